What follows belongs to an exercise in optimizing a design on an open flow for small area; a production flow would make more cautious choices. Function was checked by simulation only, so behaviour that the tests miss may differ from the original. Runs are listed by start time; runs that overlapped did not see each other's results, and the first one shown may already differ from the original design. Some runs may be left out. An edit can pass the tests and still lose a function that they never use. Power figures rest on the tool's default switching activity, not on a simulated workload.

`flow/config.mk`:
```
export PLATFORM = sky130hd
export DESIGN_NAME = unlocker
export DESIGN_NICKNAME = unlocker
export VERILOG_FILES = /design/flow/design.v
export SDC_FILE = /design/flow/constraint.sdc
export NUM_CORES = 4
export LEC_CHECK = 0
export CAP_MARGIN = 20
export CORE_MARGIN = 2
export CORE_UTILIZATION = 40
export SLEW_MARGIN = 20
```
`flow/constraint.sdc`:
```
create_clock -name core_clock -period 10.0 [get_ports {clk}]
set_input_delay 2.0000 -clock core_clock [delete_from_list [all_inputs] [get_ports {clk}]]
set_output_delay 2.0000 -clock core_clock [all_outputs]
set_load 0.01 [all_outputs]
```
`flow/design.v`:
```
package unlockerPkg;
    localparam int digitW     = 4;
    localparam int codeDigits = 4;
    localparam int codeW      = digitW * codeDigits;
    localparam int tableDepth = 8;
    localparam int idxW       = 3;
    localparam int countW     = 4;   
    localparam int fullEntry = 8;    
    localparam int nameEntry = 4;    
    localparam int maxAttempts = 3;
    localparam logic [codeW-1:0] defaultName     = 16'h1234;
    localparam logic [codeW-1:0] defaultPassword = 16'h1234;
    typedef enum logic [1:0]
    {
        modeAdmin = 2'd0,
        modeUser  = 2'd1,
        modeGuest = 2'd2
    } userMode_e;
    typedef enum logic [1:0]
    {
        stLocked   = 2'd0,
        stUnlocked = 2'd1,
        stFlagged  = 2'd2
    } sessionState_e;
endpackage
module credentialMatcher
(
    input  logic [unlockerPkg::tableDepth-1:0][unlockerPkg::codeW-1:0] names,
    input  logic [unlockerPkg::tableDepth-1:0][unlockerPkg::codeW-1:0] passwords,
    input  logic [unlockerPkg::countW-1:0] count,
    input  logic [unlockerPkg::codeW-1:0]  nameCode,
    input  logic [unlockerPkg::codeW-1:0]  passwordCode,
    output logic                           nameHit,
    output logic [unlockerPkg::idxW-1:0]   nameIdx,
    output logic                           loginHit,
    output logic [unlockerPkg::idxW-1:0]   loginIdx
);
    logic [unlockerPkg::tableDepth-1:0] valid;
    always_comb
    begin
        for (int i = 0; i < unlockerPkg::tableDepth; i++)
        begin
            valid[i] = (i < count);
        end
    end
    always_comb
    begin
        nameHit  = 1'b0;
        nameIdx  = '0;
        loginHit = 1'b0;
        loginIdx = '0;
        for (int i = unlockerPkg::tableDepth - 1; i >= 0; i--)
        begin
            if (valid[i] && names[i] == nameCode)
            begin
                nameHit = 1'b1;
                nameIdx = unlockerPkg::idxW'(i);
                if (passwords[i] == passwordCode)
                begin
                    loginHit = 1'b1;
                    loginIdx = unlockerPkg::idxW'(i);
                end
            end
        end
    end
endmodule
module userTable
(
    input  logic                           clk,
    input  logic                           arstN,
    input  logic                           addEn,
    input  logic                           delEn,
    input  logic                           pwWrEn,
    input  logic                           switch1,      
    input  logic [unlockerPkg::codeW-1:0]  nameCode,
    input  logic [unlockerPkg::codeW-1:0]  passwordCode,
    input  logic [unlockerPkg::idxW-1:0]   nameIdx,
    input  logic [unlockerPkg::idxW-1:0]   curUser,
    output logic [unlockerPkg::tableDepth-1:0][unlockerPkg::codeW-1:0] names,
    output logic [unlockerPkg::tableDepth-1:0][unlockerPkg::codeW-1:0] passwords,
    output logic [unlockerPkg::tableDepth-1:0][1:0] modes,
    output logic [unlockerPkg::countW-1:0] count
);
    logic [unlockerPkg::idxW-1:0] addIdx;
    logic [unlockerPkg::idxW-1:0] lastIdx;
    assign addIdx  = count[unlockerPkg::idxW-1:0];            
    assign lastIdx = unlockerPkg::idxW'(count - 1'b1);
    always_ff @(posedge clk or negedge arstN)
    begin
        if (!arstN)
        begin
            for (int i = 0; i < unlockerPkg::tableDepth; i++)
            begin
                names[i]     <= '0;
                passwords[i] <= '0;
                modes[i]     <= unlockerPkg::modeGuest;
            end
            names[0]     <= unlockerPkg::defaultName;
            passwords[0] <= unlockerPkg::defaultPassword;
            modes[0]     <= unlockerPkg::modeAdmin;
            count        <= unlockerPkg::countW'(1);
        end
        else if (addEn)
        begin
            names[addIdx]     <= nameCode;
            passwords[addIdx] <= passwordCode;
            modes[addIdx]     <= switch1 ? unlockerPkg::modeUser : unlockerPkg::modeGuest;
            count             <= count + 1'b1;
        end
        else if (delEn)
        begin
            names[nameIdx]     <= names[lastIdx];
            passwords[nameIdx] <= passwords[lastIdx];
            modes[nameIdx]     <= modes[lastIdx];
            names[lastIdx]     <= '0;
            passwords[lastIdx] <= '0;
            modes[lastIdx]     <= unlockerPkg::modeGuest;
            count              <= count - 1'b1;
        end
        else if (pwWrEn)
        begin
            passwords[curUser] <= nameCode;   
        end
    end
endmodule
module sessionControl
(
    input  logic                           clk,
    input  logic                           arstN,
    input  logic                           locker,
    input  logic                           btn1,
    input  logic                           btn2,
    input  logic                           btn3,
    input  logic                           btn5,
    input  logic [3:0]                     inputCount,
    input  logic                           flagResolve,
    input  logic                           nameHit,
    input  logic                           loginHit,
    input  logic [unlockerPkg::idxW-1:0]   nameIdx,
    input  logic [unlockerPkg::idxW-1:0]   loginIdx,
    input  logic [unlockerPkg::tableDepth-1:0][1:0] modes,
    input  logic [unlockerPkg::countW-1:0] count,
    output logic                           lock,
    output logic                           flag,
    output logic                           flagSelect,
    output logic                           resetCount,
    output logic                           addEn,
    output logic                           delEn,
    output logic                           pwWrEn,
    output logic [unlockerPkg::idxW-1:0]   curUser
);
    unlockerPkg::sessionState_e   state;
    logic [1:0]                   attempts;    
    logic [1:0]                   curMode;
    logic                         isAdmin;
    logic                         unlocked;
    logic                         loginTry;
    logic                         lockCmd;
    logic                         consume;
    logic [unlockerPkg::idxW-1:0] lastIdx;
    assign curMode  = modes[curUser];
    assign isAdmin  = (curMode == unlockerPkg::modeAdmin);
    assign unlocked = (state == unlockerPkg::stUnlocked);
    assign lastIdx  = unlockerPkg::idxW'(count - 1'b1);
    assign loginTry = (state == unlockerPkg::stLocked) && (inputCount == unlockerPkg::fullEntry);
    assign lockCmd  = unlocked && (locker || btn1);
    assign pwWrEn = unlocked && !(locker || btn1) && btn2
                 && (curMode == unlockerPkg::modeAdmin || curMode == unlockerPkg::modeUser)
                 && (inputCount >= unlockerPkg::nameEntry);
    assign addEn = unlocked && !(locker || btn1) && !btn2 && btn3
                && isAdmin && (inputCount == unlockerPkg::fullEntry)
                && (count < unlockerPkg::tableDepth) && !nameHit;
    assign delEn = unlocked && !(locker || btn1) && !btn2 && !btn3 && btn5
                && isAdmin && (inputCount == unlockerPkg::nameEntry)
                && nameHit && (nameIdx != curUser);
    assign consume = loginTry || pwWrEn || addEn || delEn;
    always_ff @(posedge clk or negedge arstN)
    begin
        if (!arstN)
        begin
            state      <= unlockerPkg::stLocked;
            lock       <= 1'b1;
            flag       <= 1'b0;
            flagSelect <= 1'b0;
            resetCount <= 1'b0;
            attempts   <= '0;
            curUser    <= '0;
        end
        else
        begin
            resetCount <= consume;   
            case (state)
                unlockerPkg::stLocked:
                begin
                    if (loginTry && loginHit)
                    begin
                        state    <= unlockerPkg::stUnlocked;
                        lock     <= 1'b0;
                        curUser  <= loginIdx;
                        attempts <= '0;
                    end
                    else if (loginTry)
                    begin
                        state <= unlockerPkg::stFlagged;
                        flag  <= 1'b1;
                        if (attempts == 2'(unlockerPkg::maxAttempts - 1))
                        begin
                            flagSelect <= 1'b1;
                            attempts   <= '0;
                        end
                        else
                        begin
                            flagSelect <= 1'b0;
                            attempts   <= attempts + 1'b1;
                        end
                    end
                end
                unlockerPkg::stUnlocked:
                begin
                    if (lockCmd)
                    begin
                        state <= unlockerPkg::stLocked;
                        lock  <= 1'b1;
                    end
                    else if (delEn && curUser == lastIdx)
                    begin
                        curUser <= nameIdx;   
                    end
                end
                unlockerPkg::stFlagged:
                begin
                    if (flagResolve)
                    begin
                        state      <= unlockerPkg::stLocked;
                        flag       <= 1'b0;
                        flagSelect <= 1'b0;
                    end
                end
                default:
                begin
                    state <= unlockerPkg::stLocked;
                    lock  <= 1'b1;
                end
            endcase
        end
    end
endmodule
module unlocker
(
    input  logic              clk,
    input  logic              arstN,
    input  logic              locker,
    input  logic              btn1,
    input  logic              btn2,
    input  logic              btn3,
    input  logic              btn4,
    input  logic              btn5,
    input  logic              switch1,
    input  logic [3:0]        inputCount,
    input  logic [unlockerPkg::digitW-1:0] userNameInput0,
    input  logic [unlockerPkg::digitW-1:0] userNameInput1,
    input  logic [unlockerPkg::digitW-1:0] userNameInput2,
    input  logic [unlockerPkg::digitW-1:0] userNameInput3,
    input  logic [unlockerPkg::digitW-1:0] passwordInput0,
    input  logic [unlockerPkg::digitW-1:0] passwordInput1,
    input  logic [unlockerPkg::digitW-1:0] passwordInput2,
    input  logic [unlockerPkg::digitW-1:0] passwordInput3,
    input  logic              flagResolve,
    output logic              lock,
    output logic              flag,
    output logic              flagSelect,
    output logic              resetCount
);
    logic [unlockerPkg::codeW-1:0]  nameCode;
    logic [unlockerPkg::codeW-1:0]  passwordCode;
    logic [unlockerPkg::tableDepth-1:0][unlockerPkg::codeW-1:0] names;
    logic [unlockerPkg::tableDepth-1:0][unlockerPkg::codeW-1:0] passwords;
    logic [unlockerPkg::tableDepth-1:0][1:0] modes;
    logic [unlockerPkg::countW-1:0] count;
    logic              nameHit;
    logic              loginHit;
    logic [unlockerPkg::idxW-1:0]   nameIdx;
    logic [unlockerPkg::idxW-1:0]   loginIdx;
    logic              addEn;
    logic              delEn;
    logic              pwWrEn;
    logic [unlockerPkg::idxW-1:0]   curUser;
    assign nameCode     = {userNameInput3, userNameInput2, userNameInput1, userNameInput0};
    assign passwordCode = {passwordInput3, passwordInput2, passwordInput1, passwordInput0};
    credentialMatcher i_credentialMatcher (
        .names        (names),
        .passwords    (passwords),
        .count        (count),
        .nameCode     (nameCode),
        .passwordCode (passwordCode),
        .nameHit      (nameHit),
        .nameIdx      (nameIdx),
        .loginHit     (loginHit),
        .loginIdx     (loginIdx)
    );
    userTable i_userTable (
        .clk          (clk),
        .arstN        (arstN),
        .addEn        (addEn),
        .delEn        (delEn),
        .pwWrEn       (pwWrEn),
        .switch1      (switch1),
        .nameCode     (nameCode),
        .passwordCode (passwordCode),
        .nameIdx      (nameIdx),
        .curUser      (curUser),
        .names        (names),
        .passwords    (passwords),
        .modes        (modes),
        .count        (count)
    );
    sessionControl i_sessionControl (
        .clk         (clk),
        .arstN       (arstN),
        .locker      (locker),
        .btn1        (btn1),
        .btn2        (btn2),
        .btn3        (btn3),
        .btn5        (btn5),
        .inputCount  (inputCount),
        .flagResolve (flagResolve),
        .nameHit     (nameHit),
        .loginHit    (loginHit),
        .nameIdx     (nameIdx),
        .loginIdx    (loginIdx),
        .modes       (modes),
        .count       (count),
        .lock        (lock),
        .flag        (flag),
        .flagSelect  (flagSelect),
        .resetCount  (resetCount),
        .addEn       (addEn),
        .delEn       (delEn),
        .pwWrEn      (pwWrEn),
        .curUser     (curUser)
    );
endmodule
```
`flow/run.sh`:
```
#!/bin/bash
# synth_recipe.tcl (not shown) runs the flow's synth.tcl, then flattens the netlist and writes it again
# the make line also repeats each setting of config.mk as NAME=value (left out here)
make -C /OpenROAD-flow-scripts/flow DESIGN_CONFIG=/design/flow/config.mk WORK_HOME=/design/flow/orfs CLKGATE_MAP_FILE= SYNTH_SCRIPT=/design/flow/synth_recipe.tcl finish
```
==> results of run 1 <==
==> worst max-delay path: stages <==
cell and delay [ns]:
clkdlybuf4s50_1 0.76, buf_4 0.48, xor2_1 0.19, nor4_1 0.43, nand2_1 0.09, nor4bb_1 0.74, buf_4 0.25, inv_1 0.05
a21oi_1 0.25, o21ai_2 0.21, ha_1 0.26, ha_1 0.40, inv_1 0.19, ha_1 0.60, buf_4 0.46, a21oi_1 0.53
nand2_1 0.21, o21ai_0 0.32, a21oi_1 0.12, nor3_1 0.20
==> registers in the layout, indices dropped and copies added (netlist names), 2 cells and up <==
signal	count
i_sessionControl.state	2
i_sessionControl.attempts	2
i_userTable.names	128
i_sessionControl.curUser	3
i_userTable.count	4
i_userTable.modes	16
i_userTable.passwords	128
==> synthesized netlist by cell type, types with 7 or more instances <==
library cell    n
nand2_1       382
dfrtp_1       268
clkbuf_1      247
a22oi_1       197
nor2_1        149
xor2_1        141
xnor2_1       122
o211ai_1      100
a22o_1         96
o21ai_0        95
a21oi_1        76
a31oi_1        75
o2bb2ai_1      73
mux4_2         72
o22ai_1        70
nand3_1        61
nor3_1         53
nand4_1        48
buf_2          47
nor4_1         44
a32o_1         42
and2_1         38
a21o_1         35
o31ai_1        34
a32oi_1        33
inv_1          30
a41oi_1        28
ha_1           22
a221o_1        21
a221oi_1       19
buf_1          19
dfstp_2        19
o22a_1         18
a211oi_1       14
nor2b_1        14
a2111oi_0      13
nand2b_1       11
or4_1          11
and3_1         10
nor3b_1        10
or2_2           9
buf_6           8
o21ai_1         7
==> metal layers <==
layer | up-vias | share of wire [%] | global-route usage, %
met5 | - | 0.048 | 0.3008
met4 | 8 | 9.1 | 30.43
met3 | 755 | 14 | 12.91
met2 | 2631 | 42 | 58.55
met1 | 13590 | 35 | 48.76
li1 | 11160 | - | -
==> layout make-up <==
cell class                 instances  area [um^2]
antenna                            1        2.502
clock buffer                      60         1165
clock inverter                    11        166.4
fill                            6124        34910
inverter                          32        120.1
multi-input combinational       2326        16760
sequential                       287         7209
tap                              846         1059
timing repair buffer             158         1341
==> cells by family after synthesis <==
| group | synth area share (%) |
|---|---|
| adder cells (fa/ha/maj) | 1.092 |
| flip-flops | 28.59 |
| XOR/XNOR | 9.139 |
| AO/OA/AOI/OAI | 32.13 |
| buffers and inverters | 5.848 |
| multiplexers | 6.637 |
| AND/OR/NAND/NOR | 16.56 |
==> worst min-delay path by stage <==
stage	startpoint	to	slack, ns	depth (start not counted)
3_5_place_dp	i_sessionControl.flagSelect$_DFFE_PN0P_	i_sessionControl.flagSelect$_DFFE_PN0P_	0.50	2
5_1_grt	i_userTable.modes[13]$_DFFE_PN1P_	i_userTable.modes[13]$_DFFE_PN1P_	0.53	2
4_1_cts	i_userTable.modes[13]$_DFFE_PN1P_	i_userTable.modes[13]$_DFFE_PN1P_	0.51	2
3_3_place_gp	i_sessionControl.attempts[0]$_DFFE_PN0P_	i_sessionControl.attempts[0]$_DFFE_PN0P_	0.48	1
2_1_floorplan	i_sessionControl.attempts[1]$_DFFE_PN0P_	i_sessionControl.attempts[0]$_DFFE_PN0P_	0.47	1
6_report	i_sessionControl.flagSelect$_DFFE_PN0P_	i_sessionControl.flagSelect$_DFFE_PN0P_	0.50	2
==> power by group through the flow <==
| stage | Clock (uW) | Sequential (uW) | Combinational, uW |
|---|---|---|---|
| floorplan | 0 | 1190 | 98.4 |
| global placement | 0 | 1190 | 198 |
| detailed placement | 0 | 1190 | 198 |
| CTS | 1530 | 1170 | 200 |
| global route | 1570 | 1170 | 215 |
| finish | 1530 | 1170 | 207 |
==> per-stage QoR <==
stage	setup slack [ns]	utilization, %	std cells	cell area [um^2]	total power (uW)
floorplan	3.798	-	2970	25210	1292
global placement	1.557	42.17	3647	26460	1390
detailed placement	1.539	42.18	3648	26460	1391
CTS	2.145	44.30	3719	27790	2902
global route	1.703	44.35	3720	27830	2959
finish	1.755	44.36	3721	27830	2909
==> results by group, run 1 <==
Outcome
  • Status: complete, no violations

Routing
  • DR vias: 28140
  • Antenna-violating nets left: 0
  • DR iter-0 viols: 4957
  • Vias per cell: 7.562
  • WL per Instance: 35.59 um
  • WL final: 132.4 mm
  • Drt drc: 0
  • Drt first pass iters: 8

Timing
  • Relative slew slack: 11.38%
  • Worst-Margin Slew: 1.317 ns
  • Setup TNS: 0 ns
  • Worst Skew: 0.03292 ns
  • FMAX: 121.3 MHz
  • Minimum hold slack: 0.5048 ns
  • Final critical path time including I/O delays and setup: 8.245 ns
  • Unrepaired setup endpoints after global routing: false
  • Final setup fails: 0
  • Fin. max-slew vios: 0
  • Tcrit/Tclk final: 82.45%
  • Final Hold Fails: 0

CTS
  • Hold_buf cts: 0
  • CTS max path bufs: 3
  • Clock net sink count: 287
  • Clock buffer count from CTS: 39
  • CTS tree: built
  • Clk latency of the worst-skew pair: 0.60 ns
  • H-tree depth: 2
  • CTS Root Cell: clkbuf_16
  • # resized after CTS: 0
  • Postcts setup bufs: 0
  • CTS clk-pin slew, worst paths: 0.06 ns

Critical path
  • Required @ worst endpoint: 10.51 ns
  • Crit path DAT: 8.75 ns
  • Worst reg2reg endpoint: i_userTable.modes[3]$_DFFE_PN1P_
  • Startpoint types: input port
  • Register-to-Register Path Depth: 20
  • Launch point of the worst reg-to-reg path: i_userTable.count[0]$_DFFE_PN1P_
  • Crit path to: i_userTable.modes[3]$_DFFE_PN1P_
  • Critical Path Start: userNameInput1[2]
  • Crit Path Class: in2reg
  • Reg2Reg Setup Slack: 2.93 ns
  • Critical Path Fanout Max: 21
  • Worst Setup End Kind: flip-flop

Synthesis
  • Register area share after synthesis: 28.59%
  • Synth area leaders: dfrtp_1 (27%), mux4_2 (6.4%), a22oi_1 (5.9%), nand2_1 (5.7%), xor2_1 (4.9%)
  • Yosys reg bits: 287
  • Post-synth net total: 3038
  • FFs w/ async S/R, synth: 100.0%
  • Distinct cells, synth: 81
  • Synth area leader: dfrtp_1
  • Syn avg cell area: 8.487 um^2
  • Syn Inst Count: 2970
  • Mapped Area: 25210 um^2
  • Ys flop type: dfrtp_1
  • Post-synth EDFFs: 0
  • Synth Warn #: 3
  • Top cell type's share of synthesized area: 26.61%

Place
  • Post-DP HPWL: 86.80 mm
  • GP Congestion: 1.059
  • IO Port Bufs: 48

Final layout
  • Area grow syn2layout: 10.40%
  • Most frequent cells in the layout: nand2_1 (382), dfrtp_1 (268), a22oi_1 (197)
  • Share of post-route cells with drive strength above 1: 11.38%
  • Commonest non-fill, non-tap cell in the layout: nand2_1
  • Fin nets: 2912

Pwr
  • Reg power frac: 40.3%
  • Pwr Density: 104.5 nW/um^2
  • P_sw: 769.1 uW
  • Int Pwr: 2140 uW
  • Power share of the combinational group: 7.1%
  • Max IR drop VDD: 107.8 uV
  • Switching part of the total: 26.44%
  • Clock power share: 52.6%
  • Leakage: 0.009999 uW

Floorplanning
  • Cell Rows: 92
  • Core area: 62740 um^2
  • I/O Pins: 50
  • Starting Density: 40.18%
  • Die outline width: 255.0 um
  • DIE AREA: 65040 um^2
  • Die Span Y: 255.0 um

Global routing
  • Initial antenna violation count: 4
  • Total GRT Usage: 39.97%
  • Largest net degree at the start of global routing: 126
  • Vias in the first global route: 27170
  • Grt total ovfl: 0
  • First-pass GRT wire length: 190.0 mm

Run
  • Max-cap violations: 0

Min path
  • Hold Path Class: reg2reg
==> run 2: changes to the inputs <==
==> flow/design.v (replaced) <==
package unlockerPkg;
    localparam int digitW     = 4;
    localparam int codeDigits = 4;
    localparam int codeW      = digitW * codeDigits;
    localparam int tableDepth = 8;
    localparam int idxW       = 3;
    localparam int countW     = 4;   
    localparam int fullEntry = 8;    
    localparam int nameEntry = 4;    
    localparam int maxAttempts = 3;
    localparam logic [codeW-1:0] defaultName     = 16'h1234;
    localparam logic [codeW-1:0] defaultPassword = 16'h1234;
    typedef enum logic [1:0]
    {
        modeAdmin = 2'd0,
        modeUser  = 2'd1,
        modeGuest = 2'd2
    } userMode_e;
    typedef enum logic [1:0]
    {
        stLocked   = 2'd0,
        stUnlocked = 2'd1,
        stFlagged  = 2'd2
    } sessionState_e;
endpackage
module unlocker
(
    input  logic              clk,
    input  logic              arstN,
    input  logic              locker,
    input  logic              btn1,
    input  logic              btn2,
    input  logic              btn3,
    input  logic              btn4,
    input  logic              btn5,
    input  logic              switch1,
    input  logic [3:0]        inputCount,
    input  logic [unlockerPkg::digitW-1:0] userNameInput0,
    input  logic [unlockerPkg::digitW-1:0] userNameInput1,
    input  logic [unlockerPkg::digitW-1:0] userNameInput2,
    input  logic [unlockerPkg::digitW-1:0] userNameInput3,
    input  logic [unlockerPkg::digitW-1:0] passwordInput0,
    input  logic [unlockerPkg::digitW-1:0] passwordInput1,
    input  logic [unlockerPkg::digitW-1:0] passwordInput2,
    input  logic [unlockerPkg::digitW-1:0] passwordInput3,
    input  logic              flagResolve,
    output logic              lock,
    output logic              flag,
    output logic              flagSelect,
    output logic              resetCount
);
    localparam int D = unlockerPkg::tableDepth;
    localparam int W = unlockerPkg::codeW;
    logic [W-1:0]   nameCode;
    logic [W-1:0]   passwordCode;
    logic [D-1:1]          valid;
    logic [D-1:1][W-1:0]   names;
    logic [D-1:0][W-1:0]   passwords;
    logic [D-1:1]          isUser;      
    logic [1:0]     attempts;
    logic [2:0]     curUser;
    logic [D-1:0]   nameMatch;
    logic           nameHit;
    logic [W-1:0]   hitPassword;
    logic           loginHit;
    logic [2:0]     loginIdx;
    logic [D-1:1]   freeSel;
    logic           full;
    logic           unlocked;
    logic           locked;
    logic           loginTry;
    logic           lockReq;
    logic           go;
    logic           curAdmin;
    logic           curWrite;
    logic           pwWrEn;
    logic           addEn;
    logic           delEn;
    logic [W-1:0]   pwData;
    assign nameCode     = {userNameInput3, userNameInput2, userNameInput1, userNameInput0};
    assign passwordCode = {passwordInput3, passwordInput2, passwordInput1, passwordInput0};
    always_comb
    begin
        nameMatch[0] = (nameCode == unlockerPkg::defaultName);
        for (int i = 1; i < D; i++)
        begin
            nameMatch[i] = valid[i] && (names[i] == nameCode);
        end
    end
    assign nameHit = |nameMatch;
    always_comb
    begin
        hitPassword = '0;
        for (int i = 0; i < D; i++)
        begin
            hitPassword = hitPassword | (passwords[i] & {W{nameMatch[i]}});
        end
    end
    assign loginHit = nameHit && (hitPassword == passwordCode);
    always_comb
    begin
        loginIdx = '0;
        for (int i = 1; i < D; i++)
        begin
            loginIdx = loginIdx | (nameMatch[i] ? 3'(i) : 3'd0);
        end
    end
    always_comb
    begin
        freeSel = '0;
        for (int i = D - 1; i >= 1; i--)
        begin
            if (!valid[i])
            begin
                freeSel    = '0;
                freeSel[i] = 1'b1;
            end
        end
    end
    assign full = &valid;
    assign unlocked = !lock;
    assign locked   = lock && !flag;
    assign loginTry = locked && (inputCount == 4'(unlockerPkg::fullEntry));
    assign lockReq  = locker || btn1;
    assign go       = unlocked && !lockReq;
    assign curAdmin = (curUser == 3'd0);
    always_comb
    begin
        curWrite = curAdmin;
        for (int i = 1; i < D; i++)
        begin
            if (curUser == 3'(i))
            begin
                curWrite = isUser[i];
            end
        end
    end
    assign pwWrEn = go && btn2 && curWrite && (inputCount >= 4'(unlockerPkg::nameEntry));
    assign addEn  = go && !btn2 && btn3 && curAdmin
                 && (inputCount == 4'(unlockerPkg::fullEntry)) && !full && !nameHit;
    assign delEn  = go && !btn2 && !btn3 && btn5 && curAdmin
                 && (inputCount == 4'(unlockerPkg::nameEntry)) && nameHit && !nameMatch[0];
    assign pwData = btn2 ? nameCode : passwordCode;
    always_ff @(posedge clk or negedge arstN)
    begin
        if (!arstN)
        begin
            valid <= '0;
        end
        else
        begin
            for (int i = 1; i < D; i++)
            begin
                if (addEn && freeSel[i])
                begin
                    valid[i] <= 1'b1;
                end
                else if (delEn && nameMatch[i])
                begin
                    valid[i] <= 1'b0;
                end
            end
        end
    end
    always_ff @(posedge clk or negedge arstN)
    begin
        if (!arstN)
        begin
            passwords[0] <= unlockerPkg::defaultPassword;
        end
        else if (pwWrEn && curAdmin)
        begin
            passwords[0] <= nameCode;
        end
    end
    always_ff @(posedge clk)
    begin
        for (int i = 1; i < D; i++)
        begin
            if (addEn && freeSel[i])
            begin
                names[i]  <= nameCode;
                isUser[i] <= switch1;
            end
            if ((addEn && freeSel[i]) || (pwWrEn && curUser == 3'(i)))
            begin
                passwords[i] <= pwData;
            end
        end
    end
    always_ff @(posedge clk or negedge arstN)
    begin
        if (!arstN)
        begin
            lock       <= 1'b1;
            flag       <= 1'b0;
            flagSelect <= 1'b0;
            resetCount <= 1'b0;
            attempts   <= '0;
        end
        else
        begin
            resetCount <= loginTry || pwWrEn || addEn || delEn;
            if (unlocked)
            begin
                if (lockReq)
                begin
                    lock <= 1'b1;
                end
            end
            else if (flag)
            begin
                if (flagResolve)
                begin
                    flag       <= 1'b0;
                    flagSelect <= 1'b0;
                end
            end
            else if (loginTry)
            begin
                if (loginHit)
                begin
                    lock     <= 1'b0;
                    attempts <= '0;
                end
                else
                begin
                    flag <= 1'b1;
                    if (attempts == 2'(unlockerPkg::maxAttempts - 1))
                    begin
                        flagSelect <= 1'b1;
                        attempts   <= '0;
                    end
                    else
                    begin
                        flagSelect <= 1'b0;
                        attempts   <= attempts + 1'b1;
                    end
                end
            end
        end
    end
    always_ff @(posedge clk)
    begin
        if (loginTry && loginHit)
        begin
            curUser <= loginIdx;
        end
    end
endmodule
==> results by group, run 2 <==
Pwr
  • Int Pwr: 1838 uW (was 2140 uW)
  • Leakage: 0.004459 uW (was 0.009999 uW)
  • Power share of the combinational group: 4.8% (was 7.1%)
  • Max IR drop VDD: 97.05 uV (was 107.8 uV)
  • Clock power share: 43.0% (was 52.6%)
  • P_sw: 477.1 uW (was 769.1 uW)
  • Pwr Density: 175.5 nW/um^2 (was 104.5 nW/um^2)
  • Reg power frac: 52.2% (was 40.3%)
  • Switching part of the total: 20.61% (was 26.44%)

Synthesis
  • Synth Warn #: 1 (was 3)
  • Post-synth EDFFs: 234 (was 0)
  • Top cell type's share of synthesized area: 62.02% (was 26.61%)
  • Register area share after synthesis: 68.49% (was 28.59%)
  • Ys flop type: edfxtp_1 (was dfrtp_1)
  • Synth area leaders: edfxtp_1 (62%), xnor2_1 (6.3%), dfrtp_1 (5.1%), mux2_2 (3.0%), xor2_1 (1.9%) (was dfrtp_1 (27%), mux4_2 (6.4%), a22oi_1 (5.9%), nand2_1 (5.7%), xor2_1 (4.9%))
  • Syn avg cell area: 15.31 um^2 (was 8.487 um^2)
  • Syn Inst Count: 740 (was 2970)
  • Yosys reg bits: 263 (was 287)
  • Most frequent cell after synthesis: edfxtp_1 (was nand2_1)
  • Mapped Area: 11330 um^2 (was 25210 um^2)
  • Post-synth net total: 786 (was 3038)
  • FFs w/ async S/R, synth: 11.03% (was 100.0%)
  • Distinct cells, synth: 68 (was 81)
  • Most frequent cells after synthesis: edfxtp_1 (234), xnor2_1 (81), nand3_1 (35) (was nand2_1 (382), dfrtp_1 (268), clkbuf_1 (247))
  • Synth area leader: edfxtp_1 (was dfrtp_1)

Routing
  • DR vias: 6633 (was 28140)
  • Vias per cell: 5.468 (was 7.562)
  • Antenna-violating nets left: 0 (unchanged)
  • WL final: 27.55 mm (was 132.4 mm)
  • Drt first pass iters: 5 (was 8)
  • Drt drc: 0 (unchanged)
  • WL per Instance: 22.71 um (was 35.59 um)
  • DR iter-0 viols: 580 (was 4957)

Min path
  • Hold endpoint: passwords[7]$_DFFE_PN0P_ (was i_sessionControl.flagSelect$_DFFE_PN0P_)
  • Worst Hold Depth: 1 (was 2)
  • Min-delay src: passwords[7]$_DFFE_PN0P_ (was i_sessionControl.flagSelect$_DFFE_PN0P_)
  • Hold Path Class: reg2reg (unchanged)

Final layout
  • Fin nets: 860 (was 2912)
  • Share of post-route cells with drive strength above 1: 16.77% (was 11.38%)
  • Ant diodes: 0 (was 1)
  • Final core occ: 47.35% (was 44.36%)
  • Max reg flops: 128
  • Commonest non-fill, non-tap cell in the layout: edfxtp_1 (was nand2_1)
  • Largest registers: passwords x128, names x112 (was i_userTable.names x128, i_userTable.passwords x128, i_userTable.modes x16)
  • Area grow syn2layout: 16.43% (was 10.40%)
  • Most frequent cells in the layout: edfxtp_1 (234), xnor2_1 (81), clkdlybuf4s50_1 (48) (was nand2_1 (382), dfrtp_1 (268), a22oi_1 (197))
  • Reg with most FFs: passwords

Timing
  • Fin. max-slew vios: 0 (unchanged)
  • Relative slew slack: 23.97% (was 11.38%)
  • Worst-Margin Slew: 1.137 ns (was 1.317 ns)
  • Final Hold Fails: 0 (unchanged)
  • Final critical path time including I/O delays and setup: 6.107 ns (was 8.245 ns)
  • Minimum hold slack: 0.5092 ns (was 0.5048 ns)
  • Worst Skew: 0.01696 ns (was 0.03292 ns)
  • Setup TNS: 0 ns (unchanged)
  • Unrepaired setup endpoints after global routing: false (unchanged)
  • Tcrit/Tclk final: 61.07% (was 82.45%)
  • FMAX: 163.7 MHz (was 121.3 MHz)
  • Final setup fails: 0 (unchanged)

Floorplanning
  • Cell Rows: 61 (was 92)
  • I/O Pins: 50 (unchanged)
  • DIE AREA: 29690 um^2 (was 65040 um^2)
  • Die Span Y: 172.3 um (was 255.0 um)
  • Starting Density: 40.67% (was 40.18%)
  • Die outline width: 172.3 um (was 255.0 um)
  • Core area: 27860 um^2 (was 62740 um^2)

CTS
  • # resized after CTS: 0 (unchanged)
  • CTS clk-pin slew, worst paths: 0.06 ns (about the same)
  • CTS Root Cell: clkbuf_16 (unchanged)
  • H-tree depth: 1 (was 2)
  • Hold_buf cts: 0 (unchanged)
  • Clock buffer count from CTS: 28 (was 39)
  • CTS max path bufs: 3 (unchanged)
  • Postcts setup bufs: 0 (unchanged)
  • CTS tree: built (unchanged)
  • Clock net sink count: 263 (was 287)
  • Clk latency of the worst-skew pair: 0.54 ns (was 0.60 ns)

Place
  • Post-DP HPWL: 16.97 mm (was 86.80 mm)
  • IO Port Bufs: 48 (unchanged)
  • GP Congestion: 0.7833 (was 1.059)

Critical path
  • Worst Setup End Kind: flip-flop (unchanged)
  • Startpoint types: input port (unchanged)
  • Required @ worst endpoint: 10.15 ns (was 10.51 ns)
  • Launch point of the worst reg-to-reg path: names[22]$_DFFE_PP_ (was i_userTable.count[0]$_DFFE_PN1P_)
  • Register-to-Register Path Depth: 10 (was 20)
  • Worst reg2reg endpoint: passwords[118]$_DFFE_PP_ (was i_userTable.modes[3]$_DFFE_PN1P_)
  • Crit Path Class: in2reg (unchanged)
  • Reg2Reg Setup Slack: 5.78 ns (was 2.93 ns)
  • Crit path DAT: 6.26 ns (was 8.75 ns)
  • Critical Path Fanout Max: 16 (was 21)

Global routing
  • Grt total ovfl: 0 (unchanged)
  • Initial antenna violation count: 0 (was 4)
  • Vias in the first global route: 6553 (was 27170)
  • Total GRT Usage: 18.91% (was 39.97%)
  • First-pass GRT wire length: 41.19 mm (was 190.0 mm)
  • Largest net degree at the start of global routing: 30 (was 126)

Run
  • Max-cap violations: 0 (unchanged)

Outcome
  • Status: complete, no violations (unchanged)
==> run 2: how the worst max path moves through the flow <==
stage / start / endpoint / slack, ns / depth (start not counted)
after detailed placement: userNameInput1[2] / passwords[116]$_DFFE_PP_ / 3.32 / 13
after global placement: userNameInput1[1] / passwords[116]$_DFFE_PP_ / 3.29 / 13
after global routing: userNameInput1[2] / passwords[127]$_DFFE_PP_ / 3.72 / 13
after CTS: userNameInput1[2] / passwords[116]$_DFFE_PP_ / 3.87 / 13
final: userNameInput1[2] / passwords[118]$_DFFE_PP_ / 3.89 / 13
after floorplan: userNameInput2[1] / passwords[112]$_DFFE_PP_ / 4.33 / 13
==> run 2: layer usage <==
layer / share of wire [%] / track usage [%] / vias up
li1: - / - / 2994
met1: 46 / 27.33 / 3414
met2: 47 / 30.78 / 205
met3: 6.0 / 2.701 / 20
met4: 1.1 / 3.544 / 0
met5: 0 / 0 / -
==> run 2: power groups by stage <==
stage | Clock, uW | Sequential, uW | Combinational, uW
after floorplan | 0 | 1230 | 58.9
after global placement | 0 | 1230 | 110
after detailed placement | 0 | 1230 | 112
after CTS | 1010 | 1210 | 112
after global routing | 1050 | 1210 | 120
final | 995 | 1210 | 111
==> run 2: cells by family (layout without fill, tap and decap cells) <==
logic type             after synthesis  count (layout)  synth area share (%)
AO/OA/AOI/OAI                      103             103                 7.256
XOR/XNOR                           105             105                 8.117
buffers and inverters               58             153                 3.015
flip-flops                         263             263                 68.49
multiplexers                        31              31                 3.070
AND/OR/NAND/NOR                    180             180                 10.05
==> run 2: cell type report <==
type	instances	area, um^2
repair buffers	79	713.2
clock buffers	37	765.7
clock inverters	14	116.4
multi-input cells	419	3277
fillers	2419	14670
inverters	23	86.33
flip-flops and latches	263	7760
well taps	378	473.0
==> run 2: worst max-delay path, cell delays in order <==
cell and delay (ns):
clkdlybuf4s50_1 0.45, buf_4 0.24, inv_2 0.11, o221ai_1 0.27
nor3_1 0.11, buf_4 0.19, and2_1 0.43, or4_1 0.64
nor2_2 0.22, o211ai_2 0.23, or2_1 0.33, nor3_2 0.17
a31o_1 0.84
==> run 2: per-stage QoR <==
stage,power [uW],setup slack [ns],area (um^2),instances
after floorplan,1290,4.326,11330,740
after global placement,1342,3.294,12310,1162
after detailed placement,1343,3.319,12310,1162
after CTS,2332,3.868,13190,1213
after global routing,2384,3.720,13190,1213
final,2315,3.893,13190,1213
==> run 3: changes to the inputs <==
--- a/flow/config.mk
+++ b/flow/config.mk
@@ -10,2 +10,5 @@
 export CORE_UTILIZATION = 40
+export CTS_BUF_LIST = sky130_fd_sc_hd__clkbuf_16
+export CTS_CLUSTER_DIAMETER = 80
+export CTS_CLUSTER_SIZE = 25
 export SLEW_MARGIN = 20
==> results by group, run 3 <==
Routing
  • Drt drc: 0 (unchanged)
  • Vias per cell: 5.534 (was 5.468)
  • Antenna-violating nets left: 0 (unchanged)
  • DR vias: 6569 (was 6633)
  • WL met3: 1.510 mm (was 1.652 mm)
  • Drt first pass iters: 5 (unchanged)
  • Wire length on met2: 12.84 mm (was 12.86 mm)
  • WL per Instance: 23.03 um (was 22.71 um)
  • Met1 WL: 12.50 mm (was 12.72 mm)
  • DR iter-0 viols: 611 (was 580)
  • Top Layer Used: met4 (unchanged)
  • WL final: 27.34 mm (was 27.55 mm)

Synthesis
  • Syn avg cell area: 15.31 um^2 (unchanged)
  • FFs w/ async S/R, synth: 11.03% (unchanged)
  • Ys flop type: edfxtp_1 (unchanged)
  • Synth area leaders: edfxtp_1 (62%), xnor2_1 (6.3%), dfrtp_1 (5.1%), mux2_2 (3.0%), xor2_1 (1.9%) (unchanged)
  • Register area share after synthesis: 68.49% (unchanged)
  • Top cell type's share of synthesized area: 62.02% (unchanged)
  • Distinct cells, synth: 68 (unchanged)
  • Yosys reg bits: 263 (unchanged)
  • Post-synth net total: 786 (unchanged)
  • Syn Inst Count: 740 (unchanged)
  • Synth Warn #: 1 (unchanged)
  • Post-synth EDFFs: 234 (unchanged)
  • Mapped Area: 11330 um^2 (unchanged)
  • Most frequent cell after synthesis: edfxtp_1 (unchanged)
  • Most frequent cells after synthesis: edfxtp_1 (234), xnor2_1 (81), nand3_1 (35) (unchanged)
  • Synth area leader: edfxtp_1 (unchanged)

Floorplanning
  • Cell Rows: 61 (unchanged)
  • Die Span Y: 172.3 um (unchanged)
  • Die outline width: 172.3 um (unchanged)
  • I/O Pins: 50 (unchanged)
  • DIE AREA: 29690 um^2 (unchanged)
  • Starting Density: 40.67% (unchanged)
  • Core area: 27860 um^2 (unchanged)

Timing
  • Minimum hold slack: 0.5193 ns (was 0.5092 ns)
  • FMAX: 162.0 MHz (was 163.7 MHz)
  • Unrepaired setup endpoints after global routing: false (unchanged)
  • Setup TNS: 0 ns (unchanged)
  • Relative slew slack: 21.98% (was 23.97%)
  • Fin. max-slew vios: 0 (unchanged)
  • Final Hold Fails: 0 (unchanged)
  • Worst Skew: 0.02610 ns (was 0.01696 ns)
  • Final critical path time including I/O delays and setup: 6.173 ns (was 6.107 ns)
  • Tcrit/Tclk final: 61.73% (was 61.07%)
  • Worst-Margin Slew: 1.167 ns (was 1.137 ns)
  • Final setup fails: 0 (unchanged)

CTS
  • CTS clk-pin slew, worst paths: 0.10 ns (was 0.06 ns)
  • # resized after CTS: 0 (unchanged)
  • Clock net sink count: 263 (unchanged)
  • Clk latency of the worst-skew pair: 0.49 ns (was 0.54 ns)
  • Clock buffer count from CTS: 15 (was 28)
  • Hold_buf cts: 0 (unchanged)
  • CTS tree: built (unchanged)
  • H-tree depth: 1 (unchanged)
  • CTS max path bufs: 3 (unchanged)
  • Postcts setup bufs: 0 (unchanged)
  • CTS Root Cell: clkbuf_16 (unchanged)

Critical path
  • Startpoint types: input port (unchanged)
  • Crit path DAT: 6.28 ns (was 6.26 ns)
  • Register-to-Register Path Depth: 10 (unchanged)
  • Critical Path Fanout Max: 16 (unchanged)
  • Launch point of the worst reg-to-reg path: names[22]$_DFFE_PP_ (unchanged)
  • Required @ worst endpoint: 10.11 ns (was 10.15 ns)
  • Worst Setup End Kind: flip-flop (unchanged)
  • Reg2Reg Setup Slack: 5.77 ns (was 5.78 ns)
  • Worst reg2reg endpoint: passwords[120]$_DFFE_PP_ (was passwords[118]$_DFFE_PP_)
  • Crit Path Class: in2reg (unchanged)

Final layout
  • Area grow syn2layout: 12.53% (was 16.43%)
  • Fin nets: 847 (was 860)
  • FF+latch area: 7760 um^2 (unchanged)
  • Finished Cell Area: 12750 um^2 (was 13190 um^2)
  • Max reg flops: 128 (unchanged)
  • # fillers: 2449 (was 2419)
  • Reg with most FFs: passwords (unchanged)
  • Largest registers: passwords x128, names x112 (unchanged)
  • Most frequent cells in the layout: edfxtp_1 (234), xnor2_1 (81), clkdlybuf4s50_1 (48) (unchanged)
  • Share of post-route cells with drive strength above 1: 14.83% (was 16.77%)
  • Ant diodes: 0 (unchanged)
  • Multi-input gate area: 3277 um^2 (unchanged)
  • Commonest non-fill, non-tap cell in the layout: edfxtp_1 (unchanged)

Global routing
  • First-pass GRT wire length: 40.74 mm (was 41.19 mm)
  • Total GRT Usage: 18.72% (was 18.91%)
  • Largest net degree at the start of global routing: 30 (unchanged)
  • Grt total ovfl: 0 (unchanged)
  • Vias in the first global route: 6393 (was 6553)
  • Initial antenna violation count: 0 (unchanged)

Place
  • GP Congestion: 0.7833 (unchanged)
  • DP Area: 12310 um^2 (unchanged)
  • IO Port Bufs: 48 (unchanged)
  • Post-DP HPWL: 16.97 mm (unchanged)

Pwr
  • Max IR drop VDD: 92.64 uV (was 97.05 uV)
  • Pwr Density: 153.7 nW/um^2 (was 175.5 nW/um^2)
  • Leakage: 0.004264 uW (was 0.004459 uW)

Run
  • Max-cap violations: 0 (unchanged)

Min path
  • Min-delay src: passwords[7]$_DFFE_PN0P_ (unchanged)
  • Hold Path Class: reg2reg (unchanged)
  • Worst Hold Depth: 1 (unchanged)
  • Hold endpoint: passwords[7]$_DFFE_PN0P_ (unchanged)

Outcome
  • Status: complete, no violations (unchanged)
run 3: cell count changes in the layout (fill, tap and decap cells not counted), sizes merged:
cell / delta
clkinv: -10
inv: +9
clkinvlp: -1
clkbuf: -22
bufinv: -2
run 3: cells by family after synthesis:
family | Yosys count | share of synthesized area [%]
XOR/XNOR | 105 | 8.117
flip-flops | 263 | 68.49
buffers and inverters | 58 | 3.015
AO/OA/AOI/OAI | 103 | 7.256
AND/OR/NAND/NOR | 180 | 10.05
multiplexers | 31 | 3.070
run 3: worst max path at each step:
stage | start | to | slack (ns) | cells past startpoint
finish | userNameInput1[1] | passwords[120]$_DFFE_PP_ | 3.83 | 13
global route | userNameInput1[2] | passwords[120]$_DFFE_PP_ | 3.68 | 13
CTS | userNameInput1[2] | passwords[120]$_DFFE_PP_ | 3.82 | 13
detailed placement | userNameInput1[2] | passwords[116]$_DFFE_PP_ | 3.32 | 13
global placement | userNameInput1[1] | passwords[116]$_DFFE_PP_ | 3.29 | 13
floorplan | userNameInput2[1] | passwords[112]$_DFFE_PP_ | 4.33 | 13
run 3: worst max-delay path: stages:
cell and delay [ns]:
clkdlybuf4s50_1 0.45, buf_4 0.25, inv_2 0.13, o2111ai_1 0.33, nor4_4 0.05, buf_4 0.18, and2_1 0.37, or4_1 0.63
nor2_2 0.25, o211ai_2 0.23, or2_1 0.33, nor3_2 0.17, a31o_1 0.87
run 3: power breakdown:
part	internal, uW	switching [uW]	total, uW
Sequential	1200	4.22	1210
Clock	284	358	642
Combinational	47.5	63.4	111
run 3: layout make-up:
class / instances / share of cell area [%]
Multi-Input combinational cell: 419 / 25.70
Inverter: 23 / 0.6771
Sequential cell: 263 / 60.86
Clock inverter: 10 / 0.5103
Timing Repair Buffer: 79 / 5.594
Clock buffer: 15 / 2.944
Tap cell: 378 / 3.710
run 3: metal layers:
metal | GRT usage [%] | vias to the layer above
met4 | 4.165 | 0
li1 | - | 2956
met2 | 30.36 | 210
met3 | 2.174 | 27
met5 | 0 | -
met1 | 27.21 | 3376
run 3: through the flow:
stage	std cells	setup WS (ns)	power (uW)	utilization, %
floorplan	740	4.326	1290	-
global placement	1162	3.294	1342	44.19
detailed placement	1162	3.319	1343	44.19
CTS	1187	3.817	1971	45.77
global route	1187	3.677	2018	45.77
finish	1187	3.827	1960	45.77
==> run 4: changes to the inputs <==
--- a/flow/config.mk
+++ b/flow/config.mk
@@ -10,5 +10,5 @@
 export CORE_UTILIZATION = 40
-export CTS_BUF_LIST = sky130_fd_sc_hd__clkbuf_16
-export CTS_CLUSTER_DIAMETER = 80
-export CTS_CLUSTER_SIZE = 25
+export CTS_BUF_LIST = sky130_fd_sc_hd__clkbuf_8
+export CTS_CLUSTER_DIAMETER = 50
+export CTS_CLUSTER_SIZE = 15
 export SLEW_MARGIN = 20
==> results by group, run 4 <==
Final layout
  • Finished Cell Area: 12830 um^2 (was 12750 um^2)
  • Reg with most FFs: passwords (unchanged)
  • Max reg flops: 128 (unchanged)
  • Area grow syn2layout: 13.23% (was 12.53%)
  • Ant diodes: 0 (unchanged)
  • Fin nets: 858 (was 847)
  • Final cell count without fillers: 1206 (was 1187)
  • Final core occ: 46.05% (was 45.77%)
  • Share of post-route cells with drive strength above 1: 17.27% (was 14.83%)
  • Most frequent cells in the layout: edfxtp_1 (234), xnor2_1 (81), clkdlybuf4s50_1 (48) (unchanged)
  • Largest registers: passwords x128, names x112 (unchanged)
  • Commonest non-fill, non-tap cell in the layout: edfxtp_1 (unchanged)

CTS
  • CTS clk-pin slew, worst paths: 0.09 ns (was 0.10 ns)
  • Postcts setup bufs: 0 (unchanged)
  • CTS tree: built (unchanged)
  • Hold_buf cts: 0 (unchanged)
  • CTS max path bufs: 3 (unchanged)
  • Clock net sink count: 263 (unchanged)
  • Clk latency of the worst-skew pair: 0.60 ns (was 0.49 ns)
  • Clock buffer count from CTS: 26 (was 15)
  • H-tree depth: 1 (unchanged)
  • # resized after CTS: 0 (unchanged)
  • CTS Root Cell: clkbuf_8 (was clkbuf_16)

Pwr
  • Clock power share: 34.3% (was 32.8%)
  • Switching part of the total: 23.18% (was 21.72%)
  • Leakage: 0.004295 uW (was 0.004264 uW)
  • Pwr Density: 156.4 nW/um^2 (was 153.7 nW/um^2)
  • Max IR drop VDD: 62.21 uV (was 92.64 uV)
  • P_sw: 464.9 uW (was 425.5 uW)
  • Int Pwr: 1541 uW (was 1534 uW)
  • Reg power frac: 60.2% (was 61.6%)
  • Power share of the combinational group: 5.5% (was 5.7%)

Floorplanning
  • DIE AREA: 29690 um^2 (unchanged)
  • Starting Density: 40.67% (unchanged)
  • Core area: 27860 um^2 (unchanged)
  • Cell Rows: 61 (unchanged)
  • Die Span Y: 172.3 um (unchanged)
  • Die outline width: 172.3 um (unchanged)
  • I/O Pins: 50 (unchanged)

Global routing
  • Grt total ovfl: 0 (unchanged)
  • Initial antenna violation count: 0 (unchanged)
  • Vias in the first global route: 6529 (was 6393)
  • Largest net degree at the start of global routing: 30 (unchanged)
  • First-pass GRT wire length: 41.17 mm (was 40.74 mm)
  • Total GRT Usage: 18.93% (was 18.72%)

Synthesis
  • Post-synth EDFFs: 234 (unchanged)
  • Synth area leaders: edfxtp_1 (62%), xnor2_1 (6.3%), dfrtp_1 (5.1%), mux2_2 (3.0%), xor2_1 (1.9%) (unchanged)
  • Main combinational cell family by area after synthesis: simple AND/OR/NAND/NOR gates (unchanged)
  • Synth Warn #: 1 (unchanged)
  • Adder-Cell Fraction of Synth Area: 0% (unchanged)
  • Mux cell area share after synthesis: 3.070% (unchanged)
  • Distinct cells, synth: 68 (unchanged)
  • Simple-gate share of the synthesized area: 10.05% (unchanged)
  • FFs w/ async S/R, synth: 11.03% (unchanged)
  • Top cell type's share of synthesized area: 62.02% (unchanged)
  • Mapped Area: 11330 um^2 (unchanged)
  • Compound-Gate Fraction of Synth Area: 7.256% (unchanged)
  • Yosys reg bits: 263 (unchanged)
  • Register area share after synthesis: 68.49% (unchanged)
  • XOR/XNOR share of the synthesized area: 8.117% (unchanged)
  • Most frequent cell after synthesis: edfxtp_1 (unchanged)
  • Most frequent cells after synthesis: edfxtp_1 (234), xnor2_1 (81), nand3_1 (35) (unchanged)
  • Syn Inst Count: 740 (unchanged)
  • Syn avg cell area: 15.31 um^2 (unchanged)
  • Post-synth net total: 786 (unchanged)
  • Synth area leader: edfxtp_1 (unchanged)
  • Ys flop type: edfxtp_1 (unchanged)

Run
  • Max-cap violations: 0 (unchanged)

Timing
  • Relative slew slack: 25.12% (was 21.98%)
  • FMAX: 165.2 MHz (was 162.0 MHz)
  • Worst Skew: 0.03622 ns (was 0.02610 ns)
  • Final critical path time including I/O delays and setup: 6.054 ns (was 6.173 ns)
  • Tcrit/Tclk final: 60.54% (was 61.73%)
  • Worst-Margin Slew: 1.120 ns (was 1.167 ns)
  • Setup TNS: 0 ns (unchanged)
  • Unrepaired setup endpoints after global routing: false (unchanged)
  • Minimum hold slack: 0.5145 ns (was 0.5193 ns)
  • Final setup fails: 0 (unchanged)
  • Fin. max-slew vios: 0 (unchanged)
  • Final Hold Fails: 0 (unchanged)

Critical path
  • Required @ worst endpoint: 10.19 ns (was 10.11 ns)
  • Startpoint types: input port (unchanged)
  • Crit path DAT: 6.25 ns (was 6.28 ns)
  • Critical Path Fanout Max: 16 (unchanged)
  • Crit Path Class: in2reg (unchanged)
  • Worst Setup End Kind: flip-flop (unchanged)

Place
  • IO Port Bufs: 48 (unchanged)
  • DP Area: 12310 um^2 (unchanged)
  • Placed insts: 1162 (unchanged)
  • Post-DP HPWL: 16.97 mm (unchanged)
  • GP Congestion: 0.7833 (unchanged)

Routing
  • WL per Instance: 22.85 um (was 23.03 um)
  • WL final: 27.56 mm (was 27.34 mm)
  • DR iter-0 viols: 592 (was 611)
  • DR vias: 6627 (was 6569)
  • Vias per cell: 5.495 (was 5.534)
  • Drt first pass iters: 5 (unchanged)
  • Drt drc: 0 (unchanged)
  • Antenna-violating nets left: 0 (unchanged)

Outcome
  • Status: complete, no violations (unchanged)

Min path
  • Hold Path Class: reg2reg (unchanged)
run 4: layout make-up:
class                      count  area [um^2]
timing repair buffer          79        713.2
inverter                      23        86.33
fill                        2461        15030
clock inverter                17        147.6
sequential                   263         7760
clock buffer                  27        371.6
tap                          378        473.0
multi-input combinational    419         3277
run 4: metrics by stage:
stage          power [uW]  worst slack [ns]
2_1_floorplan        1290             4.326
3_3_place_gp         1342             3.294
3_5_place_dp         1343             3.319
4_1_cts              2018             3.919
5_1_grt              2068             3.771
6_report             2006             3.946
run 4: cell families (layout without fill, tap and decap cells):
group | Yosys count | in the layout
xor gates and xnor gates | 105 | 105
AOI/OAI and AO/OA | 103 | 103
buffers and inverters | 58 | 146
muxes | 31 | 31
and+or+nand+nor | 180 | 180
DFF | 263 | 263
run 4: per-layer routing:
metal	routed length (um)	vias up	track usage, %	share of wire, %
met5	0	-	0	0
met4	504	0	5.005	1.8
met3	1583	33	2.495	5.7
met2	12870	222	30.54	47
met1	12600	3387	27.13	46
li1	-	2985	-	-
run 4: final timing paths:
path                                     startpoint                   endpoint  slack [ns]  cells past startpoint
min reg2reg                passwords[7]$_DFFE_PN0P_   passwords[7]$_DFFE_PN0P_        0.51                      1
min in group asynchronous                     arstN       resetCount$_DFF_PN0_        1.82                      2
max in group asynchronous                     arstN  passwords[12]$_DFFE_PN1P_        7.80                      2
max reg2reg                     names[22]$_DFFE_PP_   passwords[127]$_DFFE_PP_        5.78                     10
min                        passwords[7]$_DFFE_PN0P_   passwords[7]$_DFFE_PN0P_        0.51                      1
max                               userNameInput1[1]   passwords[127]$_DFFE_PP_        3.95                     13
run 4: critical path, stage by stage:
cell	delay, ns
clkdlybuf4s50_1	0.45
buf_4	0.25
inv_2	0.14
o2111ai_1	0.34
nor4_4	0.05
buf_4	0.18
and2_1	0.36
or4_1	0.62
nor2_2	0.25
o211ai_2	0.23
or2_1	0.33
nor3_2	0.17
a31o_1	0.86
run 4: power groups by stage:
stage,Combinational [uW],Sequential [uW],Clock [uW]
after floorplan,58.9,1230,0
final,111,1210,688
after CTS,112,1210,699
after global routing,121,1210,739
after global placement,110,1230,0
after detailed placement,112,1230,0
==> run 5: changes to the inputs <==
==> flow/flow/run.sh (new file) <==
#!/bin/bash
# Standard ORFS layout (standard.sh, unchanged synthesis) with area-oriented knobs:
# smallest buffer on every port, no CTS dummy loads, power/area recovery after routing repair.
set -euo pipefail
bash standard.sh \
  BUFFER_PORTS_ARGS="-buffer_cell sky130_fd_sc_hd__buf_1" \
  CTS_ARGS="-sink_clustering_enable -repair_clock_nets -sink_clustering_size 25 -sink_clustering_max_diameter 80 -buf_list sky130_fd_sc_hd__clkbuf_16 -dont_use_dummy_load" \
  RECOVER_POWER=100 \
  finish > standard.log 2>&1
==> flow/standard.sh (new file) <==
#!/bin/bash
# synth_recipe.tcl (not shown) runs the flow's synth.tcl, then flattens the netlist and writes it again
# the make line also repeats each setting of config.mk as NAME=value (left out here)
make -C /OpenROAD-flow-scripts/flow DESIGN_CONFIG=/design/flow/config.mk WORK_HOME=/design/flow/orfs CLKGATE_MAP_FILE= SYNTH_SCRIPT=/design/flow/synth_recipe.tcl "${@:-finish}"
--- a/flow/config.mk
+++ b/flow/config.mk
@@ -10,5 +10,5 @@
 export CORE_UTILIZATION = 40
-export CTS_BUF_LIST = sky130_fd_sc_hd__clkbuf_8
-export CTS_CLUSTER_DIAMETER = 50
-export CTS_CLUSTER_SIZE = 15
+export CTS_BUF_LIST = sky130_fd_sc_hd__clkbuf_16
+export CTS_CLUSTER_DIAMETER = 80
+export CTS_CLUSTER_SIZE = 25
 export SLEW_MARGIN = 20
removed: flow/run.sh
==> results by group, run 5 <==
Routing
  • DR vias: 6425 (was 6627)
  • Drt first pass iters: 6 (was 5)
  • WL per Instance: 23.02 um (was 22.85 um)
  • Vias per cell: 5.468 (was 5.495)
  • Antenna-violating nets left: 0 (unchanged)
  • Drt drc: 0 (unchanged)
  • DR iter-0 viols: 716 (was 592)
  • WL final: 27.05 mm (was 27.56 mm)

Critical path
  • Required @ worst endpoint: 10.07 ns (was 10.19 ns)
  • Worst Setup End Kind: flip-flop (unchanged)
  • Startpoint types: input port (unchanged)
  • Reg2Reg Setup Slack: 4.69 ns (was 5.78 ns)
  • Launch point of the worst reg-to-reg path: valid[5]$_DFFE_PN0P_ (was names[22]$_DFFE_PP_)
  • Register-to-Register Path Depth: 9 (was 10)
  • Crit Path Class: in2reg (unchanged)
  • Critical Path Fanout Max: 17 (was 16)
  • Crit path DAT: 7.51 ns (was 6.25 ns)
  • Worst reg2reg endpoint: curUser[2]$_DFFE_PP_ (was passwords[127]$_DFFE_PP_)
  • Critical Path Start: userNameInput1[0] (was userNameInput1[1])

Floorplanning
  • Die Span Y: 172.3 um (unchanged)
  • Die outline width: 172.3 um (unchanged)
  • DIE AREA: 29690 um^2 (unchanged)
  • Core area: 27860 um^2 (unchanged)
  • Cell Rows: 61 (unchanged)
  • Starting Density: 40.67% (unchanged)
  • I/O Pins: 50 (unchanged)

Timing
  • Tcrit/Tclk final: 74.32% (was 60.54%)
  • Fin. max-slew vios: 47 (was 0)
  • Worst-Margin Slew: 3.111 ns (was 1.120 ns)
  • Minimum hold slack: 0.5192 ns (was 0.5145 ns)
  • Relative slew slack: -109.0% (was 25.12%)
  • Final Hold Fails: 0 (unchanged)
  • Final setup fails: 0 (unchanged)
  • FMAX: 134.6 MHz (was 165.2 MHz)
  • Worst Skew: 0.03252 ns (was 0.03622 ns)
  • Unrepaired setup endpoints after global routing: false (unchanged)
  • Final critical path time including I/O delays and setup: 7.432 ns (was 6.054 ns)
  • Setup TNS: 0 ns (unchanged)

Outcome
  • Status: failed layout checks (was complete, no violations)
  • Layout Check Fails: max-capacitance violations, max-slew violations

Synthesis
  • Syn Inst Count: 740 (unchanged)
  • Syn avg cell area: 15.31 um^2 (unchanged)
  • Simple-gate share of the synthesized area: 10.05% (unchanged)
  • Mux cell area share after synthesis: 3.070% (unchanged)
  • Distinct cells, synth: 68 (unchanged)
  • Adder-Cell Fraction of Synth Area: 0% (unchanged)
  • Synth area leaders: edfxtp_1 (62%), xnor2_1 (6.3%), dfrtp_1 (5.1%), mux2_2 (3.0%), xor2_1 (1.9%) (unchanged)
  • Top cell type's share of synthesized area: 62.02% (unchanged)
  • Post-synth EDFFs: 234 (unchanged)
  • Ys flop type: edfxtp_1 (unchanged)
  • XOR/XNOR share of the synthesized area: 8.117% (unchanged)
  • Yosys reg bits: 263 (unchanged)
  • Most frequent cell after synthesis: edfxtp_1 (unchanged)
  • FFs w/ async S/R, synth: 11.03% (unchanged)
  • Mapped Area: 11330 um^2 (unchanged)
  • Synth area leader: edfxtp_1 (unchanged)
  • Main combinational cell family by area after synthesis: simple AND/OR/NAND/NOR gates (unchanged)
  • Compound-Gate Fraction of Synth Area: 7.256% (unchanged)
  • Post-synth net total: 786 (unchanged)
  • Register area share after synthesis: 68.49% (unchanged)
  • Most frequent cells after synthesis: edfxtp_1 (234), xnor2_1 (81), nand3_1 (35) (unchanged)
  • Synth Warn #: 1 (unchanged)

CTS
  • Postcts setup bufs: 0 (unchanged)
  • CTS max path bufs: 3 (unchanged)
  • H-tree depth: 1 (unchanged)
  • Clk latency of the worst-skew pair: 0.49 ns (was 0.60 ns)
  • CTS clk-pin slew, worst paths: 0.10 ns (was 0.09 ns)
  • CTS tree: built (unchanged)
  • Clock net sink count: 263 (unchanged)
  • # resized after CTS: 0 (unchanged)
  • Clock buffer count from CTS: 15 (was 26)
  • CTS Root Cell: clkbuf_16 (was clkbuf_8)
  • Hold_buf cts: 0 (unchanged)

Place
  • Post-DP HPWL: 17.02 mm (was 16.97 mm)
  • Placed insts: 1160 (was 1162)
  • IO Port Bufs: 48 (unchanged)
  • DP Area: 12000 um^2 (was 12310 um^2)
  • GP Congestion: 0.7708 (was 0.7833)

Final layout
  • Fin nets: 845 (was 858)
  • Largest registers: passwords x128, names x112 (unchanged)
  • Max reg flops: 128 (unchanged)
  • Commonest non-fill, non-tap cell in the layout: edfxtp_1 (unchanged)
  • Most frequent cells in the layout: edfxtp_1 (234), xnor2_1 (81), buf_1 (46) (was edfxtp_1 (234), xnor2_1 (81), clkdlybuf4s50_1 (48))
  • Area grow syn2layout: 7.819% (was 13.23%)
  • Share of post-route cells with drive strength above 1: 7.905% (was 17.27%)
  • Finished Cell Area: 12220 um^2 (was 12830 um^2)
  • Ant diodes: 0 (unchanged)
  • Reg with most FFs: passwords (unchanged)
  • Final cell count without fillers: 1175 (was 1206)

Global routing
  • Total GRT Usage: 18.57% (was 18.93%)
  • First-pass GRT wire length: 40.39 mm (was 41.17 mm)
  • Grt total ovfl: 0 (unchanged)
  • Largest net degree at the start of global routing: 30 (unchanged)
  • Vias in the first global route: 6296 (was 6529)
  • Initial antenna violation count: 0 (unchanged)

Min path
  • Worst Hold Depth: 1 (unchanged)
  • Min-delay src: passwords[14]$_DFFE_PN0P_ (was passwords[7]$_DFFE_PN0P_)
  • Hold Path Class: reg2reg (unchanged)
  • Hold endpoint: passwords[14]$_DFFE_PN0P_ (was passwords[7]$_DFFE_PN0P_)

Pwr
  • Clock power share: 31.5% (was 34.3%)
  • Int Pwr: 1503 uW (was 1541 uW)
  • Pwr Density: 155.5 nW/um^2 (was 156.4 nW/um^2)
  • Switching part of the total: 20.86% (was 23.18%)
  • Leakage: 0.003949 uW (was 0.004295 uW)
  • Reg power frac: 63.6% (was 60.2%)
  • Power share of the combinational group: 4.9% (was 5.5%)
  • PnR Total Power: 1900 uW (was 2006 uW)
  • Max IR drop VDD: 84.43 uV (was 62.21 uV)
  • P_sw: 396.2 uW (was 464.9 uW)

Run
  • Max-cap violations: 2 (was 0)
==> run 5: cell counts after synthesis <==
Identical to the previous run, type by type.
==> run 5: final cells by class <==
type                    count  area, um^2
flip-flops and latches    263        7760
well taps                 378       473.0
fillers                  2522       15640
clock buffers              15       375.4
repair buffers             77       300.3
multi-input cells         419        3221
inverters                  23       86.33
==> run 5: through the flow <==
step                utilization (%)  worst slack (ns)
floorplan                         -             4.326
global route                  43.85             2.266
CTS                           44.41             4.215
detailed placement            43.06             3.741
global placement              43.06             3.746
finish                        43.85             2.568
==> run 5: worst max-delay path by stage <==
stage,endpoint,slack (ns),cells after the start
detailed placement,passwords[122]$_DFFE_PP_,3.74,13
CTS,passwords[121]$_DFFE_PP_,4.21,13
global route,passwords[41]$_DFFE_PP_,2.27,13
global placement,passwords[116]$_DFFE_PP_,3.75,12
finish,passwords[68]$_DFFE_PP_,2.57,13
floorplan,passwords[112]$_DFFE_PP_,4.33,13
==> run 5: per-layer routing <==
layer	vias to the layer above	part of all wire (%)	GRT usage, %
met5	-	0	0
met4	0	1.4	3.909
met3	29	4.5	1.717
met2	164	47	30.30
met1	3287	47	27.22
li1	2945	-	-
==> run 5: power by group through the flow <==
stage	Combinational, uW	Sequential, uW	Clock [uW]
after CTS	99.2	1210	615
after detailed placement	98.8	1230	0
after global placement	96.9	1230	0
after floorplan	58.9	1230	0
after global routing	104	1210	656
final	93.5	1210	599
==> run 5: cells by family (layout without fill, tap and decap cells) <==
| family | count (synthesis) | after routing |
|---|---|---|
| and+or+nand+nor | 180 | 180 |
| DFF | 263 | 263 |
| AOI/OAI and AO/OA | 103 | 103 |
| xor gates and xnor gates | 105 | 105 |
| muxes | 31 | 31 |
| buffers and inverters | 58 | 115 |
==> run 5: critical path, cell delays in order <==
cell and delay, ns:
buf_1 0.07, clkbuf_1 0.94, xnor2_1 0.16, nand4_1 0.18, nor3_1 0.07, clkbuf_1 0.25, and2_0 0.68, or4_1 0.68
nor2_1 0.29, o211ai_1 0.38, or4b_1 0.64, o31ai_4 0.08, clkbuf_1 1.04
==> run 6: changes to the inputs <==
--- a/flow/flow/run.sh
+++ b/flow/flow/run.sh
@@ -7,3 +7,2 @@
   CTS_ARGS="-sink_clustering_enable -repair_clock_nets -sink_clustering_size 25 -sink_clustering_max_diameter 80 -buf_list sky130_fd_sc_hd__clkbuf_16 -dont_use_dummy_load" \
-  RECOVER_POWER=100 \
   finish > standard.log 2>&1
==> results by group, run 6 <==
Outcome
  • Status: complete, no violations (was failed layout checks)

Routing
  • Antenna-violating nets left: 0 (unchanged)
  • WL per Instance: 23.00 um (was 23.02 um)
  • Drt first pass iters: 5 (was 6)
  • WL final: 27.02 mm (was 27.05 mm)
  • DR iter-0 viols: 675 (was 716)
  • Vias per cell: 5.491 (was 5.468)
  • DR vias: 6452 (was 6425)
  • Drt drc: 0 (unchanged)

Run
  • Max-cap violations: 0 (was 2)

Critical path
  • Launch point of the worst reg-to-reg path: valid[5]$_DFFE_PN0P_ (unchanged)
  • Crit path DAT: 5.84 ns (was 7.51 ns)
  • Register-to-Register Path Depth: 9 (unchanged)
  • Crit path largest cell delay: 0.89 ns (was 1.04 ns)
  • Worst Setup End Kind: flip-flop (unchanged)
  • CP Cell Sequence: buf_1 > buf_4 > inv_2 > o221ai_1 > nor3_1 > buf_4 > and2_1 > or4_1 > nor2_2 > o211ai_2 > or2_1 > nor3_2 > a31o_1 (was buf_1 > clkbuf_1 > xnor2_1 > nand4_1 > nor3_1 > clkbuf_1 > and2_0 > or4_1 > nor2_1 > o211ai_1 > or4b_1 > o31ai_4 > clkbuf_1)
  • Crit Path Class: in2reg (unchanged)
  • Crit path to: passwords[121]$_DFFE_PP_ (was passwords[68]$_DFFE_PP_)
  • Required @ worst endpoint: 10.08 ns (was 10.07 ns)
  • Startpoint types: input port (unchanged)
  • Critical Path Fanout Max: 16 (was 17)
  • Cell mode on critical path: buf_4 (was clkbuf_1)
  • Worst reg2reg endpoint: curUser[1]$_DFFE_PP_ (was curUser[2]$_DFFE_PP_)
  • Reg2Reg Setup Slack: 5.74 ns (was 4.69 ns)
  • Critical Path Start: userNameInput1[2] (was userNameInput1[0])
  • Slowest-stage cell, CP: a31o_1 (was clkbuf_1)

CTS
  • CTS Root Cell: clkbuf_16 (unchanged)
  • Clock net sink count: 263 (unchanged)
  • Clk latency of the worst-skew pair: 0.49 ns (about the same)
  • CTS tree: built (unchanged)
  • CTS clk-pin slew, worst paths: 0.07 ns (was 0.10 ns)
  • Postcts setup bufs: 0 (unchanged)
  • Clock buffer count from CTS: 15 (unchanged)
  • Hold_buf cts: 0 (unchanged)
  • CTS max path bufs: 3 (unchanged)
  • # resized after CTS: 0 (unchanged)
  • H-tree depth: 1 (unchanged)

Pwr
  • P_sw: 400.1 uW (was 396.2 uW)
  • Power share of the combinational group: 5.1% (was 4.9%)
  • Max IR drop VDD: 84.30 uV (was 84.43 uV)
  • Clock power share: 31.6% (was 31.5%)
  • Reg power frac: 63.3% (was 63.6%)
  • Pwr Density: 154.2 nW/um^2 (was 155.5 nW/um^2)
  • Int Pwr: 1507 uW (was 1503 uW)
  • Switching part of the total: 20.98% (was 20.86%)
  • Leakage: 0.004074 uW (was 0.003949 uW)

Timing
  • Final setup fails: 0 (unchanged)
  • Final critical path time including I/O delays and setup: 5.763 ns (was 7.432 ns)
  • Minimum hold slack: 0.5180 ns (was 0.5192 ns)
  • Tcrit/Tclk final: 57.63% (was 74.32%)
  • FMAX: 173.5 MHz (was 134.6 MHz)
  • Unrepaired setup endpoints after global routing: false (unchanged)
  • Setup TNS: 0 ns (unchanged)
  • Worst Skew: 0.03392 ns (was 0.03252 ns)
  • Worst-Margin Slew: 1.137 ns (was 3.111 ns)
  • Final Hold Fails: 0 (unchanged)
  • Relative slew slack: 24.21% (was -109.0%)
  • Fin. max-slew vios: 0 (was 47)

Floorplanning
  • Core area: 27860 um^2 (unchanged)
  • Starting Density: 40.67% (unchanged)
  • Die Span Y: 172.3 um (unchanged)
  • Cell Rows: 61 (unchanged)
  • Die outline width: 172.3 um (unchanged)
  • I/O Pins: 50 (unchanged)
  • DIE AREA: 29690 um^2 (unchanged)

Min path
  • Hold Path Class: reg2reg (unchanged)
  • Min-delay src: passwords[13]$_DFFE_PN0P_ (was passwords[14]$_DFFE_PN0P_)

Synthesis
  • Mapped Area: 11330 um^2 (unchanged)
  • Post-synth net total: 786 (unchanged)
  • Register area share after synthesis: 68.49% (unchanged)
  • Post-synth EDFFs: 234 (unchanged)
  • Syn avg cell area: 15.31 um^2 (unchanged)
  • Most frequent cell after synthesis: edfxtp_1 (unchanged)
  • Synth area leaders: edfxtp_1 (62%), xnor2_1 (6.3%), dfrtp_1 (5.1%), mux2_2 (3.0%), xor2_1 (1.9%) (unchanged)
  • Synth area leader: edfxtp_1 (unchanged)
  • Distinct cells, synth: 68 (unchanged)
  • Most frequent cells after synthesis: edfxtp_1 (234), xnor2_1 (81), nand3_1 (35) (unchanged)
  • Yosys reg bits: 263 (unchanged)
  • Top cell type's share of synthesized area: 62.02% (unchanged)
  • FFs w/ async S/R, synth: 11.03% (unchanged)
  • Syn Inst Count: 740 (unchanged)
  • Synth Warn #: 1 (unchanged)
  • Ys flop type: edfxtp_1 (unchanged)

Final layout
  • Area grow syn2layout: 9.188% (was 7.819%)
  • Reg with most FFs: passwords (unchanged)
  • Ant diodes: 0 (unchanged)
  • Fin nets: 845 (unchanged)
  • Finished Cell Area: 12370 um^2 (was 12220 um^2)
  • Final core occ: 44.41% (was 43.85%)
  • Largest registers: passwords x128, names x112 (unchanged)
  • Most frequent cells in the layout: edfxtp_1 (234), xnor2_1 (81), buf_1 (47) (was edfxtp_1 (234), xnor2_1 (81), buf_1 (46))
  • Commonest non-fill, non-tap cell in the layout: edfxtp_1 (unchanged)
  • Max reg flops: 128 (unchanged)
  • Share of post-route cells with drive strength above 1: 14.43% (was 7.905%)

Global routing
  • Total GRT Usage: 18.57% (unchanged)
  • Vias in the first global route: 6296 (unchanged)
  • Largest net degree at the start of global routing: 30 (unchanged)
  • Initial antenna violation count: 0 (unchanged)
  • First-pass GRT wire length: 40.39 mm (unchanged)
  • Grt total ovfl: 0 (unchanged)

Place
  • GP Congestion: 0.7708 (unchanged)
  • DP Area: 12000 um^2 (unchanged)
  • Post-DP HPWL: 17.02 mm (unchanged)
  • IO Port Bufs: 48 (unchanged)
==> run 6: cell types whose count changed in the layout (fill, tap and decap cells not counted), sizes merged <==
cell    previous run  this run
clkbuf            43        16
buf               49        76
==> run 6: cell type report <==
| cell class | count | area [um^2] |
|---|---|---|
| sequential | 263 | 7760 |
| timing repair buffer | 77 | 399.1 |
| clock buffer | 15 | 375.4 |
| inverter | 23 | 86.33 |
| tap | 378 | 473.0 |
| fill | 2487 | 15490 |
| multi-input combinational | 419 | 3277 |
==> run 6: logic make-up after synthesis <==
| group | after synthesis | synth area share (%) |
|---|---|---|
| muxes | 31 | 3.070 |
| buffers and inverters | 58 | 3.015 |
| and+or+nand+nor | 180 | 10.05 |
| AOI/OAI and AO/OA | 103 | 7.256 |
| DFF | 263 | 68.49 |
| xor gates and xnor gates | 105 | 8.117 |
==> run 6: metal layers <==
layer / vias to the layer above / part of all wire, % / track usage [%]
met1: 3303 / 46 / 27.22
met3: 30 / 4.6 / 1.717
met2: 182 / 48 / 30.30
met5: - / 0 / 0
li1: 2937 / - / -
met4: 0 / 1.5 / 3.909
==> run 6: how the worst min path moves through the flow <==
stage	endpoint	cells past startpoint
after floorplan	valid[4]$_DFFE_PN0P_	1
after global placement	passwords[7]$_DFFE_PN0P_	1
after detailed placement	passwords[15]$_DFFE_PN0P_	1
after CTS	passwords[14]$_DFFE_PN0P_	1
after global routing	passwords[7]$_DFFE_PN0P_	1
final	passwords[13]$_DFFE_PN0P_	1
==> run 6: stage by stage <==
stage | instances | worst slack (ns) | total power (uW)
floorplan | 740 | 4.326 | 1290
global placement | 1160 | 3.746 | 1328
detailed placement | 1160 | 3.741 | 1330
CTS | 1175 | 4.215 | 1921
global route | 1175 | 4.103 | 1971
finish | 1175 | 4.237 | 1907
==> run 6: power groups by stage <==
| stage | clock [uW] | combinational [uW] | sequential [uW] |
|---|---|---|---|
| 2_1_floorplan | 0 | 58.9 | 1230 |
| 3_3_place_gp | 0 | 96.9 | 1230 |
| 3_5_place_dp | 0 | 98.8 | 1230 |
| 4_1_cts | 615 | 99.2 | 1210 |
| 5_1_grt | 656 | 108 | 1210 |
| 6_report | 602 | 97.8 | 1210 |
==> run 6: worst max-delay path: cells and delay by family <==
family / cells / cell delay, ns
buf+inv: 4 / 0.59
simple gates: 6 / 1.86
compound gates: 3 / 1.36
==> run 7: changes to the inputs <==
--- a/flow/config.mk
+++ b/flow/config.mk
@@ -10,5 +10,3 @@
 export CORE_UTILIZATION = 40
-export CTS_BUF_LIST = sky130_fd_sc_hd__clkbuf_16
-export CTS_CLUSTER_DIAMETER = 80
-export CTS_CLUSTER_SIZE = 25
+export GPL_TIMING_DRIVEN = 0
 export SLEW_MARGIN = 20
==> results by group, run 7 <==
Outcome
  • Status: complete, no violations (unchanged)

Global routing
  • Total GRT Usage: 20.06% (was 18.57%)
  • Vias in the first global route: 6486 (was 6296)
  • First-pass GRT wire length: 42.66 mm (was 40.39 mm)
  • Grt total ovfl: 0 (unchanged)
  • Largest net degree at the start of global routing: 26 (was 30)
  • Initial antenna violation count: 0 (unchanged)

Run
  • Max-cap violations: 0 (unchanged)

Timing
  • Worst Skew: 0.03282 ns (was 0.03392 ns)
  • Unrepaired setup endpoints after global routing: false (unchanged)
  • Worst setup margin: 3.419 ns (was 4.237 ns)
  • Setup TNS: 0 ns (unchanged)
  • Fin. max-slew vios: 0 (unchanged)
  • FMAX: 152.0 MHz (was 173.5 MHz)
  • Final critical path time including I/O delays and setup: 6.581 ns (was 5.763 ns)
  • Worst-Margin Slew: 1.033 ns (was 1.137 ns)
  • Final Hold Fails: 0 (unchanged)
  • Relative slew slack: 31.14% (was 24.21%)
  • Final setup fails: 0 (unchanged)
  • Tcrit/Tclk final: 65.81% (was 57.63%)

Synthesis
  • Top cell type's share of synthesized area: 62.02% (unchanged)
  • Post-synth net total: 786 (unchanged)
  • Mux cell area share after synthesis: 3.070% (unchanged)
  • Most frequent cells after synthesis: edfxtp_1 (234), xnor2_1 (81), nand3_1 (35) (unchanged)
  • Compound-Gate Fraction of Synth Area: 7.256% (unchanged)
  • Mapped Area: 11330 um^2 (unchanged)
  • Post-synth EDFFs: 234 (unchanged)
  • Distinct cells, synth: 68 (unchanged)
  • Syn avg cell area: 15.31 um^2 (unchanged)
  • Adder-Cell Fraction of Synth Area: 0% (unchanged)
  • Register area share after synthesis: 68.49% (unchanged)
  • Simple-gate share of the synthesized area: 10.05% (unchanged)
  • Most frequent cell after synthesis: edfxtp_1 (unchanged)
  • Synth area leader: edfxtp_1 (unchanged)
  • XOR/XNOR share of the synthesized area: 8.117% (unchanged)
  • Main combinational cell family by area after synthesis: simple AND/OR/NAND/NOR gates (unchanged)
  • Synth Warn #: 1 (unchanged)
  • Syn Inst Count: 740 (unchanged)
  • Ys flop type: edfxtp_1 (unchanged)
  • FFs w/ async S/R, synth: 11.03% (unchanged)
  • Synth area leaders: edfxtp_1 (62%), xnor2_1 (6.3%), dfrtp_1 (5.1%), mux2_2 (3.0%), xor2_1 (1.9%) (unchanged)
  • Yosys reg bits: 263 (unchanged)

Critical path
  • Worst Setup End Kind: flip-flop (unchanged)
  • CP bufs+invs: 3 (was 4)
  • Crit Path Class: in2reg (unchanged)
  • Crit path largest cell delay: 0.88 ns (was 0.89 ns)
  • Reg2Reg Setup Slack: 5.23 ns (was 5.74 ns)
  • Startpoint types: input port (unchanged)
  • Critical path's top delay family: simple AND/OR/NAND/NOR gates (unchanged)
  • Crit path DAT: 6.67 ns (was 5.84 ns)
  • CP Cell Sequence: buf_1 > buf_4 > xnor2_1 > nand4_2 > nor3_1 > and2_1 > clkbuf_1 > or4_1 > nor2_2 > o211ai_2 > or2_1 > nor3_4 > a31o_1 (was buf_1 > buf_4 > inv_2 > o221ai_1 > nor3_1 > buf_4 > and2_1 > or4_1 > nor2_2 > o211ai_2 > or2_1 > nor3_2 > a31o_1)
  • Critical Path Fanout Max: 16 (unchanged)
  • Slowest-stage cell, CP: a31o_1 (unchanged)
  • Required @ worst endpoint: 10.09 ns (was 10.08 ns)

Routing
  • Drt first pass iters: 5 (unchanged)
  • DR vias: 6665 (was 6452)
  • WL per Instance: 24.48 um (was 23.00 um)
  • Vias per cell: 5.610 (was 5.491)
  • DR iter-0 viols: 643 (was 675)
  • Drt drc: 0 (unchanged)
  • WL final: 29.08 mm (was 27.02 mm)
  • Antenna-violating nets left: 0 (unchanged)

Min path
  • Hold Path Class: reg2reg (unchanged)

CTS
  • Clk latency of the worst-skew pair: 0.49 ns (about the same)
  • CTS max path bufs: 3 (unchanged)
  • Clock net sink count: 263 (unchanged)
  • H-tree depth: 1 (unchanged)
  • CTS Root Cell: clkbuf_16 (unchanged)
  • CTS clk-pin slew, worst paths: 0.06 ns (was 0.07 ns)
  • Postcts setup bufs: 0 (unchanged)
  • CTS tree: built (unchanged)
  • Hold_buf cts: 0 (unchanged)
  • Clock buffer count from CTS: 15 (unchanged)
  • # resized after CTS: 0 (unchanged)

Final layout
  • Area grow syn2layout: 10.96% (was 9.188%)
  • Most frequent cells in the layout: edfxtp_1 (234), xnor2_1 (81), buf_1 (47) (unchanged)
  • Ant diodes: 0 (unchanged)
  • Largest registers: passwords x128, names x112 (unchanged)
  • # fillers: 2467 (was 2487)
  • Reg with most FFs: passwords (unchanged)
  • Fin nets: 858 (was 845)
  • Max reg flops: 128 (unchanged)
  • Final cell count without fillers: 1188 (was 1175)
  • Share of post-route cells with drive strength above 1: 15.06% (was 14.43%)
  • Commonest non-fill, non-tap cell in the layout: edfxtp_1 (unchanged)

Floorplanning
  • Die outline width: 172.3 um (unchanged)
  • I/O Pins: 50 (unchanged)
  • Starting Density: 40.67% (unchanged)
  • Cell Rows: 61 (unchanged)
  • Die Span Y: 172.3 um (unchanged)
  • DIE AREA: 29690 um^2 (unchanged)
  • Core area: 27860 um^2 (unchanged)

Pwr
  • Pwr Density: 152.4 nW/um^2 (was 154.2 nW/um^2)
  • Leakage: 0.004134 uW (was 0.004074 uW)
  • PnR Total Power: 1916 uW (was 1907 uW)
  • Max IR drop VDD: 76.39 uV (was 84.30 uV)

Place
  • GP Congestion: 0.8167 (was 0.7708)
  • Placed insts: 1173 (was 1160)
  • Post-DP HPWL: 19.51 mm (was 17.02 mm)
  • Pre-CTS setup slack: 2.852 ns (was 3.741 ns)
  • IO Port Bufs: 48 (unchanged)
## run 7: cell type report
cell class | count | area (um^2) | share of cell area (%)
Buffer | 35 | 255.2 | 2.030
Timing Repair Buffer | 55 | 296.5 | 2.359
Tap cell | 378 | 473.0 | 3.762
Multi-Input combinational cell | 419 | 3324 | 26.45
Inverter | 23 | 86.33 | 0.6868
Sequential cell | 263 | 7760 | 61.73
Clock buffer | 15 | 375.4 | 2.986
## run 7: power breakdown
part	internal [uW]	total, uW	switching [uW]
registers	1200	1210	4.33
clock network	270	605	336
logic	36.5	103	66.9
total	1510	1920	407
## run 7: per-layer routing
metal  track usage (%)  share of wire (%)  vias up
met4             4.092                1.4        0
met2             33.14                 48      224
li1                  -                  -     2968
met1             28.47                 45     3444
met5                 0                  0        -
met3             2.792                6.0       29
## run 7: logic make-up (layout without fill, tap and decap cells)
kind of cell,Yosys count,after routing
buffers and inverters,58,128
AOI/OAI and AO/OA,103,103
xor gates and xnor gates,105,105
muxes,31,31
DFF,263,263
and+or+nand+nor,180,180
## run 7: worst paths after layout
path	startpoint	endpoint	depth (start not counted)
setup / recovery	userNameInput3[1]	passwords[121]$_DFFE_PP_	13
hold / removal	attempts[1]$_DFFE_PN0P_	attempts[1]$_DFFE_PN0P_	1
setup reg to reg	names[101]$_DFFE_PP_	passwords[121]$_DFFE_PP_	11
hold reg to reg	attempts[1]$_DFFE_PN0P_	attempts[1]$_DFFE_PN0P_	1
max in group asynchronous	arstN	passwords[4]$_DFFE_PN1P_	2
min in group asynchronous	arstN	resetCount$_DFF_PN0_	1
## run 7: metrics by stage
stage,cell area [um^2],util (%),hold slack [ns]
2_1_floorplan,11330,-,0.4799
3_3_place_gp,11980,43.01,0.4958
3_5_place_dp,12190,43.76,0.4975
4_1_cts,12570,45.11,0.5176
5_1_grt,12570,45.12,0.5392
6_report,12570,45.12,0.5188
==> run 8: changes to the inputs <==
==> flow/flow/run.sh (replaced) <==
#!/bin/bash
# The standard layout (standard.sh) with area-oriented settings:
#  - synthesis: synth_recipe.tcl with an area-oriented abc script (flow/synth.tcl, flow/area.abc)
#  - the smallest buffer (buf_1) on every port
#  - CTS with clkbuf_16 on clusters of up to 25 sinks and no dummy loads
set -euo pipefail
here=$(pwd)
export AREA_ABC_SCRIPT=$here/flow/area.abc
bash standard.sh \
  SYNTH_SCRIPT=$here/flow/synth.tcl \
  BUFFER_PORTS_ARGS="-buffer_cell sky130_fd_sc_hd__buf_1" \
  CTS_ARGS="-sink_clustering_enable -repair_clock_nets -sink_clustering_size 25 -sink_clustering_max_diameter 80 -buf_list sky130_fd_sc_hd__clkbuf_16 -dont_use_dummy_load" \
  finish > standard.log 2>&1
==> flow/flow/area.abc (new file) <==
strash
&get -n
&dch
&nf -R 1000 -a
&put
==> flow/flow/synth.tcl (new file) <==
# synth_recipe.tcl with one change: abc maps with this flow's area script (flow/area.abc).
# Registers are mapped by dfflibmap before abc, so they are the standard synthesis's.
proc synth {args} { yosys synth -nofsm -noshare {*}$args }
proc abc {args} {
  set i [lsearch -exact $args -script]
  if { $i >= 0 } {
    set args [lreplace $args $i [expr { $i + 1 }] -script $::env(AREA_ABC_SCRIPT)]
  }
  yosys abc {*}$args
}
source $::env(SCRIPTS_DIR)/synth.tcl
# left out here: clear keep_hierarchy, flatten, clean up, hide names made inside functions, write 1_2_yosys.v
==> results by group, run 8 <==
Timing
  • Worst setup margin: 2.684 ns (was 3.419 ns)
  • Relative slew slack: 26.12% (was 31.14%)
  • Tcrit/Tclk final: 73.16% (was 65.81%)
  • Final critical path time including I/O delays and setup: 7.316 ns (was 6.581 ns)
  • Worst-Margin Slew: 1.108 ns (was 1.033 ns)
  • Worst Skew: 0.03483 ns (was 0.03282 ns)
  • Unrepaired setup endpoints after global routing: false (unchanged)
  • FMAX: 136.7 MHz (was 152.0 MHz)
  • Fin. max-slew vios: 0 (unchanged)
  • Final Hold Fails: 0 (unchanged)
  • Final setup fails: 0 (unchanged)

Pwr
  • Max IR drop VDD: 124.3 uV (was 76.39 uV)
  • Leakage: 0.003807 uW (was 0.004134 uW)
  • Int Pwr: 1481 uW (was 1509 uW)
  • Clock power share: 30.4% (was 31.6%)
  • Pwr Density: 156.3 nW/um^2 (was 152.4 nW/um^2)
  • Switching part of the total: 20.66% (was 21.24%)
  • Power share of the combinational group: 4.9% (was 5.4%)
  • P_sw: 385.7 uW (was 406.9 uW)
  • Reg power frac: 64.7% (was 63.0%)
  • PnR Total Power: 1867 uW (was 1916 uW)

Synthesis
  • Most frequent cells after synthesis: edfxtp_1 (234), nor2_1 (54), clkinv_1 (44) (was edfxtp_1 (234), xnor2_1 (81), nand3_1 (35))
  • Post-synth net total: 770 (was 786)
  • Distinct cells, synth: 44 (was 68)
  • Syn avg cell area: 14.71 um^2 (was 15.31 um^2)
  • Synth Warn #: 1 (unchanged)
  • Syn Inst Count: 724 (was 740)
  • Most frequent cell after synthesis: edfxtp_1 (unchanged)
  • Yosys reg bits: 263 (unchanged)
  • FFs w/ async S/R, synth: 11.03% (unchanged)
  • Register area share after synthesis: 72.89% (was 68.49%)
  • Ys flop type: edfxtp_1 (unchanged)
  • Post-synth EDFFs: 234 (unchanged)
  • Top cell type's share of synthesized area: 66.00% (was 62.02%)
  • Mapped Area: 10650 um^2 (was 11330 um^2)
  • Synth area leader: edfxtp_1 (unchanged)
  • Synth area leaders: edfxtp_1 (66%), dfrtp_1 (5.4%), a221oi_1 (2.7%), a22oi_1 (2.3%), xnor2_1 (2.1%) (was edfxtp_1 (62%), xnor2_1 (6.3%), dfrtp_1 (5.1%), mux2_2 (3.0%), xor2_1 (1.9%))

Critical path
  • Slowest-stage cell, CP: clkinv_1 (was a31o_1)
  • Crit path DAT: 7.47 ns (was 6.67 ns)
  • Cell mode on critical path: nand3_1
  • Crit Path Class: in2reg (unchanged)
  • Worst Setup End Kind: flip-flop (unchanged)
  • CP bufs+invs: 3 (unchanged)
  • Critical path's top delay family: simple AND/OR/NAND/NOR gates (unchanged)
  • Critical Path Fanout Max: 14 (was 16)
  • Required @ worst endpoint: 10.15 ns (was 10.09 ns)
  • CP Cell Sequence: buf_1 > clkinv_1 > a22o_1 > a221oi_1 > nand3_1 > nor4_1 > nand4_1 > nor4_2 > buf_2 > a22oi_1 > nand3_1 > xnor2_1 > nand3_1 > a2111oi_0 > nand4_1 > nor3_1 > nor2b_1 (was buf_1 > buf_4 > xnor2_1 > nand4_2 > nor3_1 > and2_1 > clkbuf_1 > or4_1 > nor2_2 > o211ai_2 > or2_1 > nor3_4 > a31o_1)
  • Crit path largest cell delay: 0.66 ns (was 0.88 ns)
  • Startpoint types: input port (unchanged)

Floorplanning
  • Die Span Y: 167.1 um (was 172.3 um)
  • DIE AREA: 27940 um^2 (was 29690 um^2)
  • Starting Density: 40.74% (was 40.67%)
  • Cell Rows: 59 (was 61)
  • I/O Pins: 50 (unchanged)
  • Die outline width: 167.1 um (was 172.3 um)
  • Core area: 26130 um^2 (was 27860 um^2)

Final layout
  • Commonest non-fill, non-tap cell in the layout: edfxtp_1 (unchanged)
  • Max reg flops: 128 (unchanged)
  • Final cell count without fillers: 1156 (was 1188)
  • Largest registers: passwords x128, names x112 (unchanged)
  • Finished Cell Area: 11950 um^2 (was 12570 um^2)
  • Final core occ: 45.71% (was 45.12%)
  • Share of post-route cells with drive strength above 1: 8.659% (was 15.06%)
  • Most frequent cells in the layout: edfxtp_1 (234), nor2_1 (53), buf_1 (45) (was edfxtp_1 (234), xnor2_1 (81), buf_1 (47))
  • Reg with most FFs: passwords (unchanged)
  • Fin nets: 868 (was 858)
  • Area grow syn2layout: 12.20% (was 10.96%)

Global routing
  • Largest net degree at the start of global routing: 34 (was 26)
  • Total GRT Usage: 19.45% (was 20.06%)
  • Vias in the first global route: 6585 (was 6486)
  • Initial antenna violation count: 1 (was 0)
  • Grt total ovfl: 0 (unchanged)
  • First-pass GRT wire length: 41.19 mm (was 42.66 mm)

CTS
  • Clk latency of the worst-skew pair: 0.48 ns (was 0.49 ns)
  • CTS clk-pin slew, worst paths: 0.10 ns (was 0.06 ns)
  • Hold_buf cts: 0 (unchanged)
  • H-tree depth: 1 (unchanged)
  • CTS Root Cell: clkbuf_16 (unchanged)
  • Clock net sink count: 263 (unchanged)
  • CTS tree: built (unchanged)
  • # resized after CTS: 0 (unchanged)
  • Postcts setup bufs: 0 (unchanged)
  • CTS max path bufs: 3 (unchanged)
  • Clock buffer count from CTS: 14 (was 15)

Place
  • Placed insts: 1141 (was 1173)
  • Pre-CTS setup slack: 2.253 ns (was 2.852 ns)
  • DP Area: 11590 um^2 (was 12190 um^2)
  • IO Port Bufs: 48 (unchanged)
  • Post-DP HPWL: 18.20 mm (was 19.51 mm)
  • GP Congestion: 0.7992 (was 0.8167)

Routing
  • Drt drc: 0 (unchanged)
  • WL per Instance: 23.30 um (was 24.48 um)
  • DR vias: 6798 (was 6665)
  • Drt first pass iters: 16 (was 5)
  • WL final: 26.94 mm (was 29.08 mm)
  • Antenna-violating nets left: 0 (unchanged)
  • Vias per cell: 5.881 (was 5.610)
  • DR iter-0 viols: 740 (was 643)

Outcome
  • Status: complete, no violations (unchanged)

Min path
  • Hold Path Class: reg2reg (unchanged)

Run
  • Max-cap violations: 0 (unchanged)
[run 8: changes by cell type after synthesis, moves of 17 or more]
cell,change
nor2_1,+44
clkinv_1,+44
inv_1,-19
o22ai_1,+17
xnor2_1,-56
a21oi_1,+36
a221oi_1,+29
nand3_1,-18
mux2_2,-30
[run 8: tightest hold or removal path, stage by stage (launching register included)]
cell	delay, ns
dfstp_2	0.38
nor2_1	0.09
a21oi_1	0.04
[run 8: cell families (layout without fill, tap and decap cells)]
kind of cell              after synthesis  count (layout)  share of synthesized area [%]
and+or+nand+nor                       167             167                          7.604
muxes                                   2               2                         0.2115
AOI/OAI and AO/OA                     201             201                          13.88
DFF                                   263             263                          72.89
xor gates and xnor gates               47              47                          3.866
buffers and inverters                  44             140                          1.551
other                                   0               1                              0
[run 8: final timing paths]
path / endpoint / from / depth (start not counted) / slack, ns
worst max-delay path: curUser[2]$_DFFE_PP_ / userNameInput1[1] / 17 / 2.68
worst min-delay path: passwords[12]$_DFFE_PN1P_ / passwords[12]$_DFFE_PN1P_ / 2 / 0.51
worst max register to register: curUser[2]$_DFFE_PP_ / names[65]$_DFFE_PP_ / 15 / 5.26
worst min register to register: passwords[12]$_DFFE_PN1P_ / passwords[12]$_DFFE_PN1P_ / 2 / 0.51
max in group asynchronous: lock$_DFF_PN1_ / arstN / 2 / 8.15
min in group asynchronous: passwords[15]$_DFFE_PN0P_ / arstN / 1 / 1.37
[run 8: layout make-up]
type | count | area (um^2)
diodes | 1 | 2.502
flip-flops and latches | 263 | 7760
multi-input cells | 417 | 2813
clock buffers | 14 | 350.3
well taps | 335 | 419.2
repair buffers | 82 | 435.4
inverters | 44 | 165.2
fillers | 2348 | 14190
[run 8: power by group through the flow]
stage | Clock, uW | Sequential, uW | Combinational, uW
after global routing | 612 | 1210 | 100
final | 567 | 1210 | 90.6
after detailed placement | 0 | 1230 | 90.9
after floorplan | 0 | 1230 | 39.8
after CTS | 576 | 1210 | 91.3
after global placement | 0 | 1230 | 88.3
[run 8: metal layers]
| layer | up-vias | track usage [%] | routed length, um |
|---|---|---|---|
| met5 | - | 0 | 0 |
| met4 | 0 | 4.423 | 422 |
| met3 | 33 | 2.600 | 1845 |
| met2 | 276 | 30.20 | 12490 |
| met1 | 3393 | 29.40 | 12180 |
| li1 | 3096 | - | - |
[run 8: metrics by stage]
step | hold WS, ns | setup TNS, ns
finish | 0.5066 | 0
detailed placement | 0.4864 | 0
global placement | 0.4795 | -702.36
CTS | 0.5066 | 0
global route | 0.5391 | 0
floorplan | 0.4590 | 0
==> run 9: changes to the inputs <==
--- a/flow/config.mk
+++ b/flow/config.mk
@@ -7,3 +7,3 @@
 export LEC_CHECK = 0
-export CAP_MARGIN = 20
+export CAP_MARGIN = 0
 export CORE_MARGIN = 2
@@ -11,2 +11,2 @@
 export GPL_TIMING_DRIVEN = 0
-export SLEW_MARGIN = 20
+export SLEW_MARGIN = 0
==> results by group, run 9 <==
Timing
  • Final Hold Fails: 0 (unchanged)
  • Final setup fails: 0 (unchanged)
  • Worst setup margin: 2.497 ns (was 2.684 ns)
  • Relative slew slack: 27.46% (was 26.12%)
  • Worst-Margin Slew: 1.088 ns (was 1.108 ns)
  • Tcrit/Tclk final: 75.03% (was 73.16%)
  • Unrepaired setup endpoints after global routing: false (unchanged)
  • Fin. max-slew vios: 0 (unchanged)
  • Final critical path time including I/O delays and setup: 7.503 ns (was 7.316 ns)
  • Worst Skew: 0.03811 ns (was 0.03483 ns)
  • FMAX: 133.3 MHz (was 136.7 MHz)
  • Setup TNS: 0 ns (unchanged)

Floorplanning
  • Cell Rows: 59 (unchanged)
  • Starting Density: 40.74% (unchanged)
  • I/O Pins: 50 (unchanged)
  • Die Span Y: 167.1 um (unchanged)
  • Die outline width: 167.1 um (unchanged)
  • DIE AREA: 27940 um^2 (unchanged)
  • Core area: 26130 um^2 (unchanged)

Global routing
  • Largest net degree at the start of global routing: 34 (unchanged)
  • Vias in the first global route: 6579 (was 6585)
  • Grt total ovfl: 0 (unchanged)
  • Initial antenna violation count: 1 (unchanged)
  • Total GRT Usage: 19.23% (was 19.45%)
  • First-pass GRT wire length: 40.63 mm (was 41.19 mm)

Critical path
  • Crit path DAT: 7.61 ns (was 7.47 ns)
  • Critical Path Fanout Max: 18 (was 14)
  • Critical Path Start: userNameInput1[2] (was userNameInput1[1])
  • Startpoint types: input port (unchanged)
  • Crit Path Class: in2reg (unchanged)
  • Worst Setup End Kind: flip-flop (unchanged)
  • Launch point of the worst reg-to-reg path: names[22]$_DFFE_PP_ (was names[65]$_DFFE_PP_)
  • Required @ worst endpoint: 10.11 ns (was 10.15 ns)

Synthesis
  • Post-synth EDFFs: 234 (unchanged)
  • Distinct cells, synth: 44 (unchanged)
  • Top cell type's share of synthesized area: 66.00% (unchanged)
  • Yosys reg bits: 263 (unchanged)
  • Most frequent cell after synthesis: edfxtp_1 (unchanged)
  • Ys flop type: edfxtp_1 (unchanged)
  • Post-synth net total: 770 (unchanged)
  • Synth area leader: edfxtp_1 (unchanged)
  • FFs w/ async S/R, synth: 11.03% (unchanged)
  • Synth area leaders: edfxtp_1 (66%), dfrtp_1 (5.4%), a221oi_1 (2.7%), a22oi_1 (2.3%), xnor2_1 (2.1%) (unchanged)
  • Syn avg cell area: 14.71 um^2 (unchanged)
  • Most frequent cells after synthesis: edfxtp_1 (234), nor2_1 (54), clkinv_1 (44) (unchanged)
  • Syn Inst Count: 724 (unchanged)
  • Mapped Area: 10650 um^2 (unchanged)
  • Register area share after synthesis: 72.89% (unchanged)
  • Synth Warn #: 1 (unchanged)

CTS
  • Hold_buf cts: 0 (unchanged)
  • CTS clk-pin slew, worst paths: 0.08 ns (was 0.10 ns)
  • CTS max path bufs: 3 (unchanged)
  • CTS tree: built (unchanged)
  • # resized after CTS: 0 (unchanged)
  • Clock buffer count from CTS: 14 (unchanged)
  • Clock net sink count: 263 (unchanged)
  • H-tree depth: 1 (unchanged)
  • CTS Root Cell: clkbuf_16 (unchanged)
  • Postcts setup bufs: 0 (unchanged)
  • Clk latency of the worst-skew pair: 0.49 ns (was 0.48 ns)

Place
  • GP Congestion: 0.7992 (unchanged)
  • IO Port Bufs: 48 (unchanged)
  • Pre-CTS setup slack: 1.956 ns (was 2.253 ns)
  • Placed insts: 1135 (was 1141)
  • Post-DP HPWL: 18.05 mm (was 18.20 mm)

Routing
  • DR iter-0 viols: 934 (was 740)
  • Vias per cell: 5.866 (was 5.881)
  • Antenna-violating nets left: 0 (unchanged)
  • WL final: 26.73 mm (was 26.94 mm)
  • Drt drc: 0 (unchanged)
  • DR vias: 6746 (was 6798)
  • WL per Instance: 23.25 um (was 23.30 um)
  • Drt first pass iters: 16 (unchanged)

Pwr
  • PnR Total Power: 1866 uW (was 1867 uW)
  • Leakage: 0.003776 uW (was 0.003807 uW)
  • Pwr Density: 156.1 nW/um^2 (was 156.3 nW/um^2)
  • Max IR drop VDD: 119.9 uV (was 124.3 uV)

Min path
  • Min-delay src: passwords[5]$_DFFE_PN1P_ (was passwords[12]$_DFFE_PN1P_)
  • Hold Path Class: reg2reg (unchanged)

Final layout
  • Most frequent cells in the layout: edfxtp_1 (234), nor2_1 (53), buf_1 (45) (unchanged)
  • Largest registers: passwords x128, names x112 (unchanged)
  • Reg with most FFs: passwords (unchanged)
  • Area grow syn2layout: 12.26% (was 12.20%)
  • Share of post-route cells with drive strength above 1: 7.985% (was 8.659%)
  • Fin nets: 862 (was 868)
  • Commonest non-fill, non-tap cell in the layout: edfxtp_1 (unchanged)
  • Max reg flops: 128 (unchanged)
  • Final cell count without fillers: 1150 (was 1156)
  • # fillers: 2333 (was 2348)

Run
  • Max-cap violations: 0 (unchanged)

Outcome
  • Status: complete, no violations (unchanged)
==> run 9: changes by cell type in the layout (fill, tap and decap cells not counted) <==
cell / previous run / this run
buf_2: 20 / 3
buf_4: 11 / 17
o21ai_4: 2 / 0
buf_16: 0 / 1
buf_12: 1 / 0
buf_6: 3 / 6
buf_8: 2 / 3
o21ai_2: 1 / 3
clkbuf_2: 0 / 1
==> run 9: worst paths after layout <==
kind	end	slack [ns]	depth (start not counted)
max reg2reg	passwords[94]$_DFFE_PP_	5.11	12
max in group asynchronous	valid[4]$_DFFE_PN0P_	7.88	1
min in group asynchronous	passwords[11]$_DFFE_PN0P_	1.58	1
min reg2reg	passwords[5]$_DFFE_PN1P_	0.51	2
min	passwords[5]$_DFFE_PN1P_	0.51	2
max	passwords[94]$_DFFE_PP_	2.50	14
==> run 9: critical path, stage by stage <==
cell and delay (ns):
buf_1 0.54, clkinv_1 0.75, o2bb2ai_1 0.34, a221oi_1 0.07, nand3_1 0.13, nor4_1 0.05, and3_1 0.55, nor2_1 0.28
nand4_1 0.22, or4_1 0.67, nor2_1 0.18, nand3_1 0.18, nor2_2 0.74, a41o_1 0.87
==> run 9: logic make-up after synthesis <==
logic type      after synthesis  synth area share (%)
mux                           2                0.2115
simple gates                167                 7.604
xor+xnor                     47                 3.866
compound gates              201                 13.88
buf+inv                      44                 1.551
flops                       263                 72.89
==> run 9: cell type report <==
class	count	area (um^2)	area share, %
Sequential cell	263	7760	64.93
Multi-Input combinational cell	417	2798	23.41
Timing Repair Buffer	76	456.7	3.821
Tap cell	335	419.2	3.507
Clock buffer	14	350.3	2.931
Inverter	44	165.2	1.382
Antenna cell	1	2.502	0.02094
==> run 9: stage by stage <==
| stage | hold slack, ns | utilization, % | area [um^2] |
|---|---|---|---|
| 6_report | 0.5100 | 45.73 | 11950 |
| 5_1_grt | 0.5297 | 45.73 | 11950 |
| 4_1_cts | 0.5061 | 45.72 | 11950 |
| 3_5_place_dp | 0.4864 | 44.38 | 11600 |
| 3_3_place_gp | 0.4795 | 43.03 | 11250 |
| 2_1_floorplan | 0.4590 | - | 10650 |
==> run 9: power breakdown <==
part	leakage, uW	internal (uW)	switching, uW
Sequential	0.00249	1200	4.99
Clock	0.000173	252	316
Combinational	0.00112	24.4	64.9
==> run 9: metal layers <==
metal	up-vias	global-route usage [%]	part of all wire [%]
li1	3091	-	-
met1	3372	29.10	45
met2	248	30.20	47
met3	35	2.269	6.3
met4	0	4.008	1.7
met5	-	0	0
==> run 10: changes to the inputs <==
--- a/flow/flow/run.sh
+++ b/flow/flow/run.sh
@@ -11,3 +11,3 @@
   BUFFER_PORTS_ARGS="-buffer_cell sky130_fd_sc_hd__buf_1" \
-  CTS_ARGS="-sink_clustering_enable -repair_clock_nets -sink_clustering_size 25 -sink_clustering_max_diameter 80 -buf_list sky130_fd_sc_hd__clkbuf_16 -dont_use_dummy_load" \
+  CTS_ARGS="-sink_clustering_enable -repair_clock_nets -sink_clustering_size 30 -sink_clustering_max_diameter 100 -buf_list sky130_fd_sc_hd__clkbuf_16 -dont_use_dummy_load" \
   finish > standard.log 2>&1
--- a/flow/config.mk
+++ b/flow/config.mk
@@ -7,3 +7,3 @@
 export LEC_CHECK = 0
-export CAP_MARGIN = 0
+export CAP_MARGIN = 20
 export CORE_MARGIN = 2
@@ -11,2 +11,2 @@
 export GPL_TIMING_DRIVEN = 0
-export SLEW_MARGIN = 0
+export SLEW_MARGIN = 20
==> results by group, run 10 <==
Final layout
  • Multi-input gate area: 2813 um^2 (was 2798 um^2)
  • Most frequent cells in the layout: edfxtp_1 (234), nor2_1 (53), buf_1 (45) (unchanged)
  • FF+latch area: 7760 um^2 (unchanged)
  • Area grow syn2layout: 11.71% (was 12.26%)
  • Ant diodes: 0 (was 1)
  • Max reg flops: 128 (unchanged)
  • Fin nets: 866 (was 862)
  • # fillers: 2346 (was 2333)
  • Reg with most FFs: passwords (unchanged)
  • Commonest non-fill, non-tap cell in the layout: edfxtp_1 (unchanged)
  • Final core occ: 45.51% (was 45.73%)
  • Final cell count without fillers: 1153 (was 1150)
  • Share of post-route cells with drive strength above 1: 8.435% (was 7.985%)
  • Largest registers: passwords x128, names x112 (unchanged)

Floorplanning
  • Starting Density: 40.74% (unchanged)
  • DIE AREA: 27940 um^2 (unchanged)
  • Die outline width: 167.1 um (unchanged)
  • I/O Pins: 50 (unchanged)
  • Die Span Y: 167.1 um (unchanged)
  • Core area: 26130 um^2 (unchanged)
  • Cell Rows: 59 (unchanged)

Pwr
  • Reg power frac: 66.2% (was 64.8%)
  • Pwr Density: 153.4 nW/um^2 (was 156.1 nW/um^2)
  • Power share of the combinational group: 5.0% (was 4.8%)
  • Leakage: 0.003782 uW (was 0.003776 uW)
  • Max IR drop VDD: 172.6 uV (was 119.9 uV)
  • Clock power share: 28.8% (was 30.5%)
  • PnR Total Power: 1825 uW (was 1866 uW)
  • P_sw: 377.9 uW (was 386.1 uW)
  • Switching part of the total: 20.71% (was 20.69%)
  • Int Pwr: 1447 uW (was 1480 uW)

Timing
  • Relative slew slack: 28.91% (was 27.46%)
  • Worst-Margin Slew: 1.066 ns (was 1.088 ns)
  • Setup TNS: 0 ns (unchanged)
  • Final setup fails: 0 (unchanged)
  • Final critical path time including I/O delays and setup: 7.196 ns (was 7.503 ns)
  • Worst Skew: 0.03110 ns (was 0.03811 ns)
  • Fin. max-slew vios: 0 (unchanged)
  • Final Hold Fails: 0 (unchanged)
  • Unrepaired setup endpoints after global routing: false (unchanged)
  • Tcrit/Tclk final: 71.96% (was 75.03%)
  • Minimum hold slack: 0.5095 ns (was 0.5100 ns)
  • FMAX: 139.0 MHz (was 133.3 MHz)

CTS
  • Clock net sink count: 263 (unchanged)
  • Clock buffer count from CTS: 12 (was 14)
  • CTS tree: built (unchanged)
  • H-tree depth: 1 (unchanged)
  • CTS Root Cell: clkbuf_16 (unchanged)
  • Postcts setup bufs: 0 (unchanged)
  • # resized after CTS: 0 (unchanged)
  • CTS max path bufs: 3 (unchanged)
  • Clk latency of the worst-skew pair: 0.48 ns (was 0.49 ns)
  • Hold_buf cts: 0 (unchanged)
  • CTS clk-pin slew, worst paths: 0.11 ns (was 0.08 ns)

Global routing
  • Vias in the first global route: 6556 (was 6579)
  • Grt total ovfl: 0 (unchanged)
  • Largest net degree at the start of global routing: 34 (unchanged)
  • First-pass GRT wire length: 41.17 mm (was 40.63 mm)
  • Total GRT Usage: 19.36% (was 19.23%)
  • Initial antenna violation count: 0 (was 1)

Synthesis
  • Most frequent cells after synthesis: edfxtp_1 (234), nor2_1 (54), clkinv_1 (44) (unchanged)
  • Ys flop type: edfxtp_1 (unchanged)
  • Yosys reg bits: 263 (unchanged)
  • Syn Inst Count: 724 (unchanged)
  • Most frequent cell after synthesis: edfxtp_1 (unchanged)
  • Synth area leader: edfxtp_1 (unchanged)
  • Distinct cells, synth: 44 (unchanged)
  • Syn avg cell area: 14.71 um^2 (unchanged)
  • Post-synth EDFFs: 234 (unchanged)
  • Post-synth net total: 770 (unchanged)
  • Synth area leaders: edfxtp_1 (66%), dfrtp_1 (5.4%), a221oi_1 (2.7%), a22oi_1 (2.3%), xnor2_1 (2.1%) (unchanged)
  • Top cell type's share of synthesized area: 66.00% (unchanged)
  • Mapped Area: 10650 um^2 (unchanged)
  • Register area share after synthesis: 72.89% (unchanged)
  • Synth Warn #: 1 (unchanged)
  • FFs w/ async S/R, synth: 11.03% (unchanged)

Min path
  • Hold Path Class: reg2reg (unchanged)

Critical path
  • Required @ worst endpoint: 10.17 ns (was 10.11 ns)
  • Crit path largest cell delay: 0.89 ns (was 0.87 ns)
  • Critical Path Fanout Max: 18 (unchanged)
  • Slowest-stage cell, CP: and3_1 (was a41o_1)
  • Worst Setup End Kind: flip-flop (unchanged)
  • Cell mode on critical path: nand3_1
  • Startpoint types: input port (unchanged)
  • Crit Path Class: in2reg (unchanged)
  • Crit path DAT: 7.36 ns (was 7.61 ns)
  • CP Cell Sequence: buf_1 > clkinv_1 > a22o_1 > nor4_1 > nand3_1 > nor4_1 > and3_1 > a221oi_1 > nand3_1 > xnor2_1 > nand3_1 > a2111oi_0 > nand4_1 > nor3_1 > nor2b_1 (was buf_1 > clkinv_1 > o2bb2ai_1 > a221oi_1 > nand3_1 > nor4_1 > and3_1 > nor2_1 > nand4_1 > or4_1 > nor2_1 > nand3_1 > nor2_2 > a41o_1)

Outcome
  • Status: complete, no violations (unchanged)

Routing
  • Antenna-violating nets left: 0 (unchanged)
  • DR vias: 6723 (was 6746)
  • DR iter-0 viols: 835 (was 934)
  • Drt drc: 0 (unchanged)
  • WL per Instance: 23.11 um (was 23.25 um)
  • Vias per cell: 5.831 (was 5.866)
  • WL final: 26.65 mm (was 26.73 mm)
  • Drt first pass iters: 16 (unchanged)

Place
  • GP Congestion: 0.7992 (unchanged)
  • Post-DP HPWL: 18.20 mm (was 18.05 mm)
  • IO Port Bufs: 48 (unchanged)
  • Placed insts: 1141 (was 1135)

Run
  • Max-cap violations: 0 (unchanged)
## run 10: kinds of logic after synthesis
| group | synth area share (%) |
|---|---|
| flops | 72.89 |
| simple gates | 7.604 |
| compound gates | 13.88 |
| xor+xnor | 3.866 |
| buf+inv | 1.551 |
| mux | 0.2115 |
## run 10: cell type report
type	instances	share of cell area, %
Clock buffer	12	2.525
Multi-Input combinational cell	417	23.65
Inverter	44	1.389
Timing Repair Buffer	82	3.661
Sequential cell	263	65.25
Tap cell	335	3.524
## run 10: stage by stage
| step | worst slack [ns] | cell area (um^2) |
|---|---|---|
| after floorplan | 2.949 | 10650 |
| after global placement | -3.618 | 11250 |
| after detailed placement | 2.253 | 11590 |
| after CTS | 2.778 | 11890 |
| after global routing | 2.179 | 11890 |
| final | 2.804 | 11890 |
## run 10: path summary, 6_finish.rpt
kind                                           start                         to  slack (ns)  cells past startpoint
min in group asynchronous                      arstN   passwords[0]$_DFFE_PN0P_        1.36                      1
hold reg to reg            passwords[12]$_DFFE_PN1P_  passwords[12]$_DFFE_PN1P_        0.51                      2
max in group asynchronous                      arstN   passwords[2]$_DFFE_PN1P_        8.15                      2
hold / removal             passwords[12]$_DFFE_PN1P_  passwords[12]$_DFFE_PN1P_        0.51                      2
setup / recovery                   userNameInput3[0]       curUser[0]$_DFFE_PP_        2.80                     15
setup reg to reg                 names[65]$_DFFE_PP_       curUser[0]$_DFFE_PP_        5.42                     15
## run 10: metal layers
metal  GRT usage [%]  vias to the layer above  wire (um)
met2           30.62                      263      12480
met4           3.440                        0        269
met5               0                        -          0
li1                -                     3080          -
met1           29.44                     3354      12120
met3           2.174                       26       1782
## run 10: power by group through the flow
stage / Sequential, uW / Clock [uW] / Combinational (uW)
finish: 1210 / 526 / 90.7
global route: 1210 / 569 / 100
CTS: 1210 / 534 / 91.2
detailed placement: 1230 / 0 / 90.9
global placement: 1230 / 0 / 88.3
floorplan: 1230 / 0 / 39.8
## run 10: critical path, delay by kind of cell
| kind | cells | cell delay, ns |
|---|---|---|
| xor gates and xnor gates | 1 | 0.16 |
| buffers and inverters | 2 | 1.40 |
| AOI/OAI and AO/OA | 3 | 1.06 |
| and+or+nand+nor | 9 | 2.71 |
==> run 11: changes to the inputs <==
--- a/flow/flow/run.sh
+++ b/flow/flow/run.sh
@@ -11,3 +11,3 @@
   BUFFER_PORTS_ARGS="-buffer_cell sky130_fd_sc_hd__buf_1" \
-  CTS_ARGS="-sink_clustering_enable -repair_clock_nets -sink_clustering_size 30 -sink_clustering_max_diameter 100 -buf_list sky130_fd_sc_hd__clkbuf_16 -dont_use_dummy_load" \
+  CTS_ARGS="-sink_clustering_enable -repair_clock_nets -sink_clustering_size 25 -sink_clustering_max_diameter 80 -buf_list sky130_fd_sc_hd__clkbuf_16 -dont_use_dummy_load" \
   finish > standard.log 2>&1
--- a/flow/config.mk
+++ b/flow/config.mk
@@ -9,4 +9,5 @@
 export CORE_MARGIN = 2
-export CORE_UTILIZATION = 40
+export CORE_UTILIZATION = 65
 export GPL_TIMING_DRIVEN = 0
+export PLACE_DENSITY = 0.75
 export SLEW_MARGIN = 20
==> results by group, run 11 <==
Final layout
  • Final core occ: 73.75% (was 45.51%)
  • Reg with most FFs: passwords (unchanged)
  • Area grow syn2layout: 10.44% (was 11.71%)
  • Most frequent cells in the layout: edfxtp_1 (234), nor2_1 (53), buf_1 (45) (unchanged)
  • Ant diodes: 0 (unchanged)
  • Largest registers: passwords x128, names x112 (unchanged)
  • # fillers: 1065 (was 2346)
  • Max reg flops: 128 (unchanged)
  • Commonest non-fill, non-tap cell in the layout: edfxtp_1 (unchanged)
  • Fin nets: 865 (was 866)
  • Share of post-route cells with drive strength above 1: 8.323% (was 8.435%)

Timing
  • Minimum hold slack: 0.5090 ns (was 0.5095 ns)
  • Final setup fails: 0 (unchanged)
  • FMAX: 135.1 MHz (was 139.0 MHz)
  • Tcrit/Tclk final: 74.00% (was 71.96%)
  • Unrepaired setup endpoints after global routing: false (unchanged)
  • Worst-Margin Slew: 1.101 ns (was 1.066 ns)
  • Fin. max-slew vios: 0 (unchanged)
  • Relative slew slack: 26.58% (was 28.91%)
  • Worst setup margin: 2.600 ns (was 2.804 ns)
  • Final Hold Fails: 0 (unchanged)
  • Final critical path time including I/O delays and setup: 7.400 ns (was 7.196 ns)
  • Worst Skew: 0.02705 ns (was 0.03110 ns)

Routing
  • Antenna-violating nets left: 0 (unchanged)
  • WL final: 25.32 mm (was 26.65 mm)
  • DR vias: 6971 (was 6723)
  • Vias per cell: 6.748 (was 5.831)
  • Drt drc: 0 (unchanged)
  • Drt first pass iters: 6 (was 16)
  • DR iter-0 viols: 881 (was 835)
  • WL per Instance: 24.51 um (was 23.11 um)

CTS
  • Postcts setup bufs: 0 (unchanged)
  • CTS tree: built (unchanged)
  • Clock buffer count from CTS: 14 (was 12)
  • H-tree depth: 1 (unchanged)
  • Hold_buf cts: 0 (unchanged)
  • CTS Root Cell: clkbuf_16 (unchanged)
  • Clock net sink count: 263 (unchanged)
  • # resized after CTS: 0 (unchanged)
  • Clk latency of the worst-skew pair: 0.49 ns (was 0.48 ns)
  • CTS clk-pin slew, worst paths: 0.09 ns (was 0.11 ns)
  • CTS max path bufs: 3 (unchanged)

Floorplanning
  • Die outline width: 132.0 um (was 167.1 um)
  • Core area: 15940 um^2 (was 26130 um^2)
  • Die Span Y: 132.0 um (was 167.1 um)
  • DIE AREA: 17420 um^2 (was 27940 um^2)
  • I/O Pins: 50 (unchanged)
  • Cell Rows: 46 (was 59)
  • Starting Density: 66.78% (was 40.74%)

Critical path
  • Crit path DAT: 7.56 ns (was 7.36 ns)
  • Required @ worst endpoint: 10.16 ns (was 10.17 ns)
  • Worst Setup End Kind: flip-flop (unchanged)
  • Crit Path Class: in2reg (unchanged)
  • Startpoint types: input port (unchanged)
  • Reg2Reg Setup Slack: 5.12 ns (was 5.42 ns)
  • Critical Path Fanout Max: 14 (was 18)

Global routing
  • Met1 GRT Util: 40.14% (was 29.44%)
  • Largest net degree at the start of global routing: 34 (unchanged)
  • Met3 Use GR: 3.576% (was 2.174%)
  • First-pass GRT wire length: 39.00 mm (was 41.17 mm)
  • Total GRT Usage: 29.71% (was 19.36%)
  • Initial antenna violation count: 0 (unchanged)
  • Vias in the first global route: 6939 (was 6556)
  • Met2 Use GR: 50.61% (was 30.62%)
  • Grt total ovfl: 0 (unchanged)
  • Global route hottest layer: met2 (unchanged)

Synthesis
  • Most frequent cell after synthesis: edfxtp_1 (unchanged)
  • Synth area leaders: edfxtp_1 (66%), dfrtp_1 (5.4%), a221oi_1 (2.7%), a22oi_1 (2.3%), xnor2_1 (2.1%) (unchanged)
  • Most frequent cells after synthesis: edfxtp_1 (234), nor2_1 (54), clkinv_1 (44) (unchanged)
  • Register area share after synthesis: 72.89% (unchanged)
  • Post-synth EDFFs: 234 (unchanged)
  • FFs w/ async S/R, synth: 11.03% (unchanged)
  • Syn avg cell area: 14.71 um^2 (unchanged)
  • Distinct cells, synth: 44 (unchanged)
  • Syn Inst Count: 724 (unchanged)
  • Synth area leader: edfxtp_1 (unchanged)
  • Top cell type's share of synthesized area: 66.00% (unchanged)
  • Yosys reg bits: 263 (unchanged)
  • Post-synth net total: 770 (unchanged)
  • Synth Warn #: 1 (unchanged)
  • Ys flop type: edfxtp_1 (unchanged)
  • Mapped Area: 10650 um^2 (unchanged)

Outcome
  • Status: complete, no violations (unchanged)

Place
  • GP Congestion: 0.8384 (was 0.7992)
  • Pre-CTS setup slack: 2.190 ns (was 2.253 ns)
  • IO Port Bufs: 48 (unchanged)
  • Post-DP HPWL: 17.01 mm (was 18.20 mm)

Min path
  • Hold Path Class: reg2reg (unchanged)

Pwr
  • Leakage: 0.003784 uW (was 0.003782 uW)
  • PnR Total Power: 1855 uW (was 1825 uW)
  • Pwr Density: 157.8 nW/um^2 (was 153.4 nW/um^2)
  • Max IR drop VDD: 192.3 uV (was 172.6 uV)

Run
  • Max-cap violations: 0 (unchanged)
## run 11: cell counts after synthesis
Identical to the previous run, type by type.
## run 11: cell type report
class                   instances  area [um^2]  area share (%)
inverters                      44        165.2           1.405
well taps                     216        270.3           2.299
repair buffers                 79        391.6           3.331
clock buffers                  14        350.3           2.980
multi-input cells             417         2820           23.99
flip-flops and latches        263         7760           66.00
## run 11: cell families (layout without fill, tap and decap cells)
group	after synthesis	count (layout)	synth area share, %
buffers and inverters	44	137	1.551
AOI/OAI and AO/OA	201	201	13.88
and+or+nand+nor	167	167	7.604
DFF	263	263	72.89
muxes	2	2	0.2115
xor gates and xnor gates	47	47	3.866
## run 11: metrics by stage
step                      TNS, ns  std cells  instance area (um^2)
after global placement    -612.85        988                 11100
after floorplan                 0        724                 10650
after detailed placement        0       1019                 11410
final                           0       1033                 11760
after global routing            0       1033                 11760
after CTS                       0       1033                 11760
## run 11: layer usage
layer | vias up | wire length [um]
li1 | 3090 | -
met2 | 382 | 12720
met5 | - | 0
met1 | 3438 | 9985
met4 | 0 | 731
met3 | 61 | 1879
## run 11: worst max-delay path, cell delays in order
cell       delay, ns
buf_1           0.58
clkinv_1        0.67
a22o_1          0.38
a221oi_1        0.20
nand3_1         0.12
nor4_1          0.31
nand4_1         0.17
nor4_2          0.67
buf_4           0.30
buf_2           0.24
a221oi_1        0.12
and3_1          0.20
nand2_1         0.07
nand3_1         0.10
a2111oi_0       0.48
nand4_1         0.24
nor3_1          0.33
nor2b_1         0.36
## run 11: worst paths after layout
path	end	from	depth (start not counted)
max reg2reg	curUser[2]$_DFFE_PP_	names[1]$_DFFE_PP_	16
min	passwords[12]$_DFFE_PN1P_	passwords[12]$_DFFE_PN1P_	2
max in group asynchronous	valid[4]$_DFFE_PN0P_	arstN	1
min in group asynchronous	flagSelect$_DFFE_PN0P_	arstN	1
max	curUser[2]$_DFFE_PP_	userNameInput1[1]	18
min reg2reg	passwords[12]$_DFFE_PN1P_	passwords[12]$_DFFE_PN1P_	2
## run 11: where the power goes
part / total [uW] / internal [uW] / switching, uW
sequential: 1210 / 1200 / 4.79
combinational: 87.5 / 24.4 / 63.1
clock: 559 / 252 / 307
==> run 12: changes to the inputs <==
--- a/flow/flow/run.sh
+++ b/flow/flow/run.sh
@@ -11,3 +11,3 @@
   BUFFER_PORTS_ARGS="-buffer_cell sky130_fd_sc_hd__buf_1" \
-  CTS_ARGS="-sink_clustering_enable -repair_clock_nets -sink_clustering_size 25 -sink_clustering_max_diameter 80 -buf_list sky130_fd_sc_hd__clkbuf_16 -dont_use_dummy_load" \
+  CTS_ARGS="-sink_clustering_enable -repair_clock_nets -sink_clustering_size 30 -sink_clustering_max_diameter 100 -buf_list sky130_fd_sc_hd__clkbuf_16 -dont_use_dummy_load" \
   finish > standard.log 2>&1
--- a/flow/config.mk
+++ b/flow/config.mk
@@ -10,3 +10,3 @@
 export CORE_UTILIZATION = 65
-export GPL_TIMING_DRIVEN = 0
+export GPL_TIMING_DRIVEN = 1
 export PLACE_DENSITY = 0.75
==> results by group, run 12 <==
CTS
  • CTS tree: built (unchanged)
  • CTS clk-pin slew, worst paths: 0.11 ns (was 0.09 ns)
  • Clock net sink count: 263 (unchanged)
  • CTS max path bufs: 3 (unchanged)
  • # resized after CTS: 0 (unchanged)
  • Postcts setup bufs: 0 (unchanged)
  • Clk latency of the worst-skew pair: 0.47 ns (was 0.49 ns)
  • Clock buffer count from CTS: 12 (was 14)
  • CTS Root Cell: clkbuf_16 (unchanged)
  • H-tree depth: 1 (unchanged)
  • Hold_buf cts: 0 (unchanged)

Critical path
  • Startpoint types: input port (unchanged)
  • Reg2Reg Setup Slack: 5.81 ns (was 5.12 ns)
  • Register-to-Register Path Depth: 15 (was 16)
  • Required @ worst endpoint: 10.15 ns (was 10.16 ns)
  • Crit Path Class: in2reg (unchanged)
  • Worst Setup End Kind: flip-flop (unchanged)
  • Launch point of the worst reg-to-reg path: names[65]$_DFFE_PP_ (was names[1]$_DFFE_PP_)
  • Worst reg2reg endpoint: curUser[0]$_DFFE_PP_ (was curUser[2]$_DFFE_PP_)
  • Crit path DAT: 6.54 ns (was 7.56 ns)
  • Critical Path Fanout Max: 19 (was 14)
  • Critical Path Start: userNameInput3[1] (was userNameInput1[1])

Synthesis
  • Distinct cells, synth: 44 (unchanged)
  • Yosys reg bits: 263 (unchanged)
  • Synth Warn #: 1 (unchanged)
  • Most frequent cells after synthesis: edfxtp_1 (234), nor2_1 (54), clkinv_1 (44) (unchanged)
  • Synth area leader: edfxtp_1 (unchanged)
  • Post-synth EDFFs: 234 (unchanged)
  • Syn Inst Count: 724 (unchanged)
  • Synth area leaders: edfxtp_1 (66%), dfrtp_1 (5.4%), a221oi_1 (2.7%), a22oi_1 (2.3%), xnor2_1 (2.1%) (unchanged)
  • Top cell type's share of synthesized area: 66.00% (unchanged)
  • Most frequent cell after synthesis: edfxtp_1 (unchanged)
  • Syn avg cell area: 14.71 um^2 (unchanged)
  • Ys flop type: edfxtp_1 (unchanged)
  • FFs w/ async S/R, synth: 11.03% (unchanged)
  • Post-synth net total: 770 (unchanged)
  • Register area share after synthesis: 72.89% (unchanged)
  • Mapped Area: 10650 um^2 (unchanged)

Global routing
  • Grt total ovfl: 0 (unchanged)
  • Largest net degree at the start of global routing: 34 (unchanged)
  • First-pass GRT wire length: 39.14 mm (was 39.00 mm)
  • Total GRT Usage: 29.61% (was 29.71%)
  • Vias in the first global route: 6893 (was 6939)
  • Initial antenna violation count: 0 (unchanged)

Routing
  • Vias per cell: 6.799 (was 6.748)
  • DR vias: 7010 (was 6971)
  • Drt drc: 0 (unchanged)
  • DR iter-0 viols: 793 (was 881)
  • Top Layer Used: met4 (unchanged)
  • Wire length on met2: 12.40 mm (was 12.72 mm)
  • WL final: 25.55 mm (was 25.32 mm)
  • Antenna-violating nets left: 0 (unchanged)
  • Drt first pass iters: 5 (was 6)
  • Met1 WL: 10.06 mm (was 9.985 mm)
  • WL met3: 2.195 mm (was 1.879 mm)
  • WL per Instance: 24.78 um (was 24.51 um)

Pwr
  • PnR Total Power: 1820 uW (was 1855 uW)
  • Pwr Density: 155.6 nW/um^2 (was 157.8 nW/um^2)
  • Leakage: 0.003731 uW (was 0.003784 uW)
  • Max IR drop VDD: 125.5 uV (was 192.3 uV)

Min path
  • Hold Path Class: reg2reg (unchanged)
  • Worst Hold Depth: 2 (unchanged)
  • Min-delay src: passwords[5]$_DFFE_PN1P_ (was passwords[12]$_DFFE_PN1P_)
  • Hold endpoint: passwords[5]$_DFFE_PN1P_ (was passwords[12]$_DFFE_PN1P_)

Timing
  • FMAX: 156.7 MHz (was 135.1 MHz)
  • Final Hold Fails: 0 (unchanged)
  • Relative slew slack: 30.38% (was 26.58%)
  • Fin. max-slew vios: 0 (unchanged)
  • Minimum hold slack: 0.5141 ns (was 0.5090 ns)
  • Tcrit/Tclk final: 63.83% (was 74.00%)
  • Final setup fails: 0 (unchanged)
  • Worst Skew: 0.02778 ns (was 0.02705 ns)
  • Unrepaired setup endpoints after global routing: false (unchanged)
  • Setup TNS: 0 ns (unchanged)
  • Worst-Margin Slew: 1.044 ns (was 1.101 ns)
  • Final critical path time including I/O delays and setup: 6.383 ns (was 7.400 ns)

Final layout
  • Max reg flops: 128 (unchanged)
  • Most frequent cells in the layout: edfxtp_1 (234), nor2_1 (54), buf_1 (47) (was edfxtp_1 (234), nor2_1 (53), buf_1 (45))
  • Ant diodes: 0 (unchanged)
  • Fin nets: 863 (was 865)
  • # fillers: 1085 (was 1065)
  • Largest registers: passwords x128, names x112 (unchanged)
  • Area grow syn2layout: 9.836% (was 10.44%)
  • Share of post-route cells with drive strength above 1: 7.362% (was 8.323%)
  • Commonest non-fill, non-tap cell in the layout: edfxtp_1 (unchanged)
  • Reg with most FFs: passwords (unchanged)

Floorplanning
  • Cell Rows: 46 (unchanged)
  • Die outline width: 132.0 um (unchanged)
  • Die Span Y: 132.0 um (unchanged)
  • Starting Density: 66.78% (unchanged)
  • DIE AREA: 17420 um^2 (unchanged)
  • I/O Pins: 50 (unchanged)
  • Core area: 15940 um^2 (unchanged)

Place
  • IO Port Bufs: 48 (unchanged)
  • GP Congestion: 0.8280 (was 0.8384)
  • Post-DP HPWL: 15.88 mm (was 17.01 mm)

Run
  • Max-cap violations: 0 (unchanged)

Outcome
  • Status: complete, no violations (unchanged)
## run 12: worst max-delay path, cell delays in order
cell and delay, ns:
buf_1 0.48, clkinv_1 0.60, a221oi_1 0.47, nand3_1 0.13
nor4_1 0.31, nand4_1 0.17, nor4_2 0.15, buf_4 0.35
a22oi_1 0.12, nand3_1 0.12, xnor2_1 0.17, nand3_1 0.15
a2111oi_0 0.41, nand4_1 0.23, nor3_1 0.29, nor2b_1 0.37
## run 12: how the worst max path moves through the flow
stage	end	slack, ns	depth (start not counted)
after floorplan	passwords[100]$_DFFE_PP_	2.95	13
after global placement	curUser[1]$_DFFE_PP_	3.20	16
after detailed placement	curUser[2]$_DFFE_PP_	3.17	16
after CTS	curUser[2]$_DFFE_PP_	3.66	16
after global routing	curUser[0]$_DFFE_PP_	3.32	16
final	curUser[0]$_DFFE_PP_	3.62	16
## run 12: layout make-up
class	count	area (um^2)	area share [%]
multi-input combinational	417	2784	23.81
inverter	44	165.2	1.412
clock buffer	12	300.3	2.568
sequential	263	7760	66.36
timing repair buffer	79	414.1	3.542
tap	216	270.3	2.311
## run 12: logic make-up (layout without fill, tap and decap cells)
logic type,after synthesis,count (layout),synth area share (%)
multiplexers,2,2,0.2115
AO/OA/AOI/OAI,201,201,13.88
AND/OR/NAND/NOR,167,167,7.604
flip-flops,263,263,72.89
XOR/XNOR,47,47,3.866
buffers and inverters,44,135,1.551
## run 12: power by group
| group | internal [uW] | total (uW) | switching, uW |
|---|---|---|---|
| clock network | 218 | 519 | 301 |
| registers | 1200 | 1210 | 4.85 |
| logic | 28.4 | 93.3 | 64.9 |
| total | 1450 | 1820 | 371 |
## run 12: through the flow
stage / cell area [um^2] / std cells / worst slack (ns) / utilization [%]
2_1_floorplan: 10650 / 724 / 2.949 / -
3_3_place_gp: 11390 / 1019 / 3.196 / 71.46
3_5_place_dp: 11390 / 1019 / 3.172 / 71.46
4_1_cts: 11690 / 1031 / 3.656 / 73.35
5_1_grt: 11690 / 1031 / 3.323 / 73.35
6_report: 11690 / 1031 / 3.617 / 73.35
## run 12: layer usage
layer	GRT usage, %	up-vias
li1	-	3082
met1	40.79	3469
met2	49.48	385
met3	3.845	74
met4	10.45	0
met5	0	-
==> run 13: changes to the inputs <==
--- a/flow/config.mk
+++ b/flow/config.mk
@@ -10,3 +10,3 @@
 export CORE_UTILIZATION = 65
-export GPL_TIMING_DRIVEN = 1
+export GPL_TIMING_DRIVEN = 0
 export PLACE_DENSITY = 0.75
==> results by group, run 13 <==
CTS
  • CTS clk-pin slew, worst paths: 0.10 ns (was 0.11 ns)
  • CTS Root Cell: clkbuf_16 (unchanged)
  • CTS max path bufs: 3 (unchanged)
  • Postcts setup bufs: 0 (unchanged)
  • Clock buffer count from CTS: 12 (unchanged)
  • CTS tree: built (unchanged)
  • Clk latency of the worst-skew pair: 0.49 ns (was 0.47 ns)
  • H-tree depth: 1 (unchanged)
  • # resized after CTS: 0 (unchanged)
  • Clock net sink count: 263 (unchanged)
  • Hold_buf cts: 0 (unchanged)

Final layout
  • Commonest non-fill, non-tap cell in the layout: edfxtp_1 (unchanged)
  • Ant diodes: 0 (unchanged)
  • Fin nets: 863 (unchanged)
  • Reg with most FFs: passwords (unchanged)
  • Largest registers: passwords x128, names x112 (unchanged)
  • Most frequent cells in the layout: edfxtp_1 (234), nor2_1 (53), buf_1 (45) (was edfxtp_1 (234), nor2_1 (54), buf_1 (47))
  • Area grow syn2layout: 9.966% (was 9.836%)
  • Final cell count without fillers: 1031 (unchanged)
  • Max reg flops: 128 (unchanged)
  • Final core occ: 73.43% (was 73.35%)
  • Share of post-route cells with drive strength above 1: 8.098% (was 7.362%)
  • # fillers: 1067 (was 1085)

Routing
  • WL met3: 2.344 mm (was 2.195 mm)
  • Top Layer Used: met4 (unchanged)
  • DR vias: 7073 (was 7010)
  • Met1 WL: 9.558 mm (was 10.06 mm)
  • DR iter-0 viols: 797 (was 793)
  • Drt drc: 0 (unchanged)
  • Vias per cell: 6.860 (was 6.799)
  • Antenna-violating nets left: 0 (unchanged)
  • WL per Instance: 24.67 um (was 24.78 um)
  • WL final: 25.44 mm (was 25.55 mm)
  • Wire length on met2: 12.46 mm (was 12.40 mm)
  • Drt first pass iters: 6 (was 5)

Critical path
  • Crit path DAT: 7.67 ns (was 6.54 ns)
  • Startpoint types: input port (unchanged)
  • CP Cell Sequence: buf_1 > clkinv_1 > a22o_1 > a221oi_1 > nand3_1 > nor4_1 > nand4_1 > nor4_2 > buf_4 > buf_2 > a221oi_1 > and3_1 > nand2_1 > nand3_1 > a2111oi_0 > nand4_1 > nor3_1 > nor2b_1 (was buf_1 > clkinv_1 > a221oi_1 > nand3_1 > nor4_1 > nand4_1 > nor4_2 > buf_4 > a22oi_1 > nand3_1 > xnor2_1 > nand3_1 > a2111oi_0 > nand4_1 > nor3_1 > nor2b_1)
  • Crit Path Class: in2reg (unchanged)
  • Required @ worst endpoint: 10.16 ns (was 10.15 ns)
  • Critical Path Fanout Max: 14 (was 19)
  • Slowest-stage cell, CP: nor4_2 (was clkinv_1)
  • Launch point of the worst reg-to-reg path: names[1]$_DFFE_PP_ (was names[65]$_DFFE_PP_)
  • Worst Setup End Kind: flip-flop (unchanged)
  • Critical Path Start: userNameInput1[1] (was userNameInput3[1])
  • Crit path largest cell delay: 0.71 ns (was 0.60 ns)

Timing
  • Tcrit/Tclk final: 75.05% (was 63.83%)
  • Final setup fails: 0 (unchanged)
  • Fin. max-slew vios: 0 (unchanged)
  • FMAX: 133.3 MHz (was 156.7 MHz)
  • Worst Skew: 0.03938 ns (was 0.02778 ns)
  • Worst-Margin Slew: 1.129 ns (was 1.044 ns)
  • Minimum hold slack: 0.5118 ns (was 0.5141 ns)
  • Final Hold Fails: 0 (unchanged)
  • Final critical path time including I/O delays and setup: 7.505 ns (was 6.383 ns)
  • Worst setup margin: 2.495 ns (was 3.617 ns)
  • Relative slew slack: 24.76% (was 30.38%)
  • Unrepaired setup endpoints after global routing: false (unchanged)

Synthesis
  • Synth area leaders: edfxtp_1 (66%), dfrtp_1 (5.4%), a221oi_1 (2.7%), a22oi_1 (2.3%), xnor2_1 (2.1%) (unchanged)
  • Post-synth EDFFs: 234 (unchanged)
  • Synth area leader: edfxtp_1 (unchanged)
  • Register area share after synthesis: 72.89% (unchanged)
  • Yosys reg bits: 263 (unchanged)
  • Post-synth net total: 770 (unchanged)
  • Most frequent cells after synthesis: edfxtp_1 (234), nor2_1 (54), clkinv_1 (44) (unchanged)
  • Top cell type's share of synthesized area: 66.00% (unchanged)
  • Distinct cells, synth: 44 (unchanged)
  • Synth Warn #: 1 (unchanged)
  • Syn Inst Count: 724 (unchanged)
  • Mapped Area: 10650 um^2 (unchanged)
  • Syn avg cell area: 14.71 um^2 (unchanged)
  • FFs w/ async S/R, synth: 11.03% (unchanged)
  • Most frequent cell after synthesis: edfxtp_1 (unchanged)
  • Ys flop type: edfxtp_1 (unchanged)

Global routing
  • First-pass GRT wire length: 38.92 mm (was 39.14 mm)
  • Largest net degree at the start of global routing: 34 (unchanged)
  • Grt total ovfl: 0 (unchanged)
  • Total GRT Usage: 29.70% (was 29.61%)
  • Initial antenna violation count: 0 (unchanged)
  • Vias in the first global route: 6895 (was 6893)

Pwr
  • Leakage: 0.003760 uW (was 0.003731 uW)
  • Pwr Density: 154.8 nW/um^2 (was 155.6 nW/um^2)
  • Max IR drop VDD: 171.7 uV (was 125.5 uV)
  • PnR Total Power: 1812 uW (was 1820 uW)

Place
  • IO Port Bufs: 48 (unchanged)
  • Post-DP HPWL: 17.01 mm (was 15.88 mm)
  • Placed insts: 1019 (unchanged)
  • GP Congestion: 0.8384 (was 0.8280)
  • Pre-CTS setup slack: 2.190 ns (was 3.172 ns)

Run
  • Max-cap violations: 0 (unchanged)

Floorplanning
  • Starting Density: 66.78% (unchanged)
  • I/O Pins: 50 (unchanged)
  • Core area: 15940 um^2 (unchanged)
  • Die Span Y: 132.0 um (unchanged)
  • DIE AREA: 17420 um^2 (unchanged)
  • Cell Rows: 46 (unchanged)
  • Die outline width: 132.0 um (unchanged)

Outcome
  • Status: complete, no violations (unchanged)

Min path
  • Hold Path Class: reg2reg (unchanged)
  • Min-delay src: passwords[12]$_DFFE_PN1P_ (was passwords[5]$_DFFE_PN1P_)
run 13: path summary, 6_finish.rpt:
kind                                              to  slack, ns  cells after the start
hold / removal             passwords[12]$_DFFE_PN1P_       0.51                      2
max in group asynchronous       valid[4]$_DFFE_PN0P_       7.95                      1
setup / recovery                curUser[2]$_DFFE_PP_       2.50                     18
hold reg to reg            passwords[12]$_DFFE_PN1P_       0.51                      2
setup reg to reg                curUser[2]$_DFFE_PP_       5.07                     16
min in group asynchronous           flag$_DFFE_PN0P_       1.56                      1
run 13: cell type report:
| type | count | area, um^2 | area share (%) |
|---|---|---|---|
| multi-input cells | 417 | 2820 | 24.09 |
| clock buffers | 12 | 300.3 | 2.565 |
| inverters | 44 | 165.2 | 1.411 |
| repair buffers | 79 | 391.6 | 3.345 |
| well taps | 216 | 270.3 | 2.308 |
| flip-flops and latches | 263 | 7760 | 66.28 |
run 13: logic make-up after synthesis:
family                    count (synthesis)  synth area share (%)
DFF                                     263                 72.89
AOI/OAI and AO/OA                       201                 13.88
and+or+nand+nor                         167                 7.604
xor gates and xnor gates                 47                 3.866
buffers and inverters                    44                 1.551
muxes                                     2                0.2115
run 13: report_power, final:
part           leakage [uW]  internal, uW  switching, uW  total [uW]
Sequential          0.00249          1200           4.80        1210
Clock              0.000148           218            298         516
Combinational       0.00113          24.4           63.1        87.5
Total               0.00376          1450            366        1810
run 13: critical path, delay by kind of cell:
kind | cells | cell delay (ns)
AO/OA/AOI/OAI | 4 | 1.21
buffers and inverters | 4 | 1.81
AND/OR/NAND/NOR | 10 | 2.63
run 13: through the flow:
step	area (um^2)	TNS (ns)
final	11710	0
after global placement	11100	-612.85
after detailed placement	11410	0
after floorplan	10650	0
after CTS	11710	0
after global routing	11710	0
run 13: layer usage:
| layer | up-vias | global-route usage [%] |
|---|---|---|
| met3 | 85 | 4.229 |
| met5 | - | 0 |
| met1 | 3418 | 39.85 |
| met2 | 474 | 50.06 |
| met4 | 0 | 11.41 |
| li1 | 3096 | - |
==> run 14: changes to the inputs <==
--- a/flow/config.mk
+++ b/flow/config.mk
@@ -9,5 +9,5 @@
 export CORE_MARGIN = 2
-export CORE_UTILIZATION = 65
-export GPL_TIMING_DRIVEN = 0
-export PLACE_DENSITY = 0.75
+export CORE_UTILIZATION = 80
+export GPL_TIMING_DRIVEN = 1
+export PLACE_DENSITY = 0.9
 export SLEW_MARGIN = 20
==> results by group, run 14 <==
Final layout
  • Commonest non-fill, non-tap cell in the layout: edfxtp_1 (unchanged)
  • Area grow syn2layout: 9.155% (was 9.966%)
  • Fin nets: 860 (was 863)
  • Largest registers: passwords x128, names x112 (unchanged)
  • FF+latch area: 7760 um^2 (unchanged)
  • # fillers: 529 (was 1067)
  • Reg with most FFs: passwords (unchanged)
  • Multi-input gate area: 2784 um^2 (was 2820 um^2)
  • Ant diodes: 0 (unchanged)
  • Max reg flops: 128 (unchanged)
  • Most frequent cells in the layout: edfxtp_1 (234), nor2_1 (54), buf_1 (47) (was edfxtp_1 (234), nor2_1 (53), buf_1 (45))
  • Share of post-route cells with drive strength above 1: 7.020% (was 8.098%)

Synthesis
  • Most frequent cell after synthesis: edfxtp_1 (unchanged)
  • Distinct cells, synth: 44 (unchanged)
  • Top cell type's share of synthesized area: 66.00% (unchanged)
  • Yosys reg bits: 263 (unchanged)
  • Ys flop type: edfxtp_1 (unchanged)
  • Synth Warn #: 1 (unchanged)
  • Mapped Area: 10650 um^2 (unchanged)
  • Post-synth net total: 770 (unchanged)
  • Synth area leader: edfxtp_1 (unchanged)
  • Syn Inst Count: 724 (unchanged)
  • Synth area leaders: edfxtp_1 (66%), dfrtp_1 (5.4%), a221oi_1 (2.7%), a22oi_1 (2.3%), xnor2_1 (2.1%) (unchanged)
  • Post-synth EDFFs: 234 (unchanged)
  • Register area share after synthesis: 72.89% (unchanged)
  • Syn avg cell area: 14.71 um^2 (unchanged)
  • FFs w/ async S/R, synth: 11.03% (unchanged)
  • Most frequent cells after synthesis: edfxtp_1 (234), nor2_1 (54), clkinv_1 (44) (unchanged)

Timing
  • FMAX: 149.3 MHz (was 133.3 MHz)
  • Fin. max-slew vios: 0 (unchanged)
  • Tcrit/Tclk final: 66.99% (was 75.05%)
  • Unrepaired setup endpoints after global routing: false (unchanged)
  • Setup TNS: 0 ns (unchanged)
  • Worst Skew: 0.02704 ns (was 0.03938 ns)
  • Final Hold Fails: 0 (unchanged)
  • Relative slew slack: 27.47% (was 24.76%)
  • Final critical path time including I/O delays and setup: 6.699 ns (was 7.505 ns)
  • Final setup fails: 0 (unchanged)
  • Worst-Margin Slew: 1.088 ns (was 1.129 ns)

Critical path
  • Crit Path Class: in2reg (unchanged)
  • Register-to-Register Path Depth: 15 (was 16)
  • Crit path DAT: 6.83 ns (was 7.67 ns)
  • Critical Path Fanout Max: 18 (was 14)
  • Reg2Reg Setup Slack: 5.41 ns (was 5.07 ns)
  • Worst Setup End Kind: flip-flop (unchanged)
  • Required @ worst endpoint: 10.13 ns (was 10.16 ns)
  • Startpoint types: input port (unchanged)

Min path
  • Worst Hold Depth: 2 (unchanged)
  • Hold Path Class: reg2reg (unchanged)

Routing
  • Drt first pass iters: 7 (was 6)
  • DR vias: 7539 (was 7073)
  • Drt drc: 0 (unchanged)
  • Antenna-violating nets left: 0 (unchanged)
  • Vias per cell: 7.631 (was 6.860)
  • WL final: 28.08 mm (was 25.44 mm)
  • DR iter-0 viols: 1203 (was 797)
  • WL per Instance: 28.42 um (was 24.67 um)

Pwr
  • PnR Total Power: 1824 uW (was 1812 uW)
  • Pwr Density: 157.0 nW/um^2 (was 154.8 nW/um^2)
  • Max IR drop VDD: 138.5 uV (was 171.7 uV)
  • Leakage: 0.003715 uW (was 0.003760 uW)

Floorplanning
  • DIE AREA: 14250 um^2 (was 17420 um^2)
  • Starting Density: 81.04% (was 66.78%)
  • Core area: 13140 um^2 (was 15940 um^2)
  • I/O Pins: 50 (unchanged)
  • Die Span Y: 119.4 um (was 132.0 um)
  • Cell Rows: 42 (was 46)
  • Die outline width: 119.4 um (was 132.0 um)

CTS
  • Clk latency of the worst-skew pair: 0.48 ns (was 0.49 ns)
  • CTS Root Cell: clkbuf_16 (unchanged)
  • CTS max path bufs: 3 (unchanged)
  • Postcts setup bufs: 0 (unchanged)
  • Hold_buf cts: 0 (unchanged)
  • Clock net sink count: 263 (unchanged)
  • # resized after CTS: 0 (unchanged)
  • H-tree depth: 1 (unchanged)
  • Clock buffer count from CTS: 12 (unchanged)
  • CTS tree: built (unchanged)
  • CTS clk-pin slew, worst paths: 0.10 ns (about the same)

Global routing
  • Grt total ovfl: 0 (unchanged)
  • Vias in the first global route: 7631 (was 6895)
  • First-pass GRT wire length: 41.92 mm (was 38.92 mm)
  • Largest net degree at the start of global routing: 34 (unchanged)
  • Initial antenna violation count: 0 (unchanged)
  • Total GRT Usage: 40.16% (was 29.70%)

Place
  • Post-DP HPWL: 17.32 mm (was 17.01 mm)
  • GP Congestion: 0.8848 (was 0.8384)
  • IO Port Bufs: 48 (unchanged)

Outcome
  • Status: complete, no violations (unchanged)

Run
  • Max-cap violations: 0 (unchanged)
run 14: worst paths after layout:
check | to | start
max | curUser[1]$_DFFE_PP_ | userNameInput2[3]
min | flagSelect$_DFFE_PN0P_ | flagSelect$_DFFE_PN0P_
max reg2reg | curUser[1]$_DFFE_PP_ | names[1]$_DFFE_PP_
min reg2reg | flagSelect$_DFFE_PN0P_ | flagSelect$_DFFE_PN0P_
max in group asynchronous | passwords[9]$_DFFE_PN1P_ | arstN
min in group asynchronous | passwords[15]$_DFFE_PN0P_ | arstN
run 14: cell type report:
class / count / share of cell area, %
Clock buffer: 12 / 2.584
Inverter: 44 / 1.421
Multi-Input combinational cell: 417 / 23.96
Sequential cell: 263 / 66.77
Tap cell: 176 / 1.895
Timing Repair Buffer: 76 / 3.370
run 14: kinds of logic (layout without fill, tap and decap cells):
kind of cell	Yosys count	in the layout	synth area share, %
AO/OA/AOI/OAI	201	201	13.88
XOR/XNOR	47	47	3.866
flip-flops	263	263	72.89
multiplexers	2	2	0.2115
AND/OR/NAND/NOR	167	167	7.604
buffers and inverters	44	132	1.551
run 14: power breakdown:
part | internal, uW | switching, uW
Clock | 218 | 301
Sequential | 1200 | 4.92
Combinational | 28.2 | 69.1
run 14: worst max-delay path: stages:
cell	delay, ns
buf_1	0.44
clkinv_1	0.56
o2bb2ai_1	0.28
a221oi_1	0.23
nand3_1	0.13
nor4_1	0.16
and3_1	0.90
a22o_1	0.24
a221oi_1	0.05
and3_1	0.22
nand2_1	0.11
nand3_1	0.10
a2111oi_0	0.47
nand4_1	0.23
nor3_1	0.28
nor2b_1	0.41
run 14: per-layer routing:
metal / wire [um] / GRT usage, % / part of all wire, %
met5: 0 / 0 / 0
met4: 1739 / 21.62 / 6.2
met3: 3351 / 8.046 / 12
met2: 13900 / 67.74 / 50
met1: 9089 / 49.66 / 32
run 14: through the flow:
stage                     instance area [um^2]  util, %  hold WS [ns]  worst slack [ns]  cells
final                                    11620    88.46        0.5196             3.301    988
after global placement                   11320    86.16        0.4748             3.244    976
after global routing                     11620    88.46        0.5404             3.071    988
after detailed placement                 11320    86.17        0.5012             3.139    976
after CTS                                11620    88.46        0.5197             3.508    988
after floorplan                          10650        -        0.4590             2.949    724
==> run 15: changes to the inputs <==
--- a/flow/flow/run.sh
+++ b/flow/flow/run.sh
@@ -11,3 +11,3 @@
   BUFFER_PORTS_ARGS="-buffer_cell sky130_fd_sc_hd__buf_1" \
-  CTS_ARGS="-sink_clustering_enable -repair_clock_nets -sink_clustering_size 30 -sink_clustering_max_diameter 100 -buf_list sky130_fd_sc_hd__clkbuf_16 -dont_use_dummy_load" \
+  CTS_ARGS="-sink_clustering_enable -repair_clock_nets -sink_clustering_size 30 -sink_clustering_max_diameter 100 -buf_list {sky130_fd_sc_hd__clkbuf_8 sky130_fd_sc_hd__clkbuf_16} -dont_use_dummy_load" \
   finish > standard.log 2>&1
--- a/flow/config.mk
+++ b/flow/config.mk
@@ -9,5 +9,5 @@
 export CORE_MARGIN = 2
-export CORE_UTILIZATION = 80
+export CORE_UTILIZATION = 65
 export GPL_TIMING_DRIVEN = 1
-export PLACE_DENSITY = 0.9
+export PLACE_DENSITY = 0.75
 export SLEW_MARGIN = 20
==> results by group, run 15 <==
Run
  • Max-cap violations: 0 (unchanged)

Critical path
  • Critical Path Fanout Max: 19 (was 18)
  • Reg2Reg Setup Slack: 5.81 ns (was 5.41 ns)
  • Slowest-stage cell, CP: clkinv_1 (was and3_1)
  • Crit path largest cell delay: 0.60 ns (was 0.90 ns)
  • Launch point of the worst reg-to-reg path: names[65]$_DFFE_PP_ (was names[1]$_DFFE_PP_)
  • Crit Path Class: in2reg (unchanged)
  • Critical path's top delay family: simple AND/OR/NAND/NOR gates (unchanged)
  • Cell mode on critical path: nand3_1
  • Stages on the worst setup path: 16 (unchanged)
  • Worst reg2reg endpoint: curUser[0]$_DFFE_PP_ (was curUser[1]$_DFFE_PP_)
  • Register-to-Register Path Depth: 15 (unchanged)
  • Worst Setup End Kind: flip-flop (unchanged)
  • Critical Path Start: userNameInput3[1] (was userNameInput2[3])
  • Crit path DAT: 6.54 ns (was 6.83 ns)
  • Required @ worst endpoint: 10.15 ns (was 10.13 ns)
  • CP Cell Sequence: buf_1 > clkinv_1 > a221oi_1 > nand3_1 > nor4_1 > nand4_1 > nor4_2 > buf_4 > a22oi_1 > nand3_1 > xnor2_1 > nand3_1 > a2111oi_0 > nand4_1 > nor3_1 > nor2b_1 (was buf_1 > clkinv_1 > o2bb2ai_1 > a221oi_1 > nand3_1 > nor4_1 > and3_1 > a22o_1 > a221oi_1 > and3_1 > nand2_1 > nand3_1 > a2111oi_0 > nand4_1 > nor3_1 > nor2b_1)
  • Crit path to: curUser[0]$_DFFE_PP_ (was curUser[1]$_DFFE_PP_)
  • Startpoint types: input port (unchanged)
  • CP bufs+invs: 3 (was 2)

Routing
  • Antenna-violating nets left: 0 (unchanged)
  • WL per Instance: 24.78 um (was 28.42 um)
  • DR iter-0 viols: 793 (was 1203)
  • Drt first pass iters: 5 (was 7)
  • DR vias: 7010 (was 7539)
  • Drt drc: 0 (unchanged)
  • WL final: 25.55 mm (was 28.08 mm)
  • Vias per cell: 6.799 (was 7.631)

CTS
  • Hold_buf cts: 0 (unchanged)
  • Clock net sink count: 263 (unchanged)
  • CTS clk-pin slew, worst paths: 0.11 ns (was 0.10 ns)
  • Postcts setup bufs: 0 (unchanged)
  • Clock buffer count from CTS: 12 (unchanged)
  • # resized after CTS: 0 (unchanged)
  • Clk latency of the worst-skew pair: 0.47 ns (was 0.48 ns)
  • CTS max path bufs: 3 (unchanged)
  • H-tree depth: 1 (unchanged)
  • CTS tree: built (unchanged)
  • CTS Root Cell: clkbuf_16 (unchanged)

Pwr
  • Max IR drop VDD: 125.5 uV (was 138.5 uV)
  • Pwr Density: 155.6 nW/um^2 (was 157.0 nW/um^2)
  • PnR Total Power: 1820 uW (was 1824 uW)
  • Leakage: 0.003731 uW (was 0.003715 uW)

Floorplanning
  • I/O Pins: 50 (unchanged)
  • Starting Density: 66.78% (was 81.04%)
  • Die Span Y: 132.0 um (was 119.4 um)
  • Cell Rows: 46 (was 42)
  • DIE AREA: 17420 um^2 (was 14250 um^2)
  • Die outline width: 132.0 um (was 119.4 um)
  • Core area: 15940 um^2 (was 13140 um^2)

Final layout
  • Max reg flops: 128 (unchanged)
  • Fin nets: 863 (was 860)
  • Multi-input gate area: 2784 um^2 (unchanged)
  • Final core occ: 73.35% (was 88.46%)
  • Largest registers: passwords x128, names x112 (unchanged)
  • Commonest non-fill, non-tap cell in the layout: edfxtp_1 (unchanged)
  • Most frequent cells in the layout: edfxtp_1 (234), nor2_1 (54), buf_1 (47) (unchanged)
  • # fillers: 1085 (was 529)
  • Area grow syn2layout: 9.836% (was 9.155%)
  • Reg with most FFs: passwords (unchanged)
  • Share of post-route cells with drive strength above 1: 7.362% (was 7.020%)
  • FF+latch area: 7760 um^2 (unchanged)
  • Ant diodes: 0 (unchanged)

Synthesis
  • Yosys reg bits: 263 (unchanged)
  • Most frequent cells after synthesis: edfxtp_1 (234), nor2_1 (54), clkinv_1 (44) (unchanged)
  • Register area share after synthesis: 72.89% (unchanged)
  • Post-synth net total: 770 (unchanged)
  • Mapped Area: 10650 um^2 (unchanged)
  • FFs w/ async S/R, synth: 11.03% (unchanged)
  • Synth Warn #: 1 (unchanged)
  • Distinct cells, synth: 44 (unchanged)
  • Most frequent cell after synthesis: edfxtp_1 (unchanged)
  • Post-synth EDFFs: 234 (unchanged)
  • Synth area leaders: edfxtp_1 (66%), dfrtp_1 (5.4%), a221oi_1 (2.7%), a22oi_1 (2.3%), xnor2_1 (2.1%) (unchanged)
  • Top cell type's share of synthesized area: 66.00% (unchanged)
  • Syn Inst Count: 724 (unchanged)
  • Synth area leader: edfxtp_1 (unchanged)
  • Ys flop type: edfxtp_1 (unchanged)
  • Syn avg cell area: 14.71 um^2 (unchanged)

Timing
  • Setup TNS: 0 ns (unchanged)
  • Fin. max-slew vios: 0 (unchanged)
  • Worst setup margin: 3.617 ns (was 3.301 ns)
  • Worst Skew: 0.02778 ns (was 0.02704 ns)
  • Unrepaired setup endpoints after global routing: false (unchanged)
  • Final critical path time including I/O delays and setup: 6.383 ns (was 6.699 ns)
  • Tcrit/Tclk final: 63.83% (was 66.99%)
  • FMAX: 156.7 MHz (was 149.3 MHz)
  • Minimum hold slack: 0.5141 ns (was 0.5196 ns)
  • Final setup fails: 0 (unchanged)
  • Relative slew slack: 30.38% (was 27.47%)
  • Final Hold Fails: 0 (unchanged)
  • Worst-Margin Slew: 1.044 ns (was 1.088 ns)

Global routing
  • Total GRT Usage: 29.61% (was 40.16%)
  • First-pass GRT wire length: 39.14 mm (was 41.92 mm)
  • Initial antenna violation count: 0 (unchanged)
  • Vias in the first global route: 6893 (was 7631)
  • Grt total ovfl: 0 (unchanged)
  • Largest net degree at the start of global routing: 34 (unchanged)

Outcome
  • Status: complete, no violations (unchanged)

Min path
  • Hold Path Class: reg2reg (unchanged)
  • Worst Hold Depth: 2 (unchanged)

Place
  • IO Port Bufs: 48 (unchanged)
  • Post-DP HPWL: 15.88 mm (was 17.32 mm)
  • Pre-CTS setup slack: 3.172 ns (was 3.139 ns)
  • GP Congestion: 0.8280 (was 0.8848)
==> run 15: worst min-delay path by stage <==
| stage | startpoint | end | slack [ns] |
|---|---|---|---|
| after floorplan | passwords[14]$_DFFE_PN0P_ | passwords[14]$_DFFE_PN0P_ | 0.46 |
| after global placement | passwords[14]$_DFFE_PN0P_ | passwords[14]$_DFFE_PN0P_ | 0.48 |
| after detailed placement | passwords[5]$_DFFE_PN1P_ | passwords[5]$_DFFE_PN1P_ | 0.49 |
| after CTS | passwords[5]$_DFFE_PN1P_ | passwords[5]$_DFFE_PN1P_ | 0.51 |
| after global routing | passwords[12]$_DFFE_PN1P_ | passwords[12]$_DFFE_PN1P_ | 0.53 |
| final | passwords[5]$_DFFE_PN1P_ | passwords[5]$_DFFE_PN1P_ | 0.51 |
==> run 15: cell families (layout without fill, tap and decap cells) <==
family | Yosys count | in the layout | share of synthesized area [%]
AND/OR/NAND/NOR | 167 | 167 | 7.604
AO/OA/AOI/OAI | 201 | 201 | 13.88
flip-flops | 263 | 263 | 72.89
XOR/XNOR | 47 | 47 | 3.866
buffers and inverters | 44 | 135 | 1.551
multiplexers | 2 | 2 | 0.2115
==> run 15: through the flow <==
| stage | area, um^2 | std cells |
|---|---|---|
| final | 11690 | 1031 |
| after CTS | 11690 | 1031 |
| after detailed placement | 11390 | 1019 |
| after global routing | 11690 | 1031 |
| after global placement | 11390 | 1019 |
| after floorplan | 10650 | 724 |
==> run 15: tightest hold or removal path: stages, from the launching register on <==
cell and delay [ns]:
dfstp_2 0.39, nor2_1 0.09, a21oi_1 0.04
==> run 15: report_power, final <==
| part | internal [uW] | total (uW) | switching [uW] |
|---|---|---|---|
| combinational | 28.4 | 93.3 | 64.9 |
| clock | 218 | 519 | 301 |
| sequential | 1200 | 1210 | 4.85 |
==> run 15: layout make-up <==
type	count	share of cell area, %
clock buffers	12	2.568
inverters	44	1.412
multi-input cells	417	23.81
flip-flops and latches	263	66.36
well taps	216	2.311
repair buffers	79	3.542
==> run 15: routing by layer <==
layer  GRT usage, %  vias up  wire, um
met5              0        -         0
met4          10.45        0       886
met3          3.845       74      2195
met2          49.48      385     12400
met1          40.79     3469     10060
li1               -     3082         -
==> run 16: changes to the inputs <==
--- a/flow/flow/run.sh
+++ b/flow/flow/run.sh
@@ -11,3 +11,3 @@
   BUFFER_PORTS_ARGS="-buffer_cell sky130_fd_sc_hd__buf_1" \
-  CTS_ARGS="-sink_clustering_enable -repair_clock_nets -sink_clustering_size 30 -sink_clustering_max_diameter 100 -buf_list {sky130_fd_sc_hd__clkbuf_8 sky130_fd_sc_hd__clkbuf_16} -dont_use_dummy_load" \
+  CTS_ARGS="-sink_clustering_enable -repair_clock_nets -sink_clustering_size 44 -sink_clustering_max_diameter 70 -buf_list sky130_fd_sc_hd__clkbuf_16 -dont_use_dummy_load" \
   finish > standard.log 2>&1
==> results by group, run 16 <==
Timing
  • Final critical path time including I/O delays and setup: 6.355 ns (was 6.383 ns)
  • Tcrit/Tclk final: 63.55% (was 63.83%)
  • Worst Skew: 0.05175 ns (was 0.02778 ns)
  • Unrepaired setup endpoints after global routing: false (unchanged)
  • Fin. max-slew vios: 0 (unchanged)
  • Worst-Margin Slew: 1.014 ns (was 1.044 ns)
  • Relative slew slack: 32.43% (was 30.38%)
  • Minimum hold slack: 0.5133 ns (was 0.5141 ns)
  • Setup TNS: 0 ns (unchanged)
  • Final setup fails: 0 (unchanged)
  • FMAX: 157.4 MHz (was 156.7 MHz)
  • Final Hold Fails: 0 (unchanged)

Final layout
  • Max reg flops: 128 (unchanged)
  • Most frequent cells in the layout: edfxtp_1 (234), nor2_1 (54), buf_1 (47) (unchanged)
  • Largest registers: passwords x128, names x112 (unchanged)
  • Ant diodes: 0 (unchanged)
  • Area grow syn2layout: 10.31% (was 9.836%)
  • Reg with most FFs: passwords (unchanged)
  • Fin nets: 865 (was 863)
  • Share of post-route cells with drive strength above 1: 7.589% (was 7.362%)
  • # fillers: 1074 (was 1085)
  • Commonest non-fill, non-tap cell in the layout: edfxtp_1 (unchanged)

CTS
  • H-tree depth: 1 (unchanged)
  • Clock buffer count from CTS: 14 (was 12)
  • Postcts setup bufs: 0 (unchanged)
  • CTS clk-pin slew, worst paths: 0.11 ns (about the same)
  • CTS tree: built (unchanged)
  • Clk latency of the worst-skew pair: 0.49 ns (was 0.47 ns)
  • Clock net sink count: 263 (unchanged)
  • # resized after CTS: 0 (unchanged)
  • Hold_buf cts: 0 (unchanged)
  • CTS Root Cell: clkbuf_16 (unchanged)
  • CTS max path bufs: 3 (unchanged)

Critical path
  • Critical Path Start: userNameInput3[1] (unchanged)
  • Reg2Reg Setup Slack: 5.81 ns (about the same)
  • Crit path DAT: 6.52 ns (was 6.54 ns)
  • Register-to-Register Path Depth: 16 (was 15)
  • CP Cell Sequence: buf_1 > clkinv_1 > a221oi_1 > nand3_1 > nor4_1 > nand4_1 > nor4_2 > buf_4 > a22oi_1 > nand3_1 > xnor2_1 > nand3_1 > a2111oi_0 > nand4_1 > nor3_1 > nor2b_1 (unchanged)
  • Slowest-stage cell, CP: clkinv_1 (unchanged)
  • Worst reg2reg endpoint: curUser[2]$_DFFE_PP_ (was curUser[0]$_DFFE_PP_)
  • Critical path's top delay family: simple AND/OR/NAND/NOR gates (unchanged)
  • Stages on the worst setup path: 16 (unchanged)
  • Launch point of the worst reg-to-reg path: names[89]$_DFFE_PP_ (was names[65]$_DFFE_PP_)
  • Cell mode on critical path: nand3_1 (unchanged)
  • CP bufs+invs: 3 (unchanged)
  • Crit path largest cell delay: 0.60 ns (about the same)
  • Required @ worst endpoint: 10.16 ns (was 10.15 ns)
  • Crit Path Class: in2reg (unchanged)
  • Startpoint types: input port (unchanged)
  • Worst Setup End Kind: flip-flop (unchanged)
  • Critical Path Fanout Max: 19 (unchanged)

Floorplanning
  • I/O Pins: 50 (unchanged)
  • Die Span Y: 132.0 um (unchanged)
  • DIE AREA: 17420 um^2 (unchanged)
  • Cell Rows: 46 (unchanged)
  • Starting Density: 66.78% (unchanged)
  • Die outline width: 132.0 um (unchanged)
  • Core area: 15940 um^2 (unchanged)

Pwr
  • Leakage: 0.003756 uW (was 0.003731 uW)
  • Pwr Density: 158.1 nW/um^2 (was 155.6 nW/um^2)
  • Max IR drop VDD: 131.2 uV (was 125.5 uV)

Global routing
  • Grt total ovfl: 0 (unchanged)
  • Vias in the first global route: 6956 (was 6893)
  • First-pass GRT wire length: 39.29 mm (was 39.14 mm)
  • Initial antenna violation count: 0 (unchanged)
  • Total GRT Usage: 29.82% (was 29.61%)
  • Largest net degree at the start of global routing: 34 (unchanged)

Synthesis
  • Yosys reg bits: 263 (unchanged)
  • Post-synth net total: 770 (unchanged)
  • Register area share after synthesis: 72.89% (unchanged)
  • Synth area leaders: edfxtp_1 (66%), dfrtp_1 (5.4%), a221oi_1 (2.7%), a22oi_1 (2.3%), xnor2_1 (2.1%) (unchanged)
  • Ys flop type: edfxtp_1 (unchanged)
  • Mapped Area: 10650 um^2 (unchanged)
  • Most frequent cell after synthesis: edfxtp_1 (unchanged)
  • FFs w/ async S/R, synth: 11.03% (unchanged)
  • Synth area leader: edfxtp_1 (unchanged)
  • Most frequent cells after synthesis: edfxtp_1 (234), nor2_1 (54), clkinv_1 (44) (unchanged)
  • Syn avg cell area: 14.71 um^2 (unchanged)
  • Synth Warn #: 1 (unchanged)
  • Distinct cells, synth: 44 (unchanged)
  • Post-synth EDFFs: 234 (unchanged)
  • Syn Inst Count: 724 (unchanged)
  • Top cell type's share of synthesized area: 66.00% (unchanged)

Min path
  • Hold Path Class: reg2reg (unchanged)
  • Min-delay src: passwords[5]$_DFFE_PN1P_ (unchanged)
  • Worst Hold Depth: 2 (unchanged)
  • Hold endpoint: passwords[5]$_DFFE_PN1P_ (unchanged)

Routing
  • DR iter-0 viols: 715 (was 793)
  • Drt first pass iters: 7 (was 5)
  • WL final: 25.56 mm (was 25.55 mm)
  • Drt drc: 0 (unchanged)
  • WL per Instance: 24.75 um (was 24.78 um)
  • Vias per cell: 6.732 (was 6.799)
  • DR vias: 6954 (was 7010)
  • Antenna-violating nets left: 0 (unchanged)

Outcome
  • Status: complete, no violations (unchanged)

Place
  • Post-DP HPWL: 15.88 mm (unchanged)
  • IO Port Bufs: 48 (unchanged)
  • GP Congestion: 0.8280 (unchanged)

Run
  • Max-cap violations: 0 (unchanged)
-- run 16: cell types whose count changed in the layout (fill, tap and decap cells not counted) --
cell | before | now
clkbuf_16 | 12 | 14
-- run 16: area by class of cell --
cell class / count / area, um^2 / share of cell area (%)
tap: 216 / 270.3 / 2.301
sequential: 263 / 7760 / 66.08
multi-input combinational: 417 / 2784 / 23.71
timing repair buffer: 79 / 414.1 / 3.527
inverter: 44 / 165.2 / 1.406
clock buffer: 14 / 350.3 / 2.983
-- run 16: how the worst max path moves through the flow --
| stage | to | slack [ns] |
|---|---|---|
| after floorplan | passwords[100]$_DFFE_PP_ | 2.95 |
| after global placement | curUser[1]$_DFFE_PP_ | 3.20 |
| after detailed placement | curUser[2]$_DFFE_PP_ | 3.17 |
| after CTS | passwords[93]$_DFFE_PP_ | 3.63 |
| after global routing | curUser[2]$_DFFE_PP_ | 3.33 |
| final | curUser[2]$_DFFE_PP_ | 3.64 |
-- run 16: routing by layer --
layer	routed length [um]	GRT usage, %	up-vias
met5	0	0	-
met1	9960	40.95	3436
met3	2218	3.729	75
li1	-	-	3081
met4	993	11.11	0
met2	12390	49.77	362
-- run 16: cells by family after synthesis --
logic type | count (synthesis) | synth area share (%)
AOI/OAI and AO/OA | 201 | 13.88
DFF | 263 | 72.89
buffers and inverters | 44 | 1.551
xor gates and xnor gates | 47 | 3.866
and+or+nand+nor | 167 | 7.604
muxes | 2 | 0.2115
-- run 16: metrics by stage --
step / worst slack [ns] / util [%] / total power, uW / instance area [um^2] / cells
finish: 3.645 / 73.66 / 1857 / 11740 / 1033
global placement: 3.196 / 71.46 / 1320 / 11390 / 1019
floorplan: 2.949 / - / 1272 / 10650 / 724
detailed placement: 3.172 / 71.46 / 1325 / 11390 / 1019
global route: 3.327 / 73.66 / 1906 / 11740 / 1033
CTS: 3.632 / 73.66 / 1859 / 11740 / 1033
-- run 16: worst register-to-register path: stages, from the launching register on --
cell       delay (ns)
edfxtp_1         0.38
clkinv_1         0.07
o22ai_1          0.07
a221oi_1         0.24
o2111ai_1        0.15
nor4_1           0.30
nand4_1          0.18
a2111oi_2        0.24
buf_4            0.38
a22oi_1          0.16
and3_1           0.21
nand2_1          0.08
nand3_1          0.10
a2111oi_0        0.41
nand4_1          0.24
nor3_1           0.29
nor2b_1          0.37
-- run 16: power breakdown --
part | switching [uW] | leakage [uW] | internal [uW]
logic | 64.8 | 0.00110 | 28.4
registers | 4.93 | 0.00249 | 1200
clock network | 304 | 0.000173 | 252
total | 374 | 0.00376 | 1480
==> run 17: changes to the inputs <==
==> flow/flow/run.sh (replaced) <==
#!/bin/bash
# The standard layout (standard.sh) with area-oriented settings:
#  - synthesis: synth_recipe.tcl with an area-oriented abc script (flow/synth.tcl, flow/area.abc)
#  - the smallest buffer (buf_1) on every port
#  - CTS with clkbuf_16 on clusters of up to 30 sinks and no dummy loads
set -euo pipefail
here=$(pwd)
export AREA_ABC_SCRIPT=$here/flow/area.abc
bash standard.sh \
  SYNTH_SCRIPT=$here/flow/synth.tcl \
  BUFFER_PORTS_ARGS="-buffer_cell sky130_fd_sc_hd__buf_1" \
  CTS_ARGS="-sink_clustering_enable -repair_clock_nets -sink_clustering_size 30 -sink_clustering_max_diameter 100 -buf_list sky130_fd_sc_hd__clkbuf_16 -dont_use_dummy_load" \
  finish > standard.log 2>&1
--- a/flow/config.mk
+++ b/flow/config.mk
@@ -9,5 +9,5 @@
 export CORE_MARGIN = 2
-export CORE_UTILIZATION = 65
+export CORE_UTILIZATION = 80
 export GPL_TIMING_DRIVEN = 1
-export PLACE_DENSITY = 0.75
+export PLACE_DENSITY = 0.9
 export SLEW_MARGIN = 20
==> results by group, run 17 <==
CTS
  • H-tree depth: 1 (unchanged)
  • # resized after CTS: 0 (unchanged)
  • Hold_buf cts: 0 (unchanged)
  • Clock net sink count: 263 (unchanged)
  • CTS max path bufs: 3 (unchanged)
  • Postcts setup bufs: 0 (unchanged)
  • Clock buffer count from CTS: 12 (was 14)
  • CTS clk-pin slew, worst paths: 0.10 ns (was 0.11 ns)
  • CTS Root Cell: clkbuf_16 (unchanged)
  • CTS tree: built (unchanged)
  • Clk latency of the worst-skew pair: 0.48 ns (was 0.49 ns)

Final layout
  • Max reg flops: 128 (unchanged)
  • Final core occ: 88.46% (was 73.66%)
  • Commonest non-fill, non-tap cell in the layout: edfxtp_1 (unchanged)
  • Fin nets: 860 (was 865)
  • Area grow syn2layout: 9.155% (was 10.31%)
  • Share of post-route cells with drive strength above 1: 7.020% (was 7.589%)
  • Most frequent cells in the layout: edfxtp_1 (234), nor2_1 (54), buf_1 (47) (unchanged)
  • Reg with most FFs: passwords (unchanged)
  • Largest registers: passwords x128, names x112 (unchanged)
  • Ant diodes: 0 (unchanged)

Floorplanning
  • Cell Rows: 42 (was 46)
  • DIE AREA: 14250 um^2 (was 17420 um^2)
  • Core area: 13140 um^2 (was 15940 um^2)
  • I/O Pins: 50 (unchanged)
  • Die outline width: 119.4 um (was 132.0 um)
  • Die Span Y: 119.4 um (was 132.0 um)
  • Starting Density: 81.04% (was 66.78%)

Routing
  • WL final: 28.08 mm (was 25.56 mm)
  • DR iter-0 viols: 1203 (was 715)
  • DR vias: 7539 (was 6954)
  • Drt first pass iters: 7 (unchanged)
  • Vias per cell: 7.631 (was 6.732)
  • Antenna-violating nets left: 0 (unchanged)
  • WL per Instance: 28.42 um (was 24.75 um)
  • Drt drc: 0 (unchanged)

Synthesis
  • FFs w/ async S/R, synth: 11.03% (unchanged)
  • Post-synth net total: 770 (unchanged)
  • Post-synth EDFFs: 234 (unchanged)
  • Distinct cells, synth: 44 (unchanged)
  • Register area share after synthesis: 72.89% (unchanged)
  • Syn avg cell area: 14.71 um^2 (unchanged)
  • Synth Warn #: 1 (unchanged)
  • Top cell type's share of synthesized area: 66.00% (unchanged)
  • Most frequent cells after synthesis: edfxtp_1 (234), nor2_1 (54), clkinv_1 (44) (unchanged)
  • Most frequent cell after synthesis: edfxtp_1 (unchanged)
  • Synth area leader: edfxtp_1 (unchanged)
  • Syn Inst Count: 724 (unchanged)
  • Ys flop type: edfxtp_1 (unchanged)
  • Yosys reg bits: 263 (unchanged)
  • Mapped Area: 10650 um^2 (unchanged)
  • Synth area leaders: edfxtp_1 (66%), dfrtp_1 (5.4%), a221oi_1 (2.7%), a22oi_1 (2.3%), xnor2_1 (2.1%) (unchanged)

Timing
  • Setup TNS: 0 ns (unchanged)
  • Worst Skew: 0.02704 ns (was 0.05175 ns)
  • Unrepaired setup endpoints after global routing: false (unchanged)
  • Final Hold Fails: 0 (unchanged)
  • Tcrit/Tclk final: 66.99% (was 63.55%)
  • Final setup fails: 0 (unchanged)
  • Final critical path time including I/O delays and setup: 6.699 ns (was 6.355 ns)
  • Worst-Margin Slew: 1.088 ns (was 1.014 ns)
  • Relative slew slack: 27.47% (was 32.43%)
  • Fin. max-slew vios: 0 (unchanged)
  • FMAX: 149.3 MHz (was 157.4 MHz)

Critical path
  • Startpoint types: input port (unchanged)
  • Crit Path Class: in2reg (unchanged)
  • Crit path DAT: 6.83 ns (was 6.52 ns)
  • Worst Setup End Kind: flip-flop (unchanged)
  • Required @ worst endpoint: 10.13 ns (was 10.16 ns)
  • Critical Path Fanout Max: 18 (was 19)

Global routing
  • Vias in the first global route: 7631 (was 6956)
  • First-pass GRT wire length: 41.92 mm (was 39.29 mm)
  • Initial antenna violation count: 0 (unchanged)
  • Largest net degree at the start of global routing: 34 (unchanged)
  • Total GRT Usage: 40.16% (was 29.82%)
  • Grt total ovfl: 0 (unchanged)

Place
  • Post-DP HPWL: 17.32 mm (was 15.88 mm)
  • IO Port Bufs: 48 (unchanged)
  • GP Congestion: 0.8848 (was 0.8280)

Pwr
  • PnR Total Power: 1824 uW (was 1857 uW)
  • Max IR drop VDD: 138.5 uV (was 131.2 uV)
  • Leakage: 0.003715 uW (was 0.003756 uW)
  • Pwr Density: 157.0 nW/um^2 (was 158.1 nW/um^2)

Outcome
  • Status: complete, no violations (unchanged)

Run
  • Max-cap violations: 0 (unchanged)

Min path
  • Hold Path Class: reg2reg (unchanged)
[run 17: changes by cell type in the layout (fill, tap and decap cells not counted), sizes merged]
| cell | change |
|---|---|
| buf | -2 |
| clkbuf | -3 |
[run 17: logic make-up (layout without fill, tap and decap cells)]
| family | Yosys count | in the layout | share of synthesized area (%) |
|---|---|---|---|
| AO/OA/AOI/OAI | 201 | 201 | 13.88 |
| XOR/XNOR | 47 | 47 | 3.866 |
| buffers and inverters | 44 | 132 | 1.551 |
| flip-flops | 263 | 263 | 72.89 |
| multiplexers | 2 | 2 | 0.2115 |
| AND/OR/NAND/NOR | 167 | 167 | 7.604 |
[run 17: report_power, final]
group	switching (uW)	internal, uW	leakage [uW]
clock	301	218	0.000148
sequential	4.92	1200	0.00249
combinational	69.1	28.2	0.00108
total	375	1450	0.00372
[run 17: per-layer routing]
layer	vias to the layer above	share of wire (%)	routed length (um)	GRT usage, %
li1	3076	-	-	-
met1	3609	32	9089	49.66
met2	679	50	13900	67.74
met3	175	12	3351	8.046
met4	0	6.2	1739	21.62
met5	-	0	0	0
[run 17: through the flow]
stage	cells	cell area (um^2)	setup WS (ns)	hold WS, ns
after detailed placement	976	11320	3.139	0.5012
after floorplan	724	10650	2.949	0.4590
final	988	11620	3.301	0.5196
after CTS	988	11620	3.508	0.5197
after global placement	976	11320	3.244	0.4748
after global routing	988	11620	3.071	0.5404
[run 17: cell type report]
class,count,area [um^2]
Fill cell,529,1516
Sequential cell,263,7760
Clock buffer,12,300.3
Multi-Input combinational cell,417,2784
Tap cell,176,220.2
Inverter,44,165.2
Timing Repair Buffer,76,391.6
[run 17: worst paths after layout]
| path | startpoint | end | slack (ns) | depth (start not counted) |
|---|---|---|---|---|
| min in group asynchronous | arstN | passwords[15]$_DFFE_PN0P_ | 1.53 | 2 |
| worst max register to register | names[1]$_DFFE_PP_ | curUser[1]$_DFFE_PP_ | 5.41 | 15 |
| max in group asynchronous | arstN | passwords[9]$_DFFE_PN1P_ | 8.13 | 2 |
| worst min register to register | flagSelect$_DFFE_PN0P_ | flagSelect$_DFFE_PN0P_ | 0.52 | 2 |
| worst max-delay path | userNameInput2[3] | curUser[1]$_DFFE_PP_ | 3.30 | 16 |
| worst min-delay path | flagSelect$_DFFE_PN0P_ | flagSelect$_DFFE_PN0P_ | 0.52 | 2 |
[run 17: worst max-delay path, cell delays in order]
cell	delay (ns)
buf_1	0.44
clkinv_1	0.56
o2bb2ai_1	0.28
a221oi_1	0.23
nand3_1	0.13
nor4_1	0.16
and3_1	0.90
a22o_1	0.24
a221oi_1	0.05
and3_1	0.22
nand2_1	0.11
nand3_1	0.10
a2111oi_0	0.47
nand4_1	0.23
nor3_1	0.28
nor2b_1	0.41
==> run 18: changes to the inputs <==
--- a/flow/flow/run.sh
+++ b/flow/flow/run.sh
@@ -4,3 +4,3 @@
 #  - the smallest buffer (buf_1) on every port
-#  - CTS with clkbuf_16 on clusters of up to 30 sinks and no dummy loads
+#  - CTS with clkbuf_16 on clusters of up to 25 sinks and no dummy loads
 set -euo pipefail
@@ -12,2 +12,4 @@
   CTS_ARGS="-sink_clustering_enable -repair_clock_nets -sink_clustering_size 30 -sink_clustering_max_diameter 100 -buf_list sky130_fd_sc_hd__clkbuf_16 -dont_use_dummy_load" \
+  RECOVER_POWER=100 \
+  POST_GLOBAL_ROUTE_TCL=$here/flow/post_grt.tcl \
   finish > standard.log 2>&1
==> flow/flow/post_grt.tcl (new file) <==
# After ORFS's power recovery (RECOVER_POWER), which downsizes cells on paths with slack
# to spare, repair any max-slew or max-capacitance violation it left, then re-route the
# nets that changed.
global_route -start_incremental
repair_design_helper
detailed_placement
global_route -end_incremental -congestion_report_file $::env(REPORTS_DIR)/congestion_post_area_repair.rpt
estimate_parasitics -global_routing
report_check_types -max_slew -max_capacitance -violators
==> results by group, run 18 <==
Timing
  • Final setup fails: 0 (unchanged)
  • Final critical path time including I/O delays and setup: 7.337 ns (was 6.699 ns)
  • FMAX: 136.3 MHz (was 149.3 MHz)
  • Worst-Margin Slew: 1.188 ns (was 1.088 ns)
  • Tcrit/Tclk final: 73.37% (was 66.99%)
  • Worst Skew: 0.02728 ns (was 0.02704 ns)
  • Relative slew slack: 20.78% (was 27.47%)
  • Worst setup margin: 2.663 ns (was 3.301 ns)
  • Setup TNS: 0 ns (unchanged)
  • Fin. max-slew vios: 0 (unchanged)
  • Final Hold Fails: 0 (unchanged)

Synthesis
  • Post-synth net total: 770 (unchanged)
  • Synth area leaders: edfxtp_1 (66%), dfrtp_1 (5.4%), a221oi_1 (2.7%), a22oi_1 (2.3%), xnor2_1 (2.1%) (unchanged)
  • XOR/XNOR share of the synthesized area: 3.866% (unchanged)
  • Mapped Area: 10650 um^2 (unchanged)
  • FFs w/ async S/R, synth: 11.03% (unchanged)
  • Simple-gate share of the synthesized area: 7.604% (unchanged)
  • Mux cell area share after synthesis: 0.2115% (unchanged)
  • Post-synth EDFFs: 234 (unchanged)
  • Yosys reg bits: 263 (unchanged)
  • Compound-Gate Fraction of Synth Area: 13.88% (unchanged)
  • Most frequent cells after synthesis: edfxtp_1 (234), nor2_1 (54), clkinv_1 (44) (unchanged)
  • Distinct cells, synth: 44 (unchanged)
  • Adder-Cell Fraction of Synth Area: 0% (unchanged)
  • Main combinational cell family by area after synthesis: compound AO/OA/AOI/OAI gates (unchanged)
  • Register area share after synthesis: 72.89% (unchanged)
  • Most frequent cell after synthesis: edfxtp_1 (unchanged)
  • Synth area leader: edfxtp_1 (unchanged)
  • Syn avg cell area: 14.71 um^2 (unchanged)
  • Syn Inst Count: 724 (unchanged)
  • Top cell type's share of synthesized area: 66.00% (unchanged)
  • Ys flop type: edfxtp_1 (unchanged)
  • Synth Warn #: 1 (unchanged)

Routing
  • WL final: 28.26 mm (was 28.08 mm)
  • Antenna-violating nets left: 0 (unchanged)
  • Drt drc: 0 (unchanged)
  • Vias per cell: 7.557 (was 7.631)
  • WL per Instance: 28.57 um (was 28.42 um)
  • Drt first pass iters: 6 (was 7)
  • DR vias: 7474 (was 7539)
  • DR iter-0 viols: 1274 (was 1203)

CTS
  • H-tree depth: 1 (unchanged)
  • Clock net sink count: 263 (unchanged)
  • Clk latency of the worst-skew pair: 0.49 ns (was 0.48 ns)
  • # resized after CTS: 0 (unchanged)
  • Clock buffer count from CTS: 12 (unchanged)
  • CTS Root Cell: clkbuf_16 (unchanged)
  • CTS tree: built (unchanged)
  • CTS clk-pin slew, worst paths: 0.11 ns (was 0.10 ns)
  • Postcts setup bufs: 0 (unchanged)
  • CTS max path bufs: 3 (unchanged)
  • Hold_buf cts: 0 (unchanged)

Floorplanning
  • Core area: 13140 um^2 (unchanged)
  • Die Span Y: 119.4 um (unchanged)
  • Cell Rows: 42 (unchanged)
  • I/O Pins: 50 (unchanged)
  • Starting Density: 81.04% (unchanged)
  • Die outline width: 119.4 um (unchanged)
  • DIE AREA: 14250 um^2 (unchanged)

Place
  • IO Port Bufs: 48 (unchanged)
  • Post-DP HPWL: 17.32 mm (unchanged)
  • Pre-CTS setup slack: 3.139 ns (unchanged)
  • GP Congestion: 0.8848 (unchanged)

Pwr
  • Clock power share: 28.5% (was 28.4%)
  • PnR Total Power: 1825 uW (was 1824 uW)
  • Int Pwr: 1448 uW (was 1449 uW)
  • Pwr Density: 158.2 nW/um^2 (was 157.0 nW/um^2)
  • Leakage: 0.003654 uW (was 0.003715 uW)
  • Switching part of the total: 20.69% (was 20.55%)
  • Max IR drop VDD: 137.2 uV (was 138.5 uV)
  • Power share of the combinational group: 5.3% (about the same)
  • P_sw: 377.6 uW (was 374.8 uW)
  • Reg power frac: 66.2% (about the same)

Critical path
  • Crit path DAT: 7.47 ns (was 6.83 ns)
  • Reg2Reg Setup Slack: 5.14 ns (was 5.41 ns)
  • Crit Path Class: in2reg (unchanged)
  • Launch point of the worst reg-to-reg path: names[1]$_DFFE_PP_ (unchanged)
  • Worst Setup End Kind: flip-flop (unchanged)
  • CP Cell Sequence: buf_1 > clkbuf_1 > clkinv_1 > a221oi_1 > o2111ai_1 > nor4_1 > nand4_1 > a2111oi_0 > clkbuf_2 > a22oi_1 > and3_1 > nand2_1 > nand3_1 > a2111oi_0 > nand4_1 > nor3_1 > nor2b_1 (was buf_1 > clkinv_1 > o2bb2ai_1 > a221oi_1 > nand3_1 > nor4_1 > and3_1 > a22o_1 > a221oi_1 > and3_1 > nand2_1 > nand3_1 > a2111oi_0 > nand4_1 > nor3_1 > nor2b_1)
  • Startpoint types: input port (unchanged)
  • Worst reg2reg endpoint: curUser[1]$_DFFE_PP_ (unchanged)
  • Crit path largest cell delay: 0.68 ns (was 0.90 ns)
  • Required @ worst endpoint: 10.13 ns (about the same)
  • Critical Path Fanout Max: 18 (unchanged)
  • Register-to-Register Path Depth: 15 (unchanged)
  • Slowest-stage cell, CP: clkbuf_1 (was and3_1)

Final layout
  • Most frequent cells in the layout: edfxtp_1 (234), nor2_1 (54), clkinv_1 (44) (was edfxtp_1 (234), nor2_1 (54), buf_1 (47))
  • Ant diodes: 0 (unchanged)
  • Multi-input gate area: 2756 um^2 (was 2784 um^2)
  • Share of post-route cells with drive strength above 1: 4.920% (was 7.020%)
  • FF+latch area: 7760 um^2 (unchanged)
  • Area grow syn2layout: 8.367% (was 9.155%)
  • Reg with most FFs: passwords (unchanged)
  • Commonest non-fill, non-tap cell in the layout: edfxtp_1 (unchanged)
  • Largest registers: passwords x128, names x112 (unchanged)
  • Max reg flops: 128 (unchanged)
  • Fin nets: 861 (was 860)
  • # fillers: 561 (was 529)

Min path
  • Worst Hold Depth: 2 (unchanged)
  • Min-delay src: flagSelect$_DFFE_PN0P_ (unchanged)
  • Hold endpoint: flagSelect$_DFFE_PN0P_ (unchanged)
  • Hold Path Class: reg2reg (unchanged)

Global routing
  • Vias in the first global route: 7631 (unchanged)
  • Grt total ovfl: 0 (unchanged)
  • Initial antenna violation count: 0 (unchanged)
  • Total GRT Usage: 40.16% (unchanged)
  • Largest net degree at the start of global routing: 34 (unchanged)
  • First-pass GRT wire length: 41.92 mm (unchanged)

Outcome
  • Status: complete, no violations (unchanged)

Run
  • Max-cap violations: 0 (unchanged)
==> run 18: cell counts after synthesis <==
No cell type changed its count.
==> run 18: worst max-delay path by stage <==
| stage | start | to | slack [ns] | depth (start not counted) |
|---|---|---|---|---|
| after CTS | userNameInput3[1] | curUser[1]$_DFFE_PP_ | 3.51 | 16 |
| after global placement | userNameInput2[3] | curUser[2]$_DFFE_PP_ | 3.24 | 16 |
| after detailed placement | userNameInput2[3] | curUser[1]$_DFFE_PP_ | 3.14 | 16 |
| final | userNameInput0[0] | curUser[1]$_DFFE_PP_ | 2.66 | 17 |
| after floorplan | userNameInput0[0] | passwords[100]$_DFFE_PP_ | 2.95 | 13 |
==> run 18: per-layer routing <==
layer,up-vias,part of all wire [%],global-route usage [%]
met5,-,0,0
met4,0,5.7,21.62
met3,160,12,8.046
met2,688,49,67.74
met1,3544,33,49.66
li1,3082,-,-
==> run 18: layout make-up <==
| type | instances | share of cell area (%) |
|---|---|---|
| flip-flops and latches | 263 | 67.26 |
| multi-input cells | 417 | 23.89 |
| repair buffers | 77 | 2.906 |
| clock buffers | 12 | 2.603 |
| well taps | 176 | 1.909 |
| inverters | 44 | 1.432 |
==> run 18: worst max-delay path: cells and delay by family <==
family                 cells  cell delay [ns]
buffers and inverters      4             1.94
AND/OR/NAND/NOR            8             1.85
AO/OA/AOI/OAI              5             1.64
==> run 18: power groups by stage <==
stage | clock [uW] | combinational [uW] | sequential, uW
detailed placement | 0 | 92.4 | 1230
CTS | 512 | 94.0 | 1210
floorplan | 0 | 39.8 | 1230
global placement | 0 | 85.5 | 1230
finish | 521 | 96.3 | 1210
==> run 18: logic make-up after synthesis <==
group | count (synthesis)
AOI/OAI and AO/OA | 201
muxes | 2
and+or+nand+nor | 167
DFF | 263
buffers and inverters | 44
xor gates and xnor gates | 47
==> run 18: through the flow <==
step                      instance area [um^2]  hold WS (ns)  utilization (%)  std cells
final                                    11540        0.5197            87.82        989
after detailed placement                 11320        0.5012            86.17        976
after global placement                   11320        0.4748            86.16        976
after floorplan                          10650        0.4590                -        724
after CTS                                11620        0.5197            88.46        988
==> run 19: changes to the inputs <==
==> flow/flow/post_grt.tcl (replaced) <==
# After ORFS's power recovery (RECOVER_POWER), which downsizes cells on paths with slack
# to spare, repair any max-slew or max-capacitance violation it left, then re-route the
# nets that changed. Done twice.
for {set pass 0} {$pass < 2} {incr pass} {
  global_route -start_incremental
  if { $pass > 0 } {
    repair_timing -recover_power 100 -verbose
  }
  repair_design_helper
  detailed_placement
  global_route -end_incremental -congestion_report_file $::env(REPORTS_DIR)/congestion_post_area_repair_$pass.rpt
  estimate_parasitics -global_routing
}
report_check_types -max_slew -max_capacitance -violators
==> results by group, run 19 <==
Outcome
  • Status: complete, no violations (unchanged)

Pwr
  • Leakage: 0.003646 uW (was 0.003654 uW)
  • Max IR drop VDD: 137.4 uV (was 137.2 uV)
  • Pwr Density: 158.2 nW/um^2 (about the same)

Routing
  • DR vias: 7527 (was 7474)
  • Antenna-violating nets left: 0 (unchanged)
  • WL final: 28.16 mm (was 28.26 mm)
  • DR iter-0 viols: 1325 (was 1274)
  • Drt drc: 0 (unchanged)
  • WL per Instance: 28.47 um (was 28.57 um)
  • Drt first pass iters: 6 (unchanged)
  • Vias per cell: 7.611 (was 7.557)

Global routing
  • First-pass GRT wire length: 41.92 mm (unchanged)
  • Largest net degree at the start of global routing: 34 (unchanged)
  • Total GRT Usage: 40.16% (unchanged)
  • Initial antenna violation count: 0 (unchanged)
  • Vias in the first global route: 7631 (unchanged)
  • Grt total ovfl: 0 (unchanged)

Critical path
  • Startpoint types: input port (unchanged)
  • CP Cell Sequence: buf_1 > clkbuf_1 > clkinv_1 > a221oi_1 > o2111ai_1 > nor4_1 > nand4_1 > a2111oi_0 > clkbuf_2 > a22oi_1 > and3_1 > nand2_1 > nand3_1 > a2111oi_0 > nand4_1 > nor3_1 > nor2b_1 (unchanged)
  • Required @ worst endpoint: 10.13 ns (about the same)
  • Crit path DAT: 7.45 ns (was 7.47 ns)
  • Crit path largest cell delay: 0.68 ns (about the same)
  • Critical Path Fanout Max: 18 (unchanged)
  • Crit Path Class: in2reg (unchanged)
  • Worst Setup End Kind: flip-flop (unchanged)
  • Slowest-stage cell, CP: clkbuf_1 (unchanged)

Final layout
  • Fin nets: 861 (unchanged)
  • Area grow syn2layout: 8.214% (was 8.367%)
  • Reg with most FFs: passwords (unchanged)
  • Commonest non-fill, non-tap cell in the layout: edfxtp_1 (unchanged)
  • Ant diodes: 0 (unchanged)
  • Share of post-route cells with drive strength above 1: 4.797% (was 4.920%)
  • Max reg flops: 128 (unchanged)
  • Most frequent cells in the layout: edfxtp_1 (234), nor2_1 (54), clkinv_1 (44) (unchanged)
  • Largest registers: passwords x128, names x112 (unchanged)

Synthesis
  • Post-synth EDFFs: 234 (unchanged)
  • Syn Inst Count: 724 (unchanged)
  • Syn avg cell area: 14.71 um^2 (unchanged)
  • Mapped Area: 10650 um^2 (unchanged)
  • Ys flop type: edfxtp_1 (unchanged)
  • FFs w/ async S/R, synth: 11.03% (unchanged)
  • Most frequent cell after synthesis: edfxtp_1 (unchanged)
  • Top cell type's share of synthesized area: 66.00% (unchanged)
  • Synth area leader: edfxtp_1 (unchanged)
  • Synth Warn #: 1 (unchanged)
  • Synth area leaders: edfxtp_1 (66%), dfrtp_1 (5.4%), a221oi_1 (2.7%), a22oi_1 (2.3%), xnor2_1 (2.1%) (unchanged)
  • Most frequent cells after synthesis: edfxtp_1 (234), nor2_1 (54), clkinv_1 (44) (unchanged)
  • Distinct cells, synth: 44 (unchanged)
  • Yosys reg bits: 263 (unchanged)
  • Post-synth net total: 770 (unchanged)
  • Register area share after synthesis: 72.89% (unchanged)

Timing
  • FMAX: 136.7 MHz (was 136.3 MHz)
  • Worst setup margin: 2.683 ns (was 2.663 ns)
  • Relative slew slack: 20.49% (was 20.78%)
  • Worst-Margin Slew: 1.193 ns (was 1.188 ns)
  • Setup TNS: 0 ns (unchanged)
  • Tcrit/Tclk final: 73.17% (was 73.37%)
  • Final critical path time including I/O delays and setup: 7.317 ns (was 7.337 ns)
  • Final setup fails: 0 (unchanged)
  • Final Hold Fails: 0 (unchanged)
  • Worst Skew: 0.02513 ns (was 0.02728 ns)
  • Fin. max-slew vios: 0 (unchanged)

Floorplanning
  • I/O Pins: 50 (unchanged)
  • Core area: 13140 um^2 (unchanged)
  • Starting Density: 81.04% (unchanged)
  • Die Span Y: 119.4 um (unchanged)
  • Cell Rows: 42 (unchanged)
  • DIE AREA: 14250 um^2 (unchanged)
  • Die outline width: 119.4 um (unchanged)

CTS
  • Clock buffer count from CTS: 12 (unchanged)
  • Postcts setup bufs: 0 (unchanged)
  • CTS Root Cell: clkbuf_16 (unchanged)
  • CTS clk-pin slew, worst paths: 0.11 ns (about the same)
  • Hold_buf cts: 0 (unchanged)
  • Clk latency of the worst-skew pair: 0.48 ns (was 0.49 ns)
  • CTS tree: built (unchanged)
  • CTS max path bufs: 3 (unchanged)
  • H-tree depth: 1 (unchanged)
  • Clock net sink count: 263 (unchanged)
  • # resized after CTS: 0 (unchanged)

Place
  • Post-DP HPWL: 17.32 mm (unchanged)
  • Pre-CTS setup slack: 3.139 ns (unchanged)
  • IO Port Bufs: 48 (unchanged)
  • GP Congestion: 0.8848 (unchanged)

Run
  • Max-cap violations: 0 (unchanged)

Min path
  • Hold Path Class: reg2reg (unchanged)
## run 19: final timing paths
kind                                         from                      to  slack (ns)  cells after the start
hold / removal             flagSelect$_DFFE_PN0P_  flagSelect$_DFFE_PN0P_        0.52                      2
min in group asynchronous                   arstN    resetCount$_DFF_PN0_        1.44                      2
max in group asynchronous                   arstN    valid[2]$_DFFE_PN0P_        7.60                      3
hold reg to reg            flagSelect$_DFFE_PN0P_  flagSelect$_DFFE_PN0P_        0.52                      2
setup reg to reg               names[1]$_DFFE_PP_    curUser[1]$_DFFE_PP_        5.17                     15
setup / recovery                userNameInput0[0]    curUser[1]$_DFFE_PP_        2.68                     17
## run 19: cell families (layout without fill, tap and decap cells)
family                    count (synthesis)  count (layout)  share of synthesized area [%]
and+or+nand+nor                         167             167                          7.604
AOI/OAI and AO/OA                       201             201                          13.88
DFF                                     263             263                          72.89
buffers and inverters                    44             133                          1.551
xor gates and xnor gates                 47              47                          3.866
muxes                                     2               2                         0.2115
## run 19: power breakdown
part / internal [uW] / switching [uW] / leakage (uW)
combinational: 25.7 / 69.6 / 0.00101
clock: 218 / 301 / 0.000148
sequential: 1200 / 4.89 / 0.00248
total: 1450 / 376 / 0.00365
## run 19: metrics by stage
stage          utilization [%]  cells  instance area, um^2  power, uW  hold slack, ns
2_1_floorplan                -    724                10650       1272          0.4590
4_1_cts                  88.46    988                11620       1814          0.5197
6_report                 87.70    989                11520       1823          0.5199
3_3_place_gp             86.16    976                11320       1317          0.4748
3_5_place_dp             86.17    976                11320       1325          0.5012
## run 19: worst max-delay path, delay by kind of cell
| family | cells | cell delay, ns |
|---|---|---|
| buffers and inverters | 4 | 1.94 |
| and+or+nand+nor | 8 | 1.87 |
| AOI/OAI and AO/OA | 5 | 1.62 |
## run 19: metal layers
metal / share of wire [%] / global-route usage [%] / vias up
li1: - / - / 3086
met2: 50 / 67.74 / 703
met1: 32 / 49.66 / 3594
met3: 13 / 8.046 / 144
met4: 5.4 / 21.62 / 0
met5: 0 / 0 / -
## run 19: cell type report
type / instances / area (um^2)
clock buffers: 12 / 300.3
fillers: 562 / 1617
multi-input cells: 417 / 2756
repair buffers: 77 / 319.1
inverters: 44 / 165.2
well taps: 176 / 220.2
flip-flops and latches: 263 / 7760
==> run 20: changes to the inputs <==
==> flow/flow/post_grt.tcl (replaced) <==
# After ORFS's power recovery (RECOVER_POWER), which downsizes cells on paths with slack
# to spare, repair any max-slew or max-capacitance violation it left, then re-route the
# nets that changed.
global_route -start_incremental
repair_design_helper
detailed_placement
global_route -end_incremental -congestion_report_file $::env(REPORTS_DIR)/congestion_post_area_repair.rpt
estimate_parasitics -global_routing
report_check_types -max_slew -max_capacitance -violators
--- a/flow/config.mk
+++ b/flow/config.mk
@@ -7,3 +7,3 @@
 export LEC_CHECK = 0
-export CAP_MARGIN = 20
+export CAP_MARGIN = 0
 export CORE_MARGIN = 2
@@ -12,2 +12,2 @@
 export PLACE_DENSITY = 0.9
-export SLEW_MARGIN = 20
+export SLEW_MARGIN = 0
==> results by group, run 20 <==
Final layout
  • Reg with most FFs: passwords (unchanged)
  • Max reg flops: 128 (unchanged)
  • Finished Cell Area: 11510 um^2 (was 11520 um^2)
  • Final core occ: 87.58% (was 87.70%)
  • Area grow syn2layout: 8.073% (was 8.214%)
  • Largest registers: passwords x128, names x112 (unchanged)
  • FF+latch area: 7760 um^2 (unchanged)
  • # fillers: 555 (was 562)
  • Multi-input gate area: 2756 um^2 (unchanged)
  • Most frequent cells in the layout: edfxtp_1 (234), nor2_1 (54), clkinv_1 (44) (unchanged)
  • Ant diodes: 0 (unchanged)
  • Fin nets: 860 (was 861)
  • Commonest non-fill, non-tap cell in the layout: edfxtp_1 (unchanged)
  • Share of post-route cells with drive strength above 1: 3.695% (was 4.797%)

Floorplanning
  • I/O Pins: 50 (unchanged)
  • Cell Rows: 42 (unchanged)
  • Starting Density: 81.04% (unchanged)
  • Die outline width: 119.4 um (unchanged)
  • Core area: 13140 um^2 (unchanged)
  • DIE AREA: 14250 um^2 (unchanged)
  • Die Span Y: 119.4 um (unchanged)

CTS
  • Clk latency of the worst-skew pair: 0.48 ns (about the same)
  • Clock buffer count from CTS: 12 (unchanged)
  • CTS tree: built (unchanged)
  • CTS Root Cell: clkbuf_16 (unchanged)
  • Postcts setup bufs: 0 (unchanged)
  • Hold_buf cts: 0 (unchanged)
  • Clock net sink count: 263 (unchanged)
  • CTS clk-pin slew, worst paths: 0.10 ns (was 0.11 ns)
  • H-tree depth: 1 (unchanged)
  • CTS max path bufs: 3 (unchanged)
  • # resized after CTS: 0 (unchanged)

Timing
  • Final setup fails: 0 (unchanged)
  • Fin. max-slew vios: 0 (unchanged)
  • Relative slew slack: 5.157% (was 20.49%)
  • FMAX: 125.4 MHz (was 136.7 MHz)
  • Final Hold Fails: 0 (unchanged)
  • Tcrit/Tclk final: 79.71% (was 73.17%)
  • Setup TNS: 0 ns (unchanged)
  • Worst-Margin Slew: 1.423 ns (was 1.193 ns)
  • Final critical path time including I/O delays and setup: 7.971 ns (was 7.317 ns)
  • Worst Skew: 0.02043 ns (was 0.02513 ns)

Synthesis
  • Mapped Area: 10650 um^2 (unchanged)
  • Synth area leaders: edfxtp_1 (66%), dfrtp_1 (5.4%), a221oi_1 (2.7%), a22oi_1 (2.3%), xnor2_1 (2.1%) (unchanged)
  • Ys flop type: edfxtp_1 (unchanged)
  • Register area share after synthesis: 72.89% (unchanged)
  • Distinct cells, synth: 44 (unchanged)
  • Synth Warn #: 1 (unchanged)
  • Most frequent cell after synthesis: edfxtp_1 (unchanged)
  • Synth area leader: edfxtp_1 (unchanged)
  • Syn avg cell area: 14.71 um^2 (unchanged)
  • Yosys reg bits: 263 (unchanged)
  • Post-synth EDFFs: 234 (unchanged)
  • Syn Inst Count: 724 (unchanged)
  • Most frequent cells after synthesis: edfxtp_1 (234), nor2_1 (54), clkinv_1 (44) (unchanged)
  • Post-synth net total: 770 (unchanged)
  • FFs w/ async S/R, synth: 11.03% (unchanged)
  • Top cell type's share of synthesized area: 66.00% (unchanged)

Place
  • DP Area: 11320 um^2 (about the same)
  • GP Congestion: 0.8848 (unchanged)
  • Post-DP HPWL: 17.33 mm (was 17.32 mm)
  • IO Port Bufs: 48 (unchanged)

Min path
  • Hold Path Class: reg2reg (unchanged)

Pwr
  • PnR Total Power: 1818 uW (was 1823 uW)
  • Max IR drop VDD: 259.7 uV (was 137.4 uV)
  • Leakage: 0.003614 uW (was 0.003646 uW)
  • Pwr Density: 158.0 nW/um^2 (was 158.2 nW/um^2)

Outcome
  • Status: complete, no violations (unchanged)

Critical path
  • Crit Path Class: in2reg (unchanged)
  • Critical Path Fanout Max: 18 (unchanged)
  • Required @ worst endpoint: 10.15 ns (was 10.13 ns)
  • Startpoint types: input port (unchanged)
  • Crit path DAT: 8.12 ns (was 7.45 ns)
  • Worst Setup End Kind: flip-flop (unchanged)

Global routing
  • Initial antenna violation count: 0 (unchanged)
  • Largest net degree at the start of global routing: 34 (unchanged)
  • Total GRT Usage: 40.02% (was 40.16%)
  • Grt total ovfl: 0 (unchanged)
  • First-pass GRT wire length: 41.59 mm (was 41.92 mm)
  • Vias in the first global route: 7531 (was 7631)

Run
  • Max-cap violations: 0 (unchanged)

Routing
  • WL final: 28.05 mm (was 28.16 mm)
  • DR vias: 7562 (was 7527)
  • Drt drc: 0 (unchanged)
  • Vias per cell: 7.654 (was 7.611)
  • Antenna-violating nets left: 0 (unchanged)
  • DR iter-0 viols: 1244 (was 1325)
  • WL per Instance: 28.39 um (was 28.47 um)
  • Drt first pass iters: 9 (was 6)
## run 20: cell counts after synthesis
No cell type changed its count.
## run 20: cell families (layout without fill, tap and decap cells)
logic type | after synthesis | after routing | share of synthesized area [%]
xor+xnor | 47 | 47 | 3.866
mux | 2 | 2 | 0.2115
buf+inv | 44 | 132 | 1.551
flops | 263 | 263 | 72.89
simple gates | 167 | 167 | 7.604
compound gates | 201 | 201 | 13.88
## run 20: worst max-delay path, stage by stage
cell	delay (ns)
buf_1	0.07
clkbuf_1	0.72
clkinv_1	0.64
a221oi_1	0.45
o2111ai_1	0.18
nor4_1	0.33
nand4_1	0.16
a2111oi_0	0.37
clkbuf_1	1.09
a22oi_1	0.25
and3_1	0.26
nand2_1	0.11
nand3_1	0.09
a2111oi_0	0.49
nand4_1	0.24
nor3_1	0.27
nor2b_1	0.37
## run 20: final timing paths
kind	startpoint	end	slack [ns]	depth (start not counted)
max	userNameInput0[0]	curUser[1]$_DFFE_PP_	2.03	17
min	flagSelect$_DFFE_PN0P_	flagSelect$_DFFE_PN0P_	0.52	2
max reg2reg	names[87]$_DFFE_PP_	passwords[104]$_DFFE_PP_	4.58	15
min reg2reg	flagSelect$_DFFE_PN0P_	flagSelect$_DFFE_PN0P_	0.52	2
max in group asynchronous	arstN	valid[4]$_DFFE_PN0P_	7.78	2
min in group asynchronous	arstN	resetCount$_DFF_PN0_	1.69	2
## run 20: cell type report
cell class	instances	share of cell area (%)
timing repair buffer	76	2.642
tap	176	1.914
multi-input combinational	417	23.96
sequential	263	67.44
inverter	44	1.435
clock buffer	12	2.610
## run 20: stage by stage
stage          instances  hold slack (ns)  worst slack [ns]
6_report             988           0.5161             2.029
2_1_floorplan        724           0.4590             2.949
3_3_place_gp         976           0.4748             3.244
3_5_place_dp         976           0.5010             3.161
4_1_cts              988           0.5177             3.507
## run 20: report_power, final
group | switching (uW) | total [uW] | internal, uW
registers | 4.91 | 1210 | 1200
clock network | 297 | 515 | 218
logic | 69.0 | 94.6 | 25.6
## run 20: layer usage
metal  vias up  global-route usage, %  part of all wire, %
met5         -                      0                    0
met4         0                  20.44                  5.9
met3       165                  9.243                   13
met2       723                  66.74                   49
met1      3603                  49.86                   32
li1       3071                      -                    -
==> run 21: changes to the inputs <==
--- a/flow/flow/run.sh
+++ b/flow/flow/run.sh
@@ -11,3 +11,3 @@
   BUFFER_PORTS_ARGS="-buffer_cell sky130_fd_sc_hd__buf_1" \
-  CTS_ARGS="-sink_clustering_enable -repair_clock_nets -sink_clustering_size 30 -sink_clustering_max_diameter 100 -buf_list sky130_fd_sc_hd__clkbuf_16 -dont_use_dummy_load" \
+  CTS_ARGS="-sink_clustering_enable -repair_clock_nets -sink_clustering_size 30 -sink_clustering_max_diameter 100 -buf_list sky130_fd_sc_hd__clkbuf_16 -root_buf sky130_fd_sc_hd__clkbuf_4 -tree_buf sky130_fd_sc_hd__clkbuf_8 -dont_use_dummy_load" \
   RECOVER_POWER=100 \
==> flow/flow/post_grt.tcl (replaced) <==
# After ORFS's power recovery (RECOVER_POWER), which downsizes cells on paths with slack
# to spare, repair any max-slew or max-capacitance violation it left, then re-route the
# nets that changed. Done twice.
for {set pass 0} {$pass < 2} {incr pass} {
  global_route -start_incremental
  if { $pass > 0 } {
    repair_timing -recover_power 100 -verbose
  }
  repair_design_helper
  detailed_placement
  global_route -end_incremental -congestion_report_file $::env(REPORTS_DIR)/congestion_post_area_repair_$pass.rpt
  estimate_parasitics -global_routing
}
report_check_types -max_slew -max_capacitance -violators
--- a/flow/config.mk
+++ b/flow/config.mk
@@ -7,3 +7,3 @@
 export LEC_CHECK = 0
-export CAP_MARGIN = 0
+export CAP_MARGIN = 20
 export CORE_MARGIN = 2
@@ -12,2 +12,2 @@
 export PLACE_DENSITY = 0.9
-export SLEW_MARGIN = 0
+export SLEW_MARGIN = 20
==> results by group, run 21 <==
Synthesis
  • Top cell type's share of synthesized area: 66.00% (unchanged)
  • Most frequent cells after synthesis: edfxtp_1 (234), nor2_1 (54), clkinv_1 (44) (unchanged)
  • Yosys reg bits: 263 (unchanged)
  • Mapped Area: 10650 um^2 (unchanged)
  • Syn avg cell area: 14.71 um^2 (unchanged)
  • Ys flop type: edfxtp_1 (unchanged)
  • Post-synth EDFFs: 234 (unchanged)
  • Synth area leaders: edfxtp_1 (66%), dfrtp_1 (5.4%), a221oi_1 (2.7%), a22oi_1 (2.3%), xnor2_1 (2.1%) (unchanged)
  • FFs w/ async S/R, synth: 11.03% (unchanged)
  • Most frequent cell after synthesis: edfxtp_1 (unchanged)
  • Post-synth net total: 770 (unchanged)
  • Synth Warn #: 1 (unchanged)
  • Syn Inst Count: 724 (unchanged)
  • Distinct cells, synth: 44 (unchanged)
  • Synth area leader: edfxtp_1 (unchanged)
  • Register area share after synthesis: 72.89% (unchanged)

Place
  • DP Area: 11320 um^2 (about the same)
  • GP Congestion: 0.8848 (unchanged)
  • IO Port Bufs: 48 (unchanged)
  • Placed insts: 976 (unchanged)
  • Post-DP HPWL: 17.32 mm (was 17.33 mm)

Global routing
  • Met1 GRT Util: 51.33% (was 49.86%)
  • Met3 Use GR: 7.902% (was 9.243%)
  • First-pass GRT wire length: 41.92 mm (was 41.59 mm)
  • Total GRT Usage: 40.14% (was 40.02%)
  • Grt total ovfl: 0 (unchanged)
  • Largest net degree at the start of global routing: 34 (unchanged)
  • Vias in the first global route: 7524 (was 7531)
  • Met2 Use GR: 66.49% (was 66.74%)
  • Initial antenna violation count: 1 (was 0)
  • Global route hottest layer: met2 (unchanged)

Critical path
  • Startpoint types: input port (unchanged)
  • Slowest-stage cell, CP: clkbuf_1 (unchanged)
  • CP bufs+invs: 4 (unchanged)
  • Launch point of the worst reg-to-reg path: names[89]$_DFFE_PP_ (was names[87]$_DFFE_PP_)
  • Register-to-Register Path Depth: 16 (was 15)
  • Crit path DAT: 7.47 ns (was 8.12 ns)
  • Critical path's top delay family: buffers and inverters (unchanged)
  • Crit path largest cell delay: 0.67 ns (was 1.09 ns)
  • Worst reg2reg endpoint: curUser[1]$_DFFE_PP_ (was passwords[104]$_DFFE_PP_)
  • CP Cell Sequence: buf_1 > clkbuf_1 > clkinv_1 > a221oi_1 > o2111ai_1 > nor4_1 > nand4_1 > a2111oi_0 > clkbuf_2 > a22oi_1 > and3_1 > nand2_1 > nand3_1 > a2111oi_0 > nand4_1 > nor3_1 > nor2b_1 (was buf_1 > clkbuf_1 > clkinv_1 > a221oi_1 > o2111ai_1 > nor4_1 > nand4_1 > a2111oi_0 > clkbuf_1 > a22oi_1 > and3_1 > nand2_1 > nand3_1 > a2111oi_0 > nand4_1 > nor3_1 > nor2b_1)
  • Worst Setup End Kind: flip-flop (unchanged)
  • Critical Path Fanout Max: 18 (unchanged)
  • Reg2Reg Setup Slack: 5.15 ns (was 4.58 ns)
  • Required @ worst endpoint: 10.26 ns (was 10.15 ns)
  • Crit Path Class: in2reg (unchanged)

Floorplanning
  • Starting Density: 81.04% (unchanged)
  • DIE AREA: 14250 um^2 (unchanged)
  • I/O Pins: 50 (unchanged)
  • Core area: 13140 um^2 (unchanged)
  • Die outline width: 119.4 um (unchanged)
  • Cell Rows: 42 (unchanged)
  • Die Span Y: 119.4 um (unchanged)

Routing
  • DR vias: 7501 (was 7562)
  • Antenna-violating nets left: 0 (unchanged)
  • Drt drc: 0 (unchanged)
  • WL per Instance: 28.24 um (was 28.39 um)
  • Vias per cell: 7.577 (was 7.654)
  • WL final: 27.96 mm (was 28.05 mm)
  • Drt first pass iters: 8 (was 9)
  • DR iter-0 viols: 1384 (was 1244)

Timing
  • Relative slew slack: 27.05% (was 5.157%)
  • Worst-Margin Slew: 1.094 ns (was 1.423 ns)
  • FMAX: 138.9 MHz (was 125.4 MHz)
  • Tcrit/Tclk final: 72.02% (was 79.71%)
  • Final Hold Fails: 0 (unchanged)
  • Final critical path time including I/O delays and setup: 7.202 ns (was 7.971 ns)
  • Final setup fails: 0 (unchanged)
  • Worst Skew: 0.05321 ns (was 0.02043 ns)
  • Fin. max-slew vios: 0 (unchanged)
  • Setup TNS: 0 ns (unchanged)

Min path
  • Hold endpoint: flagSelect$_DFFE_PN0P_ (unchanged)
  • Hold Path Class: reg2reg (unchanged)
  • Worst Hold Depth: 2 (unchanged)
  • Min-delay src: flagSelect$_DFFE_PN0P_ (unchanged)

CTS
  • # resized after CTS: 0 (unchanged)
  • Clock buffer count from CTS: 12 (unchanged)
  • Clk latency of the worst-skew pair: 0.64 ns (was 0.48 ns)
  • CTS Root Cell: clkbuf_4 (was clkbuf_16)
  • Hold_buf cts: 0 (unchanged)
  • CTS clk-pin slew, worst paths: 0.11 ns (was 0.10 ns)
  • Clock net sink count: 263 (unchanged)
  • CTS max path bufs: 3 (unchanged)
  • H-tree depth: 1 (unchanged)
  • Postcts setup bufs: 0 (unchanged)
  • CTS tree: built (unchanged)

Final layout
  • # fillers: 574 (was 555)
  • Share of post-route cells with drive strength above 1: 4.797% (was 3.695%)
  • Commonest non-fill, non-tap cell in the layout: edfxtp_1 (unchanged)
  • Fin nets: 861 (was 860)
  • Finished Cell Area: 11470 um^2 (was 11510 um^2)
  • Max reg flops: 128 (unchanged)
  • Final core occ: 87.31% (was 87.58%)
  • Largest registers: passwords x128, names x112 (unchanged)
  • Final cell count without fillers: 990 (was 988)
  • Reg with most FFs: passwords (unchanged)
  • Most frequent cells in the layout: edfxtp_1 (234), nor2_1 (54), clkinv_1 (44) (unchanged)
  • Area grow syn2layout: 7.745% (was 8.073%)

Run
  • Max-cap violations: 0 (unchanged)

Pwr
  • Max IR drop VDD: 136.4 uV (was 259.7 uV)
  • Pwr Density: 154.8 nW/um^2 (was 158.0 nW/um^2)
  • Leakage: 0.003623 uW (was 0.003614 uW)
  • PnR Total Power: 1776 uW (was 1818 uW)

Outcome
  • Status: complete, no violations (unchanged)
## run 21: cell types whose count changed in the layout (fill, tap and decap cells not counted)
cell,before,now
clkbuf_2,3,12
diode_2,0,1
clkbuf_16,12,9
clkbuf_1,26,18
clkbuf_4,0,3
## run 21: cell type report
type	count	area, um^2	share of cell area [%]
antenna	1	2.502	0.02182
clock buffer	12	247.7	2.160
inverter	44	165.2	1.440
multi-input combinational	417	2756	24.03
sequential	263	7760	67.65
tap	176	220.2	1.920
timing repair buffer	77	319.1	2.781
## run 21: metrics by stage
| stage | worst slack (ns) | hold slack (ns) |
|---|---|---|
| after floorplan | 2.949 | 0.4590 |
| after global placement | 3.244 | 0.4748 |
| after detailed placement | 3.139 | 0.5012 |
| after CTS | 3.691 | 0.5200 |
| final | 2.798 | 0.5197 |
## run 21: worst max path at each step
stage / from / to / slack (ns) / cells after the start
floorplan: userNameInput0[0] / passwords[100]$_DFFE_PP_ / 2.95 / 13
global placement: userNameInput2[3] / curUser[2]$_DFFE_PP_ / 3.24 / 16
detailed placement: userNameInput2[3] / curUser[1]$_DFFE_PP_ / 3.14 / 16
CTS: userNameInput3[1] / curUser[1]$_DFFE_PP_ / 3.69 / 15
finish: userNameInput0[0] / curUser[1]$_DFFE_PP_ / 2.80 / 17
## run 21: per-layer routing
| layer | routed length, um | up-vias |
|---|---|---|
| li1 | - | 3076 |
| met5 | 0 | - |
| met4 | 1496 | 0 |
| met1 | 9132 | 3569 |
| met2 | 13840 | 719 |
| met3 | 3490 | 137 |
## run 21: cell families (layout without fill, tap and decap cells)
group                     Yosys count  count (layout)  share of synthesized area (%)
xor gates and xnor gates           47              47                          3.866
DFF                               263             263                          72.89
muxes                               2               2                         0.2115
and+or+nand+nor                   167             167                          7.604
AOI/OAI and AO/OA                 201             201                          13.88
buffers and inverters              44             133                          1.551
other                               0               1                              0
## run 21: power by group
group | switching [uW] | internal, uW
clock | 297 | 175
sequential | 4.88 | 1200
combinational | 68.9 | 25.7
total | 371 | 1400
## run 21: worst min-delay path: stages, from the launching register on
cell and delay [ns]:
dfrtp_1 0.39, clkinv_1 0.05, a21oi_1 0.05
==> run 22: changes to the inputs <==
--- a/flow/flow/run.sh
+++ b/flow/flow/run.sh
@@ -4,3 +4,8 @@
 #  - the smallest buffer (buf_1) on every port
-#  - CTS with clkbuf_16 on clusters of up to 25 sinks and no dummy loads
+#  - CTS with clkbuf_16 leaves on clusters of up to 30 sinks, small root and tree buffers,
+#    no dummy loads
+#  - after global routing: ORFS's power recovery (RECOVER_POWER, which downsizes cells with
+#    slack to spare) and a post-route hook (flow/post_grt.tcl) that repairs any max-slew or
+#    max-capacitance violation that leaves
+# Every tool's output goes to standard.log here (ORFS's own per-step logs stay under orfs/logs).
 set -euo pipefail
==> flow/flow/area.abc (replaced) <==
strash
&get -n
&b
&dch
&nf -R 1000 -a
&put
--- a/flow/config.mk
+++ b/flow/config.mk
@@ -7,3 +7,3 @@
 export LEC_CHECK = 0
-export CAP_MARGIN = 20
+export CAP_MARGIN = 0
 export CORE_MARGIN = 2
@@ -12,2 +12,2 @@
 export PLACE_DENSITY = 0.9
-export SLEW_MARGIN = 20
+export SLEW_MARGIN = 0
==> results by group, run 22 <==
Floorplanning
  • DIE AREA: 14210 um^2 (was 14250 um^2)
  • Cell Rows: 42 (unchanged)
  • I/O Pins: 50 (unchanged)
  • Die outline width: 119.2 um (was 119.4 um)
  • Core area: 13090 um^2 (was 13140 um^2)
  • Die Span Y: 119.2 um (was 119.4 um)
  • Starting Density: 81.17% (was 81.04%)

Global routing
  • Total GRT Usage: 38.34% (was 40.14%)
  • Met2 Use GR: 65.16% (was 66.49%)
  • Grt total ovfl: 0 (unchanged)
  • Global route hottest layer: met2 (unchanged)
  • Met1 GRT Util: 47.04% (was 51.33%)
  • Initial antenna violation count: 0 (was 1)
  • First-pass GRT wire length: 40.09 mm (was 41.92 mm)
  • Vias in the first global route: 7317 (was 7524)
  • Largest net degree at the start of global routing: 33 (was 34)
  • Met3 Use GR: 6.705% (was 7.902%)

Critical path
  • Startpoint types: input port (unchanged)
  • Crit Path Class: in2reg (unchanged)
  • Critical Path Fanout Max: 19 (was 18)
  • Required @ worst endpoint: 10.27 ns (was 10.26 ns)
  • Worst Setup End Kind: flip-flop (unchanged)
  • Crit path DAT: 7.90 ns (was 7.47 ns)

Timing
  • Final setup fails: 0 (unchanged)
  • Setup TNS: 0 ns (unchanged)
  • FMAX: 131.1 MHz (was 138.9 MHz)
  • Worst-Margin Slew: 1.326 ns (was 1.094 ns)
  • Final Hold Fails: 0 (unchanged)
  • Tcrit/Tclk final: 76.28% (was 72.02%)
  • Worst Skew: 0.06684 ns (was 0.05321 ns)
  • Minimum hold slack: 0.5145 ns (was 0.5197 ns)
  • Fin. max-slew vios: 0 (unchanged)
  • Relative slew slack: 11.61% (was 27.05%)
  • Final critical path time including I/O delays and setup: 7.628 ns (was 7.202 ns)

Final layout
  • Commonest non-fill, non-tap cell in the layout: edfxtp_1 (unchanged)
  • Most frequent cells in the layout: edfxtp_1 (234), buf_1 (44), nor2_1 (41) (was edfxtp_1 (234), nor2_1 (54), clkinv_1 (44))
  • Ant diodes: 0 (was 1)
  • # fillers: 561 (was 574)
  • Max reg flops: 128 (unchanged)
  • Share of post-route cells with drive strength above 1: 3.630% (was 4.797%)
  • Fin nets: 847 (was 861)
  • Reg with most FFs: passwords (unchanged)
  • Largest registers: passwords x128, names x112 (unchanged)
  • Finished Cell Area: 11440 um^2 (was 11470 um^2)
  • Area grow syn2layout: 7.680% (was 7.745%)
  • Multi-input gate area: 2734 um^2 (was 2756 um^2)
  • FF+latch area: 7760 um^2 (unchanged)

Synthesis
  • Syn Inst Count: 707 (was 724)
  • Syn avg cell area: 15.02 um^2 (was 14.71 um^2)
  • Register area share after synthesis: 73.06% (was 72.89%)
  • Synth area leader: edfxtp_1 (unchanged)
  • Mapped Area: 10620 um^2 (was 10650 um^2)
  • Synth area leaders: edfxtp_1 (66%), dfrtp_1 (5.4%), xor2_1 (3.2%), a221oi_1 (2.7%), a22oi_1 (2.3%) (was edfxtp_1 (66%), dfrtp_1 (5.4%), a221oi_1 (2.7%), a22oi_1 (2.3%), xnor2_1 (2.1%))
  • Post-synth net total: 753 (was 770)
  • Synth Warn #: 1 (unchanged)
  • Top cell type's share of synthesized area: 66.16% (was 66.00%)
  • Most frequent cell after synthesis: edfxtp_1 (unchanged)
  • Post-synth EDFFs: 234 (unchanged)
  • Most frequent cells after synthesis: edfxtp_1 (234), nor2_1 (41), clkinv_1 (39), xor2_1 (39), nand2_1 (37) (was edfxtp_1 (234), nor2_1 (54), clkinv_1 (44))
  • Yosys reg bits: 263 (unchanged)
  • Ys flop type: edfxtp_1 (unchanged)
  • FFs w/ async S/R, synth: 11.03% (unchanged)
  • Distinct cells, synth: 44 (unchanged)

Routing
  • Vias per cell: 7.501 (was 7.577)
  • DR iter-0 viols: 1139 (was 1384)
  • Drt first pass iters: 6 (was 8)
  • WL per Instance: 27.45 um (was 28.24 um)
  • Antenna-violating nets left: 0 (unchanged)
  • WL final: 26.77 mm (was 27.96 mm)
  • Drt drc: 0 (unchanged)
  • DR vias: 7313 (was 7501)

CTS
  • Clk latency of the worst-skew pair: 0.63 ns (was 0.64 ns)
  • Clock buffer count from CTS: 12 (unchanged)
  • Clock net sink count: 263 (unchanged)
  • # resized after CTS: 0 (unchanged)
  • Hold_buf cts: 0 (unchanged)
  • CTS clk-pin slew, worst paths: 0.10 ns (was 0.11 ns)
  • Postcts setup bufs: 0 (unchanged)
  • CTS max path bufs: 3 (unchanged)
  • CTS Root Cell: clkbuf_4 (unchanged)
  • CTS tree: built (unchanged)
  • H-tree depth: 1 (unchanged)

Place
  • DP Area: 11310 um^2 (was 11320 um^2)
  • GP Congestion: 0.9373 (was 0.8848)
  • IO Port Bufs: 48 (unchanged)
  • Post-DP HPWL: 16.86 mm (was 17.32 mm)

Pwr
  • Max IR drop VDD: 193.9 uV (was 136.4 uV)
  • Pwr Density: 154.6 nW/um^2 (was 154.8 nW/um^2)
  • Leakage: 0.003635 uW (was 0.003623 uW)
  • PnR Total Power: 1768 uW (was 1776 uW)

Outcome
  • Status: complete, no violations (unchanged)

Run
  • Max-cap violations: 0 (unchanged)

Min path
  • Hold Path Class: reg2reg (unchanged)
-- run 22: cells by family (layout without fill, tap and decap cells) --
family	Yosys count	after routing	share of synthesized area (%)
AND/OR/NAND/NOR	153	153	7.221
AO/OA/AOI/OAI	193	193	13.36
flip-flops	263	263	73.06
multiplexers	5	5	0.5301
buffers and inverters	39	131	1.378
XOR/XNOR	54	54	4.453
-- run 22: where the power goes --
group          leakage, uW  total (uW)  internal, uW  switching, uW
clock network     0.000125         467           175            292
logic              0.00103        92.7          24.9           67.8
registers          0.00248        1210          1200           4.51
total              0.00364        1770          1400            364
-- run 22: per-layer routing --
layer	part of all wire, %	up-vias
li1	-	3017
met1	33	3455
met2	50	678
met3	12	163
met4	6.1	0
met5	0	-
-- run 22: layout make-up --
cell class                 count  share of cell area, %
inverter                      39                  1.280
clock buffer                  12                  2.166
tap                          176                  1.925
sequential                   263                  67.85
timing repair buffer          80                  2.877
multi-input combinational    405                  23.90
-- run 22: metrics by stage --
| stage | setup WS [ns] | util (%) | instances |
|---|---|---|---|
| after floorplan | 2.731 | - | 707 |
| after CTS | 3.500 | 88.30 | 975 |
| final | 2.372 | 87.41 | 975 |
| after global placement | 3.169 | 86.40 | 963 |
| after detailed placement | 2.861 | 86.40 | 963 |
-- run 22: final timing paths --
path                                           from                        to  slack, ns  cells past startpoint
max                               userNameInput3[0]      curUser[0]$_DFFE_PP_       2.37                     18
min                        passwords[9]$_DFFE_PN1P_  passwords[9]$_DFFE_PN1P_       0.51                      2
max reg2reg                    valid[3]$_DFFE_PN0P_      curUser[0]$_DFFE_PP_       4.70                     16
min reg2reg                passwords[9]$_DFFE_PN1P_  passwords[9]$_DFFE_PN1P_       0.51                      2
max in group asynchronous                     arstN      valid[4]$_DFFE_PN0P_       7.88                      2
min in group asynchronous                     arstN      valid[7]$_DFFE_PN0P_       1.55                      2
-- run 22: critical path, cell delays in order --
cell      delay, ns
buf_1          0.09
clkbuf_1       0.52
clkinv_1       0.66
a221o_1        0.53
nor4_1         0.35
nand4_1        0.18
nor4_1         0.27
clkbuf_1       0.97
a22o_1         0.31
a221oi_1       0.06
and3_1         0.23
nand2_1        0.06
o21ai_0        0.09
nor4_1         0.28
nand4_1        0.19
nor4_1         0.23
nand4_1        0.31
nor3_1         0.56
==> run 23: changes to the inputs <==
--- a/flow/config.mk
+++ b/flow/config.mk
@@ -7,3 +7,3 @@
 export LEC_CHECK = 0
-export CAP_MARGIN = 0
+export CAP_MARGIN = 20
 export CORE_MARGIN = 2
@@ -12,2 +12,2 @@
 export PLACE_DENSITY = 0.9
-export SLEW_MARGIN = 0
+export SLEW_MARGIN = 20
==> results by group, run 23 <==
Timing
  • Final critical path time including I/O delays and setup: 7.508 ns (was 7.628 ns)
  • FMAX: 133.2 MHz (was 131.1 MHz)
  • Worst setup margin: 2.492 ns (was 2.372 ns)
  • Fin. max-slew vios: 0 (unchanged)
  • Worst-Margin Slew: 1.188 ns (was 1.326 ns)
  • Final setup fails: 0 (unchanged)
  • Worst Skew: 0.07014 ns (was 0.06684 ns)
  • Setup TNS: 0 ns (unchanged)
  • Tcrit/Tclk final: 75.08% (was 76.28%)
  • Relative slew slack: 20.79% (was 11.61%)
  • Final Hold Fails: 0 (unchanged)

CTS
  • CTS clk-pin slew, worst paths: 0.11 ns (was 0.10 ns)
  • Clk latency of the worst-skew pair: 0.63 ns (about the same)
  • Clock buffer count from CTS: 12 (unchanged)
  • CTS max path bufs: 3 (unchanged)
  • CTS tree: built (unchanged)
  • # resized after CTS: 0 (unchanged)
  • Postcts setup bufs: 0 (unchanged)
  • Hold_buf cts: 0 (unchanged)
  • H-tree depth: 1 (unchanged)
  • Clock net sink count: 263 (unchanged)
  • CTS Root Cell: clkbuf_4 (unchanged)

Place
  • DP Area: 11310 um^2 (unchanged)
  • IO Port Bufs: 48 (unchanged)
  • Pre-CTS setup slack: 2.861 ns (unchanged)
  • GP Congestion: 0.9373 (unchanged)
  • Post-DP HPWL: 16.86 mm (unchanged)

Final layout
  • Most frequent cells in the layout: edfxtp_1 (234), buf_1 (44), nor2_1 (41) (unchanged)
  • Reg with most FFs: passwords (unchanged)
  • Ant diodes: 0 (unchanged)
  • Share of post-route cells with drive strength above 1: 4.875% (was 3.630%)
  • Finished Cell Area: 11460 um^2 (was 11440 um^2)
  • Final core occ: 87.61% (was 87.41%)
  • Area grow syn2layout: 7.928% (was 7.680%)
  • Largest registers: passwords x128, names x112 (unchanged)
  • Max reg flops: 128 (unchanged)
  • Fin nets: 848 (was 847)
  • Commonest non-fill, non-tap cell in the layout: edfxtp_1 (unchanged)

Synthesis
  • Post-synth EDFFs: 234 (unchanged)
  • Register area share after synthesis: 73.06% (unchanged)
  • Syn avg cell area: 15.02 um^2 (unchanged)
  • Distinct cells, synth: 44 (unchanged)
  • FFs w/ async S/R, synth: 11.03% (unchanged)
  • Most frequent cell after synthesis: edfxtp_1 (unchanged)
  • Ys flop type: edfxtp_1 (unchanged)
  • Post-synth net total: 753 (unchanged)
  • Mapped Area: 10620 um^2 (unchanged)
  • Simple-gate share of the synthesized area: 7.221% (unchanged)
  • Main combinational cell family by area after synthesis: compound AO/OA/AOI/OAI gates (unchanged)
  • Synth Warn #: 1 (unchanged)
  • Most frequent cells after synthesis: edfxtp_1 (234), nor2_1 (41), clkinv_1 (39), xor2_1 (39), nand2_1 (37) (unchanged)
  • Top cell type's share of synthesized area: 66.16% (unchanged)
  • Compound-Gate Fraction of Synth Area: 13.36% (unchanged)
  • Synth area leader: edfxtp_1 (unchanged)
  • Synth area leaders: edfxtp_1 (66%), dfrtp_1 (5.4%), xor2_1 (3.2%), a221oi_1 (2.7%), a22oi_1 (2.3%) (unchanged)
  • Adder-Cell Fraction of Synth Area: 0% (unchanged)
  • Syn Inst Count: 707 (unchanged)
  • XOR/XNOR share of the synthesized area: 4.453% (unchanged)
  • Mux cell area share after synthesis: 0.5301% (unchanged)
  • Yosys reg bits: 263 (unchanged)

Routing
  • WL final: 27.03 mm (was 26.77 mm)
  • Drt first pass iters: 6 (unchanged)
  • Vias per cell: 7.495 (was 7.501)
  • WL per Instance: 27.70 um (was 27.45 um)
  • DR vias: 7315 (was 7313)
  • DR iter-0 viols: 1149 (was 1139)
  • Antenna-violating nets left: 0 (unchanged)
  • Drt drc: 0 (unchanged)

Critical path
  • CP bufs+invs: 4 (unchanged)
  • Reg2Reg Setup Slack: 4.79 ns (was 4.70 ns)
  • Startpoint types: input port (unchanged)
  • CP Cell Sequence: buf_1 > clkbuf_1 > clkinv_1 > a221o_1 > nor4_1 > nand4_1 > nor4_1 > clkbuf_1 > a22o_1 > a221oi_1 > and3_1 > nand2_1 > o21ai_0 > nor4_1 > nand4_1 > nor4_1 > nand4_1 > nor3_1 (unchanged)
  • Critical path's top delay family: simple AND/OR/NAND/NOR gates (unchanged)
  • Required @ worst endpoint: 10.28 ns (was 10.27 ns)
  • Crit path DAT: 7.78 ns (was 7.90 ns)
  • Crit path largest cell delay: 0.91 ns (was 0.97 ns)
  • Slowest-stage cell, CP: clkbuf_1 (unchanged)
  • Critical Path Fanout Max: 19 (unchanged)
  • Worst Setup End Kind: flip-flop (unchanged)
  • Crit Path Class: in2reg (unchanged)
  • Cell mode on critical path: nor4_1 (unchanged)

Floorplanning
  • Die Span Y: 119.2 um (unchanged)
  • Die outline width: 119.2 um (unchanged)
  • Cell Rows: 42 (unchanged)
  • I/O Pins: 50 (unchanged)
  • Starting Density: 81.17% (unchanged)
  • DIE AREA: 14210 um^2 (unchanged)
  • Core area: 13090 um^2 (unchanged)

Global routing
  • Total GRT Usage: 38.34% (unchanged)
  • Grt total ovfl: 0 (unchanged)
  • Initial antenna violation count: 0 (unchanged)
  • Vias in the first global route: 7317 (unchanged)
  • Largest net degree at the start of global routing: 33 (unchanged)
  • First-pass GRT wire length: 40.09 mm (unchanged)

Pwr
  • Leakage: 0.003665 uW (was 0.003635 uW)
  • Max IR drop VDD: 193.8 uV (was 193.9 uV)
  • PnR Total Power: 1769 uW (was 1768 uW)
  • Pwr Density: 154.3 nW/um^2 (was 154.6 nW/um^2)

Outcome
  • Status: complete, no violations (unchanged)

Min path
  • Hold Path Class: reg2reg (unchanged)

Run
  • Max-cap violations: 0 (unchanged)
-- run 23: kinds of logic (layout without fill, tap and decap cells) --
logic type	after synthesis	count (layout)
buffers and inverters	39	132
xor gates and xnor gates	54	54
AOI/OAI and AO/OA	193	193
and+or+nand+nor	153	153
DFF	263	263
muxes	5	5
-- run 23: per-layer routing --
metal	routed length [um]	up-vias	share of wire, %	track usage (%)
li1	-	3025	-	-
met1	8728	3478	32	47.04
met2	13410	650	50	65.16
met3	3204	162	12	6.705
met4	1691	0	6.3	21.80
met5	0	-	0	0
-- run 23: final timing paths --
kind / to / startpoint / cells past startpoint
max: curUser[0]$_DFFE_PP_ / userNameInput3[0] / 18
min: passwords[5]$_DFFE_PN1P_ / passwords[5]$_DFFE_PN1P_ / 2
max reg2reg: curUser[0]$_DFFE_PP_ / valid[3]$_DFFE_PN0P_ / 16
min reg2reg: passwords[5]$_DFFE_PN1P_ / passwords[5]$_DFFE_PN1P_ / 2
max in group asynchronous: valid[4]$_DFFE_PN0P_ / arstN / 3
min in group asynchronous: flagSelect$_DFFE_PN0P_ / arstN / 2
-- run 23: layout make-up --
class                           count  area (um^2)
Inverter                           39        146.4
Tap cell                          176        220.2
Sequential cell                   263         7760
Timing Repair Buffer               81        342.8
Fill cell                         547         1622
Multi-Input combinational cell    405         2746
Clock buffer                       12        247.7
-- run 23: worst register-to-register path, stage by stage, from the launching register on --
cell and delay (ns):
dfrtp_1 0.44, o21ai_0 0.12, a221o_1 0.30, nor4_1 0.35, nand4_1 0.18, nor4_1 0.26
clkbuf_1 0.91, a22o_1 0.31, a221oi_1 0.06, and3_1 0.20, nand2_1 0.06, o21ai_0 0.10
nor4_1 0.28, nand4_1 0.19, nor4_1 0.23, nand4_1 0.30, nor3_1 0.55
-- run 23: power breakdown --
group	internal [uW]	switching, uW	leakage (uW)
combinational	25.0	69.3	0.00106
sequential	1200	4.47	0.00248
clock	175	291	0.000125
-- run 23: stage by stage --
| step | hold WS [ns] | cells |
|---|---|---|
| after detailed placement | 0.4928 | 963 |
| final | 0.5136 | 976 |
| after CTS | 0.5155 | 975 |
| after global placement | 0.4720 | 963 |
| after floorplan | 0.4590 | 707 |
==> run 24: changes to the inputs <==
--- a/flow/config.mk
+++ b/flow/config.mk
@@ -7,3 +7,3 @@
 export LEC_CHECK = 0
-export CAP_MARGIN = 20
+export CAP_MARGIN = 10
 export CORE_MARGIN = 2
@@ -12,2 +12,2 @@
 export PLACE_DENSITY = 0.9
-export SLEW_MARGIN = 20
+export SLEW_MARGIN = 10
==> results by group, run 24 <==
Outcome
  • Status: complete, no violations (unchanged)

CTS
  • Clock buffer count from CTS: 12 (unchanged)
  • CTS tree: built (unchanged)
  • H-tree depth: 1 (unchanged)
  • Hold_buf cts: 0 (unchanged)
  • Clk latency of the worst-skew pair: 0.63 ns (about the same)
  • CTS max path bufs: 3 (unchanged)
  • # resized after CTS: 0 (unchanged)
  • Clock net sink count: 263 (unchanged)
  • CTS clk-pin slew, worst paths: 0.11 ns (about the same)
  • CTS Root Cell: clkbuf_4 (unchanged)
  • Postcts setup bufs: 0 (unchanged)

Synthesis
  • XOR/XNOR share of the synthesized area: 4.453% (unchanged)
  • Synth Warn #: 1 (unchanged)
  • FFs w/ async S/R, synth: 11.03% (unchanged)
  • Mux cell area share after synthesis: 0.5301% (unchanged)
  • Post-synth EDFFs: 234 (unchanged)
  • Syn Inst Count: 707 (unchanged)
  • Syn avg cell area: 15.02 um^2 (unchanged)
  • Adder-Cell Fraction of Synth Area: 0% (unchanged)
  • Mapped Area: 10620 um^2 (unchanged)
  • Distinct cells, synth: 44 (unchanged)
  • Synth area leaders: edfxtp_1 (66%), dfrtp_1 (5.4%), xor2_1 (3.2%), a221oi_1 (2.7%), a22oi_1 (2.3%) (unchanged)
  • Synth area leader: edfxtp_1 (unchanged)
  • Most frequent cell after synthesis: edfxtp_1 (unchanged)
  • Simple-gate share of the synthesized area: 7.221% (unchanged)
  • Ys flop type: edfxtp_1 (unchanged)
  • Yosys reg bits: 263 (unchanged)
  • Register area share after synthesis: 73.06% (unchanged)
  • Most frequent cells after synthesis: edfxtp_1 (234), nor2_1 (41), clkinv_1 (39), xor2_1 (39), nand2_1 (37) (unchanged)
  • Post-synth net total: 753 (unchanged)
  • Top cell type's share of synthesized area: 66.16% (unchanged)
  • Compound-Gate Fraction of Synth Area: 13.36% (unchanged)
  • Main combinational cell family by area after synthesis: compound AO/OA/AOI/OAI gates (unchanged)

Pwr
  • Leakage: 0.003636 uW (was 0.003665 uW)
  • PnR Total Power: 1768 uW (was 1769 uW)
  • Pwr Density: 154.5 nW/um^2 (was 154.3 nW/um^2)
  • Max IR drop VDD: 193.2 uV (was 193.8 uV)

Floorplanning
  • I/O Pins: 50 (unchanged)
  • DIE AREA: 14210 um^2 (unchanged)
  • Die Span Y: 119.2 um (unchanged)
  • Cell Rows: 42 (unchanged)
  • Core area: 13090 um^2 (unchanged)
  • Starting Density: 81.17% (unchanged)
  • Die outline width: 119.2 um (unchanged)

Global routing
  • Vias in the first global route: 7317 (unchanged)
  • Grt total ovfl: 0 (unchanged)
  • Total GRT Usage: 38.34% (unchanged)
  • First-pass GRT wire length: 40.09 mm (unchanged)
  • Largest net degree at the start of global routing: 33 (unchanged)
  • Initial antenna violation count: 0 (unchanged)

Timing
  • Setup TNS: 0 ns (unchanged)
  • Relative slew slack: 12.41% (was 20.79%)
  • Final setup fails: 0 (unchanged)
  • Final critical path time including I/O delays and setup: 7.600 ns (was 7.508 ns)
  • Worst Skew: 0.06849 ns (was 0.07014 ns)
  • Final Hold Fails: 0 (unchanged)
  • Minimum hold slack: 0.5134 ns (was 0.5136 ns)
  • Tcrit/Tclk final: 76.00% (was 75.08%)
  • FMAX: 131.6 MHz (was 133.2 MHz)
  • Worst-Margin Slew: 1.314 ns (was 1.188 ns)
  • Fin. max-slew vios: 0 (unchanged)

Place
  • Post-DP HPWL: 16.86 mm (unchanged)
  • GP Congestion: 0.9373 (unchanged)
  • IO Port Bufs: 48 (unchanged)

Final layout
  • Most frequent cells in the layout: edfxtp_1 (234), buf_1 (44), nor2_1 (41) (unchanged)
  • Share of post-route cells with drive strength above 1: 3.755% (was 4.875%)
  • Largest registers: passwords x128, names x112 (unchanged)
  • Commonest non-fill, non-tap cell in the layout: edfxtp_1 (unchanged)
  • Max reg flops: 128 (unchanged)
  • Fin nets: 847 (was 848)
  • Reg with most FFs: passwords (unchanged)
  • # fillers: 558 (was 547)
  • Ant diodes: 0 (unchanged)
  • Area grow syn2layout: 7.740% (was 7.928%)

Routing
  • Drt drc: 0 (unchanged)
  • Antenna-violating nets left: 0 (unchanged)
  • WL final: 26.77 mm (was 27.03 mm)
  • WL per Instance: 27.46 um (was 27.70 um)
  • DR vias: 7336 (was 7315)
  • Vias per cell: 7.524 (was 7.495)
  • DR iter-0 viols: 1253 (was 1149)
  • Drt first pass iters: 8 (was 6)

Run
  • Max-cap violations: 0 (unchanged)

Critical path
  • Required @ worst endpoint: 10.27 ns (was 10.28 ns)
  • Startpoint types: input port (unchanged)
  • Crit Path Class: in2reg (unchanged)
  • Critical Path Fanout Max: 19 (unchanged)
  • Crit path DAT: 7.87 ns (was 7.78 ns)
  • Worst Setup End Kind: flip-flop (unchanged)

Min path
  • Hold Path Class: reg2reg (unchanged)
run 24: changes by cell type in the layout (fill, tap and decap cells not counted), sizes merged:
cell / delta
clkbuf: -1
run 24: cell type report:
| class | count | area, um^2 | share of cell area, % |
|---|---|---|---|
| Sequential cell | 263 | 7760 | 67.81 |
| Multi-Input combinational cell | 405 | 2740 | 23.94 |
| Inverter | 39 | 146.4 | 1.279 |
| Clock buffer | 12 | 247.7 | 2.165 |
| Timing Repair Buffer | 80 | 329.1 | 2.876 |
| Tap cell | 176 | 220.2 | 1.924 |
run 24: kinds of logic (layout without fill, tap and decap cells):
group                     Yosys count  count (layout)
xor gates and xnor gates           54              54
AOI/OAI and AO/OA                 193             193
and+or+nand+nor                   153             153
buffers and inverters              39             131
muxes                               5               5
DFF                               263             263
run 24: power by group:
group	total (uW)	switching [uW]	internal (uW)
logic	92.4	67.5	24.9
clock network	467	292	175
registers	1210	4.46	1200
run 24: metal layers:
metal / GRT usage [%] / share of wire (%) / up-vias
met3: 6.705 / 12 / 148
li1: - / - / 3029
met4: 21.80 / 6.0 / 0
met2: 65.16 / 50 / 668
met1: 47.04 / 32 / 3491
met5: 0 / 0 / -
run 24: path summary, 6_finish.rpt:
| kind | startpoint | to | slack [ns] | cells after the start |
|---|---|---|---|---|
| setup / recovery | userNameInput3[0] | curUser[1]$_DFFE_PP_ | 2.40 | 18 |
| hold / removal | passwords[5]$_DFFE_PN1P_ | passwords[5]$_DFFE_PN1P_ | 0.51 | 2 |
| setup reg to reg | valid[3]$_DFFE_PN0P_ | curUser[1]$_DFFE_PP_ | 4.74 | 16 |
| hold reg to reg | passwords[5]$_DFFE_PN1P_ | passwords[5]$_DFFE_PN1P_ | 0.51 | 2 |
| max in group asynchronous | arstN | valid[4]$_DFFE_PN0P_ | 7.88 | 2 |
| min in group asynchronous | arstN | attempts[0]$_DFFE_PN0P_ | 1.55 | 2 |
run 24: critical path, stage by stage:
cell      delay [ns]
buf_1           0.09
clkbuf_1        0.53
clkinv_1        0.67
a221o_1         0.53
nor4_1          0.35
nand4_1         0.18
nor4_1          0.26
clkbuf_1        0.92
a22o_1          0.30
a221oi_1        0.06
and3_1          0.23
nand2_1         0.06
o21ai_0         0.10
nor4_1          0.28
nand4_1         0.19
nor4_1          0.23
nand4_1         0.31
nor3_1          0.56
run 24: stage by stage:
step / worst slack [ns] / cell area, um^2 / std cells / util (%)
CTS: 3.500 / 11550 / 975 / 88.30
finish: 2.400 / 11440 / 975 / 87.45
detailed placement: 2.861 / 11310 / 963 / 86.40
floorplan: 2.731 / 10620 / 707 / -
global placement: 3.169 / 11310 / 963 / 86.40
==> run 25: changes to the inputs <==
--- a/flow/config.mk
+++ b/flow/config.mk
@@ -9,5 +9,5 @@
 export CORE_MARGIN = 2
-export CORE_UTILIZATION = 80
+export CORE_UTILIZATION = 88
 export GPL_TIMING_DRIVEN = 1
-export PLACE_DENSITY = 0.9
+export PLACE_DENSITY = 0.95
 export SLEW_MARGIN = 10
==> results by group, run 25 <==
CTS
  • Hold_buf cts: 0 (unchanged)
  • Clock buffer count from CTS: 12 (unchanged)
  • Postcts setup bufs: 0 (unchanged)
  • Clock net sink count: 263 (unchanged)
  • H-tree depth: 1 (unchanged)
  • # resized after CTS: 0 (unchanged)
  • CTS Root Cell: clkbuf_4 (unchanged)
  • CTS max path bufs: 3 (unchanged)

Synthesis
  • Post-synth EDFFs: 234 (unchanged)
  • Syn Inst Count: 707 (unchanged)
  • Distinct cells, synth: 44 (unchanged)
  • Synth area leader: edfxtp_1 (unchanged)
  • Synth Warn #: 1 (unchanged)
  • Most frequent cells after synthesis: edfxtp_1 (234), nor2_1 (41), clkinv_1 (39), xor2_1 (39), nand2_1 (37) (unchanged)
  • Syn avg cell area: 15.02 um^2 (unchanged)
  • Post-synth net total: 753 (unchanged)
  • Mapped Area: 10620 um^2 (unchanged)
  • FFs w/ async S/R, synth: 11.03% (unchanged)
  • Yosys reg bits: 263 (unchanged)
  • Most frequent cell after synthesis: edfxtp_1 (unchanged)
  • Register area share after synthesis: 73.06% (unchanged)
  • Synth area leaders: edfxtp_1 (66%), dfrtp_1 (5.4%), xor2_1 (3.2%), a221oi_1 (2.7%), a22oi_1 (2.3%) (unchanged)
  • Ys flop type: edfxtp_1 (unchanged)
  • Top cell type's share of synthesized area: 66.16% (unchanged)

Floorplanning
  • Starting Density: 89.17% (was 81.17%)
  • Die outline width: 113.9 um (was 119.2 um)
  • Cell Rows: 40 (was 42)
  • Die Span Y: 113.9 um (was 119.2 um)
  • I/O Pins: 50 (unchanged)

Outcome
  • Status: did not finish (was complete, no violations)
  • First Err: [ERROR DPL-0033] detailed placement checks failed during check placement.
  • Failing step: 4_1_cts

Place
  • Pre-CTS setup slack: 2.427 ns (was 2.861 ns)
  • IO Port Bufs: 48 (unchanged)
  • DP Area: 11260 um^2 (was 11310 um^2)
  • GP Congestion: 0.9414 (was 0.9373)
  • Post-DP HPWL: 18.87 mm (was 16.86 mm)
run 25: cells by family after synthesis:
family	share of synthesized area, %
DFF	73.06
AOI/OAI and AO/OA	13.36
and+or+nand+nor	7.221
xor gates and xnor gates	4.453
buffers and inverters	1.378
muxes	0.5301
run 25: worst min path at each step:
stage                                           end  slack, ns                       from
after detailed placement  passwords[15]$_DFFE_PN0P_       0.49  passwords[15]$_DFFE_PN0P_
after floorplan           passwords[11]$_DFFE_PN0P_       0.46  passwords[11]$_DFFE_PN0P_
after global placement    passwords[11]$_DFFE_PN0P_       0.47  passwords[11]$_DFFE_PN0P_
run 25: stage by stage:
stage	total power (uW)	cells
after floorplan	1271	707
after detailed placement	1326	933
after global placement	1316	933
run 25: power groups by stage:
stage	Clock, uW	Combinational, uW	Sequential [uW]
3_5_place_dp	0	93.7	1230
3_3_place_gp	0	84.8	1230
2_1_floorplan	0	38.4	1230
==> run 26: changes to the inputs <==
--- a/flow/config.mk
+++ b/flow/config.mk
@@ -9,5 +9,5 @@
 export CORE_MARGIN = 2
-export CORE_UTILIZATION = 88
+export CORE_UTILIZATION = 75
 export GPL_TIMING_DRIVEN = 1
-export PLACE_DENSITY = 0.95
+export PLACE_DENSITY = 0.85
 export SLEW_MARGIN = 10
==> results by group, run 26 <==
Critical path
  • CP Cell Sequence: buf_1 > clkbuf_1 > clkinv_1 > o221ai_1 > nor4_1 > nand4_1 > nor4_1 > clkbuf_1 > clkbuf_1 > nor2_1 > nand2_1 > nor4b_1 > nand2_1 > clkinv_1 > nand4b_1 > o21ai_0 > clkbuf_1
  • Critical Path Start: userNameInput1[3]
  • Crit path DAT: 7.77 ns
  • Launch point of the worst reg-to-reg path: names[89]$_DFFE_PP_
  • Crit Path Class: in2reg
  • Required @ worst endpoint: 10.21 ns
  • Critical Path Fanout Max: 16
  • Cell mode on critical path: clkbuf_1
  • Startpoint types: input port
  • Slowest-stage cell, CP: nor4b_1
  • Worst Setup End Kind: flip-flop
  • Crit path largest cell delay: 0.95 ns

Global routing
  • Largest net degree at the start of global routing: 33
  • Total GRT Usage: 35.66%
  • Initial antenna violation count: 1
  • Vias in the first global route: 7056
  • Grt total ovfl: 0
  • First-pass GRT wire length: 39.00 mm

Synthesis
  • Mapped Area: 10620 um^2 (unchanged)
  • Post-synth net total: 753 (unchanged)
  • Most frequent cells after synthesis: edfxtp_1 (234), nor2_1 (41), clkinv_1 (39), xor2_1 (39), nand2_1 (37) (unchanged)
  • Synth area leaders: edfxtp_1 (66%), dfrtp_1 (5.4%), xor2_1 (3.2%), a221oi_1 (2.7%), a22oi_1 (2.3%) (unchanged)
  • Top cell type's share of synthesized area: 66.16% (unchanged)
  • Register area share after synthesis: 73.06% (unchanged)
  • Distinct cells, synth: 44 (unchanged)
  • Syn avg cell area: 15.02 um^2 (unchanged)
  • Ys flop type: edfxtp_1 (unchanged)
  • FFs w/ async S/R, synth: 11.03% (unchanged)
  • Synth area leader: edfxtp_1 (unchanged)
  • Syn Inst Count: 707 (unchanged)
  • Most frequent cell after synthesis: edfxtp_1 (unchanged)
  • Post-synth EDFFs: 234 (unchanged)
  • Synth Warn #: 1 (unchanged)
  • Yosys reg bits: 263 (unchanged)

CTS
  • CTS max path bufs: 3 (unchanged)
  • CTS tree: built
  • H-tree depth: 1 (unchanged)
  • # resized after CTS: 0 (unchanged)
  • Clk latency of the worst-skew pair: 0.63 ns
  • Clock buffer count from CTS: 12 (unchanged)
  • Postcts setup bufs: 0 (unchanged)
  • Hold_buf cts: 0 (unchanged)
  • CTS Root Cell: clkbuf_4 (unchanged)
  • Clock net sink count: 263 (unchanged)
  • CTS clk-pin slew, worst paths: 0.11 ns

Place
  • Post-DP HPWL: 16.32 mm (was 18.87 mm)
  • IO Port Bufs: 48 (unchanged)
  • Placed insts: 969 (was 933)
  • GP Congestion: 0.9377 (was 0.9414)
  • DP Area: 11330 um^2 (was 11260 um^2)
  • Pre-CTS setup slack: 2.550 ns (was 2.427 ns)

Run
  • Max-cap violations: 0

Final layout
  • Commonest non-fill, non-tap cell in the layout: edfxtp_1
  • Finished Cell Area: 11470 um^2
  • Reg with most FFs: passwords
  • # fillers: 710
  • Most frequent cells in the layout: edfxtp_1 (234), buf_1 (46), nor2_1 (41)
  • Largest registers: passwords x128, names x112
  • Share of post-route cells with drive strength above 1: 3.990%
  • Final cell count without fillers: 983
  • Area grow syn2layout: 7.951%
  • Multi-input gate area: 2745 um^2
  • FF+latch area: 7760 um^2
  • Max reg flops: 128
  • Fin nets: 850

Floorplanning
  • Core area: 13880 um^2
  • Die outline width: 123.0 um (was 113.9 um)
  • Die Span Y: 123.0 um (was 113.9 um)
  • Starting Density: 76.52% (was 89.17%)
  • DIE AREA: 15130 um^2
  • I/O Pins: 50 (unchanged)
  • Cell Rows: 43 (was 40)

Timing
  • Setup TNS: 0 ns
  • Relative slew slack: 13.43%
  • Worst setup margin: 2.432 ns
  • Final Hold Fails: 0
  • Tcrit/Tclk final: 75.68%
  • Fin. max-slew vios: 0
  • Final critical path time including I/O delays and setup: 7.568 ns
  • FMAX: 132.1 MHz
  • Worst-Margin Slew: 1.299 ns
  • Worst Skew: 0.05745 ns
  • Final setup fails: 0

Pwr
  • Max IR drop VDD: 155.7 uV
  • Clock power share: 26.6%
  • Power share of the combinational group: 5.3%
  • Switching part of the total: 20.81%
  • PnR Total Power: 1773 uW
  • Leakage: 0.003642 uW
  • Reg power frac: 68.1%
  • P_sw: 369.0 uW
  • Int Pwr: 1404 uW
  • Pwr Density: 154.7 nW/um^2

Routing
  • WL final: 26.64 mm
  • DR vias: 7253
  • Antenna-violating nets left: 0
  • Drt drc: 0
  • DR iter-0 viols: 1130
  • WL per Instance: 27.10 um
  • Vias per cell: 7.378
  • Drt first pass iters: 8

Outcome
  • Status: complete, no violations (was did not finish)

Min path
  • Hold Path Class: reg2reg
  • Min-delay src: passwords[5]$_DFFE_PN1P_
==> run 26: cell counts after synthesis <==
No cell type changed its count.
==> run 26: power groups by stage <==
| stage | registers (uW) | logic (uW) | clock network [uW] |
|---|---|---|---|
| floorplan | 1230 | 38.4 | 0 |
| global placement | 1230 | 86.5 | 0 |
| CTS | 1210 | 94.0 | 468 |
| detailed placement | 1230 | 92.5 | 0 |
| finish | 1210 | 93.5 | 472 |
==> run 26: area by class of cell <==
class | instances | share of cell area, %
Multi-Input combinational cell | 405 | 23.94
Timing Repair Buffer | 83 | 2.957
Tap cell | 180 | 1.964
Clock buffer | 12 | 2.161
Antenna cell | 1 | 0.02182
Inverter | 39 | 1.277
Sequential cell | 263 | 67.68
==> run 26: metal layers <==
layer | vias up | routed length, um | track usage (%)
met3 | 142 | 3157 | 5.443
met2 | 664 | 12980 | 58.87
met1 | 3411 | 9052 | 46.95
met5 | - | 0 | 0
li1 | 3036 | - | -
met4 | 0 | 1449 | 18.04
==> run 26: path summary, 6_finish.rpt <==
kind	to	slack [ns]	cells past startpoint
hold reg to reg	passwords[5]$_DFFE_PN1P_	0.52	2
hold / removal	passwords[5]$_DFFE_PN1P_	0.52	2
min in group asynchronous	passwords[13]$_DFFE_PN0P_	1.58	2
setup / recovery	passwords[112]$_DFFE_PP_	2.43	17
max in group asynchronous	valid[6]$_DFFE_PN0P_	7.84	2
setup reg to reg	curUser[2]$_DFFE_PP_	4.67	16
==> run 26: critical path, delay by kind of cell <==
family	cells	cell delay, ns
buffers and inverters	7	3.24
AND/OR/NAND/NOR	8	1.99
AO/OA/AOI/OAI	2	0.51
==> run 26: cells by family after synthesis <==
group,Yosys count,share of synthesized area [%]
AND/OR/NAND/NOR,153,7.221
flip-flops,263,73.06
XOR/XNOR,54,4.453
buffers and inverters,39,1.378
AO/OA/AOI/OAI,193,13.36
multiplexers,5,0.5301
==> run 26: metrics by stage <==
step / util, % / hold slack [ns]
after CTS: 83.38 / 0.5024
after detailed placement: 81.59 / 0.4781
after global placement: 81.59 / 0.4714
after floorplan: - / 0.4590
final: 82.60 / 0.5197
==> run 27: changes to the inputs <==
--- a/flow/flow/run.sh
+++ b/flow/flow/run.sh
@@ -16,3 +16,3 @@
   BUFFER_PORTS_ARGS="-buffer_cell sky130_fd_sc_hd__buf_1" \
-  CTS_ARGS="-sink_clustering_enable -repair_clock_nets -sink_clustering_size 30 -sink_clustering_max_diameter 100 -buf_list sky130_fd_sc_hd__clkbuf_16 -root_buf sky130_fd_sc_hd__clkbuf_4 -tree_buf sky130_fd_sc_hd__clkbuf_8 -dont_use_dummy_load" \
+  CTS_ARGS="-sink_clustering_enable -repair_clock_nets -sink_clustering_size 30 -sink_clustering_max_diameter 60 -buf_list sky130_fd_sc_hd__clkbuf_16 -root_buf sky130_fd_sc_hd__clkbuf_4 -tree_buf sky130_fd_sc_hd__clkbuf_8 -dont_use_dummy_load" \
   RECOVER_POWER=100 \
--- a/flow/config.mk
+++ b/flow/config.mk
@@ -9,5 +9,5 @@
 export CORE_MARGIN = 2
-export CORE_UTILIZATION = 75
+export CORE_UTILIZATION = 80
 export GPL_TIMING_DRIVEN = 1
-export PLACE_DENSITY = 0.85
+export PLACE_DENSITY = 0.9
 export SLEW_MARGIN = 10
==> results by group, run 27 <==
Synthesis
  • Post-synth EDFFs: 234 (unchanged)
  • Distinct cells, synth: 44 (unchanged)
  • Most frequent cells after synthesis: edfxtp_1 (234), nor2_1 (41), clkinv_1 (39), xor2_1 (39), nand2_1 (37) (unchanged)
  • Post-synth net total: 753 (unchanged)
  • Synth area leaders: edfxtp_1 (66%), dfrtp_1 (5.4%), xor2_1 (3.2%), a221oi_1 (2.7%), a22oi_1 (2.3%) (unchanged)
  • FFs w/ async S/R, synth: 11.03% (unchanged)
  • Mapped Area: 10620 um^2 (unchanged)
  • Synth area leader: edfxtp_1 (unchanged)
  • Synth Warn #: 1 (unchanged)
  • Yosys reg bits: 263 (unchanged)
  • Ys flop type: edfxtp_1 (unchanged)
  • Most frequent cell after synthesis: edfxtp_1 (unchanged)
  • Syn avg cell area: 15.02 um^2 (unchanged)
  • Register area share after synthesis: 73.06% (unchanged)
  • Syn Inst Count: 707 (unchanged)
  • Top cell type's share of synthesized area: 66.16% (unchanged)

Global routing
  • First-pass GRT wire length: 40.70 mm (was 39.00 mm)
  • Grt total ovfl: 0 (unchanged)
  • Initial antenna violation count: 1 (unchanged)
  • Vias in the first global route: 7421 (was 7056)
  • Total GRT Usage: 39.06% (was 35.66%)
  • Largest net degree at the start of global routing: 33 (unchanged)

Run
  • Max-cap violations: 0 (unchanged)

Final layout
  • Commonest non-fill, non-tap cell in the layout: edfxtp_1 (unchanged)
  • Largest registers: passwords x128, names x112 (unchanged)
  • Fin nets: 849 (was 850)
  • Area grow syn2layout: 8.223% (was 7.951%)
  • Final cell count without fillers: 978 (was 983)
  • Multi-input gate area: 2739 um^2 (was 2745 um^2)
  • Most frequent cells in the layout: edfxtp_1 (234), buf_1 (44), nor2_1 (41) (was edfxtp_1 (234), buf_1 (46), nor2_1 (41))
  • Final core occ: 87.85% (was 82.60%)
  • Reg with most FFs: passwords (unchanged)
  • Max reg flops: 128 (unchanged)
  • FF+latch area: 7760 um^2 (unchanged)
  • Share of post-route cells with drive strength above 1: 3.995% (was 3.990%)
  • # fillers: 562 (was 710)

Timing
  • Relative slew slack: 13.68% (was 13.43%)
  • Final critical path time including I/O delays and setup: 7.628 ns (was 7.568 ns)
  • Worst Skew: 0.07154 ns (was 0.05745 ns)
  • Setup TNS: 0 ns (unchanged)
  • FMAX: 131.1 MHz (was 132.1 MHz)
  • Worst-Margin Slew: 1.283 ns (was 1.299 ns)
  • Tcrit/Tclk final: 76.28% (was 75.68%)
  • Fin. max-slew vios: 0 (unchanged)
  • Final Hold Fails: 0 (unchanged)
  • Final setup fails: 0 (unchanged)

Pwr
  • Max IR drop VDD: 161.2 uV (was 155.7 uV)
  • Pwr Density: 157.5 nW/um^2 (was 154.7 nW/um^2)
  • Leakage: 0.003660 uW (was 0.003642 uW)

Routing
  • DR iter-0 viols: 1139 (was 1130)
  • WL final: 27.24 mm (was 26.64 mm)
  • Drt first pass iters: 6 (was 8)
  • DR vias: 7415 (was 7253)
  • Antenna-violating nets left: 0 (unchanged)
  • Drt drc: 0 (unchanged)
  • WL per Instance: 27.85 um (was 27.10 um)
  • Vias per cell: 7.582 (was 7.378)

Floorplanning
  • Cell Rows: 42 (was 43)
  • Starting Density: 81.17% (was 76.52%)
  • Die outline width: 119.2 um (was 123.0 um)
  • DIE AREA: 14210 um^2 (was 15130 um^2)
  • Core area: 13090 um^2 (was 13880 um^2)
  • Die Span Y: 119.2 um (was 123.0 um)
  • I/O Pins: 50 (unchanged)

CTS
  • # resized after CTS: 0 (unchanged)
  • CTS tree: built (unchanged)
  • Hold_buf cts: 0 (unchanged)
  • Postcts setup bufs: 0 (unchanged)
  • Clock buffer count from CTS: 14 (was 12)
  • H-tree depth: 1 (unchanged)
  • CTS max path bufs: 3 (unchanged)
  • Clk latency of the worst-skew pair: 0.66 ns (was 0.63 ns)
  • CTS clk-pin slew, worst paths: 0.10 ns (was 0.11 ns)
  • CTS Root Cell: clkbuf_4 (unchanged)
  • Clock net sink count: 263 (unchanged)

Min path
  • Hold Path Class: reg2reg (unchanged)

Critical path
  • Crit Path Class: in2reg (unchanged)
  • CP Cell Sequence: buf_1 > clkbuf_1 > clkinv_1 > a221o_1 > nor4_1 > nand4_1 > nor4_1 > clkbuf_1 > a22o_1 > a221oi_1 > and3_1 > nand2_1 > o21ai_0 > nor4_1 > nand4_1 > nor4_1 > nand4_1 > nor3_1 (was buf_1 > clkbuf_1 > clkinv_1 > o221ai_1 > nor4_1 > nand4_1 > nor4_1 > clkbuf_1 > clkbuf_1 > nor2_1 > nand2_1 > nor4b_1 > nand2_1 > clkinv_1 > nand4b_1 > o21ai_0 > clkbuf_1)
  • Worst Setup End Kind: flip-flop (unchanged)
  • CP bufs+invs: 4 (was 7)
  • Critical Path Fanout Max: 19 (was 16)
  • Slowest-stage cell, CP: clkbuf_1 (was nor4b_1)
  • Crit path DAT: 7.94 ns (was 7.77 ns)
  • Cell mode on critical path: nor4_1 (was clkbuf_1)
  • Required @ worst endpoint: 10.31 ns (was 10.21 ns)
  • Crit path largest cell delay: 0.96 ns (was 0.95 ns)
  • Startpoint types: input port (unchanged)
  • Critical path's top delay family: simple AND/OR/NAND/NOR gates (was buffers and inverters)
  • Reg2Reg Setup Slack: 4.70 ns (was 4.67 ns)

Place
  • Placed insts: 963 (was 969)
  • Post-DP HPWL: 16.86 mm (was 16.32 mm)
  • GP Congestion: 0.9373 (was 0.9377)
  • IO Port Bufs: 48 (unchanged)

Outcome
  • Status: complete, no violations (unchanged)
run 27: cell count changes in the layout (fill, tap and decap cells not counted), sizes merged:
| cell | delta |
|---|---|
| buf | -1 |
run 27: cell type report:
type                       count  area share, %
tap                          176          1.916
timing repair buffer          80          2.863
multi-input combinational    405          23.83
inverter                      39          1.274
antenna                        1        0.02177
sequential                   263          67.51
clock buffer                  14          2.591
run 27: report_power, final:
part,internal (uW),total (uW),switching [uW]
Clock,208,509,301
Combinational,24.9,92.9,68.0
Sequential,1200,1210,4.83
run 27: cell families (layout without fill, tap and decap cells):
family                    after synthesis  count (layout)  synth area share [%]
DFF                                   263             263                 73.06
AOI/OAI and AO/OA                     193             193                 13.36
and+or+nand+nor                       153             153                 7.221
xor gates and xnor gates               54              54                 4.453
buffers and inverters                  39             133                 1.378
muxes                                   5               5                0.5301
other                                   0               1                     0
run 27: metrics by stage:
stage               hold slack, ns  worst slack [ns]  instance area, um^2  total power, uW
floorplan                   0.4590             2.731                10620             1271
global placement            0.4720             3.169                11310             1317
finish                      0.5255             2.372                11490             1810
detailed placement          0.4928             2.861                11310             1324
CTS                         0.5241             3.405                11600             1807
run 27: worst paths after layout:
| kind | startpoint | to | cells past startpoint |
|---|---|---|---|
| setup / recovery | userNameInput3[0] | curUser[0]$_DFFE_PP_ | 18 |
| hold / removal | passwords[9]$_DFFE_PN1P_ | passwords[9]$_DFFE_PN1P_ | 2 |
| setup reg to reg | names[89]$_DFFE_PP_ | curUser[0]$_DFFE_PP_ | 16 |
| hold reg to reg | passwords[9]$_DFFE_PN1P_ | passwords[9]$_DFFE_PN1P_ | 2 |
| max in group asynchronous | arstN | passwords[15]$_DFFE_PN0P_ | 2 |
| min in group asynchronous | arstN | attempts[0]$_DFFE_PN0P_ | 2 |
run 27: worst min-delay path: stages, from the launching register on:
cell and delay (ns):
dfstp_2 0.39, nor2_1 0.09, a21oi_1 0.05
run 27: metal layers:
metal	vias up	global-route usage (%)	share of wire, %
met5	-	0	0
met3	163	7.615	12
met4	0	22.47	6.2
met1	3565	47.18	33
met2	655	66.38	49
li1	3032	-	-
==> run 28: changes to the inputs <==
--- a/flow/flow/run.sh
+++ b/flow/flow/run.sh
@@ -16,3 +16,3 @@
   BUFFER_PORTS_ARGS="-buffer_cell sky130_fd_sc_hd__buf_1" \
-  CTS_ARGS="-sink_clustering_enable -repair_clock_nets -sink_clustering_size 30 -sink_clustering_max_diameter 60 -buf_list sky130_fd_sc_hd__clkbuf_16 -root_buf sky130_fd_sc_hd__clkbuf_4 -tree_buf sky130_fd_sc_hd__clkbuf_8 -dont_use_dummy_load" \
+  CTS_ARGS="-sink_clustering_enable -repair_clock_nets -sink_clustering_size 30 -sink_clustering_max_diameter 100 -buf_list sky130_fd_sc_hd__clkbuf_16 -root_buf sky130_fd_sc_hd__clkbuf_4 -tree_buf sky130_fd_sc_hd__clkbuf_8 -dont_use_dummy_load" \
   RECOVER_POWER=100 \
--- a/flow/config.mk
+++ b/flow/config.mk
@@ -10,3 +10,3 @@
 export CORE_UTILIZATION = 80
-export GPL_TIMING_DRIVEN = 1
+export GPL_TIMING_DRIVEN = 0
 export PLACE_DENSITY = 0.9
==> results by group, run 28 <==
CTS
  • CTS max path bufs: 3 (unchanged)
  • CTS tree: built (unchanged)
  • Clock buffer count from CTS: 12 (was 14)
  • CTS clk-pin slew, worst paths: 0.11 ns (was 0.10 ns)
  • H-tree depth: 1 (unchanged)
  • Hold_buf cts: 0 (unchanged)
  • Postcts setup bufs: 0 (unchanged)
  • # resized after CTS: 0 (unchanged)
  • Clock net sink count: 263 (unchanged)
  • Clk latency of the worst-skew pair: 0.62 ns (was 0.66 ns)
  • CTS Root Cell: clkbuf_4 (unchanged)

Floorplanning
  • Core area: 13090 um^2 (unchanged)
  • Starting Density: 81.17% (unchanged)
  • Die outline width: 119.2 um (unchanged)
  • Cell Rows: 42 (unchanged)
  • I/O Pins: 50 (unchanged)
  • Die Span Y: 119.2 um (unchanged)
  • DIE AREA: 14210 um^2 (unchanged)

Timing
  • Final setup fails: 0 (unchanged)
  • Setup TNS: 0 ns (unchanged)
  • Worst-Margin Slew: 1.291 ns (was 1.283 ns)
  • Relative slew slack: 13.16% (was 13.68%)
  • Fin. max-slew vios: 0 (unchanged)
  • Worst Skew: 0.05319 ns (was 0.07154 ns)
  • FMAX: 128.0 MHz (was 131.1 MHz)
  • Final critical path time including I/O delays and setup: 7.811 ns (was 7.628 ns)
  • Minimum hold slack: 0.5065 ns (was 0.5255 ns)
  • Tcrit/Tclk final: 78.11% (was 76.28%)
  • Final Hold Fails: 0 (unchanged)

Synthesis
  • Register area share after synthesis: 73.06% (unchanged)
  • Top cell type's share of synthesized area: 66.16% (unchanged)
  • Most frequent cell after synthesis: edfxtp_1 (unchanged)
  • Most frequent cells after synthesis: edfxtp_1 (234), nor2_1 (41), clkinv_1 (39), xor2_1 (39), nand2_1 (37) (unchanged)
  • Synth area leader: edfxtp_1 (unchanged)
  • Distinct cells, synth: 44 (unchanged)
  • Synth Warn #: 1 (unchanged)
  • Ys flop type: edfxtp_1 (unchanged)
  • FFs w/ async S/R, synth: 11.03% (unchanged)
  • Post-synth EDFFs: 234 (unchanged)
  • Mapped Area: 10620 um^2 (unchanged)
  • Syn avg cell area: 15.02 um^2 (unchanged)
  • Post-synth net total: 753 (unchanged)
  • Yosys reg bits: 263 (unchanged)
  • Synth area leaders: edfxtp_1 (66%), dfrtp_1 (5.4%), xor2_1 (3.2%), a221oi_1 (2.7%), a22oi_1 (2.3%) (unchanged)
  • Syn Inst Count: 707 (unchanged)

Critical path
  • Worst Setup End Kind: flip-flop (unchanged)
  • Crit path largest cell delay: 1.00 ns (was 0.96 ns)
  • Cell mode on critical path: clkbuf_1 (was nor4_1)
  • Register-to-Register Path Depth: 15 (was 16)
  • Required @ worst endpoint: 10.22 ns (was 10.31 ns)
  • Critical Path Fanout Max: 13 (was 19)
  • CP Cell Sequence: clkbuf_1 > clkinv_1 > a221o_1 > nor4_1 > nand4_1 > nor4_1 > clkbuf_1 > buf_6 > nor2_1 > nand2_1 > nor4b_1 > nand2_1 > clkinv_1 > nand4b_1 > o21ai_0 > clkbuf_1 (was buf_1 > clkbuf_1 > clkinv_1 > a221o_1 > nor4_1 > nand4_1 > nor4_1 > clkbuf_1 > a22o_1 > a221oi_1 > and3_1 > nand2_1 > o21ai_0 > nor4_1 > nand4_1 > nor4_1 > nand4_1 > nor3_1)
  • Startpoint types: input port (unchanged)
  • Slowest-stage cell, CP: nor4_1 (was clkbuf_1)
  • Crit Path Class: in2reg (unchanged)
  • Crit path DAT: 8.03 ns (was 7.94 ns)

Min path
  • Hold Path Class: reg2reg (unchanged)
  • Worst Hold Depth: 1 (was 2)

Final layout
  • Most frequent cells in the layout: edfxtp_1 (234), clkinv_1 (39), xor2_1 (39) (was edfxtp_1 (234), buf_1 (44), nor2_1 (41))
  • Largest registers: passwords x128, names x112 (unchanged)
  • Share of post-route cells with drive strength above 1: 4.798% (was 3.995%)
  • Area grow syn2layout: 7.975% (was 8.223%)
  • Reg with most FFs: passwords (unchanged)
  • Fin nets: 840 (was 849)
  • Commonest non-fill, non-tap cell in the layout: edfxtp_1 (unchanged)
  • Max reg flops: 128 (unchanged)
  • Finished Cell Area: 11470 um^2 (was 11490 um^2)
  • # fillers: 546 (was 562)

Pwr
  • Clock power share: 26.7% (was 28.1%)
  • Leakage: 0.003649 uW (was 0.003660 uW)
  • Max IR drop VDD: 163.1 uV (was 161.2 uV)
  • P_sw: 369.6 uW (was 373.7 uW)
  • Power share of the combinational group: 5.2% (was 5.1%)
  • Int Pwr: 1403 uW (was 1437 uW)
  • Switching part of the total: 20.85% (was 20.64%)
  • Pwr Density: 154.5 nW/um^2 (was 157.5 nW/um^2)
  • Reg power frac: 68.2% (was 66.8%)
  • PnR Total Power: 1772 uW (was 1810 uW)

Place
  • Post-DP HPWL: 18.41 mm (was 16.86 mm)
  • DP Area: 11330 um^2 (was 11310 um^2)
  • IO Port Bufs: 48 (unchanged)
  • GP Congestion: 0.9101 (was 0.9373)

Routing
  • Drt first pass iters: 8 (was 6)
  • Antenna-violating nets left: 0 (unchanged)
  • WL final: 28.25 mm (was 27.24 mm)
  • WL per Instance: 29.06 um (was 27.85 um)
  • Drt drc: 0 (unchanged)
  • DR vias: 7575 (was 7415)
  • Vias per cell: 7.793 (was 7.582)
  • DR iter-0 viols: 1489 (was 1139)

Global routing
  • Total GRT Usage: 41.29% (was 39.06%)
  • Largest net degree at the start of global routing: 33 (unchanged)
  • First-pass GRT wire length: 43.14 mm (was 40.70 mm)
  • Vias in the first global route: 7524 (was 7421)
  • Initial antenna violation count: 1 (unchanged)
  • Grt total ovfl: 0 (unchanged)

Run
  • Max-cap violations: 0 (unchanged)

Outcome
  • Status: complete, no violations (unchanged)
[run 28: cell counts after synthesis]
No cell type changed its count.
[run 28: metrics by stage]
stage	util (%)	worst slack [ns]	std cells
6_report	87.65	2.189	972
4_1_cts	88.48	3.013	965
2_1_floorplan	-	2.731	707
3_5_place_dp	86.58	2.375	953
3_3_place_gp	84.23	-1.882	931
[run 28: path summary, 6_finish.rpt]
kind	start	end	slack (ns)
max	userNameInput0[3]	passwords[114]$_DFFE_PP_	2.19
min	flagSelect$_DFFE_PN0P_	flagSelect$_DFFE_PN0P_	0.51
max reg2reg	valid[3]$_DFFE_PN0P_	passwords[114]$_DFFE_PP_	4.34
min reg2reg	flagSelect$_DFFE_PN0P_	flagSelect$_DFFE_PN0P_	0.51
max in group asynchronous	arstN	passwords[8]$_DFFE_PN0P_	7.99
min in group asynchronous	arstN	resetCount$_DFF_PN0_	1.45
[run 28: routing by layer]
metal	routed length [um]	up-vias	track usage [%]	share of wire (%)
li1	-	3014	-	-
met4	2070	0	23.81	7.3
met5	0	-	0	0
met2	13360	793	66.99	47
met1	9181	3552	53.01	33
met3	3639	216	8.094	13
[run 28: power groups by stage]
stage	clock network [uW]	logic, uW	registers [uW]
global placement	0	79.3	1230
detailed placement	0	87.0	1230
CTS	468	88.3	1210
finish	473	91.6	1210
floorplan	0	38.4	1230
[run 28: area by class of cell]
type	count	area [um^2]	share of cell area, %
Sequential cell	263	7760	67.66
Inverter	39	146.4	1.276
Timing Repair Buffer	73	330.3	2.880
Multi-Input combinational cell	405	2754	24.01
Antenna cell	4	10.01	0.08728
Clock buffer	12	247.7	2.160
Tap cell	176	220.2	1.920
[run 28: critical path, delay by kind of cell]
kind	cells	cell delay [ns]
and+or+nand+nor	8	2.35
buffers and inverters	6	2.69
AOI/OAI and AO/OA	2	0.96
[run 28: kinds of logic after synthesis]
group                  count (synthesis)  share of synthesized area, %
AND/OR/NAND/NOR                      153                         7.221
buffers and inverters                 39                         1.378
flip-flops                           263                         73.06
multiplexers                           5                        0.5301
AO/OA/AOI/OAI                        193                         13.36
XOR/XNOR                              54                         4.453
==> run 29: changes to the inputs <==
==> flow/flow/post_grt.tcl (replaced) <==
# After global routing: take out the buffers that placement and repair added inside the logic
# (port buffers and clock tree buffers stay), let repair_design buffer again only where a
# max-slew, max-capacitance or fanout limit needs it, then recover area with ORFS's power
# recovery (which downsizes cells with slack to spare) and repair what that leaves.
global_route -start_incremental
set inner_bufs {}
foreach inst [get_cells *] {
  set name [get_full_name $inst]
  set ref [get_property $inst ref_name]
  if { [regexp {^sky130_fd_sc_hd__(clk)?buf_[0-9]+$} $ref]
       && ![regexp {^(input|output)[0-9]+$} $name]
       && ![string match clkbuf_* $name] } {
    lappend inner_bufs $inst
  }
}
puts "area hook: removing [llength $inner_bufs] inner buffers"
if { [llength $inner_bufs] > 0 } {
  remove_buffers $inner_bufs
}
repair_design_helper
repair_timing -recover_power 100 -verbose
repair_design_helper
repair_timing -setup -hold -verbose
detailed_placement
global_route -end_incremental -congestion_report_file $::env(REPORTS_DIR)/congestion_post_area_repair.rpt
estimate_parasitics -global_routing
report_check_types -max_slew -max_capacitance -violators
report_worst_slack -max
report_worst_slack -min
--- a/flow/config.mk
+++ b/flow/config.mk
@@ -10,3 +10,3 @@
 export CORE_UTILIZATION = 80
-export GPL_TIMING_DRIVEN = 0
+export GPL_TIMING_DRIVEN = 1
 export PLACE_DENSITY = 0.9
==> results by group, run 29 <==
Synthesis
  • Register area share after synthesis: 73.06% (unchanged)
  • Distinct cells, synth: 44 (unchanged)
  • Adder-Cell Fraction of Synth Area: 0% (unchanged)
  • Post-synth net total: 753 (unchanged)
  • Top cell type's share of synthesized area: 66.16% (unchanged)
  • Synth area leader: edfxtp_1 (unchanged)
  • Most frequent cells after synthesis: edfxtp_1 (234), nor2_1 (41), clkinv_1 (39), xor2_1 (39), nand2_1 (37) (unchanged)
  • Main combinational cell family by area after synthesis: compound AO/OA/AOI/OAI gates (unchanged)
  • Mapped Area: 10620 um^2 (unchanged)
  • Yosys reg bits: 263 (unchanged)
  • Mux cell area share after synthesis: 0.5301% (unchanged)
  • Most frequent cell after synthesis: edfxtp_1 (unchanged)
  • Syn avg cell area: 15.02 um^2 (unchanged)
  • Syn Inst Count: 707 (unchanged)
  • Simple-gate share of the synthesized area: 7.221% (unchanged)
  • XOR/XNOR share of the synthesized area: 4.453% (unchanged)
  • Compound-Gate Fraction of Synth Area: 13.36% (unchanged)
  • Synth Warn #: 1 (unchanged)
  • Ys flop type: edfxtp_1 (unchanged)
  • FFs w/ async S/R, synth: 11.03% (unchanged)
  • Synth area leaders: edfxtp_1 (66%), dfrtp_1 (5.4%), xor2_1 (3.2%), a221oi_1 (2.7%), a22oi_1 (2.3%) (unchanged)
  • Post-synth EDFFs: 234 (unchanged)

CTS
  • Postcts setup bufs: 0 (unchanged)
  • Clock net sink count: 263 (unchanged)
  • CTS max path bufs: 3 (unchanged)
  • Hold_buf cts: 0 (unchanged)
  • CTS Root Cell: clkbuf_4 (unchanged)
  • Clock buffer count from CTS: 12 (unchanged)
  • H-tree depth: 1 (unchanged)
  • # resized after CTS: 0 (unchanged)

Floorplanning
  • Die Span Y: 119.2 um (unchanged)
  • Cell Rows: 42 (unchanged)
  • Starting Density: 81.17% (unchanged)
  • I/O Pins: 50 (unchanged)
  • Die outline width: 119.2 um (unchanged)

Place
  • DP Area: 11310 um^2 (was 11330 um^2)
  • Pre-CTS setup slack: 2.861 ns (was 2.375 ns)
  • Post-DP HPWL: 16.86 mm (was 18.41 mm)
  • GP Congestion: 0.9373 (was 0.9101)
  • IO Port Bufs: 48 (unchanged)

Global routing
  • Initial antenna violation count: 0
  • Total GRT Usage: 112600%
  • Largest net degree at the start of global routing: 33
  • Grt total ovfl: 10420000

Outcome
  • Status: did not finish (was complete, no violations)
  • First Err: [ERROR GRT-0232] Routing congestion too high. Check the congestion heatmap in the GUI.
  • Failing step: 5_1_grt
==> run 29: worst max-delay path by stage <==
| stage | start | endpoint | depth (start not counted) |
|---|---|---|---|
| after global placement | userNameInput0[3] | curUser[1]$_DFFE_PP_ | 15 |
| after CTS | userNameInput0[3] | curUser[1]$_DFFE_PP_ | 17 |
| after detailed placement | userNameInput0[3] | curUser[0]$_DFFE_PP_ | 17 |
| after floorplan | userNameInput0[3] | curUser[0]$_DFFE_PP_ | 15 |
==> run 29: logic make-up after synthesis <==
group / count (synthesis)
DFF: 263
AOI/OAI and AO/OA: 193
and+or+nand+nor: 153
xor gates and xnor gates: 54
buffers and inverters: 39
muxes: 5
==> run 29: per-stage QoR <==
step	power (uW)	hold WS (ns)	instances	utilization, %
4_1_cts	1766	0.5155	975	88.30
3_3_place_gp	1317	0.4720	963	86.40
3_5_place_dp	1324	0.4928	963	86.40
2_1_floorplan	1271	0.4590	707	-
==> run 29: power groups by stage <==
stage	combinational, uW	clock (uW)	sequential, uW
3_3_place_gp	84.9	0	1230
2_1_floorplan	38.4	0	1230
3_5_place_dp	91.7	0	1230
4_1_cts	92.4	466	1210
==> run 29: per-layer routing <==
metal / track usage, % / overflow
met1: 170600 / 4718000
met2: 101300 / 2818000
met3: 50240 / 1048000
met4: 136500 / 1835000
met5: 4.779 / 0

## static timing again, ports no longer ideal
The results above use ideal ports. As a check the final layouts listed here were re-extracted and re-timed, cells and wires unchanged.
Step 1 assumes that a clkbuf_16 drives the clock port and a buf_2 every other input.
Step 2, shift: input delay + t, output delay - t, t = (earliest + latest rising clock arrival at the registers) / 2. This alone moves slack from input paths to output paths.
a / b / c = ideal / step 1 / step 2; a / b = the first two.
run	t (ns)	slack for setup (ns)	hold WS [ns]
run 1	0.655	1.755 / 1.794 / 1.138	0.505 / 0.505 / 0.505
run 2	0.579	3.893 / 3.918 / 3.339	0.509 / 0.509 / 0.509
run 3	0.528	3.827 / 3.850 / 3.322	0.519 / 0.519 / 0.519
run 4	0.622	3.946 / 3.964 / 3.342	0.515 / 0.515 / 0.515
run 5	0.520	2.568 / 2.591 / 2.071	0.519 / 0.519 / 0.519
run 6	0.522	4.237 / 4.263 / 3.741	0.518 / 0.518 / 0.518
run 7	0.524	3.419 / 3.441 / 2.918	0.519 / 0.519 / 0.519
run 8	0.510	2.684 / 2.700 / 2.189	0.507 / 0.507 / 0.507
run 9	0.519	2.497 / 2.518 / 1.999	0.510 / 0.510 / 0.510
run 10	0.514	2.804 / 2.822 / 2.309	0.510 / 0.510 / 0.510
run 11	0.516	2.600 / 2.614 / 2.098	0.509 / 0.509 / 0.509
run 12	0.502	3.617 / 3.635 / 3.133	0.514 / 0.514 / 0.514
run 13	0.510	2.495 / 2.508 / 1.998	0.512 / 0.512 / 0.512
run 14	0.512	3.301 / 3.312 / 2.800	0.520 / 0.520 / 0.520
run 15	0.502	3.617 / 3.635 / 3.133	0.514 / 0.514 / 0.514
run 16	0.504	3.645 / 3.660 / 3.156	0.513 / 0.513 / 0.513
run 17	0.512	3.301 / 3.312 / 2.800	0.520 / 0.520 / 0.520
run 18	0.516	2.663 / 2.685 / 2.170	0.520 / 0.520 / 0.520
run 19	0.512	2.683 / 2.705 / 2.193	0.520 / 0.520 / 0.520
run 20	0.510	2.029 / 2.050 / 1.540	0.516 / 0.516 / 0.516
run 21	0.651	2.798 / 2.814 / 2.164	0.520 / 0.520 / 0.520
run 22	0.631	2.372 / 2.386 / 1.754	0.514 / 0.514 / 0.514
run 23	0.628	2.492 / 2.506 / 1.878	0.514 / 0.514 / 0.514
run 24	0.625	2.400 / 2.412 / 1.786	0.513 / 0.513 / 0.513
run 26	0.645	2.432 / 2.450 / 1.805	0.520 / 0.520 / 0.520
run 27	0.661	2.372 / 2.388 / 1.727	0.525 / 0.525 / 0.525
run 28	0.642	2.189 / 2.200 / 1.558	0.506 / 0.506 / 0.506
The setup slack of run 27, which loses most, moves by +0.016 ns with the drivers and by -0.645 ns with both steps.
